Source: an optimization exercise on an open RTL-to-GDS flow (aim: small area, a short achievable clock period and few clock cycles per item). Production flows keep margins and buffers that such runs may drop.
At most, simulation tests tie the RTL to the original design; equivalence was not proved.
Runs are listed by start time; runs that overlapped did not see each other's results, and the first one shown may already differ from the original design.
The series may have gaps, and a smaller design here may also do less where the tests do not look.
Function not checked in runs 2 to 5, 11 and 13: the RTL went through the layout flow alone.

### flow/design.v
module fp_mul #(
  parameter int NEXP  = 8,
  parameter int NSIG  = 23,
  parameter int NFLAG = 6
) (
  input  logic [NEXP+NSIG:0] a,
  input  logic [NEXP+NSIG:0] b,
  input  logic [2:0]         rnd,
  output logic [NEXP+NSIG:0] p,
  output logic [NFLAG-1:0]   flags
);
  localparam int PW   = 2 * (NSIG + 1);
  localparam int EMAX = (1 << NEXP) - 1;
  localparam int BIAS = (1 << (NEXP - 1)) - 1;
  localparam int F_SNAN = 0, F_QNAN = 1, F_INF = 2, F_ZERO = 3, F_SUB = 4, F_NORM = 5;
  logic                 sgn, nanA, nanB, infA, infB, zeroA, zeroB, snanAny, guard;
  logic [NEXP-1:0]      expA, expB, expField, pExp;
  logic [NSIG-1:0]      fracA, fracB, pFrac;
  logic [PW-1:0]        prod, norm;
  logic [NEXP+NSIG-1:0] mag;
  int                   pos, eRes;
  always_comb begin
    sgn   = a[NEXP+NSIG] ^ b[NEXP+NSIG];
    expA  = a[NEXP+NSIG-1:NSIG];
    expB  = b[NEXP+NSIG-1:NSIG];
    fracA = a[NSIG-1:0];
    fracB = b[NSIG-1:0];
    nanA  = (&expA) & (|fracA);
    nanB  = (&expB) & (|fracB);
    infA  = (&expA) & ~(|fracA);
    infB  = (&expB) & ~(|fracB);
    zeroA = ~(|expA) & ~(|fracA);
    zeroB = ~(|expB) & ~(|fracB);
    snanAny = (nanA & ~fracA[NSIG-1]) | (nanB & ~fracB[NSIG-1]);
    prod = {{(NSIG+1){1'b0}}, |expA, fracA} * {{(NSIG+1){1'b0}}, |expB, fracB};
    pos = 0;
    for (int unsigned i = 0; i < PW; i++) begin
      if (prod[i]) pos = int'(i);
    end
    eRes = ((expA == '0) ? 1 : int'(expA)) + ((expB == '0) ? 1 : int'(expB))
           - BIAS + pos - 2 * NSIG;
    norm = prod << (PW - 1 - pos);
    expField = '0;
    if (eRes < 1) norm = norm >> (1 - eRes);
    else          expField = NEXP'(eRes);
    guard = norm[NSIG];
    mag   = {expField, norm[PW-2:NSIG+1]} + (NEXP+NSIG)'(rnd == 3'b100 && guard);
    if (nanA || nanB || (infA && zeroB) || (zeroA && infB))
      p = {1'b0, {NEXP{1'b1}}, 1'b1, {(NSIG-1){1'b0}}};
    else if (infA || infB)
      p = {sgn, {NEXP{1'b1}}, {NSIG{1'b0}}};
    else if (prod == '0)
      p = {sgn, {(NEXP+NSIG){1'b0}}};
    else if (eRes > EMAX - 1)
      p = {sgn, {NEXP{1'b1}}, {NSIG{1'b0}}};
    else
      p = {sgn, mag};
    pExp  = p[NEXP+NSIG-1:NSIG];
    pFrac = p[NSIG-1:0];
    flags = '0;
    flags[F_SNAN] = snanAny;
    if (&pExp) begin
      if (|pFrac) flags[F_QNAN] = 1'b1;
      else        flags[F_INF]  = 1'b1;
    end else if (pExp == '0) begin
      if (|pFrac) flags[F_SUB]  = 1'b1;
      else        flags[F_ZERO] = 1'b1;
    end else begin
      flags[F_NORM] = 1'b1;
    end
  end
endmodule
module fp_mul_rr_sched #(
  parameter int NEXP  = 8,
  parameter int NSIG  = 23,
  parameter int NREQ  = 4,
  parameter int IDW   = $clog2(NREQ),
  parameter int NFLAG = 6
) (
  input  logic                           clk,
  input  logic                           rst_n,
  input  logic [NREQ-1:0]                req_valid,
  output logic [NREQ-1:0]                req_ready,
  input  logic [NREQ*(NEXP+NSIG+1)-1:0]  req_a,
  input  logic [NREQ*(NEXP+NSIG+1)-1:0]  req_b,
  input  logic [NREQ*3-1:0]              req_rnd,
  output logic                           rsp_valid,
  input  logic                           rsp_ready,
  output logic [NEXP+NSIG:0]             rsp_p,
  output logic [NFLAG-1:0]               rsp_flags,
  output logic [IDW-1:0]                 rsp_id,
  output logic                           busy
);
  localparam int W = NEXP + NSIG + 1;
  logic             adv1, adv2, grantHit, accept, s1Valid;
  logic [IDW-1:0]   grantIdx, rrPtr, s1Id;
  logic [W-1:0]     s1A, s1B, mulP;
  logic [2:0]       s1Rnd;
  logic [NFLAG-1:0] mulFlags;
  int unsigned      arbIdx;
  always_comb begin
    grantHit = 1'b0;
    grantIdx = '0;
    arbIdx   = 0;
    for (int unsigned k = 1; k <= NREQ; k++) begin
      arbIdx = (32'(rrPtr) + k) % NREQ;
      if (!grantHit && req_valid[arbIdx]) begin
        grantHit = 1'b1;
        grantIdx = IDW'(arbIdx);
      end
    end
  end
  always_comb begin
    adv2   = !rsp_valid || rsp_ready;
    adv1   = !s1Valid || adv2;
    accept = rst_n && adv1 && grantHit;
    req_ready = '0;
    if (accept) req_ready[grantIdx] = 1'b1;
    busy = s1Valid || rsp_valid;
  end
  always_ff @(posedge clk or negedge rst_n) begin
    if (!rst_n) begin
      s1Valid <= 1'b0;
      s1A     <= '0;
      s1B     <= '0;
      s1Rnd   <= '0;
      s1Id    <= '0;
      rrPtr   <= IDW'(NREQ - 1);
    end else if (adv1) begin
      s1Valid <= accept;
      if (accept) begin
        s1A   <= req_a[grantIdx*W +: W];
        s1B   <= req_b[grantIdx*W +: W];
        s1Rnd <= req_rnd[grantIdx*3 +: 3];
        s1Id  <= grantIdx;
        rrPtr <= grantIdx;
      end
    end
  end
  fp_mul #(.NEXP(NEXP), .NSIG(NSIG), .NFLAG(NFLAG)) uMul (
    .a     (s1A),
    .b     (s1B),
    .rnd   (s1Rnd),
    .p     (mulP),
    .flags (mulFlags)
  );
  always_ff @(posedge clk or negedge rst_n) begin
    if (!rst_n) begin
      rsp_valid <= 1'b0;
      rsp_p     <= '0;
      rsp_flags <= '0;
      rsp_id    <= '0;
    end else if (adv2) begin
      rsp_valid <= s1Valid;
      rsp_p     <= mulP;
      rsp_flags <= mulFlags;
      rsp_id    <= s1Id;
    end
  end
endmodule
### flow/run.sh
#!/bin/bash
# synth_recipe.tcl (not shown) runs the flow's synth.tcl, then flattens the netlist and writes it again
# the make line also repeats each setting of config.mk as NAME=value (left out here)
make -C /OpenROAD-flow-scripts/flow DESIGN_CONFIG=/design/flow/config.mk WORK_HOME=/design/flow/orfs CLKGATE_MAP_FILE= SYNTH_SCRIPT=/design/flow/synth_recipe.tcl finish
### flow/config.mk
export PLATFORM = sky130hd
export DESIGN_NAME = fp_mul_rr_sched
export DESIGN_NICKNAME = fp_mul_rr_sched
export VERILOG_FILES = /design/flow/design.v
export SDC_FILE = /design/flow/constraint.sdc
export NUM_CORES = 4
export LEC_CHECK = 0
export CAP_MARGIN = 20
export CORE_MARGIN = 2
export CORE_UTILIZATION = 40
export SLEW_MARGIN = 20
### flow/constraint.sdc
create_clock -name core_clock -period 18.0 [get_ports {clk}]
set_input_delay 3.6000 -clock core_clock [delete_from_list [all_inputs] [get_ports {clk}]]
set_output_delay 3.6000 -clock core_clock [all_outputs]
set_load 0.01 [all_outputs]
==> results of run 1 <==
-- placed cells by master, fill, tap and decap left out, types with 15 or more instances in the layout --
cell type	netlist	routed
a22oi_1	15	15
a21o_1	40	40
ha_1	199	199
inv_1	583	583
mux2i_1	33	33
nor3_1	91	91
nor2_1	380	379
dfrtp_1	111	108
nand3_1	171	171
o21ai_1	20	20
nand4_1	40	40
fa_1	489	489
o21a_1	34	33
o221ai_1	16	15
xor2_1	18	18
o211a_1	19	19
o211ai_1	50	50
a211oi_1	39	38
o21ai_0	257	256
nor4_1	36	34
a211o_1	16	16
buf_4	11	103
clkdlybuf4s50_1	0	319
o31ai_1	36	36
a21oi_1	128	128
or2_2	16	16
nand2_1	756	756
a31oi_1	36	35
xnor2_1	32	32
and4_1	18	18
or3_1	41	41
o22ai_1	38	38
clkbuf_16	0	17
and2_1	309	309
and3_1	37	37
nand2b_1	17	16
-- per-layer routing --
metal	track usage	vias up	part of all wire
met5	0	-	0
met4	0.1005	0	0.037
met3	0.03378	255	0.064
met2	0.4860	1506	0.46
met1	0.4196	17790	0.43
li1	-	16320	-
-- through the flow --
stage	hold slack, ns	area [sq um]	utilization
final	0.4664	40890	0.4557
after global routing	0.5103	40890	0.4557
after CTS	0.4706	40860	0.4553
after detailed placement	0.4552	40290	0.4490
after global placement	0.4521	40290	0.4489
after floorplan	0.4403	36050	-
-- path summary, 6_finish.rpt --
path	startpoint	to	slack (ns)	depth (start not counted)
setup / recovery	s1B[3]$_DFFE_PN0P_	rsp_flags[4]$_DFFE_PN0P_	1.10	51
hold / removal	rsp_id[0]$_DFFE_PN0P_	rsp_id[0]$_DFFE_PN0P_	0.47	2
hold reg to reg	rsp_id[0]$_DFFE_PN0P_	rsp_id[0]$_DFFE_PN0P_	0.47	2
min in group asynchronous	rst_n	rsp_p[21]$_DFFE_PN0P_	3.24	1
setup reg to reg	s1B[3]$_DFFE_PN0P_	rsp_flags[4]$_DFFE_PN0P_	1.10	51
max in group asynchronous	rst_n	s1B[6]$_DFFE_PN0P_	13.46	2
-- sequential cells by signal (all words and copies together) (netlist names) --
signal     count
rsp_id         2
s1Valid        1
s1Id           2
rsp_p         32
rrPtr          2
s1B           32
rsp_valid      1
s1Rnd          3
rsp_flags      6
s1A           32
-- worst max-delay path, delay by kind of cell (launching register included) --
kind	cells	cell delay, ns
adder cells (fa/ha/maj)	12	5.09
XOR/XNOR	1	0.47
AND/OR/NAND/NOR	15	5.54
flip-flops	1	0.98
multiplexers	1	0.38
buffers and inverters	8	0.75
AO/OA/AOI/OAI	14	3.59
-- layout make-up --
| type | instances | area (sq um) | area share |
|---|---|---|---|
| clock inverters | 14 | 133.9 | 0.003274 |
| multi-input cells | 3765 | 29830 | 0.7296 |
| clock buffers | 18 | 429.2 | 0.01050 |
| flip-flops and latches | 113 | 2834 | 0.06931 |
| repair buffers | 422 | 3966 | 0.09700 |
| inverters | 591 | 2223 | 0.05438 |
| well taps | 1176 | 1471 | 0.03599 |
-- kinds of logic after synthesis --
logic type	Yosys count	synth area share
compound gates	981	0.1900
xor+xnor	52	0.01305
fa+ha+maj	688	0.3406
buf+inv	894	0.09700
flops	113	0.07850
mux	47	0.01416
simple gates	1997	0.2667
==> impl_metrics.csv, run 1 <==
group,metric,value,unit
run_status,status,"no timing/DRC/antenna violations",
run,maxCapViolations,0,
place,dp_hpwl,114700,um
clocking,h-tree-depth,4,
cells_and_area,nNetsFinal,5873,
place,numPortBuffers,320,
worst_setup_path,crit_type,"flop to flop",
global_routing,grt_start_max_net_pins,88,
sta,period_needed,16.90,ns
cells_and_area,fill_cells,9175,
synth,synth_area_leader_cell,"fa_1",
synth,yosysMostFrequentCell,"nand2_1",
clocking,cts_buffers,17,
sta,relSlewSlack,0.2153,
sta,max_freq,59.17,MHz
detailed_routing,drt_iter0_markers,3567,
sta,setup_viol,0,
detailed_routing,antenna_left,0,
floorplanning,io_pins,321,
clocking,clk-insertion-delay-late,0.45,ns
place,place.gp.congestion,1.000,
global_routing,grt_pass1_wl,217800,um
synth,ys_seq_elements,113,
detailed_routing,num_vias,35870,
clocking,cts_hold_buf,0,
place,dpl_worst_slack,1.126,ns
floorplanning,die_h,304.2,um
detailed_routing,drcViolationCount,0,
cells_and_area,final_cells,6099,
detailed_routing,firstDrtPassIters,6,
clocking,post_cts.repair.setup_buffers,0,
synth,ys_seq_area_frac,0.07850,
worst_hold_path,worstHoldPathType,"flop to flop",
sta,hold_viol_final,0,
global_routing,grt_usage,0.3009,
synth,synth_area_leaders,"fa_1 (27%), nand2_1 (7.9%), dfrtp_1 (7.7%)",
worst_setup_path,start_kind,"flop",
sta,finalWorstSetupSlack,1.099,ns
sta,rsz0062_at_grt,"false",
worst_setup_path,cp_data_arrival_time,17.28,ns
synth,synth_common_cells,"nand2_1 (756), inv_1 (583), fa_1 (489)",
worst_setup_path,cp_common_cell,"fa_1",
clocking,cts_tree,"built",
worst_setup_path,crit_slowest_cell,"dfrtp_1",
sta,fin_tns_setup,0,ns
detailed_routing,via_per_inst,5.882,
worst_setup_path,end_kind,"flop",
synth,synth_area,36050,sq um
worst_setup_path,worst_ep_required_time,18.38,ns
clocking,cts_resized,0,
detailed_routing,post_drt_wl_per_cell,23.05,um
synth,syn_avg_cell_area,7.555,sq um
synth,ys_async_sr_fraction,1.000,
floorplanning,die_w,304.2,um
clocking,ctsRootBufferMaster,"clkbuf_16",
cells_and_area,drive_gt1_frac,0.05383,
clocking,cts.clk_slew.worst_paths,0.07,ns
worst_setup_path,slowest_delay,0.98,ns
global_routing,antenna_found_initial,1,
clocking,clkSinkCount,113,
global_routing,grt-ovfl-total,0,
sta,clock_skew,0.01626,ns
synth,yosys_most_used_dff,"dfrtp_1",
floorplanning,dieArea,92550,sq um
sta,slew_viol_final,0,
synth,synthDistinctLibCells,127,
clocking,cts.path.max_buffers,2,
cells_and_area,diodes,0,
sta,min_period_over_period,0.9389,
worst_setup_path,cp_max_fo,26,
synth,ys.warnings.count,2,
synth,syn_inst,4772,
detailed_routing,drt-total-wl,140600,um
cells_and_area,syn2layout_area_growth,13.41,%
floorplanning,initial_utilization,0.4018,
synth,netlist.area_leader.share,0.2715,
global_routing,grt_pass1_vias,35080,
place,dpl.cell_count,6067,
sta,tightest_slew,1.170,ns
floorplanning,core_area,89740,sq um
floorplanning,placementRows,110,
synth,synth-edff-count,0,
Testbench counts, summed over its fixed seeds: cycles 14,674, items 12,800.
Power of run 1 is not shown: default switching activity piles up to over one toggle a cycle in this logic, so the estimate is an artifact.
==> run 2: too many edits to list; what changed since run 1 <==
flow/design.v: 160 -> 2482 lines; modules unchanged: 0
  fp_mul_rr_sched: edited, 88 -> 172 lines
  rr_pick: new, 30 lines
  mul24: new, 2270 lines, shown in part
  bsel: new, 4 lines
  bneg: new, 3 lines
  fa3: new, 3 lines
  removed: fp_mul
==> module fp_mul_rr_sched as of run 2 <==
module fp_mul_rr_sched #(
  parameter int NEXP  = 8,
  parameter int NSIG  = 23,
  parameter int NREQ  = 4,
  parameter int IDW   = $clog2(NREQ),
  parameter int NFLAG = 6
) (
  input  logic                           clk,
  input  logic                           rst_n,
  input  logic [NREQ-1:0]                req_valid,
  output logic [NREQ-1:0]                req_ready,
  input  logic [NREQ*(NEXP+NSIG+1)-1:0]  req_a,
  input  logic [NREQ*(NEXP+NSIG+1)-1:0]  req_b,
  input  logic [NREQ*3-1:0]              req_rnd,
  output logic                           rsp_valid,
  input  logic                           rsp_ready,
  output logic [NEXP+NSIG:0]             rsp_p,
  output logic [NFLAG-1:0]               rsp_flags,
  output logic [IDW-1:0]                 rsp_id,
  output logic                           busy
);
  localparam int W = NEXP + NSIG + 1;
  logic           v1, v2, adv1, adv2, adv3;
  logic [IDW-1:0] rrPtr, grantIdx;
  logic [NREQ-1:0] grantOh;
  assign adv3 = !rsp_valid || rsp_ready;
  assign adv2 = !v2 || adv3;
  assign adv1 = !v1 || adv2;
  assign busy = v1 || v2 || rsp_valid;
  logic rdy, roomRdy;
  rr_pick #(.NREQ(NREQ), .IDW(IDW)) uPickReady (
    .valid(req_valid), .ptr(rrPtr), .room(roomRdy),
    .take(rsp_ready), .en(rdy), .oh(req_ready), .idx());
  rr_pick #(.NREQ(NREQ), .IDW(IDW)) uPickSel (
    .valid(req_valid), .ptr(rrPtr), .room(1'b1),
    .take(1'b1), .en(1'b1), .oh(grantOh), .idx(grantIdx));
  always_ff @(posedge clk or negedge rst_n) begin
    if (!rst_n) begin
      v1        <= 1'b0;
      v2        <= 1'b0;
      rsp_valid <= 1'b0;
      rrPtr     <= IDW'(NREQ - 1);
      rdy       <= 1'b0;
      roomRdy   <= 1'b0;
    end else begin
      if (adv1) v1 <= rdy && |req_valid;
      if (adv2) v2 <= v1;
      if (adv3) rsp_valid <= v2;
      rdy     <= 1'b1;
      roomRdy <= !((adv1 ? rdy && |req_valid : v1) && (adv2 ? v1 : v2) && (adv3 ? v2 : rsp_valid));
      if (adv1 && rdy && |req_valid) rrPtr <= grantIdx;
    end
  end
  logic [W-1:0]   s1A, s1B;
  logic           s1Rnd;
  logic [IDW-1:0] s1Id;
  always_comb begin
    logic [W-1:0] a, b;
    logic [2:0]   r;
    a = '0; b = '0; r = '0;
    for (int i = 0; i < NREQ; i++) begin
      a |= req_a[i*W +: W] & {W{grantOh[i]}};
      b |= req_b[i*W +: W] & {W{grantOh[i]}};
      r |= req_rnd[i*3 +: 3] & {3{grantOh[i]}};
    end
    s1In_a = a; s1In_b = b; s1In_r = (r == 3'b100);
  end
  logic [W-1:0] s1In_a, s1In_b;
  logic         s1In_r;
  always_ff @(posedge clk) begin
    if (adv1) begin
      s1A   <= s1In_a;
      s1B   <= s1In_b;
      s1Rnd <= s1In_r;
      s1Id  <= grantIdx;
    end
  end
  logic [NEXP-1:0] expA, expB;
  logic [NSIG-1:0] fracA, fracB;
  logic            nanA, nanB, infA, infB, zeroA, zeroB, subA, subB;
  logic [47:0]     prod;
  logic [4:0]      lzA, lzB;
  logic [5:0]      lzm;
  logic signed [10:0] k, d, c, u;
  assign expA  = s1A[W-2:NSIG];
  assign expB  = s1B[W-2:NSIG];
  assign fracA = s1A[NSIG-1:0];
  assign fracB = s1B[NSIG-1:0];
  assign subA  = ~(|expA);
  assign subB  = ~(|expB);
  assign nanA  = (&expA) & (|fracA);
  assign nanB  = (&expB) & (|fracB);
  assign infA  = (&expA) & ~(|fracA);
  assign infB  = (&expB) & ~(|fracB);
  assign zeroA = subA & ~(|fracA);
  assign zeroB = subB & ~(|fracB);
  mul24 uMul (.a({~subA, fracA}), .b({~subB, fracB}), .p(prod));
  always_comb begin
    lzA = 5'd24;
    for (int i = 0; i < NSIG; i++) if (fracA[i]) lzA = 5'(NSIG - i);
    if (!subA) lzA = 5'd0;
    lzB = 5'd24;
    for (int i = 0; i < NSIG; i++) if (fracB[i]) lzB = 5'(NSIG - i);
    if (!subB) lzB = 5'd0;
    lzm = 6'(lzA) + 6'(lzB);
    k = 11'({expA[7:1], expA[0] | subA}) + 11'({expB[7:1], expB[0] | subB}) - 11'sd127;
    d = k - 11'(lzm);
    c = (d >= 0) ? 11'(lzm) : k;
    u = 11'sd24 - c;
  end
  logic [47:0]    s2P;
  logic [5:0]     s2U;
  logic           s2Uz, s2DGe0, s2DGt0;
  logic [8:0]     s2D;
  logic           s2Sgn, s2Rnd, s2Nan, s2Inf, s2Zero, s2Snan;
  logic [IDW-1:0] s2Id;
  always_ff @(posedge clk) begin
    if (adv2) begin
      s2P    <= prod;
      s2U    <= u[5:0];
      s2Uz   <= u > 11'sd49;
      s2D    <= d[8:0];
      s2DGe0 <= d >= 0;
      s2DGt0 <= d > 0;
      s2Sgn  <= s1A[W-1] ^ s1B[W-1];
      s2Rnd  <= s1Rnd;
      s2Nan  <= nanA | nanB | (infA & zeroB) | (zeroA & infB);
      s2Inf  <= infA | infB;
      s2Zero <= zeroA | zeroB;
      s2Snan <= (nanA & ~fracA[NSIG-1]) | (nanB & ~fracB[NSIG-1]);
      s2Id   <= s1Id;
    end
  end
  logic [49:0] pExt;
  logic [25:0] q;
  logic        q47, fine, guard, ovf;
  logic [22:0] frac;
  logic [9:0]  e;
  logic [30:0] mag;
  logic [31:0] pOut;
  always_comb begin
    pExt  = {s2P, 2'b00};
    q     = s2Uz ? 26'b0 : 26'(pExt >> s2U);
    q47   = q[25];
    fine  = s2DGt0 & ~q47;
    frac  = fine ? q[23:1] : q[24:2];
    guard = fine ? q[0] : q[1];
    e     = s2DGe0 ? 10'(s2D) + 10'(q47) : 10'd0;
    ovf   = e > 10'd254;
    mag   = {e[7:0], frac} + 31'(s2Rnd & guard);
    if (s2Nan)                pOut = 32'h7FC00000;
    else if (s2Inf || ovf)    pOut = {s2Sgn, 8'hFF, 23'b0};
    else if (s2Zero)          pOut = {s2Sgn, 31'b0};
    else                      pOut = {s2Sgn, mag};
  end
  logic rSnan;
  always_ff @(posedge clk) begin
    if (adv3) begin
      rsp_p  <= pOut;
      rSnan  <= s2Snan;
      rsp_id <= s2Id;
    end
  end
  logic allOnes, allZero, fracNz;
  always_comb begin
    allOnes = &rsp_p[30:23];
    allZero = ~(|rsp_p[30:23]);
    fracNz  = |rsp_p[22:0];
    rsp_flags = {~allOnes & ~allZero, allZero & fracNz, allZero & ~fracNz,
                 allOnes & ~fracNz, allOnes & fracNz, rSnan};
  end
endmodule
==> module rr_pick as of run 2 <==
module rr_pick #(
  parameter int NREQ = 4,
  parameter int IDW  = 2
) (
  input  logic [NREQ-1:0] valid,
  input  logic [IDW-1:0]  ptr,
  input  logic            room,    
  input  logic            take,    
  input  logic            en,
  output logic [NREQ-1:0] oh,
  output logic [IDW-1:0]  idx
);
  always_comb begin
    logic [IDW-1:0] p;
    logic           clear, win;
    oh  = '0;
    idx = '0;
    for (int i = 0; i < NREQ; i++) begin
      win = 1'b0;
      for (int gap = 1; gap <= NREQ; gap++) begin
        p = IDW'(i) - IDW'(gap);
        clear = 1'b1;
        for (int m = 1; m < gap; m++) clear &= ~valid[IDW'(i) - IDW'(m)];
        win |= (ptr == p) & clear;
      end
      oh[i] = valid[i] & win & (room | (en & take));
      idx |= (valid[i] & win) ? IDW'(i) : '0;
    end
  end
endmodule
==> module mul24 as of run 2, first 127 of 2270 lines <==
module mul24 (
  input  logic [23:0] a,
  input  logic [23:0] b,
  output logic [47:0] p
);
  logic one1;
  logic two2;
  logic neg3;
  logic oneN4;
  logic twoN5;
  logic pp6;
  logic pp7;
  logic t8;
  logic pp9;
  logic t10;
  logic pp11;
  logic t12;
  logic pp13;
  logic t14;
  logic pp15;
  logic t16;
  logic pp17;
  logic t18;
  logic pp19;
  logic t20;
  logic pp21;
  logic t22;
  logic pp23;
  logic t24;
  logic pp25;
  logic t26;
  logic pp27;
  logic t28;
  logic pp29;
  logic t30;
  logic pp31;
  logic t32;
  logic pp33;
  logic t34;
  logic pp35;
  logic t36;
  logic pp37;
  logic t38;
  logic pp39;
  logic t40;
  logic pp41;
  logic t42;
  logic pp43;
  logic t44;
  logic pp45;
  logic t46;
  logic pp47;
  logic t48;
  logic pp49;
  logic t50;
  logic pp51;
  logic t52;
  logic pp53;
  logic ns54;
  logic one55;
  logic two56;
  logic neg57;
  logic oneN58;
  logic twoN59;
  logic pp60;
  logic pp61;
  logic t62;
  logic pp63;
  logic t64;
  logic pp65;
  logic t66;
  logic pp67;
  logic t68;
  logic pp69;
  logic t70;
  logic pp71;
  logic t72;
  logic pp73;
  logic t74;
  logic pp75;
  logic t76;
  logic pp77;
  logic t78;
  logic pp79;
  logic t80;
  logic pp81;
  logic t82;
  logic pp83;
  logic t84;
  logic pp85;
  logic t86;
  logic pp87;
  logic t88;
  logic pp89;
  logic t90;
  logic pp91;
  logic t92;
  logic pp93;
  logic t94;
  logic pp95;
  logic t96;
  logic pp97;
  logic t98;
  logic pp99;
  logic t100;
  logic pp101;
  logic t102;
  logic pp103;
  logic t104;
  logic pp105;
  logic t106;
  logic pp107;
  logic ns108;
  logic one109;
  logic two110;
  logic neg111;
  logic oneN112;
  logic twoN113;
  logic pp114;
  logic pp115;
  logic t116;
  logic pp117;
  logic t118;
  logic pp119;
  logic t120;
  logic pp121;
  logic t122;
==> module bsel as of run 2 <==
module bsel (input logic x1n, input logic x0n, input logic oneN, input logic twoN,
             output logic y);
  assign y = ~((x1n | oneN) & (x0n | twoN));
endmodule
==> module bneg as of run 2 <==
module bneg (input logic t, input logic neg, output logic pp);
  assign pp = t ^ neg;
endmodule
==> module fa3 as of run 2 <==
module fa3 (input logic a, input logic b, input logic c, output logic s, output logic co);
  assign {co, s} = a + b + c;
endmodule
removed: flow/run.sh
==> flow/flow/run.sh (new file) <==
#!/bin/bash
# Standard ORFS layout (standard.sh), with plain buffers on the ports
# instead of the delay cells buffer_ports picks by default.
set -euo pipefail
export BUFFER_PORTS_ARGS="-buffer_cell sky130_fd_sc_hd__buf_1"
bash standard.sh finish > standard_flow.log 2>&1
==> flow/standard.sh (new file) <==
#!/bin/bash
# synth_recipe.tcl (not shown) runs the flow's synth.tcl, then flattens the netlist and writes it again
# the make line also repeats each setting of config.mk as NAME=value (left out here)
make -C /OpenROAD-flow-scripts/flow DESIGN_CONFIG=/design/flow/config.mk WORK_HOME=/design/flow/orfs CLKGATE_MAP_FILE= SYNTH_SCRIPT=/design/flow/synth_recipe.tcl "${@:-finish}"
--- a/flow/config.mk
+++ b/flow/config.mk
@@ -9,3 +9,4 @@
 export CORE_MARGIN = 2
 export CORE_UTILIZATION = 40
 export SLEW_MARGIN = 20
+export SYNTH_HIERARCHICAL = 1
==> impl_metrics.csv, run 2 <==
group,metric,value,unit
run_status,status,"no timing/DRC/antenna violations",
sta,hold_viol_final,0,
floorplanning,io_pins,321,
worst_setup_path,path_buf_inv,2,
global_routing,antenna_found_initial,6,
worst_hold_path,worstHoldPathType,"flop to flop",
clocking,cts.clk_slew.worst_paths,0.08,ns
detailed_routing,num_vias,25060,
detailed_routing,via_per_inst,6.331,
global_routing,grt_start_max_net_pins,76,
sta,period_needed,8.150,ns
cells_and_area,syn2layout_area_growth,10.98,%
clocking,clk-insertion-delay-late,0.49,ns
detailed_routing,drt_iter0_markers,2438,
clocking,cts.path.max_buffers,2,
floorplanning,core_area,67510,sq um
floorplanning,dieArea,70660,sq um
worst_setup_path,reg2reg_from,"s1B[24]$_DFFE_PN_",
clocking,ctsRootBufferMaster,"clkbuf_16",
global_routing,grt_usage,0.2722,
clocking,post_cts.repair.setup_buffers,0,
sta,fin_tns_setup,0,ns
floorplanning,die_h,265.8,um
floorplanning,placementRows,95,
worst_setup_path,crit_type,"primary input to output pin",
cells_and_area,mostFrequentLayoutCell,"buf_1",
detailed_routing,post_drt_wl_per_cell,24.60,um
clocking,cts_resized,0,
cells_and_area,largest-register,"s2P",
sta,min_period_over_period,0.4528,
synth,synth_area,27420,sq um
sta,clock_skew,0.02397,ns
global_routing,grt_pass1_wl,149000,um
worst_setup_path,cp_max_fo,8,
place,dp_hpwl,71750,um
cells_and_area,regArea,5463,sq um
worst_setup_path,end_kind,"output pin",
worst_setup_path,cp_top_family,"buffers and inverters",
clocking,cts_tree,"built",
sta,relSlewSlack,0.1726,
run,maxCapViolations,0,
cells_and_area,nNetsFinal,3710,
floorplanning,die_w,265.8,um
clocking,h-tree-depth,4,
worst_setup_path,r2r_end,"s2P[41]$_DFFE_PN_",
global_routing,grt-ovfl-total,0,
place,place.gp.congestion,0.9635,
synth,ys.warnings.count,18,
worst_hold_path,hold_end,"rsp_id[0]$_DFFE_PN_",
worst_setup_path,worst_ep_required_time,14.40,ns
synth,syn_inst,2754,
place,numPortBuffers,320,
cells_and_area,drive_gt1_frac,0.07825,
sta,rsz0062_at_grt,"false",
detailed_routing,antenna_left,0,
global_routing,grt_pass1_vias,25490,
worst_setup_path,path_cells,"buf_1 -> nor3_1 -> o311a_1 -> buf_1",
worst_hold_path,hold_depth,0,
detailed_routing,firstDrtPassIters,6,
synth,syn_avg_cell_area,9.957,sq um
cells_and_area,multiInputGateArea,21110,sq um
clocking,cts_hold_buf,0,
worst_setup_path,cp_data_arrival_time,4.55,ns
detailed_routing,drt-total-wl,97400,um
detailed_routing,drcViolationCount,0,
clocking,cts_buffers,17,
cells_and_area,final_cell_mix,"buf_1 (320), xor2_1 (314), o22ai_1 (294)",
clocking,clkSinkCount,183,
worst_setup_path,cp_common_cell,"buf_1",
worst_setup_path,slowest_delay,0.40,ns
worst_setup_path,worst-r2r-cell-count,24,
worst_setup_path,start_kind,"primary input",
cells_and_area,largest_reg_flops,48,
sta,setup_viol,0,
sta,slew_viol_final,0,
cells_and_area,fill_cells,6511,
floorplanning,initial_utilization,0.4062,
sta,tightest_slew,1.240,ns
worst_setup_path,crit_slowest_cell,"o311a_1",
sta,max_freq,122.7,MHz
worst_hold_path,hold_start,"s2Id[0]$_DFFE_PN_",
worst_setup_path,reg2reg_slack,9.88,ns
==> run 2: metal layers <==
metal / wire (um) / part of all wire / global-route usage / up-vias
met5: 0 / 0 / 0 / -
met4: 4461 / 0.046 / 0.1262 / 0
met3: 8537 / 0.088 / 0.05074 / 244
met2: 46040 / 0.47 / 0.4493 / 1491
met1: 38360 / 0.39 / 0.3462 / 12270
li1: - / - / - / 11060
==> run 2: metrics by stage <==
stage | worst slack (ns) | std cells | instance area [sq um] | hold slack (ns) | util
3_3_place_gp | 9.898 | 3920 | 29810 | 0.4026 | 0.4416
2_1_floorplan | 10.03 | 2757 | 27430 | 0.4003 | -
4_1_cts | 9.874 | 3952 | 30400 | 0.4132 | 0.4502
5_1_grt | 9.448 | 3959 | 30430 | 0.4146 | 0.4508
6_report | 9.850 | 3959 | 30430 | 0.4135 | 0.4508
3_5_place_dp | 9.873 | 3920 | 29810 | 0.4083 | 0.4416
==> run 2: worst register-to-register path, cell delays in order (launching register included) <==
cell	delay (ns)
edfxtp_1	0.41
nor4_1	0.10
nand2_2	0.07
buf_4	0.52
clkinv_1	0.80
nor3_1	0.37
a21oi_1	0.08
buf_4	0.27
o22ai_1	0.21
xor2_1	0.20
fa_1	0.46
fa_1	0.43
fa_1	0.53
fa_1	0.45
fa_1	0.51
ha_1	0.41
nand2_1	0.17
o21ai_1	0.34
a41oi_1	0.08
a41o_1	0.24
nor4_1	0.46
o21ai_2	0.13
o211a_1	0.27
o21a_1	0.21
a311oi_2	0.23
==> run 2: worst max path at each step <==
stage	from	endpoint	slack, ns	cells past startpoint
final	req_valid[0]	req_ready[1]	9.85	4
after global routing	s1B[24]$_DFFE_PN_	s2P[41]$_DFFE_PN_	9.45	24
after CTS	req_valid[0]	req_ready[1]	9.87	4
after detailed placement	req_valid[0]	req_ready[1]	9.87	4
after global placement	req_valid[0]	req_ready[1]	9.90	4
after floorplan	s1B[28]$_DFFE_PN_	s2P[41]$_DFFE_PN_	10.03	22
==> run 2: final cells by class <==
| cell class | count | share of cell area |
|---|---|---|
| Multi-Input combinational cell | 2365 | 0.6937 |
| Sequential cell | 183 | 0.1795 |
| Timing Repair Buffer | 396 | 0.05834 |
| Tap cell | 873 | 0.03589 |
| Clock buffer | 17 | 0.01398 |
| Inverter | 104 | 0.01283 |
| Clock inverter | 15 | 0.005221 |
| Antenna cell | 6 | 0.0004934 |
Power of run 2 is left out for the same reason.
==> run 3: changes to the inputs <==
--- a/flow/design.v
+++ b/flow/design.v
@@ -2468,7 +2468,7 @@
   logic [47:0] r0, r1;
   assign r0 = {c1259, c1257, c1255, c1253, c1251, c1249, c1247, c1245, c1243, c1241, c1239, c1237, c1235, c1233, c1231, c1229, c1227, c1225, c1223, c1221, c1219, c1217, c1215, c1213, c1211, c1209, c1207, c1205, c1203, c1201, c1199, c1197, c1195, c1193, c1191, c1189, c1187, c1185, c1183, c1181, c1179, c1177, c1175, c1173, c1171, s1170, pp7, pp6};
   assign r1 = {s1260, s1258, s1256, s1254, s1252, s1250, s1248, s1246, s1244, s1242, s1240, s1238, s1236, s1234, s1232, s1230, s1228, s1226, s1224, s1222, s1220, s1218, s1216, s1214, s1212, s1210, s1208, s1206, s1204, s1202, s1200, s1198, s1196, s1194, s1192, s1190, s1188, s1186, s1184, s1182, s1180, s1178, s1176, s1174, s1172, neg57, 1'b0, neg3};
-  assign p = r0 + r1;
+  bkadd48 uAdd (.a(r0), .b(r1), .y(p));
 endmodule
 module bsel (input logic x1n, input logic x0n, input logic oneN, input logic twoN,
              output logic y);
@@ -2480,3 +2480,321 @@
 module fa3 (input logic a, input logic b, input logic c, output logic s, output logic co);
   assign {co, s} = a + b + c;
 endmodule
+module bkadd48 (input logic [47:0] a, input logic [47:0] b, output logic [47:0] y);
+  logic [47:0] g, p, c;
+  assign g = a & b;
+  assign p = a ^ b;
+  logic gg1, pp1;
+  assign gg1 = g[1] | (p[1] & g[0]);
+  assign pp1 = p[1] & p[0];
+  logic gg2, pp2;
+  assign gg2 = g[3] | (p[3] & g[2]);
+  assign pp2 = p[3] & p[2];
+  logic gg3, pp3;
+  assign gg3 = g[5] | (p[5] & g[4]);
+  assign pp3 = p[5] & p[4];
+  logic gg4, pp4;
+  assign gg4 = g[7] | (p[7] & g[6]);
+  assign pp4 = p[7] & p[6];
+  logic gg5, pp5;
+  assign gg5 = g[9] | (p[9] & g[8]);
+  assign pp5 = p[9] & p[8];
+  logic gg6, pp6;
+  assign gg6 = g[11] | (p[11] & g[10]);
+  assign pp6 = p[11] & p[10];
+  logic gg7, pp7;
+  assign gg7 = g[13] | (p[13] & g[12]);
+  assign pp7 = p[13] & p[12];
+  logic gg8, pp8;
+  assign gg8 = g[15] | (p[15] & g[14]);
+  assign pp8 = p[15] & p[14];
+  logic gg9, pp9;
+  assign gg9 = g[17] | (p[17] & g[16]);
+  assign pp9 = p[17] & p[16];
+  logic gg10, pp10;
+  assign gg10 = g[19] | (p[19] & g[18]);
+  assign pp10 = p[19] & p[18];
+  logic gg11, pp11;
+  assign gg11 = g[21] | (p[21] & g[20]);
+  assign pp11 = p[21] & p[20];
+  logic gg12, pp12;
+  assign gg12 = g[23] | (p[23] & g[22]);
+  assign pp12 = p[23] & p[22];
+  logic gg13, pp13;
+  assign gg13 = g[25] | (p[25] & g[24]);
+  assign pp13 = p[25] & p[24];
+  logic gg14, pp14;
+  assign gg14 = g[27] | (p[27] & g[26]);
+  assign pp14 = p[27] & p[26];
+  logic gg15, pp15;
+  assign gg15 = g[29] | (p[29] & g[28]);
+  assign pp15 = p[29] & p[28];
+  logic gg16, pp16;
+  assign gg16 = g[31] | (p[31] & g[30]);
+  assign pp16 = p[31] & p[30];
+  logic gg17, pp17;
+  assign gg17 = g[33] | (p[33] & g[32]);
+  assign pp17 = p[33] & p[32];
+  logic gg18, pp18;
+  assign gg18 = g[35] | (p[35] & g[34]);
+  assign pp18 = p[35] & p[34];
+  logic gg19, pp19;
+  assign gg19 = g[37] | (p[37] & g[36]);
+  assign pp19 = p[37] & p[36];
+  logic gg20, pp20;
+  assign gg20 = g[39] | (p[39] & g[38]);
+  assign pp20 = p[39] & p[38];
+  logic gg21, pp21;
+  assign gg21 = g[41] | (p[41] & g[40]);
+  assign pp21 = p[41] & p[40];
+  logic gg22, pp22;
+  assign gg22 = g[43] | (p[43] & g[42]);
+  assign pp22 = p[43] & p[42];
+  logic gg23, pp23;
+  assign gg23 = g[45] | (p[45] & g[44]);
+  assign pp23 = p[45] & p[44];
+  logic gg24, pp24;
+  assign gg24 = g[47] | (p[47] & g[46]);
+  assign pp24 = p[47] & p[46];
+  logic gg25, pp25;
+  assign gg25 = gg2 | (pp2 & gg1);
+  assign pp25 = pp2 & pp1;
+  logic gg26, pp26;
+  assign gg26 = gg4 | (pp4 & gg3);
+  assign pp26 = pp4 & pp3;
+  logic gg27, pp27;
+  assign gg27 = gg6 | (pp6 & gg5);
+  assign pp27 = pp6 & pp5;
+  logic gg28, pp28;
+  assign gg28 = gg8 | (pp8 & gg7);
+  assign pp28 = pp8 & pp7;
+  logic gg29, pp29;
+  assign gg29 = gg10 | (pp10 & gg9);
+  assign pp29 = pp10 & pp9;
+  logic gg30, pp30;
+  assign gg30 = gg12 | (pp12 & gg11);
+  assign pp30 = pp12 & pp11;
+  logic gg31, pp31;
+  assign gg31 = gg14 | (pp14 & gg13);
+  assign pp31 = pp14 & pp13;
+  logic gg32, pp32;
+  assign gg32 = gg16 | (pp16 & gg15);
+  assign pp32 = pp16 & pp15;
+  logic gg33, pp33;
+  assign gg33 = gg18 | (pp18 & gg17);
+  assign pp33 = pp18 & pp17;
+  logic gg34, pp34;
+  assign gg34 = gg20 | (pp20 & gg19);
+  assign pp34 = pp20 & pp19;
+  logic gg35, pp35;
+  assign gg35 = gg22 | (pp22 & gg21);
+  assign pp35 = pp22 & pp21;
+  logic gg36, pp36;
+  assign gg36 = gg24 | (pp24 & gg23);
+  assign pp36 = pp24 & pp23;
+  logic gg37, pp37;
+  assign gg37 = gg26 | (pp26 & gg25);
+  assign pp37 = pp26 & pp25;
+  logic gg38, pp38;
+  assign gg38 = gg28 | (pp28 & gg27);
+  assign pp38 = pp28 & pp27;
+  logic gg39, pp39;
+  assign gg39 = gg30 | (pp30 & gg29);
+  assign pp39 = pp30 & pp29;
+  logic gg40, pp40;
+  assign gg40 = gg32 | (pp32 & gg31);
+  assign pp40 = pp32 & pp31;
+  logic gg41, pp41;
+  assign gg41 = gg34 | (pp34 & gg33);
+  assign pp41 = pp34 & pp33;
+  logic gg42, pp42;
+  assign gg42 = gg36 | (pp36 & gg35);
+  assign pp42 = pp36 & pp35;
+  logic gg43, pp43;
+  assign gg43 = gg38 | (pp38 & gg37);
+  assign pp43 = pp38 & pp37;
+  logic gg44, pp44;
+  assign gg44 = gg40 | (pp40 & gg39);
+  assign pp44 = pp40 & pp39;
+  logic gg45, pp45;
+  assign gg45 = gg42 | (pp42 & gg41);
+  assign pp45 = pp42 & pp41;
+  logic gg46, pp46;
+  assign gg46 = gg44 | (pp44 & gg43);
+  assign pp46 = pp44 & pp43;
+  logic gg47, pp47;
+  assign gg47 = gg45 | (pp45 & gg46);
+  assign pp47 = pp45 & pp46;
+  logic gg48, pp48;
+  assign gg48 = gg39 | (pp39 & gg43);
+  assign pp48 = pp39 & pp43;
+  logic gg49, pp49;
+  assign gg49 = gg41 | (pp41 & gg46);
+  assign pp49 = pp41 & pp46;
+  logic gg50, pp50;
+  assign gg50 = gg27 | (pp27 & gg37);
+  assign pp50 = pp27 & pp37;
+  logic gg51, pp51;
+  assign gg51 = gg29 | (pp29 & gg43);
+  assign pp51 = pp29 & pp43;
+  logic gg52, pp52;
+  assign gg52 = gg31 | (pp31 & gg48);
+  assign pp52 = pp31 & pp48;
+  logic gg53, pp53;
+  assign gg53 = gg33 | (pp33 & gg46);
+  assign pp53 = pp33 & pp46;
+  logic gg54, pp54;
+  assign gg54 = gg35 | (pp35 & gg49);
+  assign pp54 = pp35 & pp49;
+  logic gg55, pp55;
+  assign gg55 = gg3 | (pp3 & gg25);
+  assign pp55 = pp3 & pp25;
+  logic gg56, pp56;
+  assign gg56 = gg5 | (pp5 & gg37);
+  assign pp56 = pp5 & pp37;
+  logic gg57, pp57;
+  assign gg57 = gg7 | (pp7 & gg50);
+  assign pp57 = pp7 & pp50;
+  logic gg58, pp58;
+  assign gg58 = gg9 | (pp9 & gg43);
+  assign pp58 = pp9 & pp43;
+  logic gg59, pp59;
+  assign gg59 = gg11 | (pp11 & gg51);
+  assign pp59 = pp11 & pp51;
+  logic gg60, pp60;
+  assign gg60 = gg13 | (pp13 & gg48);
+  assign pp60 = pp13 & pp48;
+  logic gg61, pp61;
+  assign gg61 = gg15 | (pp15 & gg52);
+  assign pp61 = pp15 & pp52;
+  logic gg62, pp62;
+  assign gg62 = gg17 | (pp17 & gg46);
+  assign pp62 = pp17 & pp46;
+  logic gg63, pp63;
+  assign gg63 = gg19 | (pp19 & gg53);
+  assign pp63 = pp19 & pp53;
+  logic gg64, pp64;
+  assign gg64 = gg21 | (pp21 & gg49);
+  assign pp64 = pp21 & pp49;
+  logic gg65, pp65;
+  assign gg65 = gg23 | (pp23 & gg54);
+  assign pp65 = pp23 & pp54;
+  logic gg66, pp66;
+  assign gg66 = g[2] | (p[2] & gg1);
+  assign pp66 = p[2] & pp1;
+  logic gg67, pp67;
+  assign gg67 = g[4] | (p[4] & gg25);
+  assign pp67 = p[4] & pp25;
+  logic gg68, pp68;
+  assign gg68 = g[6] | (p[6] & gg55);
+  assign pp68 = p[6] & pp55;
+  logic gg69, pp69;
+  assign gg69 = g[8] | (p[8] & gg37);
+  assign pp69 = p[8] & pp37;
+  logic gg70, pp70;
+  assign gg70 = g[10] | (p[10] & gg56);
+  assign pp70 = p[10] & pp56;
+  logic gg71, pp71;
+  assign gg71 = g[12] | (p[12] & gg50);
+  assign pp71 = p[12] & pp50;
+  logic gg72, pp72;
+  assign gg72 = g[14] | (p[14] & gg57);
+  assign pp72 = p[14] & pp57;
+  logic gg73, pp73;
+  assign gg73 = g[16] | (p[16] & gg43);
+  assign pp73 = p[16] & pp43;
+  logic gg74, pp74;
+  assign gg74 = g[18] | (p[18] & gg58);
+  assign pp74 = p[18] & pp58;
+  logic gg75, pp75;
+  assign gg75 = g[20] | (p[20] & gg51);
+  assign pp75 = p[20] & pp51;
+  logic gg76, pp76;
+  assign gg76 = g[22] | (p[22] & gg59);
+  assign pp76 = p[22] & pp59;
+  logic gg77, pp77;
+  assign gg77 = g[24] | (p[24] & gg48);
+  assign pp77 = p[24] & pp48;
+  logic gg78, pp78;
+  assign gg78 = g[26] | (p[26] & gg60);
+  assign pp78 = p[26] & pp60;
+  logic gg79, pp79;
+  assign gg79 = g[28] | (p[28] & gg52);
+  assign pp79 = p[28] & pp52;
+  logic gg80, pp80;
+  assign gg80 = g[30] | (p[30] & gg61);
+  assign pp80 = p[30] & pp61;
+  logic gg81, pp81;
+  assign gg81 = g[32] | (p[32] & gg46);
+  assign pp81 = p[32] & pp46;
+  logic gg82, pp82;
+  assign gg82 = g[34] | (p[34] & gg62);
+  assign pp82 = p[34] & pp62;
+  logic gg83, pp83;
+  assign gg83 = g[36] | (p[36] & gg53);
+  assign pp83 = p[36] & pp53;
+  logic gg84, pp84;
+  assign gg84 = g[38] | (p[38] & gg63);
+  assign pp84 = p[38] & pp63;
+  logic gg85, pp85;
+  assign gg85 = g[40] | (p[40] & gg49);
+  assign pp85 = p[40] & pp49;
+  logic gg86, pp86;
+  assign gg86 = g[42] | (p[42] & gg64);
+  assign pp86 = p[42] & pp64;
+  logic gg87, pp87;
+  assign gg87 = g[44] | (p[44] & gg54);
+  assign pp87 = p[44] & pp54;
+  logic gg88, pp88;
+  assign gg88 = g[46] | (p[46] & gg65);
+  assign pp88 = p[46] & pp65;
+  assign c[0] = 1'b0;
+  assign c[1] = g[0];
+  assign c[2] = gg1;
+  assign c[3] = gg66;
+  assign c[4] = gg25;
+  assign c[5] = gg67;
+  assign c[6] = gg55;
+  assign c[7] = gg68;
+  assign c[8] = gg37;
+  assign c[9] = gg69;
+  assign c[10] = gg56;
+  assign c[11] = gg70;
+  assign c[12] = gg50;
+  assign c[13] = gg71;
+  assign c[14] = gg57;
+  assign c[15] = gg72;
+  assign c[16] = gg43;
+  assign c[17] = gg73;
+  assign c[18] = gg58;
+  assign c[19] = gg74;
+  assign c[20] = gg51;
+  assign c[21] = gg75;
+  assign c[22] = gg59;
+  assign c[23] = gg76;
+  assign c[24] = gg48;
+  assign c[25] = gg77;
+  assign c[26] = gg60;
+  assign c[27] = gg78;
+  assign c[28] = gg52;
+  assign c[29] = gg79;
+  assign c[30] = gg61;
+  assign c[31] = gg80;
+  assign c[32] = gg46;
+  assign c[33] = gg81;
+  assign c[34] = gg62;
+  assign c[35] = gg82;
+  assign c[36] = gg53;
+  assign c[37] = gg83;
+  assign c[38] = gg63;
+  assign c[39] = gg84;
+  assign c[40] = gg49;
+  assign c[41] = gg85;
+  assign c[42] = gg64;
+  assign c[43] = gg86;
+  assign c[44] = gg54;
+  assign c[45] = gg87;
+  assign c[46] = gg65;
+  assign c[47] = gg88;
+  assign y = p ^ c;
+endmodule
==> impl_metrics.csv, run 3 <==
group,metric,value,unit
run_status,status,"no timing/DRC/antenna violations",
detailed_routing,antenna_left,0,
detailed_routing,drt_iter0_markers,2284,
floorplanning,die_h,264.9,um
cells_and_area,largest-register,"s2P",
sta,max_freq,123.9,MHz
clocking,cts_buffers,17,
detailed_routing,m1WireLength,38790,um
cells_and_area,syn2layout_area_growth,10.92,%
synth,synth_area,27220,sq um
detailed_routing,drt-total-wl,96860,um
worst_setup_path,path_cells,"buf_1 -> nor3_1 -> o311a_1 -> buf_1",
worst_setup_path,cp_top_family,"buffers and inverters",
worst_setup_path,path_buf_inv,2,
run,maxCapViolations,0,
sta,rsz0062_at_grt,"false",
global_routing,grt_pass1_vias,25080,
detailed_routing,post_drt_wl_per_cell,24.74,um
synth,syn_avg_cell_area,10.05,sq um
cells_and_area,final_cell_mix,"buf_1 (320), xor2_1 (306), fa_1 (291)",
cells_and_area,fin_area,30200,sq um
clocking,clkSinkCount,183,
place,place.gp.congestion,0.9797,
clocking,cts_resized,0,
clocking,cts_hold_buf,0,
worst_setup_path,start_kind,"primary input",
worst_hold_path,worstHoldPathType,"flop to flop",
sta,slew_viol_final,0,
sta,hold_viol_final,0,
sta,tightest_slew,1.190,ns
worst_setup_path,cp_max_fo,8,
cells_and_area,mostFrequentLayoutCell,"buf_1",
floorplanning,initial_utilization,0.4046,
detailed_routing,highest_layer,"met4",
place,dpl_worst_slack,9.930,ns
clocking,cts_tree,"built",
place,dp_hpwl,71750,um
sta,clock_skew,0.02284,ns
worst_setup_path,crit_type,"primary input to output pin",
detailed_routing,firstDrtPassIters,6,
floorplanning,dieArea,70160,sq um
global_routing,grt-ovfl-total,0,
synth,syn_inst,2709,
floorplanning,die_w,264.9,um
clocking,cts.path.max_buffers,2,
cells_and_area,drive_gt1_frac,0.08161,
clocking,h-tree-depth,4,
cells_and_area,fill_cells,6435,
worst_setup_path,end_kind,"output pin",
global_routing,grt_start_max_net_pins,76,
global_routing,antenna_found_initial,3,
sta,relSlewSlack,0.2056,
sta,finalWorstSetupSlack,9.927,ns
clocking,post_cts.repair.setup_buffers,0,
worst_setup_path,worst_ep_required_time,14.40,ns
detailed_routing,drcViolationCount,0,
clocking,cts.clk_slew.worst_paths,0.07,ns
worst_setup_path,cp_data_arrival_time,4.47,ns
detailed_routing,num_vias,24630,
sta,min_period_over_period,0.4485,
floorplanning,io_pins,321,
floorplanning,placementRows,95,
cells_and_area,largest_reg_flops,48,
place,placed_area,29560,sq um
detailed_routing,met2WireLength,45290,um
sta,setup_viol,0,
clocking,ctsRootBufferMaster,"clkbuf_16",
worst_setup_path,cp_common_cell,"buf_1",
place,numPortBuffers,320,
clocking,clk-insertion-delay-late,0.48,ns
detailed_routing,via_per_inst,6.290,
floorplanning,core_area,67280,sq um
worst_setup_path,slowest_delay,0.36,ns
detailed_routing,wl_met3,8183,um
sta,period_needed,8.073,ns
cells_and_area,nNetsFinal,3690,
sta,fin_tns_setup,0,ns
synth,ys.warnings.count,18,
global_routing,grt_usage,0.2718,
worst_setup_path,crit_slowest_cell,"o311a_1",
global_routing,grt_pass1_wl,147600,um
[run 3: worst paths after layout]
path | startpoint | to | slack (ns) | cells after the start
worst max-delay path | req_valid[0] | req_ready[1] | 9.93 | 4
worst max register to register | s1A[24]$_DFFE_PN_ | s2P[46]$_DFFE_PN_ | 10.08 | 21
worst min register to register | s1Id[1]$_DFFE_PN_ | s2Id[1]$_DFFE_PN_ | 0.42 | 0
min in group asynchronous | rst_n | rsp_valid$_DFF_PN0_ | 3.03 | 1
max in group asynchronous | rst_n | rrPtr[0]$_DFFE_PN1P_ | 14.62 | 1
worst min-delay path | s1Id[1]$_DFFE_PN_ | s2Id[1]$_DFFE_PN_ | 0.42 | 0
[run 3: layer usage]
layer	global-route usage	vias up
met2	0.4423	1398
met3	0.05462	235
li1	-	10830
met1	0.3473	12170
met5	0	-
met4	0.1289	0
[run 3: metrics by stage]
stage	instances	hold slack, ns	utilization
2_1_floorplan	2712	0.4003	-
3_3_place_gp	3880	0.4089	0.4392
3_5_place_dp	3880	0.4065	0.4393
4_1_cts	3912	0.4251	0.4487
5_1_grt	3915	0.4434	0.4488
6_report	3915	0.4229	0.4488
[run 3: final cells by class]
cell class,instances,area [sq um],share of cell area
Clock buffer,17,425.4,0.01409
Clock inverter,15,201.4,0.006671
Antenna cell,3,7.507,0.0002486
Inverter,133,499.2,0.01653
Multi-Input combinational cell,2302,20790,0.6884
Sequential cell,183,5463,0.1809
Timing Repair Buffer,389,1719,0.05693
Tap cell,873,1092,0.03617
[run 3: worst reg2reg max path, cell delays in order (launching register included)]
cell and delay, ns:
edfxtp_1 0.46, nor4_1 0.40, nand2_1 0.13, buf_4 0.26, inv_1 0.81, o22ai_1 0.20, xor2_1 0.22, fa_1 0.47
fa_1 0.57, fa_1 0.49, fa_1 0.62, fa_1 0.44, ha_1 0.35, nand2_1 0.10, nor3_1 0.43, nand4_1 0.16
a2111oi_0 0.42, a2111oi_1 0.16, nor3_1 0.29, nand4_1 0.13, nand4b_1 0.12, fa_1 0.42
Power of run 3 is left out for the same reason.
==> run 4: changes to the inputs <==
--- a/flow/design.v
+++ b/flow/design.v
@@ -20,60 +20,74 @@
   output logic                           busy
 );
   localparam int W = NEXP + NSIG + 1;
-  logic           v1, v2, adv1, adv2, adv3;
-  logic [IDW-1:0] rrPtr, grantIdx;
-  logic [NREQ-1:0] grantOh;
+  logic            v2, adv2, adv3, take, room;
+  logic [IDW-1:0]  rrPtr, s1Id, predIdx, ptrNext;
+  logic [NREQ-1:0] s1Oh, s1Mask, predOh, predMask;
+  logic            s1Ok, predOk;
   assign adv3 = !rsp_valid || rsp_ready;
   assign adv2 = !v2 || adv3;
-  assign adv1 = !v1 || adv2;
-  assign busy = v1 || v2 || rsp_valid;
-  logic rdy, roomRdy;
-  rr_pick #(.NREQ(NREQ), .IDW(IDW)) uPickReady (
-    .valid(req_valid), .ptr(rrPtr), .room(roomRdy),
-    .take(rsp_ready), .en(rdy), .oh(req_ready), .idx());
-  rr_pick #(.NREQ(NREQ), .IDW(IDW)) uPickSel (
-    .valid(req_valid), .ptr(rrPtr), .room(1'b1),
-    .take(1'b1), .en(1'b1), .oh(grantOh), .idx(grantIdx));
+  assign busy = v2 || rsp_valid;
+  assign take = s1Ok && |(req_valid & s1Oh) && !(|(req_valid & s1Mask)) && (room || rsp_ready);
+  assign req_ready = take ? s1Oh : '0;
+  always_comb begin
+    logic [IDW-1:0] cand;
+    logic [NREQ-1:0] seen;
+    ptrNext  = take ? s1Id : rrPtr;
+    predOk   = 1'b0;
+    predIdx  = ptrNext;
+    predOh   = '0;
+    predMask = '0;
+    seen     = '0;
+    for (int k = 1; k <= NREQ; k++) begin
+      cand = ptrNext + IDW'(k);
+      if (!predOk && req_valid[cand] && !(take && cand == s1Id)) begin
+        predOk  = 1'b1;
+        predIdx = cand;
+        predOh[cand] = 1'b1;
+        predMask = seen;
+      end
+      seen[cand] = 1'b1;
+    end
+  end
   always_ff @(posedge clk or negedge rst_n) begin
     if (!rst_n) begin
-      v1        <= 1'b0;
       v2        <= 1'b0;
       rsp_valid <= 1'b0;
       rrPtr     <= IDW'(NREQ - 1);
-      rdy       <= 1'b0;
-      roomRdy   <= 1'b0;
+      s1Ok      <= 1'b0;
+      room      <= 1'b0;
     end else begin
-      if (adv1) v1 <= rdy && |req_valid;
-      if (adv2) v2 <= v1;
+      if (adv2) v2 <= take;
       if (adv3) rsp_valid <= v2;
-      rdy     <= 1'b1;
-      roomRdy <= !((adv1 ? rdy && |req_valid : v1) && (adv2 ? v1 : v2) && (adv3 ? v2 : rsp_valid));
-      if (adv1 && rdy && |req_valid) rrPtr <= grantIdx;
+      rrPtr <= ptrNext;
+      s1Ok  <= predOk;
+      room  <= !((adv2 ? take : v2) && (adv3 ? v2 : rsp_valid));
     end
   end
   logic [W-1:0]   s1A, s1B;
-  logic           s1Rnd;
-  logic [IDW-1:0] s1Id;
+  logic           s1Rnd, s1HidA, s1HidB;
   always_comb begin
     logic [W-1:0] a, b;
     logic [2:0]   r;
     a = '0; b = '0; r = '0;
     for (int i = 0; i < NREQ; i++) begin
-      a |= req_a[i*W +: W] & {W{grantOh[i]}};
-      b |= req_b[i*W +: W] & {W{grantOh[i]}};
-      r |= req_rnd[i*3 +: 3] & {3{grantOh[i]}};
+      a |= req_a[i*W +: W] & {W{predOh[i]}};
+      b |= req_b[i*W +: W] & {W{predOh[i]}};
+      r |= req_rnd[i*3 +: 3] & {3{predOh[i]}};
     end
     s1In_a = a; s1In_b = b; s1In_r = (r == 3'b100);
   end
   logic [W-1:0] s1In_a, s1In_b;
   logic         s1In_r;
   always_ff @(posedge clk) begin
-    if (adv1) begin
-      s1A   <= s1In_a;
-      s1B   <= s1In_b;
-      s1Rnd <= s1In_r;
-      s1Id  <= grantIdx;
-    end
+    s1A    <= s1In_a;
+    s1B    <= s1In_b;
+    s1Rnd  <= s1In_r;
+    s1HidA <= |s1In_a[W-2:NSIG];
+    s1HidB <= |s1In_b[W-2:NSIG];
+    s1Id   <= predIdx;
+    s1Oh   <= predOh;
+    s1Mask <= predMask;
   end
   logic [NEXP-1:0] expA, expB;
   logic [NSIG-1:0] fracA, fracB;
@@ -94,7 +108,7 @@
   assign infB  = (&expB) & ~(|fracB);
   assign zeroA = subA & ~(|fracA);
   assign zeroB = subB & ~(|fracB);
-  mul24 uMul (.a({~subA, fracA}), .b({~subB, fracB}), .p(prod));
+  mul24 uMul (.a({s1HidA, fracA}), .b({s1HidB, fracB}), .p(prod));
   always_comb begin
     lzA = 5'd24;
     for (int i = 0; i < NSIG; i++) if (fracA[i]) lzA = 5'(NSIG - i);
@@ -170,36 +184,6 @@
                  allOnes & ~fracNz, allOnes & fracNz, rSnan};
   end
 endmodule
-module rr_pick #(
-  parameter int NREQ = 4,
-  parameter int IDW  = 2
-) (
-  input  logic [NREQ-1:0] valid,
-  input  logic [IDW-1:0]  ptr,
-  input  logic            room,    
-  input  logic            take,    
-  input  logic            en,
-  output logic [NREQ-1:0] oh,
-  output logic [IDW-1:0]  idx
-);
-  always_comb begin
-    logic [IDW-1:0] p;
-    logic           clear, win;
-    oh  = '0;
-    idx = '0;
-    for (int i = 0; i < NREQ; i++) begin
-      win = 1'b0;
-      for (int gap = 1; gap <= NREQ; gap++) begin
-        p = IDW'(i) - IDW'(gap);
-        clear = 1'b1;
-        for (int m = 1; m < gap; m++) clear &= ~valid[IDW'(i) - IDW'(m)];
-        win |= (ptr == p) & clear;
-      end
-      oh[i] = valid[i] & win & (room | (en & take));
-      idx |= (valid[i] & win) ? IDW'(i) : '0;
-    end
-  end
-endmodule
 module mul24 (
   input  logic [23:0] a,
   input  logic [23:0] b,
==> impl_metrics.csv, run 4 <==
group,metric,value,unit
run_status,status,"no timing/DRC/antenna violations",
synth,ys_seq_elements,192,
synth,synth_area_leaders,"fa_1 (22%), edfxtp_1 (12%), xor2_1 (10%)",
worst_setup_path,end_kind,"flop",
synth,synth-edff-count,109,
detailed_routing,via_per_inst,6.273,
synth,netlist.area_leader.share,0.2195,
clocking,cts_buffers,17,
cells_and_area,diodes,0,
cells_and_area,nNetsFinal,3648,
detailed_routing,antenna_left,0,
cells_and_area,final_cell_mix,"buf_1 (320), xor2_1 (305), fa_1 (291)",
worst_setup_path,crit_type,"primary input to flop",
clocking,cts_resized,0,
floorplanning,core_area,65750,sq um
sta,hold_viol_final,0,
detailed_routing,drcViolationCount,0,
clocking,cts.path.max_buffers,2,
worst_setup_path,r2r_end,"s2P[47]$_DFFE_PN_",
floorplanning,die_w,261.6,um
clocking,cts_tree,"built",
global_routing,grt_start_max_net_pins,70,
sta,relSlewSlack,0.1902,
detailed_routing,num_vias,24170,
global_routing,grt_usage,0.2709,
sta,clock_skew,0.03136,ns
synth,synth_area_leader_cell,"fa_1",
cells_and_area,drive_gt1_frac,0.07695,
clocking,ctsRootBufferMaster,"clkbuf_16",
worst_setup_path,worst-r2r-cell-count,22,
clocking,cts.clk_slew.worst_paths,0.08,ns
synth,synth_area,26540,sq um
cells_and_area,fill_cells,6229,
run,maxCapViolations,0,
detailed_routing,drt-total-wl,93680,um
sta,max_freq,110.0,MHz
sta,rsz0062_at_grt,"false",
clocking,cts_hold_buf,0,
global_routing,antenna_found_initial,0,
clocking,clkSinkCount,192,
cells_and_area,largest_reg_flops,48,
sta,tightest_slew,1.207,ns
clocking,clk-insertion-delay-late,0.49,ns
worst_setup_path,start_kind,"primary input",
sta,min_period_over_period,0.5052,
floorplanning,initial_utilization,0.4036,
global_routing,grt-ovfl-total,0,
place,numPortBuffers,320,
worst_hold_path,worstHoldPathType,"flop to flop",
sta,slew_viol_final,0,
synth,yosys_most_used_dff,"edfxtp_1",
worst_setup_path,worst_ep_required_time,18.36,ns
worst_hold_path,hold_start,"s2Id[0]$_DFFE_PN_",
global_routing,grt_pass1_wl,142800,um
synth,ys_async_sr_fraction,0.03125,
floorplanning,die_h,261.6,um
sta,fin_tns_setup,0,ns
synth,yosysMostFrequentCell,"xor2_1",
floorplanning,io_pins,321,
place,place.gp.congestion,0.9516,
place,dp_hpwl,70260,um
worst_setup_path,cp_max_fo,59,
clocking,h-tree-depth,4,
floorplanning,placementRows,94,
worst_setup_path,reg2reg_from,"s1B[13]$_DFF_P_",
synth,synth_common_cells,"xor2_1 (305), fa_1 (291), o22ai_1 (289)",
worst_hold_path,hold_end,"rsp_id[0]$_DFFE_PN_",
detailed_routing,drt_iter0_markers,2557,
worst_setup_path,cp_data_arrival_time,9.46,ns
sta,setup_viol,0,
cells_and_area,syn2layout_area_growth,11.28,%
synth,ys_seq_area_frac,0.1872,
cells_and_area,largest-register,"s2P",
floorplanning,dieArea,68420,sq um
sta,period_needed,9.094,ns
worst_setup_path,reg2reg_slack,10.27,ns
clocking,post_cts.repair.setup_buffers,0,
global_routing,grt_pass1_vias,24610,
cells_and_area,mostFrequentLayoutCell,"buf_1",
synth,ys.warnings.count,7,
synth,syn_avg_cell_area,9.976,sq um
detailed_routing,firstDrtPassIters,9,
synth,synthDistinctLibCells,95,
synth,syn_inst,2660,
worst_hold_path,hold_depth,0,
detailed_routing,post_drt_wl_per_cell,24.31,um
## run 4: worst max path at each step
stage	depth (start not counted)	startpoint	to	slack (ns)
after floorplan	4	req_valid[2]	req_ready[0]	9.89
after global placement	15	req_valid[0]	s1HidB$_DFF_P_	8.41
after detailed placement	15	req_valid[0]	s1HidB$_DFF_P_	8.23
after CTS	15	req_valid[0]	s1HidB$_DFF_P_	8.77
after global routing	15	req_valid[2]	s1HidB$_DFF_P_	8.60
final	15	req_valid[0]	s1HidB$_DFF_P_	8.91
## run 4: per-layer routing
| layer | vias up | share of wire | global-route usage |
|---|---|---|---|
| li1 | 10600 | - | - |
| met2 | 1354 | 0.48 | 0.4508 |
| met3 | 233 | 0.086 | 0.05430 |
| met5 | - | 0 | 0 |
| met4 | 0 | 0.041 | 0.1154 |
| met1 | 11980 | 0.39 | 0.3431 |
## run 4: cell type report
| type | instances | area (sq um) | area share |
|---|---|---|---|
| clock buffers | 17 | 425.4 | 0.01441 |
| clock inverters | 15 | 183.9 | 0.006229 |
| inverters | 133 | 499.2 | 0.01691 |
| multi-input cells | 2245 | 20660 | 0.6997 |
| flip-flops and latches | 192 | 4975 | 0.1685 |
| well taps | 864 | 1081 | 0.03661 |
| repair buffers | 387 | 1704 | 0.05771 |
## run 4: cells by family (layout without fill, tap and decap cells)
logic type | after synthesis | in the layout | synth area share
AO/OA/AOI/OAI | 718 | 718 | 0.1862
XOR/XNOR | 364 | 364 | 0.1204
adder cells (fa/ha/maj) | 398 | 398 | 0.2699
buffers and inverters | 223 | 552 | 0.03588
flip-flops | 192 | 192 | 0.1872
multiplexers | 140 | 140 | 0.08657
other | 1 | 1 | 0.0001413
AND/OR/NAND/NOR | 624 | 624 | 0.1137
## run 4: modules after synthesis, one instance, submodules excluded
module           cell area [sq um]  flops+latches  times used
bkadd48                       2006              0           1
bneg                         8.758              0         276
bsel                         6.256              0         276
fa3                          20.02              0         264
fp_mul_rr_sched              13890            192           1
mul24                         1211              0           1
## run 4: worst max-delay path, stage by stage
cell and delay, ns:
buf_1 0.38, a22oi_1 0.22, a211o_1 0.43, nor2_1 0.24
mux2i_1 0.77, ha_1 0.52, nand2b_1 0.16, o22ai_1 0.08
mux2i_1 0.87, nor2_2 0.38, a221o_4 0.69, a222oi_1 0.44
nand2_1 0.12, nor4_1 0.42, nand2_1 0.10
## run 4: metrics by stage
step                hold slack [ns]    util  setup slack (ns)  cells  cell area, sq um
floorplan                    0.3855       -             9.891   2660             26540
global route                 0.4300  0.4491             8.596   3853             29530
finish                       0.4349  0.4491             8.906   3853             29530
detailed placement           0.4168  0.4394             8.225   3821             28890
CTS                          0.4283  0.4487             8.771   3853             29500
global placement             0.4058  0.4394             8.415   3821             28890
Power of run 4 is left out for the same reason.
==> run 5: changes to the inputs <==
--- a/flow/design.v
+++ b/flow/design.v
@@ -20,74 +20,78 @@
   output logic                           busy
 );
   localparam int W = NEXP + NSIG + 1;
-  logic            v2, adv2, adv3, take, room;
-  logic [IDW-1:0]  rrPtr, s1Id, predIdx, ptrNext;
-  logic [NREQ-1:0] s1Oh, s1Mask, predOh, predMask;
-  logic            s1Ok, predOk;
+  logic            v2, adv2, adv3, take, room, s1Ok, predOk;
+  logic [IDW-1:0]  s1Id, predIdx;
+  logic [NREQ-1:0] ptrOh, s1Oh, choiceOh, nextOh, predOh;
   assign adv3 = !rsp_valid || rsp_ready;
   assign adv2 = !v2 || adv3;
   assign busy = v2 || rsp_valid;
-  assign take = s1Ok && |(req_valid & s1Oh) && !(|(req_valid & s1Mask)) && (room || rsp_ready);
-  assign req_ready = take ? s1Oh : '0;
-  always_comb begin
-    logic [IDW-1:0] cand;
-    logic [NREQ-1:0] seen;
-    ptrNext  = take ? s1Id : rrPtr;
-    predOk   = 1'b0;
-    predIdx  = ptrNext;
-    predOh   = '0;
-    predMask = '0;
-    seen     = '0;
-    for (int k = 1; k <= NREQ; k++) begin
-      cand = ptrNext + IDW'(k);
-      if (!predOk && req_valid[cand] && !(take && cand == s1Id)) begin
-        predOk  = 1'b1;
-        predIdx = cand;
-        predOh[cand] = 1'b1;
-        predMask = seen;
+  function automatic logic [NREQ-1:0] rr_first(input logic [NREQ-1:0] v,
+                                               input logic [NREQ-1:0] startOh);
+    logic [NREQ-1:0] r;
+    logic            hit, clear;
+    for (int i = 0; i < NREQ; i++) begin
+      hit = 1'b0;
+      for (int gap = 1; gap <= NREQ; gap++) begin
+        clear = 1'b1;
+        for (int m = 1; m < gap; m++) clear = clear & ~v[(i - m + NREQ) % NREQ];
+        hit = hit | (startOh[(i - gap + NREQ) % NREQ] & clear);
       end
-      seen[cand] = 1'b1;
+      r[i] = v[i] & hit;
     end
+    rr_first = r;
+  endfunction
+  assign choiceOh  = rr_first(req_valid, ptrOh);
+  assign take      = s1Ok && |(choiceOh & s1Oh) && (room || rsp_ready);
+  assign req_ready = (s1Ok && (room || rsp_ready)) ? (choiceOh & s1Oh) : '0;
+  assign nextOh = rr_first(req_valid & ~s1Oh, s1Oh);
+  assign predOh = take ? nextOh : choiceOh;
+  assign predOk = |predOh;
+  always_comb begin
+    predIdx = '0;
+    for (int i = 0; i < NREQ; i++) if (predOh[i]) predIdx = IDW'(i);
   end
   always_ff @(posedge clk or negedge rst_n) begin
     if (!rst_n) begin
       v2        <= 1'b0;
       rsp_valid <= 1'b0;
-      rrPtr     <= IDW'(NREQ - 1);
+      ptrOh     <= NREQ'(1) << (NREQ - 1);
       s1Ok      <= 1'b0;
       room      <= 1'b0;
     end else begin
       if (adv2) v2 <= take;
       if (adv3) rsp_valid <= v2;
-      rrPtr <= ptrNext;
+      if (take) ptrOh <= s1Oh;
       s1Ok  <= predOk;
       room  <= !((adv2 ? take : v2) && (adv3 ? v2 : rsp_valid));
     end
   end
   logic [W-1:0]   s1A, s1B;
   logic           s1Rnd, s1HidA, s1HidB;
+  logic [W-1:0]   s1In_a, s1In_b;
+  logic           s1In_r, s1In_ha, s1In_hb;
   always_comb begin
     logic [W-1:0] a, b;
     logic [2:0]   r;
-    a = '0; b = '0; r = '0;
+    logic         ha, hb;
+    a = '0; b = '0; r = '0; ha = 1'b0; hb = 1'b0;
     for (int i = 0; i < NREQ; i++) begin
-      a |= req_a[i*W +: W] & {W{predOh[i]}};
-      b |= req_b[i*W +: W] & {W{predOh[i]}};
-      r |= req_rnd[i*3 +: 3] & {3{predOh[i]}};
+      a  |= req_a[i*W +: W] & {W{predOh[i]}};
+      b  |= req_b[i*W +: W] & {W{predOh[i]}};
+      r  |= req_rnd[i*3 +: 3] & {3{predOh[i]}};
+      ha |= (|req_a[i*W + NSIG +: NEXP]) & predOh[i];
+      hb |= (|req_b[i*W + NSIG +: NEXP]) & predOh[i];
     end
-    s1In_a = a; s1In_b = b; s1In_r = (r == 3'b100);
+    s1In_a = a; s1In_b = b; s1In_r = (r == 3'b100); s1In_ha = ha; s1In_hb = hb;
   end
-  logic [W-1:0] s1In_a, s1In_b;
-  logic         s1In_r;
   always_ff @(posedge clk) begin
     s1A    <= s1In_a;
     s1B    <= s1In_b;
     s1Rnd  <= s1In_r;
-    s1HidA <= |s1In_a[W-2:NSIG];
-    s1HidB <= |s1In_b[W-2:NSIG];
+    s1HidA <= s1In_ha;
+    s1HidB <= s1In_hb;
     s1Id   <= predIdx;
     s1Oh   <= predOh;
-    s1Mask <= predMask;
   end
   logic [NEXP-1:0] expA, expB;
   logic [NSIG-1:0] fracA, fracB;
@@ -124,15 +128,14 @@
   end
   logic [47:0]    s2P;
   logic [5:0]     s2U;
-  logic           s2Uz, s2DGe0, s2DGt0;
+  logic           s2DGe0, s2DGt0;
   logic [8:0]     s2D;
   logic           s2Sgn, s2Rnd, s2Nan, s2Inf, s2Zero, s2Snan;
   logic [IDW-1:0] s2Id;
   always_ff @(posedge clk) begin
     if (adv2) begin
       s2P    <= prod;
-      s2U    <= u[5:0];
-      s2Uz   <= u > 11'sd49;
+      s2U    <= (u > 11'sd49) ? 6'd63 : u[5:0];    
       s2D    <= d[8:0];
       s2DGe0 <= d >= 0;
       s2DGt0 <= d > 0;
@@ -152,9 +155,9 @@
   logic [9:0]  e;
   logic [30:0] mag;
   logic [31:0] pOut;
+  assign pExt = {s2P, 2'b00};
+  shr26 uShr (.x(pExt), .u(s2U), .q(q));
   always_comb begin
-    pExt  = {s2P, 2'b00};
-    q     = s2Uz ? 26'b0 : 26'(pExt >> s2U);
     q47   = q[25];
     fine  = s2DGt0 & ~q47;
     frac  = fine ? q[23:1] : q[24:2];
@@ -2782,3 +2785,448 @@
   assign c[47] = gg88;
   assign y = p ^ c;
 endmodule
+module shr26 (input logic [49:0] x, input logic [5:0] u, output logic [25:0] q);
+  logic [5:0] un;
+  assign un = ~u;
+  logic w1;
+  mxi uw1 (.a(x[32]), .b(x[0]), .s(u[5]), .sn(un[5]), .y(w1));
+  logic w2;
+  mxi uw2 (.a(x[33]), .b(x[1]), .s(u[5]), .sn(un[5]), .y(w2));
+  logic w3;
+  mxi uw3 (.a(x[34]), .b(x[2]), .s(u[5]), .sn(un[5]), .y(w3));
+  logic w4;
+  mxi uw4 (.a(x[35]), .b(x[3]), .s(u[5]), .sn(un[5]), .y(w4));
+  logic w5;
+  mxi uw5 (.a(x[36]), .b(x[4]), .s(u[5]), .sn(un[5]), .y(w5));
+  logic w6;
+  mxi uw6 (.a(x[37]), .b(x[5]), .s(u[5]), .sn(un[5]), .y(w6));
+  logic w7;
+  mxi uw7 (.a(x[38]), .b(x[6]), .s(u[5]), .sn(un[5]), .y(w7));
+  logic w8;
+  mxi uw8 (.a(x[39]), .b(x[7]), .s(u[5]), .sn(un[5]), .y(w8));
+  logic w9;
+  mxi uw9 (.a(x[40]), .b(x[8]), .s(u[5]), .sn(un[5]), .y(w9));
+  logic w10;
+  mxi uw10 (.a(x[41]), .b(x[9]), .s(u[5]), .sn(un[5]), .y(w10));
+  logic w11;
+  mxi uw11 (.a(x[42]), .b(x[10]), .s(u[5]), .sn(un[5]), .y(w11));
+  logic w12;
+  mxi uw12 (.a(x[43]), .b(x[11]), .s(u[5]), .sn(un[5]), .y(w12));
+  logic w13;
+  mxi uw13 (.a(x[44]), .b(x[12]), .s(u[5]), .sn(un[5]), .y(w13));
+  logic w14;
+  mxi uw14 (.a(x[45]), .b(x[13]), .s(u[5]), .sn(un[5]), .y(w14));
+  logic w15;
+  mxi uw15 (.a(x[46]), .b(x[14]), .s(u[5]), .sn(un[5]), .y(w15));
+  logic w16;
+  mxi uw16 (.a(x[47]), .b(x[15]), .s(u[5]), .sn(un[5]), .y(w16));
+  logic w17;
+  mxi uw17 (.a(x[48]), .b(x[16]), .s(u[5]), .sn(un[5]), .y(w17));
+  logic w18;
+  mxi uw18 (.a(x[49]), .b(x[17]), .s(u[5]), .sn(un[5]), .y(w18));
+  logic w19;
+  assign w19 = ~(un[5] & x[18]);
+  logic w20;
+  assign w20 = ~(un[5] & x[19]);
+  logic w21;
+  assign w21 = ~(un[5] & x[20]);
+  logic w22;
+  assign w22 = ~(un[5] & x[21]);
+  logic w23;
+  assign w23 = ~(un[5] & x[22]);
+  logic w24;
+  assign w24 = ~(un[5] & x[23]);
+  logic w25;
+  assign w25 = ~(un[5] & x[24]);
+  logic w26;
+  assign w26 = ~(un[5] & x[25]);
+  logic w27;
+  assign w27 = ~(un[5] & x[26]);
+  logic w28;
+  assign w28 = ~(un[5] & x[27]);
+  logic w29;
+  assign w29 = ~(un[5] & x[28]);
+  logic w30;
+  assign w30 = ~(un[5] & x[29]);
+  logic w31;
+  assign w31 = ~(un[5] & x[30]);
+  logic w32;
+  assign w32 = ~(un[5] & x[31]);
+  logic w33;
+  assign w33 = ~(un[5] & x[32]);
+  logic w34;
+  assign w34 = ~(un[5] & x[33]);
+  logic w35;
+  assign w35 = ~(un[5] & x[34]);
+  logic w36;
+  assign w36 = ~(un[5] & x[35]);
+  logic w37;
+  assign w37 = ~(un[5] & x[36]);
+  logic w38;
+  assign w38 = ~(un[5] & x[37]);
+  logic w39;
+  assign w39 = ~(un[5] & x[38]);
+  logic w40;
+  assign w40 = ~(un[5] & x[39]);
+  logic w41;
+  assign w41 = ~(un[5] & x[40]);
+  logic w42;
+  assign w42 = ~(un[5] & x[41]);
+  logic w43;
+  assign w43 = ~(un[5] & x[42]);
+  logic w44;
+  assign w44 = ~(un[5] & x[43]);
+  logic w45;
+  assign w45 = ~(un[5] & x[44]);
+  logic w46;
+  assign w46 = ~(un[5] & x[45]);
+  logic w47;
+  assign w47 = ~(un[5] & x[46]);
+  logic w48;
+  assign w48 = ~(un[5] & x[47]);
+  logic w49;
+  assign w49 = ~(un[5] & x[48]);
+  logic w50;
+  assign w50 = ~(un[5] & x[49]);
+  logic w51;
+  mxi uw51 (.a(w17), .b(w1), .s(u[4]), .sn(un[4]), .y(w51));
+  logic w52;
+  mxi uw52 (.a(w18), .b(w2), .s(u[4]), .sn(un[4]), .y(w52));
+  logic w53;
+  mxi uw53 (.a(w19), .b(w3), .s(u[4]), .sn(un[4]), .y(w53));
+  logic w54;
+  mxi uw54 (.a(w20), .b(w4), .s(u[4]), .sn(un[4]), .y(w54));
+  logic w55;
+  mxi uw55 (.a(w21), .b(w5), .s(u[4]), .sn(un[4]), .y(w55));
+  logic w56;
+  mxi uw56 (.a(w22), .b(w6), .s(u[4]), .sn(un[4]), .y(w56));
+  logic w57;
+  mxi uw57 (.a(w23), .b(w7), .s(u[4]), .sn(un[4]), .y(w57));
+  logic w58;
+  mxi uw58 (.a(w24), .b(w8), .s(u[4]), .sn(un[4]), .y(w58));
+  logic w59;
+  mxi uw59 (.a(w25), .b(w9), .s(u[4]), .sn(un[4]), .y(w59));
+  logic w60;
+  mxi uw60 (.a(w26), .b(w10), .s(u[4]), .sn(un[4]), .y(w60));
+  logic w61;
+  mxi uw61 (.a(w27), .b(w11), .s(u[4]), .sn(un[4]), .y(w61));
+  logic w62;
+  mxi uw62 (.a(w28), .b(w12), .s(u[4]), .sn(un[4]), .y(w62));
+  logic w63;
+  mxi uw63 (.a(w29), .b(w13), .s(u[4]), .sn(un[4]), .y(w63));
+  logic w64;
+  mxi uw64 (.a(w30), .b(w14), .s(u[4]), .sn(un[4]), .y(w64));
+  logic w65;
+  mxi uw65 (.a(w31), .b(w15), .s(u[4]), .sn(un[4]), .y(w65));
+  logic w66;
+  mxi uw66 (.a(w32), .b(w16), .s(u[4]), .sn(un[4]), .y(w66));
+  logic w67;
+  mxi uw67 (.a(w33), .b(w17), .s(u[4]), .sn(un[4]), .y(w67));
+  logic w68;
+  mxi uw68 (.a(w34), .b(w18), .s(u[4]), .sn(un[4]), .y(w68));
+  logic w69;
+  mxi uw69 (.a(w35), .b(w19), .s(u[4]), .sn(un[4]), .y(w69));
+  logic w70;
+  mxi uw70 (.a(w36), .b(w20), .s(u[4]), .sn(un[4]), .y(w70));
+  logic w71;
+  mxi uw71 (.a(w37), .b(w21), .s(u[4]), .sn(un[4]), .y(w71));
+  logic w72;
+  mxi uw72 (.a(w38), .b(w22), .s(u[4]), .sn(un[4]), .y(w72));
+  logic w73;
+  mxi uw73 (.a(w39), .b(w23), .s(u[4]), .sn(un[4]), .y(w73));
+  logic w74;
+  mxi uw74 (.a(w40), .b(w24), .s(u[4]), .sn(un[4]), .y(w74));
+  logic w75;
+  mxi uw75 (.a(w41), .b(w25), .s(u[4]), .sn(un[4]), .y(w75));
+  logic w76;
+  mxi uw76 (.a(w42), .b(w26), .s(u[4]), .sn(un[4]), .y(w76));
+  logic w77;
+  mxi uw77 (.a(w43), .b(w27), .s(u[4]), .sn(un[4]), .y(w77));
+  logic w78;
+  mxi uw78 (.a(w44), .b(w28), .s(u[4]), .sn(un[4]), .y(w78));
+  logic w79;
+  mxi uw79 (.a(w45), .b(w29), .s(u[4]), .sn(un[4]), .y(w79));
+  logic w80;
+  mxi uw80 (.a(w46), .b(w30), .s(u[4]), .sn(un[4]), .y(w80));
+  logic w81;
+  mxi uw81 (.a(w47), .b(w31), .s(u[4]), .sn(un[4]), .y(w81));
+  logic w82;
+  mxi uw82 (.a(w48), .b(w32), .s(u[4]), .sn(un[4]), .y(w82));
+  logic w83;
+  mxi uw83 (.a(w49), .b(w33), .s(u[4]), .sn(un[4]), .y(w83));
+  logic w84;
+  mxi uw84 (.a(w50), .b(w34), .s(u[4]), .sn(un[4]), .y(w84));
+  logic w85;
+  assign w85 = un[4] & ~w35;
+  logic w86;
+  assign w86 = un[4] & ~w36;
+  logic w87;
+  assign w87 = un[4] & ~w37;
+  logic w88;
+  assign w88 = un[4] & ~w38;
+  logic w89;
+  assign w89 = un[4] & ~w39;
+  logic w90;
+  assign w90 = un[4] & ~w40;
+  logic w91;
+  assign w91 = un[4] & ~w41;
+  logic w92;
+  mxi uw92 (.a(w59), .b(w51), .s(u[3]), .sn(un[3]), .y(w92));
+  logic w93;
+  mxi uw93 (.a(w60), .b(w52), .s(u[3]), .sn(un[3]), .y(w93));
+  logic w94;
+  mxi uw94 (.a(w61), .b(w53), .s(u[3]), .sn(un[3]), .y(w94));
+  logic w95;
+  mxi uw95 (.a(w62), .b(w54), .s(u[3]), .sn(un[3]), .y(w95));
+  logic w96;
+  mxi uw96 (.a(w63), .b(w55), .s(u[3]), .sn(un[3]), .y(w96));
+  logic w97;
+  mxi uw97 (.a(w64), .b(w56), .s(u[3]), .sn(un[3]), .y(w97));
+  logic w98;
+  mxi uw98 (.a(w65), .b(w57), .s(u[3]), .sn(un[3]), .y(w98));
+  logic w99;
+  mxi uw99 (.a(w66), .b(w58), .s(u[3]), .sn(un[3]), .y(w99));
+  logic w100;
+  mxi uw100 (.a(w67), .b(w59), .s(u[3]), .sn(un[3]), .y(w100));
+  logic w101;
+  mxi uw101 (.a(w68), .b(w60), .s(u[3]), .sn(un[3]), .y(w101));
+  logic w102;
+  mxi uw102 (.a(w69), .b(w61), .s(u[3]), .sn(un[3]), .y(w102));
+  logic w103;
+  mxi uw103 (.a(w70), .b(w62), .s(u[3]), .sn(un[3]), .y(w103));
+  logic w104;
+  mxi uw104 (.a(w71), .b(w63), .s(u[3]), .sn(un[3]), .y(w104));
+  logic w105;
+  mxi uw105 (.a(w72), .b(w64), .s(u[3]), .sn(un[3]), .y(w105));
+  logic w106;
+  mxi uw106 (.a(w73), .b(w65), .s(u[3]), .sn(un[3]), .y(w106));
+  logic w107;
+  mxi uw107 (.a(w74), .b(w66), .s(u[3]), .sn(un[3]), .y(w107));
+  logic w108;
+  mxi uw108 (.a(w75), .b(w67), .s(u[3]), .sn(un[3]), .y(w108));
+  logic w109;
+  mxi uw109 (.a(w76), .b(w68), .s(u[3]), .sn(un[3]), .y(w109));
+  logic w110;
+  mxi uw110 (.a(w77), .b(w69), .s(u[3]), .sn(un[3]), .y(w110));
+  logic w111;
+  mxi uw111 (.a(w78), .b(w70), .s(u[3]), .sn(un[3]), .y(w111));
+  logic w112;
+  mxi uw112 (.a(w79), .b(w71), .s(u[3]), .sn(un[3]), .y(w112));
+  logic w113;
+  mxi uw113 (.a(w80), .b(w72), .s(u[3]), .sn(un[3]), .y(w113));
+  logic w114;
+  mxi uw114 (.a(w81), .b(w73), .s(u[3]), .sn(un[3]), .y(w114));
+  logic w115;
+  mxi uw115 (.a(w82), .b(w74), .s(u[3]), .sn(un[3]), .y(w115));
+  logic w116;
+  mxi uw116 (.a(w83), .b(w75), .s(u[3]), .sn(un[3]), .y(w116));
+  logic w117;
+  mxi uw117 (.a(w84), .b(w76), .s(u[3]), .sn(un[3]), .y(w117));
+  logic w118;
+  mxi uw118 (.a(w85), .b(w77), .s(u[3]), .sn(un[3]), .y(w118));
+  logic w119;
+  mxi uw119 (.a(w86), .b(w78), .s(u[3]), .sn(un[3]), .y(w119));
+  logic w120;
+  mxi uw120 (.a(w87), .b(w79), .s(u[3]), .sn(un[3]), .y(w120));
+  logic w121;
+  mxi uw121 (.a(w88), .b(w80), .s(u[3]), .sn(un[3]), .y(w121));
+  logic w122;
+  mxi uw122 (.a(w89), .b(w81), .s(u[3]), .sn(un[3]), .y(w122));
+  logic w123;
+  mxi uw123 (.a(w90), .b(w82), .s(u[3]), .sn(un[3]), .y(w123));
+  logic w124;
+  mxi uw124 (.a(w91), .b(w83), .s(u[3]), .sn(un[3]), .y(w124));
+  logic w125;
+  mxi uw125 (.a(w96), .b(w92), .s(u[2]), .sn(un[2]), .y(w125));
+  logic w126;
+  mxi uw126 (.a(w97), .b(w93), .s(u[2]), .sn(un[2]), .y(w126));
+  logic w127;
+  mxi uw127 (.a(w98), .b(w94), .s(u[2]), .sn(un[2]), .y(w127));
+  logic w128;
+  mxi uw128 (.a(w99), .b(w95), .s(u[2]), .sn(un[2]), .y(w128));
+  logic w129;
+  mxi uw129 (.a(w100), .b(w96), .s(u[2]), .sn(un[2]), .y(w129));
+  logic w130;
+  mxi uw130 (.a(w101), .b(w97), .s(u[2]), .sn(un[2]), .y(w130));
+  logic w131;
+  mxi uw131 (.a(w102), .b(w98), .s(u[2]), .sn(un[2]), .y(w131));
+  logic w132;
+  mxi uw132 (.a(w103), .b(w99), .s(u[2]), .sn(un[2]), .y(w132));
+  logic w133;
+  mxi uw133 (.a(w104), .b(w100), .s(u[2]), .sn(un[2]), .y(w133));
+  logic w134;
+  mxi uw134 (.a(w105), .b(w101), .s(u[2]), .sn(un[2]), .y(w134));
+  logic w135;
+  mxi uw135 (.a(w106), .b(w102), .s(u[2]), .sn(un[2]), .y(w135));
+  logic w136;
+  mxi uw136 (.a(w107), .b(w103), .s(u[2]), .sn(un[2]), .y(w136));
+  logic w137;
+  mxi uw137 (.a(w108), .b(w104), .s(u[2]), .sn(un[2]), .y(w137));
+  logic w138;
+  mxi uw138 (.a(w109), .b(w105), .s(u[2]), .sn(un[2]), .y(w138));
+  logic w139;
+  mxi uw139 (.a(w110), .b(w106), .s(u[2]), .sn(un[2]), .y(w139));
+  logic w140;
+  mxi uw140 (.a(w111), .b(w107), .s(u[2]), .sn(un[2]), .y(w140));
+  logic w141;
+  mxi uw141 (.a(w112), .b(w108), .s(u[2]), .sn(un[2]), .y(w141));
+  logic w142;
+  mxi uw142 (.a(w113), .b(w109), .s(u[2]), .sn(un[2]), .y(w142));
+  logic w143;
+  mxi uw143 (.a(w114), .b(w110), .s(u[2]), .sn(un[2]), .y(w143));
+  logic w144;
+  mxi uw144 (.a(w115), .b(w111), .s(u[2]), .sn(un[2]), .y(w144));
+  logic w145;
+  mxi uw145 (.a(w116), .b(w112), .s(u[2]), .sn(un[2]), .y(w145));
+  logic w146;
+  mxi uw146 (.a(w117), .b(w113), .s(u[2]), .sn(un[2]), .y(w146));
+  logic w147;
+  mxi uw147 (.a(w118), .b(w114), .s(u[2]), .sn(un[2]), .y(w147));
+  logic w148;
+  mxi uw148 (.a(w119), .b(w115), .s(u[2]), .sn(un[2]), .y(w148));
+  logic w149;
+  mxi uw149 (.a(w120), .b(w116), .s(u[2]), .sn(un[2]), .y(w149));
+  logic w150;
+  mxi uw150 (.a(w121), .b(w117), .s(u[2]), .sn(un[2]), .y(w150));
+  logic w151;
+  mxi uw151 (.a(w122), .b(w118), .s(u[2]), .sn(un[2]), .y(w151));
+  logic w152;
+  mxi uw152 (.a(w123), .b(w119), .s(u[2]), .sn(un[2]), .y(w152));
+  logic w153;
+  mxi uw153 (.a(w124), .b(w120), .s(u[2]), .sn(un[2]), .y(w153));
+  logic w154;
+  mxi uw154 (.a(w127), .b(w125), .s(u[1]), .sn(un[1]), .y(w154));
+  logic w155;
+  mxi uw155 (.a(w128), .b(w126), .s(u[1]), .sn(un[1]), .y(w155));
+  logic w156;
+  mxi uw156 (.a(w129), .b(w127), .s(u[1]), .sn(un[1]), .y(w156));
+  logic w157;
+  mxi uw157 (.a(w130), .b(w128), .s(u[1]), .sn(un[1]), .y(w157));
+  logic w158;
+  mxi uw158 (.a(w131), .b(w129), .s(u[1]), .sn(un[1]), .y(w158));
+  logic w159;
+  mxi uw159 (.a(w132), .b(w130), .s(u[1]), .sn(un[1]), .y(w159));
+  logic w160;
+  mxi uw160 (.a(w133), .b(w131), .s(u[1]), .sn(un[1]), .y(w160));
+  logic w161;
+  mxi uw161 (.a(w134), .b(w132), .s(u[1]), .sn(un[1]), .y(w161));
+  logic w162;
+  mxi uw162 (.a(w135), .b(w133), .s(u[1]), .sn(un[1]), .y(w162));
+  logic w163;
+  mxi uw163 (.a(w136), .b(w134), .s(u[1]), .sn(un[1]), .y(w163));
+  logic w164;
+  mxi uw164 (.a(w137), .b(w135), .s(u[1]), .sn(un[1]), .y(w164));
+  logic w165;
+  mxi uw165 (.a(w138), .b(w136), .s(u[1]), .sn(un[1]), .y(w165));
+  logic w166;
+  mxi uw166 (.a(w139), .b(w137), .s(u[1]), .sn(un[1]), .y(w166));
+  logic w167;
+  mxi uw167 (.a(w140), .b(w138), .s(u[1]), .sn(un[1]), .y(w167));
+  logic w168;
+  mxi uw168 (.a(w141), .b(w139), .s(u[1]), .sn(un[1]), .y(w168));
+  logic w169;
+  mxi uw169 (.a(w142), .b(w140), .s(u[1]), .sn(un[1]), .y(w169));
+  logic w170;
+  mxi uw170 (.a(w143), .b(w141), .s(u[1]), .sn(un[1]), .y(w170));
+  logic w171;
+  mxi uw171 (.a(w144), .b(w142), .s(u[1]), .sn(un[1]), .y(w171));
+  logic w172;
+  mxi uw172 (.a(w145), .b(w143), .s(u[1]), .sn(un[1]), .y(w172));
+  logic w173;
+  mxi uw173 (.a(w146), .b(w144), .s(u[1]), .sn(un[1]), .y(w173));
+  logic w174;
+  mxi uw174 (.a(w147), .b(w145), .s(u[1]), .sn(un[1]), .y(w174));
+  logic w175;
+  mxi uw175 (.a(w148), .b(w146), .s(u[1]), .sn(un[1]), .y(w175));
+  logic w176;
+  mxi uw176 (.a(w149), .b(w147), .s(u[1]), .sn(un[1]), .y(w176));
+  logic w177;
+  mxi uw177 (.a(w150), .b(w148), .s(u[1]), .sn(un[1]), .y(w177));
+  logic w178;
+  mxi uw178 (.a(w151), .b(w149), .s(u[1]), .sn(un[1]), .y(w178));
+  logic w179;
+  mxi uw179 (.a(w152), .b(w150), .s(u[1]), .sn(un[1]), .y(w179));
+  logic w180;
+  mxi uw180 (.a(w153), .b(w151), .s(u[1]), .sn(un[1]), .y(w180));
+  logic w181;
+  mxi uw181 (.a(w155), .b(w154), .s(u[0]), .sn(un[0]), .y(w181));
+  logic w182;
+  mxi uw182 (.a(w156), .b(w155), .s(u[0]), .sn(un[0]), .y(w182));
+  logic w183;
+  mxi uw183 (.a(w157), .b(w156), .s(u[0]), .sn(un[0]), .y(w183));
+  logic w184;
+  mxi uw184 (.a(w158), .b(w157), .s(u[0]), .sn(un[0]), .y(w184));
+  logic w185;
+  mxi uw185 (.a(w159), .b(w158), .s(u[0]), .sn(un[0]), .y(w185));
+  logic w186;
+  mxi uw186 (.a(w160), .b(w159), .s(u[0]), .sn(un[0]), .y(w186));
+  logic w187;
+  mxi uw187 (.a(w161), .b(w160), .s(u[0]), .sn(un[0]), .y(w187));
+  logic w188;
+  mxi uw188 (.a(w162), .b(w161), .s(u[0]), .sn(un[0]), .y(w188));
+  logic w189;
+  mxi uw189 (.a(w163), .b(w162), .s(u[0]), .sn(un[0]), .y(w189));
+  logic w190;
+  mxi uw190 (.a(w164), .b(w163), .s(u[0]), .sn(un[0]), .y(w190));
+  logic w191;
+  mxi uw191 (.a(w165), .b(w164), .s(u[0]), .sn(un[0]), .y(w191));
+  logic w192;
+  mxi uw192 (.a(w166), .b(w165), .s(u[0]), .sn(un[0]), .y(w192));
+  logic w193;
+  mxi uw193 (.a(w167), .b(w166), .s(u[0]), .sn(un[0]), .y(w193));
+  logic w194;
+  mxi uw194 (.a(w168), .b(w167), .s(u[0]), .sn(un[0]), .y(w194));
+  logic w195;
+  mxi uw195 (.a(w169), .b(w168), .s(u[0]), .sn(un[0]), .y(w195));
+  logic w196;
+  mxi uw196 (.a(w170), .b(w169), .s(u[0]), .sn(un[0]), .y(w196));
+  logic w197;
+  mxi uw197 (.a(w171), .b(w170), .s(u[0]), .sn(un[0]), .y(w197));
+  logic w198;
+  mxi uw198 (.a(w172), .b(w171), .s(u[0]), .sn(un[0]), .y(w198));
+  logic w199;
+  mxi uw199 (.a(w173), .b(w172), .s(u[0]), .sn(un[0]), .y(w199));
+  logic w200;
+  mxi uw200 (.a(w174), .b(w173), .s(u[0]), .sn(un[0]), .y(w200));
+  logic w201;
+  mxi uw201 (.a(w175), .b(w174), .s(u[0]), .sn(un[0]), .y(w201));
+  logic w202;
+  mxi uw202 (.a(w176), .b(w175), .s(u[0]), .sn(un[0]), .y(w202));
+  logic w203;
+  mxi uw203 (.a(w177), .b(w176), .s(u[0]), .sn(un[0]), .y(w203));
+  logic w204;
+  mxi uw204 (.a(w178), .b(w177), .s(u[0]), .sn(un[0]), .y(w204));
+  logic w205;
+  mxi uw205 (.a(w179), .b(w178), .s(u[0]), .sn(un[0]), .y(w205));
+  logic w206;
+  mxi uw206 (.a(w180), .b(w179), .s(u[0]), .sn(un[0]), .y(w206));
+  assign q[0] = w181;
+  assign q[1] = w182;
+  assign q[2] = w183;
+  assign q[3] = w184;
+  assign q[4] = w185;
+  assign q[5] = w186;
+  assign q[6] = w187;
+  assign q[7] = w188;
+  assign q[8] = w189;
+  assign q[9] = w190;
+  assign q[10] = w191;
+  assign q[11] = w192;
+  assign q[12] = w193;
+  assign q[13] = w194;
+  assign q[14] = w195;
+  assign q[15] = w196;
+  assign q[16] = w197;
+  assign q[17] = w198;
+  assign q[18] = w199;
+  assign q[19] = w200;
+  assign q[20] = w201;
+  assign q[21] = w202;
+  assign q[22] = w203;
+  assign q[23] = w204;
+  assign q[24] = w205;
+  assign q[25] = w206;
+endmodule
+module mxi (input logic a, input logic b, input logic s, input logic sn, output logic y);
+  assign y = ~((a | sn) & (b | s));
+endmodule
==> impl_metrics.csv, run 5 <==
group,metric,value,unit
place,dp_hpwl,65260,um
synth,yosysMostFrequentCell,"o22ai_1",
synth,muxShareOfSynthArea,0.007546,
global_routing,antenna_found_initial,2,
sta,min_period_over_period,0.4757,
run_status,status,"no timing/DRC/antenna violations",
place,numPortBuffers,320,
synth,synthDistinctLibCells,88,
floorplanning,die_h,252.5,um
worst_setup_path,crit_slowest_cell,"nor2_1",
worst_setup_path,path_buf_inv,3,
cells_and_area,largest-register,"s2P",
worst_setup_path,cp_data_arrival_time,4.96,ns
cells_and_area,largest_reg_flops,48,
floorplanning,initial_utilization,0.4026,
worst_hold_path,hold_depth,0,
clocking,ctsRootBufferMaster,"clkbuf_16",
sta,clock_skew,0.02897,ns
synth,synth-simple-area-share,0.1072,
place,place.gp.congestion,1.028,
place,placed_area,26920,sq um
worst_setup_path,crit_type,"primary input to output pin",
worst_setup_path,crit_path_start,"req_valid[1]",
clocking,clk-insertion-delay-late,0.50,ns
detailed_routing,drt_iter0_markers,2465,
floorplanning,die_w,252.5,um
sta,relSlewSlack,0.1859,
synth,synth_area_leaders,"fa_1 (24%), edfxtp_1 (13%), o22ai_1 (11%)",
detailed_routing,antenna_left,0,
worst_setup_path,reg2reg_from,"s1B[0]$_DFF_P_",
cells_and_area,final_cell_mix,"o22ai_1 (452), buf_1 (320), xor2_1 (309)",
synth,synth_common_cells,"o22ai_1 (452), xor2_1 (309), fa_1 (291)",
detailed_routing,firstDrtPassIters,6,
worst_setup_path,cp_max_fo,6,
worst_hold_path,hold_start,"s1Id[1]$_SDFF_PP1_",
sta,hold_viol_final,0,
clocking,cts_resized,0,
synth,synth_area_leader_cell,"fa_1",
worst_setup_path,start_kind,"primary input",
synth,synthAdderAreaFrac,0.2854,
synth,synth_comb_area_leader,"adder cells",
floorplanning,core_area,61370,sq um
worst_setup_path,reg2reg_slack,9.83,ns
global_routing,grt_pass1_wl,134700,um
clocking,h-tree-depth,4,
floorplanning,dieArea,63770,sq um
clocking,clkSinkCount,189,
worst_setup_path,worst_ep_required_time,14.40,ns
sta,setup_viol,0,
worst_setup_path,cp_common_cell,"buf_1",
sta,fin_hold_ws,0.4219,ns
synth,ys_seq_area_frac,0.1986,
sta,max_freq,116.8,MHz
worst_setup_path,worst-r2r-cell-count,20,
global_routing,grt-ovfl-total,0,
cells_and_area,fin_area,27590,sq um
synth,ys_seq_elements,189,
cells_and_area,nNetsFinal,3583,
clocking,post_cts.repair.setup_buffers,0,
global_routing,grt_start_max_net_pins,75,
worst_setup_path,path_cells,"buf_1 -> inv_2 -> a21oi_1 -> o311ai_1 -> nand3_1 -> nor2_1 -> buf_1",
synth,ys_async_sr_fraction,0.04233,
sta,tightest_slew,1.220,ns
detailed_routing,drcViolationCount,0,
global_routing,grt_usage,0.2747,
clocking,cts_tree,"built",
synth,synth-edff-count,108,
sta,period_needed,8.563,ns
floorplanning,placementRows,91,
synth,yosys_most_used_dff,"edfxtp_1",
synth,syn_avg_cell_area,9.491,sq um
global_routing,grt_pass1_vias,23110,
cells_and_area,syn2layout_area_growth,11.69,%
cells_and_area,drive_gt1_frac,0.05593,
clocking,cts.clk_slew.worst_paths,0.08,ns
detailed_routing,num_vias,23110,
floorplanning,io_pins,321,
synth,synth_area,24710,sq um
synth,yosys.area_share.xor_xnor,0.1325,
worst_hold_path,worstHoldPathType,"flop to flop",
sta,fin_tns_setup,0,ns
clocking,cts.path.max_buffers,2,
cells_and_area,fill_cells,5860,
worst_setup_path,r2r_end,"s2P[47]$_DFFE_PN_",
detailed_routing,drt-total-wl,88480,um
cells_and_area,mostFrequentLayoutCell,"o22ai_1",
detailed_routing,via_per_inst,6.205,
synth,syn_inst,2603,
synth,synth-compound-area-share,0.2281,
clocking,cts_buffers,17,
synth,ys.warnings.count,7,
run,maxCapViolations,0,
synth,netlist.area_leader.share,0.2358,
sta,slew_viol_final,0,
worst_hold_path,hold_end,"s2Id[1]$_DFFE_PN_",
worst_setup_path,end_kind,"output pin",
clocking,cts_hold_buf,0,
worst_setup_path,slowest_delay,0.31,ns
sta,rsz0062_at_grt,"false",
worst_setup_path,cp_top_family,"simple AND/OR/NAND/NOR gates",
detailed_routing,post_drt_wl_per_cell,23.76,um
run 5: cell types whose count changed in the layout (fill, tap and decap cells not counted), moves of 24 or more:
| cell | previous run | this run |
|---|---|---|
| o22ai_1 | 289 | 452 |
| a22oi_1 | 28 | 134 |
| a222oi_1 | 56 | 0 |
| nand2_1 | 243 | 190 |
| mux4_2 | 41 | 0 |
| mux2i_1 | 48 | 13 |
| nand2b_1 | 17 | 43 |
| mux2_2 | 29 | 5 |
run 5: layout make-up:
class                           instances  area, sq um  share of cell area
Multi-Input combinational cell       2192        18850              0.6830
Sequential cell                       189         4916              0.1782
Timing Repair Buffer                  381         1679             0.06085
Tap cell                              790        988.4             0.03582
Inverter                              138        518.0             0.01877
Clock buffer                           18        450.4             0.01632
Clock inverter                         14        191.4            0.006938
Antenna cell                            2        5.005           0.0001814
run 5: through the flow:
stage               instances  utilization  setup WS [ns]
finish                   3724       0.4496          9.437
CTS                      3721       0.4491          9.504
detailed placement       3689       0.4386          9.516
floorplan                2604            -          10.06
global placement         3689       0.4386          9.441
global route             3724       0.4496          9.397
run 5: Yosys stat by module (local to each module, per instance):
module           cells  flip-flops and latches
shr26               76                       0
bsel                 1                       0
fp_mul_rr_sched   1099                     189
mxi                  1                       0
fa3                  1                       0
bneg                 1                       0
bkadd48            241                       0
mul24              204                       0
run 5: kinds of logic (layout without fill, tap and decap cells):
kind of cell | count (synthesis) | in the layout
AO/OA/AOI/OAI | 864 | 864
XOR/XNOR | 370 | 370
multiplexers | 18 | 18
flip-flops | 189 | 189
AND/OR/NAND/NOR | 548 | 548
buffers and inverters | 223 | 551
other | 2 | 5
adder cells (fa/ha/maj) | 389 | 389
run 5: layer usage:
layer	wire length [um]	vias to the layer above	GRT usage	part of all wire
met5	0	-	0	0
met4	4176	0	0.1309	0.047
met3	7965	231	0.05778	0.090
met2	40410	1338	0.4356	0.46
met1	35930	11250	0.3579	0.41
li1	-	10290	-	-
run 5: worst max-delay path by stage:
stage	end	slack, ns	cells past startpoint
after CTS	req_ready[0]	9.50	7
after global placement	req_ready[0]	9.44	7
after detailed placement	req_ready[0]	9.52	7
final	req_ready[0]	9.44	7
after global routing	req_ready[3]	9.40	7
after floorplan	req_ready[0]	10.06	5
Power of run 5 is left out for the same reason.
==> run 6: changes to the inputs <==
--- a/flow/design.v
+++ b/flow/design.v
@@ -70,20 +70,30 @@
   logic           s1Rnd, s1HidA, s1HidB;
   logic [W-1:0]   s1In_a, s1In_b;
   logic           s1In_r, s1In_ha, s1In_hb;
+  localparam int SW = 2 * W + 3;
+  logic [SW-1:0]   selIn [NREQ];
+  logic [SW-1:0]   selOut;
+  logic [NREQ-1:0] predN;
+  assign predN = ~predOh;
   always_comb begin
-    logic [W-1:0] a, b;
-    logic [2:0]   r;
-    logic         ha, hb;
-    a = '0; b = '0; r = '0; ha = 1'b0; hb = 1'b0;
-    for (int i = 0; i < NREQ; i++) begin
-      a  |= req_a[i*W +: W] & {W{predOh[i]}};
-      b  |= req_b[i*W +: W] & {W{predOh[i]}};
-      r  |= req_rnd[i*3 +: 3] & {3{predOh[i]}};
-      ha |= (|req_a[i*W + NSIG +: NEXP]) & predOh[i];
-      hb |= (|req_b[i*W + NSIG +: NEXP]) & predOh[i];
+    for (int i = 0; i < NREQ; i++)
+      selIn[i] = {req_a[i*W +: W], req_b[i*W +: W], req_rnd[i*3 +: 3] == 3'b100,
+                  |req_a[i*W + NSIG +: NEXP], |req_b[i*W + NSIG +: NEXP]};
+  end
+  if (NREQ == 4) begin : gSel4
+    for (genvar g = 0; g < SW; g++) begin : gBit
+      logic h01, h23;
+      mxi uLo (.a(selIn[0][g]), .b(selIn[1][g]), .sn(predN[0]), .s(predN[1]), .y(h01));
+      mxi uHi (.a(selIn[2][g]), .b(selIn[3][g]), .sn(predN[2]), .s(predN[3]), .y(h23));
+      assign selOut[g] = ~(h01 | h23);
+    end
+  end else begin : gSelN
+    always_comb begin
+      selOut = '0;
+      for (int i = 0; i < NREQ; i++) selOut |= selIn[i] & {SW{predOh[i]}};
     end
-    s1In_a = a; s1In_b = b; s1In_r = (r == 3'b100); s1In_ha = ha; s1In_hb = hb;
   end
+  assign {s1In_a, s1In_b, s1In_r, s1In_ha, s1In_hb} = selOut;
   always_ff @(posedge clk) begin
     s1A    <= s1In_a;
     s1B    <= s1In_b;
==> impl_metrics.csv, run 6 <==
group,metric,value,unit
floorplanning,initial_utilization,0.4038,
cells_and_area,nNetsFinal,3572,
place,numPortBuffers,320,
synth,synth_common_cells,"o22ai_1 (583), xor2_1 (311), fa_1 (291)",
sta,fin_hold_ws,0.4091,ns
synth,synth_area,24280,sq um
place,dp_hpwl,63370,um
synth,ys_async_sr_fraction,0.04233,
floorplanning,core_area,60130,sq um
synth,synthDistinctLibCells,86,
global_routing,antenna_found_initial,3,
place,place.gp.congestion,0.9809,
detailed_routing,post_drt_wl_per_cell,23.53,um
synth,synth_area_leader_cell,"fa_1",
global_routing,grt_usage,0.2717,
global_routing,grt-ovfl-total,0,
sta,relSlewSlack,0.1814,
cells_and_area,drive_gt1_frac,0.05101,
clocking,cts_tree,"built",
clocking,post_cts.repair.setup_buffers,0,
cells_and_area,largest_reg_flops,48,
synth,netlist.area_leader.share,0.2399,
place,dpl.cell_count,3671,
cells_and_area,diodes,0,
detailed_routing,num_vias,22940,
sta,rsz0062_at_grt,"false",
worst_setup_path,cp_data_arrival_time,4.84,ns
global_routing,grt_pass1_wl,131800,um
cells_and_area,largest-register,"s2P",
cells_and_area,final_cell_mix,"o22ai_1 (583), buf_1 (320), xor2_1 (311)",
clocking,clkSinkCount,189,
global_routing,grt_start_max_net_pins,75,
clocking,ctsRootBufferMaster,"clkbuf_16",
clocking,cts_resized,0,
cells_and_area,mostFrequentLayoutCell,"o22ai_1",
synth,yosys_most_used_dff,"edfxtp_1",
place,placed_area,26670,sq um
synth,synth-simple-area-share,0.1097,
clocking,clk-insertion-delay-late,0.49,ns
detailed_routing,via_per_inst,6.194,
clocking,h-tree-depth,4,
sta,period_needed,8.438,ns
detailed_routing,drt-total-wl,87150,um
worst_setup_path,worst_ep_required_time,14.40,ns
synth,syn_avg_cell_area,9.497,sq um
synth,synth_comb_area_leader,"adder cells",
cells_and_area,syn2layout_area_growth,12.37,%
sta,setup_viol,0,
synth,synth-compound-area-share,0.2219,
worst_setup_path,reg2reg_from,"s1B[0]$_DFF_P_",
run,maxCapViolations,0,
synth,syn_inst,2557,
synth,muxShareOfSynthArea,0.005513,
detailed_routing,antenna_left,0,
worst_setup_path,crit_path_start,"req_valid[1]",
clocking,cts.path.max_buffers,2,
clocking,cts_buffers,17,
detailed_routing,drt_iter0_markers,2488,
cells_and_area,final_cells,3703,
sta,clock_skew,0.01738,ns
global_routing,grt_pass1_vias,22480,
sta,slew_viol_final,0,
synth,ys_seq_elements,189,
floorplanning,die_w,250.4,um
synth,synth_area_leaders,"fa_1 (24%), o22ai_1 (15%), edfxtp_1 (13%)",
sta,fin_tns_setup,0,ns
worst_setup_path,worst-r2r-cell-count,19,
worst_hold_path,hold_depth,0,
synth,ys_seq_area_frac,0.2020,
detailed_routing,drcViolationCount,0,
worst_setup_path,end_kind,"output pin",
clocking,cts.clk_slew.worst_paths,0.08,ns
sta,tightest_slew,1.227,ns
floorplanning,io_pins,321,
floorplanning,dieArea,62700,sq um
worst_hold_path,worstHoldPathType,"flop to flop",
worst_setup_path,r2r_end,"s2P[45]$_DFFE_PN_",
synth,synth-edff-count,108,
synth,yosys.area_share.xor_xnor,0.1352,
worst_setup_path,crit_type,"primary input to output pin",
floorplanning,placementRows,90,
sta,max_freq,118.5,MHz
synth,synthAdderAreaFrac,0.2908,
floorplanning,die_h,250.4,um
sta,min_period_over_period,0.4688,
worst_setup_path,start_kind,"primary input",
worst_setup_path,reg2reg_slack,10.01,ns
synth,ys.warnings.count,9,
detailed_routing,firstDrtPassIters,6,
synth,yosysMostFrequentCell,"o22ai_1",
worst_setup_path,crit_path_end,"req_ready[0]",
run_status,status,"no timing/DRC/antenna violations",
cells_and_area,fin_area,27290,sq um
worst_setup_path,cp_max_fo,7,
sta,hold_viol_final,0,
clocking,cts_hold_buf,0,
## run 6: layout make-up
cell class,instances,area (sq um)
Clock buffer,17,425.4
Sequential cell,189,4910
Clock inverter,15,195.2
Inverter,141,529.3
Fill cell,5819,32840
Timing Repair Buffer,381,1659
Tap cell,782,978.4
Multi-Input combinational cell,2178,18590
## run 6: worst min-delay path by stage
stage                            start                end
CTS                 s1Id[1]$_SDFF_PP1_  s2Id[1]$_DFFE_PN_
global placement    s1Id[1]$_SDFF_PP1_  s2Id[1]$_DFFE_PN_
global route        s1Id[1]$_SDFF_PP1_  s2Id[1]$_DFFE_PN_
finish              s1Id[1]$_SDFF_PP1_  s2Id[1]$_DFFE_PN_
floorplan           s1Id[0]$_SDFF_PP1_  s2Id[0]$_DFFE_PN_
detailed placement  s1Id[1]$_SDFF_PP1_  s2Id[1]$_DFFE_PN_
## run 6: layer usage
metal  track usage  vias to the layer above  wire length, um
li1              -                    10230                -
met1        0.3554                    11180            35090
met2        0.4262                     1312            39580
met3       0.05996                      207             8179
met4        0.1333                        6             4256
met5             0                        -               42
## run 6: logic make-up (layout without fill, tap and decap cells)
group | after synthesis | after routing
DFF | 189 | 189
other | 2 | 3
xor gates and xnor gates | 374 | 374
buffers and inverters | 191 | 554
and+or+nand+nor | 545 | 545
AOI/OAI and AO/OA | 854 | 854
adders and majority gates | 390 | 390
muxes | 12 | 12
## run 6: modules after synthesis (local to each module, per instance)
| module | cell area (sq um) | copies in the design |
|---|---|---|
| bneg | 8.758 | 276 |
| bsel | 6.256 | 276 |
| fa3 | 20.02 | 264 |
| fp_mul_rr_sched | 9264 | 1 |
| mxi | 6.256 | 301 |
| mul24 | 1211 | 1 |
| bkadd48 | 2003 | 1 |
| shr26 | 494.2 | 1 |
## run 6: critical path: stages
cell      delay [ns]
buf_1           0.27
inv_1           0.12
a21oi_1         0.19
nor2_1          0.06
nor2_1          0.09
nor2_1          0.05
o211ai_1        0.23
nor2_1          0.07
buf_1           0.15
## run 6: metrics by stage
| stage | worst slack, ns | utilization |
|---|---|---|
| floorplan | 10.02 | - |
| global placement | 9.522 | 0.4435 |
| detailed placement | 9.549 | 0.4435 |
| CTS | 9.546 | 0.4538 |
| global route | 9.375 | 0.4538 |
| finish | 9.562 | 0.4538 |
Testbench counts for the RTL of run 6, summed over its fixed seeds: cycles 14,682, items 12,800.
Power of run 6 is not shown: the default activity estimate is doubtful for this run.
==> run 7: changes to the inputs <==
--- a/flow/design.v
+++ b/flow/design.v
@@ -20,9 +20,11 @@
   output logic                           busy
 );
   localparam int W = NEXP + NSIG + 1;
-  logic            v2, adv2, adv3, take, room, s1Ok, predOk;
+  logic            v2, adv2, adv3, take, room;
   logic [IDW-1:0]  s1Id, predIdx;
-  logic [NREQ-1:0] ptrOh, s1Oh, choiceOh, nextOh, predOh;
+  logic [NREQ-1:0] ptrOh, s1Oh, choiceOh, nextOh, predOh, ptrNext;
+  logic [NREQ-1:0] s1Mask, predMask;
+  logic            go;
   assign adv3 = !rsp_valid || rsp_ready;
   assign adv2 = !v2 || adv3;
   assign busy = v2 || rsp_valid;
@@ -41,12 +43,31 @@
     end
     rr_first = r;
   endfunction
+  function automatic logic [NREQ-1:0] between(input logic [NREQ-1:0] p,
+                                              input logic [NREQ-1:0] q);
+    logic [NREQ-1:0] r;
+    logic            seenQ;
+    for (int j = 0; j < NREQ; j++) begin
+      r[j]  = 1'b0;
+      seenQ = 1'b0;
+      for (int d = 1; d < NREQ; d++) begin
+        seenQ = seenQ | q[(j - d + 1 + NREQ) % NREQ];
+        r[j]  = r[j] | (p[(j - d + NREQ) % NREQ] & ~seenQ);
+      end
+    end
+    between = r;
+  endfunction
+  assign go        = room || rsp_ready;
+  assign take      = |(req_valid & s1Oh) && !(|(req_valid & s1Mask)) && go;
+  always_comb begin
+    for (int i = 0; i < NREQ; i++)
+      req_ready[i] = s1Oh[i] && req_valid[i] && !(|(req_valid & s1Mask)) && go;
+  end
   assign choiceOh  = rr_first(req_valid, ptrOh);
-  assign take      = s1Ok && |(choiceOh & s1Oh) && (room || rsp_ready);
-  assign req_ready = (s1Ok && (room || rsp_ready)) ? (choiceOh & s1Oh) : '0;
   assign nextOh = rr_first(req_valid & ~s1Oh, s1Oh);
-  assign predOh = take ? nextOh : choiceOh;
-  assign predOk = |predOh;
+  assign predOh   = take ? nextOh : choiceOh;
+  assign ptrNext  = take ? s1Oh : ptrOh;
+  assign predMask = between(ptrNext, predOh);
   always_comb begin
     predIdx = '0;
     for (int i = 0; i < NREQ; i++) if (predOh[i]) predIdx = IDW'(i);
@@ -56,13 +77,13 @@
       v2        <= 1'b0;
       rsp_valid <= 1'b0;
       ptrOh     <= NREQ'(1) << (NREQ - 1);
-      s1Ok      <= 1'b0;
+      s1Oh      <= '0;
       room      <= 1'b0;
     end else begin
       if (adv2) v2 <= take;
       if (adv3) rsp_valid <= v2;
-      if (take) ptrOh <= s1Oh;
-      s1Ok  <= predOk;
+      ptrOh <= ptrNext;
+      s1Oh  <= predOh;
       room  <= !((adv2 ? take : v2) && (adv3 ? v2 : rsp_valid));
     end
   end
@@ -101,15 +122,16 @@
     s1HidA <= s1In_ha;
     s1HidB <= s1In_hb;
     s1Id   <= predIdx;
-    s1Oh   <= predOh;
+    s1Mask <= predMask;
   end
   logic [NEXP-1:0] expA, expB;
   logic [NSIG-1:0] fracA, fracB;
   logic            nanA, nanB, infA, infB, zeroA, zeroB, subA, subB;
   logic [47:0]     prod;
-  logic [4:0]      lzA, lzB;
-  logic [5:0]      lzm;
-  logic signed [10:0] k, d, c, u;
+  logic [4:0]      lzA, lzB, lzm;
+  logic [8:0]      sumE;
+  logic signed [10:0] d;
+  logic [5:0]      uL, uR;
   assign expA  = s1A[W-2:NSIG];
   assign expB  = s1B[W-2:NSIG];
   assign fracA = s1A[NSIG-1:0];
@@ -130,24 +152,23 @@
     lzB = 5'd24;
     for (int i = 0; i < NSIG; i++) if (fracB[i]) lzB = 5'(NSIG - i);
     if (!subB) lzB = 5'd0;
-    lzm = 6'(lzA) + 6'(lzB);
-    k = 11'({expA[7:1], expA[0] | subA}) + 11'({expB[7:1], expB[0] | subB}) - 11'sd127;
-    d = k - 11'(lzm);
-    c = (d >= 0) ? 11'(lzm) : k;
-    u = 11'sd24 - c;
+    lzm = lzA | lzB;
+    sumE = 9'({expA[7:1], expA[0] | subA}) + 9'({expB[7:1], expB[0] | subB});
+    d = 11'(sumE) - 11'sd127 - 11'(lzm);
+    uL = 6'd24 - 6'(lzm);
+    uR = (sumE < 9'd102) ? 6'd63 : 6'(9'd151 - sumE);
   end
   logic [47:0]    s2P;
   logic [5:0]     s2U;
-  logic           s2DGe0, s2DGt0;
-  logic [8:0]     s2D;
+  logic           s2DGt0;
+  logic [7:0]     s2E;
   logic           s2Sgn, s2Rnd, s2Nan, s2Inf, s2Zero, s2Snan;
   logic [IDW-1:0] s2Id;
   always_ff @(posedge clk) begin
     if (adv2) begin
       s2P    <= prod;
-      s2U    <= (u > 11'sd49) ? 6'd63 : u[5:0];    
-      s2D    <= d[8:0];
-      s2DGe0 <= d >= 0;
+      s2U    <= (d >= 0) ? uL : uR;
+      s2E    <= (d < 0) ? 8'd0 : (d > 11'sd255) ? 8'd255 : d[7:0];    
       s2DGt0 <= d > 0;
       s2Sgn  <= s1A[W-1] ^ s1B[W-1];
       s2Rnd  <= s1Rnd;
@@ -172,7 +193,7 @@
     fine  = s2DGt0 & ~q47;
     frac  = fine ? q[23:1] : q[24:2];
     guard = fine ? q[0] : q[1];
-    e     = s2DGe0 ? 10'(s2D) + 10'(q47) : 10'd0;
+    e     = 10'(s2E) + 10'(q47);    
     ovf   = e > 10'd254;
     mag   = {e[7:0], frac} + 31'(s2Rnd & guard);
     if (s2Nan)                pOut = 32'h7FC00000;
==> flow/flow/run.sh (replaced) <==
#!/bin/bash
# Standard ORFS layout (standard.sh), with plain buffers on the ports
# instead of the delay cells buffer_ports picks by default, and with timing
# repair asked to keep a setup margin, so that it works on the paths that set
# the achieved period rather than stopping once the 18 ns clock is met.
set -euo pipefail
export BUFFER_PORTS_ARGS="-buffer_cell sky130_fd_sc_hd__buf_1"
export SETUP_SLACK_MARGIN=10.6
bash standard.sh finish > standard_flow.log 2>&1
==> impl_metrics.csv, run 7 <==
group,metric,value,unit
sta,relSlewSlack,0.1693,
synth,netlist.area_leader.share,0.2387,
floorplanning,dieArea,62790,sq um
clocking,clkSinkCount,190,
synth,ys_seq_elements,190,
global_routing,grt_start_max_net_pins,73,
global_routing,grt-ovfl-total,0,
detailed_routing,firstDrtPassIters,6,
synth,ys_async_sr_fraction,0.05789,
place,dp_hpwl,64740,um
sta,rsz0062_at_grt,"true",
place,dpl.cell_count,3656,
run,maxCapViolations,0,
clocking,ctsRootBufferMaster,"clkbuf_16",
synth,synthDistinctLibCells,98,
synth,synth-edff-count,106,
global_routing,grt_pass1_vias,22910,
cells_and_area,mostFrequentLayoutCell,"o22ai_1",
floorplanning,placementRows,90,
synth,ys.warnings.count,9,
floorplanning,die_h,250.6,um
clocking,clk-insertion-delay-late,0.49,ns
worst_setup_path,end_kind,"output pin",
floorplanning,io_pins,321,
worst_setup_path,worst_ep_required_time,14.40,ns
sta,slew_viol_final,0,
synth,ys_seq_area_frac,0.2024,
global_routing,antenna_found_initial,4,
synth,yosysMostFrequentCell,"o22ai_1",
cells_and_area,drive_gt1_frac,0.06671,
clocking,cts.path.max_buffers,2,
detailed_routing,drt_iter0_markers,2284,
sta,clock_skew,0.01585,ns
synth,yosys_most_used_dff,"edfxtp_1",
synth,syn_inst,2560,
worst_hold_path,worstHoldPathType,"flop to flop",
sta,tightest_slew,1.245,ns
floorplanning,core_area,60250,sq um
synth,synth_area_leader_cell,"fa_1",
sta,min_period_over_period,0.4414,
worst_setup_path,cp_max_fo,5,
synth,synth_common_cells,"o22ai_1 (591), xor2_1 (299), fa_1 (290)",
sta,period_needed,7.945,ns
cells_and_area,largest-register,"s2P",
sta,fin_tns_setup,0,ns
global_routing,grt_usage,0.2747,
worst_setup_path,cp_data_arrival_time,4.34,ns
clocking,cts_hold_buf,0,
cells_and_area,syn2layout_area_growth,13.71,%
detailed_routing,post_drt_wl_per_cell,23.79,um
sta,max_freq,125.9,MHz
clocking,h-tree-depth,4,
floorplanning,initial_utilization,0.4037,
detailed_routing,via_per_inst,6.245,
worst_setup_path,crit_type,"primary input to output pin",
worst_setup_path,start_kind,"primary input",
place,numPortBuffers,320,
detailed_routing,antenna_left,0,
clocking,cts_tree,"built",
cells_and_area,largest_reg_flops,48,
run_status,status,"no timing/DRC/antenna violations",
synth,synth_area,24320,sq um
cells_and_area,final_cells,3707,
clocking,cts_buffers,17,
cells_and_area,nNetsFinal,3562,
sta,hold_viol_final,0,
cells_and_area,fin_area,27650,sq um
synth,syn_avg_cell_area,9.499,sq um
clocking,cts.clk_slew.worst_paths,0.08,ns
global_routing,grt_pass1_wl,133500,um
cells_and_area,final_cell_mix,"o22ai_1 (591), buf_1 (312), xor2_1 (299)",
place,placed_area,26570,sq um
detailed_routing,drt-total-wl,88200,um
place,place.gp.congestion,0.9762,
synth,synth_area_leaders,"fa_1 (24%), o22ai_1 (15%), edfxtp_1 (13%)",
worst_setup_path,reg2reg_slack,10.84,ns
detailed_routing,drcViolationCount,0,
floorplanning,die_w,250.6,um
detailed_routing,num_vias,23150,
sta,setup_viol,0,
run 7: changes by cell type in the layout (fill, tap and decap cells not counted), sizes merged, moves of 8 or more:
cell,change
inv,-14
xor2,-11
a21oi,+10
nor2,-18
nand3,-9
o22ai,+8
o21a,+11
ha,-11
run 7: kinds of logic (layout without fill, tap and decap cells):
kind of cell | count (synthesis) | after routing | synth area share
and+or+nand+nor | 543 | 543 | 0.1108
AOI/OAI and AO/OA | 889 | 889 | 0.2328
other | 2 | 5 | 0.0003088
muxes | 10 | 10 | 0.004270
DFF | 190 | 190 | 0.2024
xor gates and xnor gates | 365 | 365 | 0.1324
adders and majority gates | 378 | 378 | 0.2840
buffers and inverters | 183 | 545 | 0.03319
run 7: Yosys stat by module, one instance, submodules excluded:
module	flip-flops and latches	cell area, sq um	cells inside	copies in the design
bkadd48	0	2044	234	1
bneg	0	8.758	1	276
bsel	0	6.256	1	276
fa3	0	20.02	1	264
fp_mul_rr_sched	190	9256	929	1
mul24	0	1211	204	1
mxi	0	6.256	1	301
shr26	0	494.2	76	1
run 7: routing by layer:
layer  global-route usage  up-vias  routed length [um]
li1                     -    10300                   -
met1               0.3587    11250               35520
met2               0.4460     1345               40680
met3              0.05217      253                7847
met4               0.1172        4                4128
met5                    0        -                  23
run 7: per-stage QoR:
| stage | hold slack [ns] | utilization | setup slack [ns] |
|---|---|---|---|
| 6_report | 0.4098 | 0.4590 | 10.06 |
| 5_1_grt | 0.4224 | 0.4590 | 9.985 |
| 4_1_cts | 0.4086 | 0.4534 | 10.05 |
| 3_5_place_dp | 0.3963 | 0.4411 | 9.849 |
| 3_3_place_gp | 0.3895 | 0.4411 | 9.940 |
| 2_1_floorplan | 0.3855 | - | 10.31 |
run 7: path summary, 6_finish.rpt:
path                                         start                 to  cells past startpoint
worst max-delay path                  req_valid[0]       req_ready[2]                      5
worst min-delay path            s1Id[0]$_SDFF_PP1_  s2Id[0]$_DFFE_PN_                      0
worst max register to register     s1B[11]$_DFF_P_  s2P[46]$_DFFE_PN_                     21
worst min register to register  s1Id[0]$_SDFF_PP1_  s2Id[0]$_DFFE_PN_                      0
max in group asynchronous                    rst_n       v2$_DFF_PN0_                      1
min in group asynchronous                    rst_n  s1Oh[2]$_DFF_PN0_                      1
run 7: area by class of cell:
class | count | area (sq um)
antenna | 2 | 5.005
clock buffer | 18 | 450.4
clock inverter | 14 | 186.4
fill | 5712 | 32590
inverter | 131 | 516.7
multi-input combinational | 2188 | 18680
sequential | 190 | 4950
tap | 782 | 978.4
timing repair buffer | 380 | 1881
timing repair inverter | 2 | 10.01
run 7: worst max-delay path: stages:
cell and delay (ns):
buf_8 0.10, a22oi_2 0.14, o211ai_1 0.19, nor2_1 0.17, buf_2 0.15
run 7: timing repair:
item                       CTS  global route
gates cloned                 0             2
gates resized for setup     32            25
setup buffers                1            10
setup endpoints to repair   23            18
pin swaps                    5             5
Testbench counts for the RTL of run 7, summed over its fixed seeds: cycles 14,682, items 12,800.
Power of run 7 is not shown: the default activity estimate is doubtful for this run.
==> run 8: changes to the inputs <==
--- a/flow/flow/run.sh
+++ b/flow/flow/run.sh
@@ -5,5 +5,5 @@
 # the achieved period rather than stopping once the 18 ns clock is met.
 set -euo pipefail
 export BUFFER_PORTS_ARGS="-buffer_cell sky130_fd_sc_hd__buf_1"
-export SETUP_SLACK_MARGIN=10.6
+export SETUP_SLACK_MARGIN=10
 bash standard.sh finish > standard_flow.log 2>&1
==> impl_metrics.csv, run 8 <==
group,metric,value,unit
global_routing,grt-ovfl-total,0,
worst_setup_path,path_buf_inv,2,
synth,synthDistinctLibCells,98,
worst_setup_path,cp_data_arrival_time,4.37,ns
sta,period_needed,7.972,ns
cells_and_area,final_cell_mix,"o22ai_1 (591), buf_1 (311), xor2_1 (299)",
worst_hold_path,hold_start,"s1Id[0]$_SDFF_PP1_",
worst_hold_path,hold_depth,0,
synth,ys_async_sr_fraction,0.05789,
synth,syn_avg_cell_area,9.499,sq um
clocking,cts.clk_slew.worst_paths,0.08,ns
synth,netlist.area_leader.share,0.2387,
cells_and_area,fin_area,27460,sq um
worst_setup_path,end_kind,"output pin",
worst_setup_path,crit_slowest_cell,"o211ai_1",
cells_and_area,nNetsFinal,3556,
run,maxCapViolations,0,
cells_and_area,mostFrequentLayoutCell,"o22ai_1",
worst_setup_path,timing.critical_path.depth,5,
global_routing,antenna_found_initial,6,
floorplanning,dieArea,62790,sq um
worst_setup_path,cp_top_family,"compound AO/OA/AOI/OAI gates",
detailed_routing,drt-total-wl,88720,um
worst_setup_path,path_cells,"buf_8 -> a22oi_2 -> o211ai_1 -> nor2_1 -> buf_2",
worst_setup_path,worst-r2r-cell-count,22,
clocking,ctsRootBufferMaster,"clkbuf_16",
sta,slew_viol_final,0,
synth,ys.warnings.count,9,
worst_setup_path,reg2reg_from,"s1B[17]$_DFF_P_",
cells_and_area,drive_gt1_frac,0.06068,
worst_hold_path,worstHoldPathType,"flop to flop",
place,placed_area,26610,sq um
synth,ys_seq_elements,190,
clocking,cts_tree,"built",
synth,synth_area_leaders,"fa_1 (24%), o22ai_1 (15%), edfxtp_1 (13%)",
cells_and_area,syn2layout_area_growth,12.93,%
synth,yosysMostFrequentCell,"o22ai_1",
clocking,clkSinkCount,190,
floorplanning,core_area,60250,sq um
sta,max_freq,125.4,MHz
synth,ys_seq_area_frac,0.2024,
synth,yosys_most_used_dff,"edfxtp_1",
worst_setup_path,slowest_delay,0.22,ns
clocking,h-tree-depth,4,
detailed_routing,num_vias,23120,
sta,clock_skew,0.02089,ns
synth,synth_area_leader_cell,"fa_1",
floorplanning,io_pins,321,
sta,rsz0062_at_grt,"true",
floorplanning,placementRows,90,
global_routing,grt_pass1_wl,134600,um
sta,finalWorstSetupSlack,10.03,ns
worst_setup_path,crit_type,"primary input to output pin",
synth,synth_area,24320,sq um
worst_setup_path,start_kind,"primary input",
clocking,clk-insertion-delay-late,0.50,ns
global_routing,grt_usage,0.2778,
floorplanning,initial_utilization,0.4037,
sta,relSlewSlack,0.1591,
sta,tightest_slew,1.260,ns
synth,synth_common_cells,"o22ai_1 (591), xor2_1 (299), fa_1 (290)",
cells_and_area,largest_reg_flops,48,
run_status,status,"no timing/DRC/antenna violations",
synth,synth-edff-count,106,
place,place.gp.congestion,0.9897,
worst_setup_path,worst_ep_required_time,14.40,ns
detailed_routing,antenna_left,0,
floorplanning,die_w,250.6,um
sta,fin_tns_setup,0,ns
sta,min_period_over_period,0.4429,
place,dpl.cell_count,3661,
detailed_routing,drcViolationCount,0,
place,dp_hpwl,65630,um
sta,hold_viol_final,0,
worst_setup_path,crit_path_start,"req_valid[1]",
detailed_routing,firstDrtPassIters,6,
global_routing,grt_pass1_vias,23310,
clocking,cts_hold_buf,0,
detailed_routing,post_drt_wl_per_cell,23.97,um
cells_and_area,final_cells,3701,
place,dpl_worst_slack,9.881,ns
floorplanning,die_h,250.6,um
sta,setup_viol,0,
detailed_routing,drt_iter0_markers,2437,
clocking,cts.path.max_buffers,2,
worst_setup_path,cp_max_fo,5,
global_routing,grt_start_max_net_pins,73,
cells_and_area,largest-register,"s2P",
place,numPortBuffers,320,
synth,syn_inst,2560,
detailed_routing,via_per_inst,6.247,
clocking,cts_buffers,17,
-- run 8: modules after synthesis (local to each module, per instance) --
module | cells inside | copies in the design
bneg | 1 | 276
bkadd48 | 234 | 1
shr26 | 76 | 1
bsel | 1 | 276
fp_mul_rr_sched | 929 | 1
mul24 | 204 | 1
fa3 | 1 | 264
mxi | 1 | 301
-- run 8: timing repair --
| action | 4_1_cts | 5_1_grt |
|---|---|---|
| endpoints found under the hold margin | 0 | 0 |
| setup buffers | 0 | 1 |
| endpoints found under the setup margin | 7 | 18 |
| pin swaps | 6 | 4 |
| gates resized for setup | 15 | 14 |
| gates cloned | 0 | 0 |
-- run 8: cell families (layout without fill, tap and decap cells) --
kind of cell / after synthesis / count (layout) / synth area share
xor+xnor: 365 / 365 / 0.1324
flops: 190 / 190 / 0.2024
mux: 10 / 10 / 0.004270
fa+ha+maj: 378 / 378 / 0.2840
simple gates: 543 / 543 / 0.1108
other cells: 2 / 5 / 0.0003088
compound gates: 889 / 889 / 0.2328
buf+inv: 183 / 539 / 0.03319
-- run 8: through the flow --
step	utilization	hold WS, ns
final	0.4558	0.4104
after global routing	0.4558	0.4183
after CTS	0.4529	0.4088
after detailed placement	0.4417	0.3887
after global placement	0.4415	0.3884
after floorplan	-	0.3855
-- run 8: final timing paths --
check	slack [ns]	end
max	10.03	req_ready[1]
min	0.41	s2Id[0]$_DFFE_PN_
max reg2reg	10.36	s2P[45]$_DFFE_PN_
min reg2reg	0.41	s2Id[0]$_DFFE_PN_
max in group asynchronous	14.49	s1Oh[3]$_DFF_PN0_
min in group asynchronous	3.10	ptrOh[0]$_DFF_PN0_
-- run 8: final cells by class --
cell class	count	area, sq um
diodes	2	5.005
clock buffers	17	425.4
clock inverters	15	214.0
fillers	5752	32780
inverters	131	495.5
multi-input cells	2188	18660
flip-flops and latches	190	4942
well taps	782	978.4
repair buffers	376	1745
-- run 8: metal layers --
metal	global-route usage	part of all wire
met4	0.1358	0.050
met1	0.3524	0.40
met5	0	0.00015
met3	0.06484	0.092
met2	0.4463	0.46
-- run 8: worst register-to-register path: stages, from the launching register on --
cell	delay (ns)
dfxtp_1	0.31
buf_4	0.51
inv_1	0.39
nor3_1	0.26
a21oi_1	0.06
buf_4	0.29
o22ai_1	0.20
xor2_1	0.29
fa_1	0.53
fa_1	0.48
fa_1	0.41
fa_1	0.57
fa_1	0.44
ha_1	0.33
a21oi_1	0.23
o21ai_0	0.17
a221oi_2	0.51
nand3_1	0.22
a2bb2oi_2	0.26
nor3_2	0.08
or3_1	0.33
fa_1	0.38
xor2_1	0.17
Power of run 8 is not shown: the default activity estimate is doubtful for this run.
==> run 9: changes to the inputs <==
--- a/flow/flow/run.sh
+++ b/flow/flow/run.sh
@@ -6,4 +6,5 @@
 set -euo pipefail
 export BUFFER_PORTS_ARGS="-buffer_cell sky130_fd_sc_hd__buf_1"
 export SETUP_SLACK_MARGIN=10
+export RECOVER_POWER=100
 bash standard.sh finish > standard_flow.log 2>&1
==> impl_metrics.csv, run 9 <==
group,metric,value,unit
floorplanning,core_area,60250,sq um
synth,ys_async_sr_fraction,0.05789,
clocking,cts_hold_buf,0,
worst_setup_path,crit_type,"flop to flop",
synth,synth-edff-count,106,
worst_setup_path,crit_slowest_cell,"clkbuf_1",
place,dp_hpwl,65630,um
sta,max_freq,101.8,MHz
floorplanning,die_w,250.6,um
sta,slew_viol_final,257,
detailed_routing,via_per_inst,6.286,
worst_setup_path,cp_common_cell,"fa_1",
sta,hold_viol_final,0,
sta,min_period_over_period,0.5458,
floorplanning,initial_utilization,0.4037,
worst_setup_path,start_kind,"flop",
sta,setup_viol,0,
detailed_routing,drcViolationCount,0,
cells_and_area,drive_gt1_frac,0.05074,
synth,synth_area,24320,sq um
synth,yosysMostFrequentCell,"o22ai_1",
run,maxCapViolations,5,
detailed_routing,drt-total-wl,88910,um
worst_setup_path,slowest_delay,1.74,ns
sta,tightest_slew,3.986,ns
detailed_routing,drt_iter0_markers,2500,
worst_setup_path,path_buf_inv,1,
worst_hold_path,worstHoldPathType,"flop to flop",
synth,synth_area_leaders,"fa_1 (24%), o22ai_1 (15%), edfxtp_1 (13%)",
place,numPortBuffers,320,
clocking,clk-insertion-delay-late,0.50,ns
place,place.gp.congestion,0.9897,
floorplanning,placementRows,90,
detailed_routing,post_drt_wl_per_cell,24.02,um
synth,netlist.area_leader.share,0.2387,
clocking,h-tree-depth,4,
synth,ys.warnings.count,9,
sta,period_needed,9.825,ns
cells_and_area,syn2layout_area_growth,12.44,%
cells_and_area,largest_reg_flops,48,
worst_setup_path,worst_ep_required_time,18.25,ns
global_routing,grt_pass1_vias,23310,
floorplanning,io_pins,321,
sta,clock_skew,0.01999,ns
detailed_routing,antenna_left,0,
global_routing,grt-ovfl-total,0,
cells_and_area,fill_cells,5776,
clocking,cts_buffers,17,
clocking,cts.clk_slew.worst_paths,0.09,ns
synth,synth_common_cells,"o22ai_1 (591), xor2_1 (299), fa_1 (290)",
detailed_routing,firstDrtPassIters,6,
global_routing,grt_pass1_wl,134600,um
worst_setup_path,cp_max_fo,34,
worst_setup_path,cp_data_arrival_time,10.08,ns
clocking,cts.path.max_buffers,2,
synth,ys_seq_elements,190,
cells_and_area,mostFrequentLayoutCell,"o22ai_1",
synth,yosys_most_used_dff,"edfxtp_1",
synth,synthDistinctLibCells,98,
worst_setup_path,end_kind,"flop",
detailed_routing,num_vias,23270,
sta,fin_tns_setup,0,ns
synth,syn_inst,2560,
floorplanning,dieArea,62790,sq um
floorplanning,die_h,250.6,um
clocking,clkSinkCount,190,
synth,syn_avg_cell_area,9.499,sq um
synth,ys_seq_area_frac,0.2024,
run_status,violations,"max-capacitance violations, max-slew violations",
sta,relSlewSlack,-1.657,
worst_setup_path,path_cells,"clkbuf_1 -> nand2_1 -> o22ai_1 -> xor2_1 -> fa_1 -> fa_1 -> fa_1 -> fa_1 -> fa_1 -> ha_1 -> a21oi_1 -> o21ai_0 -> a221oi_1 -> nand3_1 -> a2bb2oi_1 -> nor3_1 -> or3_1 -> fa_1 -> xor2_1",
global_routing,grt_usage,0.2778,
synth,synth_area_leader_cell,"fa_1",
global_routing,grt_start_max_net_pins,73,
cells_and_area,final_cell_mix,"o22ai_1 (591), buf_1 (310), xor2_1 (299)",
worst_setup_path,reg2reg_slack,8.18,ns
cells_and_area,largest-register,"s2P",
global_routing,antenna_found_initial,6,
clocking,ctsRootBufferMaster,"clkbuf_16",
worst_setup_path,cp_top_family,"adder cells",
clocking,cts_tree,"built",
cells_and_area,nNetsFinal,3556,
run_status,status,"complete, but fails checks",
sta,rsz0062_at_grt,"true",
[run 9: repair_timing]
item / in CTS / in global routing
gates resized for setup: 15 / 14
endpoints found under the setup margin: 7 / 18
endpoints found under the hold margin: 0 / 0
pin swaps: 6 / 4
setup buffers: 0 / 1
[run 9: path summary, 6_finish.rpt]
| check | startpoint | endpoint | cells past startpoint |
|---|---|---|---|
| max | s1B[1]$_DFF_P_ | s2P[45]$_DFFE_PN_ | 19 |
| min | s1Id[0]$_SDFF_PP1_ | s2Id[0]$_DFFE_PN_ | 0 |
| max reg2reg | s1B[1]$_DFF_P_ | s2P[45]$_DFFE_PN_ | 19 |
| min reg2reg | s1Id[0]$_SDFF_PP1_ | s2Id[0]$_DFFE_PN_ | 0 |
| max in group asynchronous | rst_n | s1Oh[3]$_DFF_PN0_ | 1 |
| min in group asynchronous | rst_n | v2$_DFF_PN0_ | 1 |
[run 9: metal layers]
layer  vias to the layer above  routed length [um]  GRT usage
met2                      1430               40960     0.4463
li1                      10290                   -          -
met1                     11270               35120     0.3524
met4                         2                4578     0.1358
met5                         -                  13          0
met3                       279                8240    0.06484
[run 9: area by class of cell]
| class | count | area (sq um) | share of cell area |
|---|---|---|---|
| diodes | 3 | 7.507 | 0.0002746 |
| clock buffers | 17 | 425.4 | 0.01556 |
| clock inverters | 15 | 214.0 | 0.007825 |
| inverters | 131 | 495.5 | 0.01812 |
| multi-input cells | 2188 | 18580 | 0.6794 |
| flip-flops and latches | 190 | 4941 | 0.1807 |
| well taps | 782 | 978.4 | 0.03578 |
| repair buffers | 376 | 1705 | 0.06237 |
[run 9: per-module statistics from Yosys (local to each module, per instance)]
| module | flops+latches | times used |
|---|---|---|
| bsel | 0 | 276 |
| bneg | 0 | 276 |
| fa3 | 0 | 264 |
| mxi | 0 | 301 |
| bkadd48 | 0 | 1 |
| shr26 | 0 | 1 |
| mul24 | 0 | 1 |
| fp_mul_rr_sched | 190 | 1 |
[run 9: kinds of logic after synthesis]
group	count (synthesis)	share of synthesized area
flip-flops	190	0.2024
AO/OA/AOI/OAI	889	0.2328
other	2	0.0003088
XOR/XNOR	365	0.1324
multiplexers	10	0.004270
buffers and inverters	183	0.03319
adder cells (fa/ha/maj)	378	0.2840
AND/OR/NAND/NOR	543	0.1108
[run 9: metrics by stage]
step           utilization  cells  hold WS (ns)  setup slack [ns]  area [sq um]
6_report            0.4539   3702        0.4101             8.175         27340
5_1_grt             0.4538   3701        0.4183             7.915         27340
4_1_cts             0.4529   3693        0.4088             10.00         27280
3_5_place_dp        0.4417   3661        0.3887             9.881         26610
3_3_place_gp        0.4415   3660        0.3884             9.949         26600
2_1_floorplan            -   2561        0.3855             10.27         24320
Power of run 9 is not shown: the default activity estimate is doubtful for this run.
==> run 10: changes to the inputs <==
--- a/flow/flow/run.sh
+++ b/flow/flow/run.sh
@@ -6,5 +6,4 @@
 set -euo pipefail
 export BUFFER_PORTS_ARGS="-buffer_cell sky130_fd_sc_hd__buf_1"
 export SETUP_SLACK_MARGIN=10
-export RECOVER_POWER=100
 bash standard.sh finish > standard_flow.log 2>&1
--- a/flow/config.mk
+++ b/flow/config.mk
@@ -7,6 +7,6 @@
 export LEC_CHECK = 0
 export CAP_MARGIN = 20
 export CORE_MARGIN = 2
-export CORE_UTILIZATION = 40
+export CORE_UTILIZATION = 70
 export SLEW_MARGIN = 20
 export SYNTH_HIERARCHICAL = 1
==> impl_metrics.csv, run 10 <==
group,metric,value,unit
run_status,status,"no timing/DRC/antenna violations",
synth,netlist.area_leader.share,0.2387,
worst_setup_path,path_cells,"buf_8 -> a22oi_2 -> o211ai_1 -> nor2_1 -> buf_2",
clocking,cts.path.max_buffers,2,
floorplanning,die_w,190.4,um
place,place.gp.congestion,0.9966,
worst_setup_path,cp_data_arrival_time,4.36,ns
floorplanning,core_area,34370,sq um
worst_setup_path,crit_path_end,"req_ready[0]",
floorplanning,initial_utilization,0.7075,
sta,clock_skew,0.02270,ns
clocking,cts_buffers,17,
global_routing,grt_start_max_net_pins,73,
synth,syn_inst,2560,
sta,min_period_over_period,0.4422,
clocking,h-tree-depth,4,
place,dp_hpwl,59660,um
worst_setup_path,slowest_delay,0.20,ns
sta,rsz0062_at_grt,"true",
synth,syn_avg_cell_area,9.499,sq um
synth,synth_common_cells,"o22ai_1 (591), xor2_1 (299), fa_1 (290)",
worst_setup_path,start_kind,"primary input",
global_routing,grt_usage,0.4677,
run,maxCapViolations,0,
worst_hold_path,worstHoldPathType,"flop to flop",
global_routing,grt_pass1_wl,130600,um
detailed_routing,num_vias,24770,
place,numPortBuffers,320,
worst_setup_path,worst_ep_required_time,14.40,ns
synth,synth_area,24320,sq um
cells_and_area,fin_area,26960,sq um
worst_setup_path,crit_slowest_cell,"o211ai_1",
worst_setup_path,reg2reg_slack,10.26,ns
worst_setup_path,crit_type,"primary input to output pin",
sta,fin_hold_ws,0.4102,ns
synth,synth-edff-count,106,
clocking,clk-insertion-delay-late,0.47,ns
worst_hold_path,hold_depth,0,
cells_and_area,nNetsFinal,3555,
synth,ys_async_sr_fraction,0.05789,
detailed_routing,via_per_inst,7.341,
synth,synth_area_leader_cell,"fa_1",
worst_setup_path,crit_path_start,"req_valid[0]",
global_routing,grt_pass1_vias,24510,
worst_setup_path,end_kind,"output pin",
floorplanning,dieArea,36250,sq um
sta,period_needed,7.959,ns
cells_and_area,drive_gt1_frac,0.05864,
detailed_routing,post_drt_wl_per_cell,25.17,um
worst_setup_path,r2r_end,"s2P[45]$_DFFE_PN_",
sta,tightest_slew,1.276,ns
sta,slew_viol_final,0,
synth,ys_seq_elements,190,
detailed_routing,drcViolationCount,0,
synth,yosysMostFrequentCell,"o22ai_1",
detailed_routing,drt-total-wl,84910,um
clocking,clkSinkCount,190,
clocking,cts.clk_slew.worst_paths,0.08,ns
sta,max_freq,125.6,MHz
worst_setup_path,cp_max_fo,5,
cells_and_area,largest_reg_flops,48,
detailed_routing,drt_iter0_markers,4122,
worst_setup_path,reg2reg_from,"s1B[1]$_DFF_P_",
sta,hold_viol_final,0,
cells_and_area,largest-register,"s2P",
floorplanning,die_h,190.4,um
detailed_routing,antenna_left,0,
worst_setup_path,worst-r2r-cell-count,19,
synth,ys_seq_area_frac,0.2024,
cells_and_area,mostFrequentLayoutCell,"o22ai_1",
clocking,ctsRootBufferMaster,"clkbuf_16",
synth,ys.warnings.count,9,
synth,synthDistinctLibCells,98,
floorplanning,placementRows,68,
synth,yosys_most_used_dff,"edfxtp_1",
detailed_routing,firstDrtPassIters,14,
clocking,cts_tree,"built",
cells_and_area,final_cell_mix,"o22ai_1 (591), buf_1 (312), xor2_1 (299)",
floorplanning,io_pins,321,
global_routing,grt-ovfl-total,0,
place,placed_area,26170,sq um
cells_and_area,syn2layout_area_growth,10.88,%
sta,fin_tns_setup,0,ns
global_routing,antenna_found_initial,5,
sta,setup_viol,0,
synth,synth_area_leaders,"fa_1 (24%), o22ai_1 (15%), edfxtp_1 (13%)",
sta,relSlewSlack,0.1485,
## run 10: cell types whose count changed in the layout (fill, tap and decap cells not counted), moves of 3 or more
cell	change
clkbuf_1	-13
buf_4	+7
buf_2	+6
inv_12	-5
nand2_1	-3
nand2_2	+3
nor3_1	-3
nor3_2	+3
o21ai_0	-3
## run 10: metrics by stage
step,util,cells,setup WS (ns)
2_1_floorplan,-,2561,10.27
3_3_place_gp,0.7614,3332,9.962
3_5_place_dp,0.7614,3332,9.903
4_1_cts,0.7805,3364,10.00
5_1_grt,0.7843,3372,9.994
6_report,0.7845,3374,10.04
## run 10: worst min path at each step
stage                        from           endpoint  slack, ns
2_1_floorplan  s1Id[0]$_SDFF_PP1_  s2Id[0]$_DFFE_PN_       0.39
3_3_place_gp   s1Id[1]$_SDFF_PP1_  s2Id[1]$_DFFE_PN_       0.39
3_5_place_dp   s1Id[1]$_SDFF_PP1_  s2Id[1]$_DFFE_PN_       0.39
4_1_cts        s1Id[1]$_SDFF_PP1_  s2Id[1]$_DFFE_PN_       0.41
5_1_grt        s1Id[0]$_SDFF_PP1_  s2Id[0]$_DFFE_PN_       0.43
6_report       s1Id[1]$_SDFF_PP1_  s2Id[1]$_DFFE_PN_       0.41
## run 10: what timing repair did
action	in CTS	in global routing
hold buffers	0	0
setup endpoints to repair	4	10
pin swaps	6	4
setup buffers	0	2
resized for setup	8	15
## run 10: per-layer routing
metal	part of all wire	track usage
met4	0.070	0.2734
met3	0.14	0.1623
met5	0.00040	0
met2	0.44	0.7119
met1	0.35	0.5790
## run 10: kinds of logic after synthesis
kind of cell | Yosys count | synth area share
flops | 190 | 0.2024
buf+inv | 183 | 0.03319
xor+xnor | 365 | 0.1324
simple gates | 543 | 0.1108
compound gates | 889 | 0.2328
fa+ha+maj | 378 | 0.2840
mux | 10 | 0.004270
other cells | 2 | 0.0003088
## run 10: area by class of cell
| type | count | area [sq um] |
|---|---|---|
| fill | 2228 | 7408 |
| clock inverter | 15 | 221.5 |
| sequential | 190 | 4936 |
| tap | 455 | 569.3 |
| multi-input combinational | 2188 | 18630 |
| timing repair buffer | 375 | 1679 |
| clock buffer | 17 | 425.4 |
| antenna | 3 | 7.507 |
| inverter | 131 | 493.0 |
## run 10: worst max-delay path, delay by kind of cell
kind            cells  cell delay, ns
buf+inv             2            0.24
compound gates      2            0.37
simple gates        1            0.14
## run 10: per-module statistics from Yosys (local to each module, per instance), a selection
module | times used | cells inside | flops+latches | area [sq um]
bneg | 276 | 1 | 0 | 8.758
mxi | 301 | 1 | 0 | 6.256
fa3 | 264 | 1 | 0 | 20.02
bsel | 276 | 1 | 0 | 6.256
fp_mul_rr_sched | 1 | 929 | 190 | 9256
bkadd48 | 1 | 234 | 0 | 2044
mul24 | 1 | 204 | 0 | 1211
Power of run 10 is not shown: the default activity estimate is doubtful for this run.
==> run 11: changes to the inputs <==
--- a/flow/design.v
+++ b/flow/design.v
@@ -88,18 +88,17 @@
     end
   end
   logic [W-1:0]   s1A, s1B;
-  logic           s1Rnd, s1HidA, s1HidB;
+  logic           s1Rnd;
   logic [W-1:0]   s1In_a, s1In_b;
-  logic           s1In_r, s1In_ha, s1In_hb;
-  localparam int SW = 2 * W + 3;
+  logic           s1In_r;
+  localparam int SW = 2 * W + 1;
   logic [SW-1:0]   selIn [NREQ];
   logic [SW-1:0]   selOut;
   logic [NREQ-1:0] predN;
   assign predN = ~predOh;
   always_comb begin
     for (int i = 0; i < NREQ; i++)
-      selIn[i] = {req_a[i*W +: W], req_b[i*W +: W], req_rnd[i*3 +: 3] == 3'b100,
-                  |req_a[i*W + NSIG +: NEXP], |req_b[i*W + NSIG +: NEXP]};
+      selIn[i] = {req_a[i*W +: W], req_b[i*W +: W], req_rnd[i*3 +: 3] == 3'b100};
   end
   if (NREQ == 4) begin : gSel4
     for (genvar g = 0; g < SW; g++) begin : gBit
@@ -114,13 +113,11 @@
       for (int i = 0; i < NREQ; i++) selOut |= selIn[i] & {SW{predOh[i]}};
     end
   end
-  assign {s1In_a, s1In_b, s1In_r, s1In_ha, s1In_hb} = selOut;
+  assign {s1In_a, s1In_b, s1In_r} = selOut;
   always_ff @(posedge clk) begin
     s1A    <= s1In_a;
     s1B    <= s1In_b;
     s1Rnd  <= s1In_r;
-    s1HidA <= s1In_ha;
-    s1HidB <= s1In_hb;
     s1Id   <= predIdx;
     s1Mask <= predMask;
   end
@@ -144,7 +141,7 @@
   assign infB  = (&expB) & ~(|fracB);
   assign zeroA = subA & ~(|fracA);
   assign zeroB = subB & ~(|fracB);
-  mul24 uMul (.a({s1HidA, fracA}), .b({s1HidB, fracB}), .p(prod));
+  mul24 uMul (.a({~subA, fracA}), .b({~subB, fracB}), .p(prod));
   always_comb begin
     lzA = 5'd24;
     for (int i = 0; i < NSIG; i++) if (fracA[i]) lzA = 5'(NSIG - i);
--- a/flow/config.mk
+++ b/flow/config.mk
@@ -7,6 +7,6 @@
 export LEC_CHECK = 0
 export CAP_MARGIN = 20
 export CORE_MARGIN = 2
-export CORE_UTILIZATION = 70
+export CORE_UTILIZATION = 60
 export SLEW_MARGIN = 20
 export SYNTH_HIERARCHICAL = 1
==> impl_metrics.csv, run 11 <==
group,metric,value,unit
global_routing,grt_pass1_wl,127200,um
synth,synthDistinctLibCells,90,
clocking,cts_tree,"built",
worst_setup_path,crit_type,"primary input to output pin",
clocking,cts.path.max_buffers,2,
clocking,clk-insertion-delay-late,0.47,ns
floorplanning,placementRows,73,
synth,synth_area_leader_cell,"fa_1",
cells_and_area,syn2layout_area_growth,11.72,%
worst_setup_path,path_cells,"buf_8 -> a22oi_2 -> o21ai_1 -> a221o_1 -> nor2_1 -> buf_2",
cells_and_area,drive_gt1_frac,0.05992,
sta,rsz0062_at_grt,"true",
worst_setup_path,start_kind,"primary input",
clocking,cts_hold_buf,0,
synth,synth_area,24050,sq um
global_routing,grt_pass1_vias,23060,
sta,slew_viol_final,0,
cells_and_area,mostFrequentLayoutCell,"o22ai_1",
floorplanning,initial_utilization,0.6067,
synth,synth_common_cells,"o22ai_1 (577), xor2_1 (309), fa_1 (290)",
cells_and_area,diodes,0,
sta,clock_skew,0.01603,ns
detailed_routing,post_drt_wl_per_cell,24.43,um
synth,yosysMostFrequentCell,"o22ai_1",
clocking,cts_buffers,17,
global_routing,grt_start_max_net_pins,70,
sta,min_period_over_period,0.4510,
floorplanning,core_area,39640,sq um
synth,netlist.area_leader.share,0.2414,
cells_and_area,largest_reg_flops,48,
place,place.gp.congestion,0.9537,
place,numPortBuffers,320,
cells_and_area,nNetsFinal,3526,
detailed_routing,num_vias,23290,
synth,ys_async_sr_fraction,0.05851,
cells_and_area,largest-register,"s2P",
floorplanning,dieArea,41700,sq um
sta,setup_viol,0,
sta,relSlewSlack,0.1575,
worst_setup_path,worst_ep_required_time,14.40,ns
global_routing,use_met1,0.5112,
worst_setup_path,cp_max_fo,5,
clocking,cts.clk_slew.worst_paths,0.08,ns
global_routing,top_usage_layer,"met2",
sta,fin_tns_setup,0,ns
worst_setup_path,cp_top_family,"compound AO/OA/AOI/OAI gates",
run,maxCapViolations,0,
detailed_routing,via_per_inst,6.825,
detailed_routing,drt_iter0_markers,2934,
global_routing,grt-ovfl-total,0,
sta,period_needed,8.119,ns
worst_setup_path,cp_data_arrival_time,4.52,ns
sta,tightest_slew,1.262,ns
place,dp_hpwl,59030,um
synth,synth-edff-count,106,
run_status,status,"no timing/DRC/antenna violations",
clocking,ctsRootBufferMaster,"clkbuf_16",
global_routing,grt_usage,0.3979,
worst_setup_path,slowest_delay,0.33,ns
global_routing,antenna_found_initial,2,
worst_hold_path,worstHoldPathType,"flop to flop",
worst_setup_path,crit_slowest_cell,"a221o_1",
synth,synth_area_leaders,"fa_1 (24%), o22ai_1 (15%), edfxtp_1 (13%)",
cells_and_area,final_cell_mix,"o22ai_1 (577), buf_1 (314), xor2_1 (309)",
synth,ys.warnings.count,9,
global_routing,grtUsageMet2,0.6234,
floorplanning,die_h,204.2,um
floorplanning,io_pins,321,
synth,ys_seq_area_frac,0.2030,
synth,syn_inst,2526,
synth,syn_avg_cell_area,9.521,sq um
detailed_routing,drcViolationCount,0,
worst_setup_path,end_kind,"output pin",
floorplanning,die_w,204.2,um
clocking,clkSinkCount,188,
sta,max_freq,123.2,MHz
detailed_routing,antenna_left,0,
synth,yosys_most_used_dff,"edfxtp_1",
worst_setup_path,path_buf_inv,2,
detailed_routing,firstDrtPassIters,10,
synth,ys_seq_elements,188,
global_routing,grtUsageMet3,0.1256,
clocking,h-tree-depth,4,
detailed_routing,drt-total-wl,83340,um
sta,hold_viol_final,0,
run 11: changes by cell type after synthesis, sizes merged, moves of 7 or more:
cell | before | now
nand2 | 131 | 124
o22ai | 591 | 578
nor3 | 37 | 28
nor2 | 169 | 176
o21ai | 67 | 80
o21a | 15 | 5
xor2 | 300 | 309
nor4 | 38 | 14
o21bai | 15 | 8
run 11: area by class of cell:
class,instances,area (sq um)
Fill cell,3288,12770
Tap cell,525,656.9
Multi-Input combinational cell,2146,18360
Timing Repair Buffer,388,1828
Clock buffer,17,425.4
Sequential cell,188,4897
Inverter,133,501.7
Clock inverter,15,198.9
run 11: worst reg2reg max path, delay by kind of cell (launching register included):
| family | cells | cell delay [ns] |
|---|---|---|
| and+or+nand+nor | 7 | 2.49 |
| adders and majority gates | 7 | 3.12 |
| buffers and inverters | 2 | 0.53 |
| DFF | 1 | 0.35 |
| xor gates and xnor gates | 1 | 0.23 |
| AOI/OAI and AO/OA | 4 | 0.83 |
run 11: cells by family (layout without fill, tap and decap cells):
group                    count (synthesis)  after routing  share of synthesized area
flip-flops                             188            188                     0.2030
buffers and inverters                  193            553                    0.03564
adder cells (fa/ha/maj)                379            379                     0.2876
AND/OR/NAND/NOR                        511            511                     0.1048
multiplexers                             6              6                   0.002549
other                                    2              3                  0.0003123
XOR/XNOR                               368            368                     0.1343
AO/OA/AOI/OAI                          879            879                     0.2318
run 11: through the flow:
stage	util	worst slack [ns]	hold slack, ns	area (sq um)	std cells
after floorplan	-	10.07	0.3855	24060	2527
after global placement	0.6564	9.728	0.3892	26020	3369
after detailed placement	0.6564	9.708	0.4023	26020	3369
after CTS	0.6731	9.893	0.4205	26680	3402
after global routing	0.6778	9.796	0.4355	26870	3412
final	0.6778	9.881	0.4207	26870	3412
run 11: layer usage:
layer / routed length, um / part of all wire
met1: 31830 / 0.38
met2: 37570 / 0.45
met3: 10180 / 0.12
met4: 3736 / 0.045
met5: 21 / 0.00025
run 11: what timing repair did:
action                                  4_1_cts  5_1_grt
endpoints found under the setup margin        4       14
gates resized for setup                      13        7
setup buffers                                 1        6
pin swaps                                     4        5
run 11: worst paths after layout:
check                                   start             endpoint  slack [ns]  depth (start not counted)
max                              req_valid[0]         req_ready[1]        9.88                          6
min                        s1Id[0]$_SDFF_PP1_    s2Id[0]$_DFFE_PN_        0.42                          0
max reg2reg                   s1B[24]$_DFF_P_    s2P[46]$_DFFE_PN_       10.19                         21
min reg2reg                s1Id[0]$_SDFF_PP1_    s2Id[0]$_DFFE_PN_        0.42                          0
max in group asynchronous               rst_n    s1Oh[2]$_DFF_PN0_       14.43                          1
min in group asynchronous               rst_n  rsp_valid$_DFF_PN0_        3.13                          1
run 11: Yosys stat by module (local to each module, per instance):
module           cells  cell area, sq um  flops+latches
shr26               76             494.2              0
mul24              204              1211              0
fp_mul_rr_sched    897              9036            188
bneg                 1             8.758              0
mxi                  1             6.256              0
bsel                 1             6.256              0
bkadd48            236              2021              0
fa3                  1             20.02              0
Power of run 11 is left out: the tool's default activity adds up to more than one toggle a clock period on the data nets, which glitch-free logic cannot reach.
==> run 12: changes to the inputs <==
--- a/flow/design.v
+++ b/flow/design.v
@@ -88,17 +88,18 @@
     end
   end
   logic [W-1:0]   s1A, s1B;
-  logic           s1Rnd;
+  logic           s1Rnd, s1HidA, s1HidB;
   logic [W-1:0]   s1In_a, s1In_b;
-  logic           s1In_r;
-  localparam int SW = 2 * W + 1;
+  logic           s1In_r, s1In_ha, s1In_hb;
+  localparam int SW = 2 * W + 3;
   logic [SW-1:0]   selIn [NREQ];
   logic [SW-1:0]   selOut;
   logic [NREQ-1:0] predN;
   assign predN = ~predOh;
   always_comb begin
     for (int i = 0; i < NREQ; i++)
-      selIn[i] = {req_a[i*W +: W], req_b[i*W +: W], req_rnd[i*3 +: 3] == 3'b100};
+      selIn[i] = {req_a[i*W +: W], req_b[i*W +: W], req_rnd[i*3 +: 3] == 3'b100,
+                  |req_a[i*W + NSIG +: NEXP], |req_b[i*W + NSIG +: NEXP]};
   end
   if (NREQ == 4) begin : gSel4
     for (genvar g = 0; g < SW; g++) begin : gBit
@@ -113,11 +114,13 @@
       for (int i = 0; i < NREQ; i++) selOut |= selIn[i] & {SW{predOh[i]}};
     end
   end
-  assign {s1In_a, s1In_b, s1In_r} = selOut;
+  assign {s1In_a, s1In_b, s1In_r, s1In_ha, s1In_hb} = selOut;
   always_ff @(posedge clk) begin
     s1A    <= s1In_a;
     s1B    <= s1In_b;
     s1Rnd  <= s1In_r;
+    s1HidA <= s1In_ha;
+    s1HidB <= s1In_hb;
     s1Id   <= predIdx;
     s1Mask <= predMask;
   end
@@ -141,7 +144,7 @@
   assign infB  = (&expB) & ~(|fracB);
   assign zeroA = subA & ~(|fracA);
   assign zeroB = subB & ~(|fracB);
-  mul24 uMul (.a({~subA, fracA}), .b({~subB, fracB}), .p(prod));
+  mul24 uMul (.a({s1HidA, fracA}), .b({s1HidB, fracB}), .p(prod));
   always_comb begin
     lzA = 5'd24;
     for (int i = 0; i < NSIG; i++) if (fracA[i]) lzA = 5'(NSIG - i);
==> impl_metrics.csv, run 12 <==
group,metric,value,unit
synth,synth-compound-area-share,0.2328,
clocking,cts.path.max_buffers,2,
synth,synth_area,24320,sq um
place,numPortBuffers,320,
synth,yosysMostFrequentCell,"o22ai_1",
synth,synth-edff-count,106,
clocking,cts_buffers,17,
cells_and_area,nNetsFinal,3548,
cells_and_area,drive_gt1_frac,0.05741,
synth,yosys.area_share.xor_xnor,0.1324,
synth,ys_async_sr_fraction,0.05789,
synth,netlist.area_leader.share,0.2387,
synth,synth_area_leader_cell,"fa_1",
cells_and_area,largest_reg_flops,48,
place,dpl.cell_count,3400,
floorplanning,placementRows,73,
cells_and_area,syn2layout_area_growth,10.99,%
sta,setup_viol,0,
detailed_routing,antenna_left,0,
sta,relSlewSlack,0.1728,
global_routing,antenna_found_initial,5,
detailed_routing,post_drt_wl_per_cell,24.01,um
floorplanning,die_w,205.3,um
sta,tightest_slew,1.239,ns
detailed_routing,num_vias,23600,
worst_setup_path,start_kind,"primary input",
synth,muxShareOfSynthArea,0.004270,
global_routing,grt_pass1_vias,23440,
global_routing,grt_pass1_wl,127300,um
synth,synth_comb_area_leader,"adder cells",
run,maxCapViolations,0,
synth,syn_avg_cell_area,9.499,sq um
detailed_routing,drt_iter0_markers,2892,
cells_and_area,fin_area,26990,sq um
synth,synth_common_cells,"o22ai_1 (591), xor2_1 (299), fa_1 (290)",
floorplanning,core_area,39910,sq um
worst_setup_path,crit_type,"primary input to output pin",
worst_setup_path,cp_max_fo,6,
floorplanning,initial_utilization,0.6093,
synth,synthAdderAreaFrac,0.2840,
clocking,h-tree-depth,4,
synth,syn_inst,2560,
floorplanning,die_h,205.3,um
sta,slew_viol_final,0,
clocking,cts.clk_slew.worst_paths,0.09,ns
cells_and_area,largest-register,"s2P",
detailed_routing,firstDrtPassIters,7,
synth,ys.warnings.count,9,
run_status,status,"no timing/DRC/antenna violations",
clocking,ctsRootBufferMaster,"clkbuf_16",
floorplanning,io_pins,321,
global_routing,grt_start_max_net_pins,73,
synth,synth-simple-area-share,0.1108,
global_routing,grt_usage,0.3921,
synth,ys_seq_area_frac,0.2024,
worst_setup_path,worst-r2r-cell-count,22,
cells_and_area,final_cell_mix,"o22ai_1 (591), buf_1 (312), xor2_1 (299)",
clocking,cts_hold_buf,0,
worst_setup_path,end_kind,"output pin",
cells_and_area,utilization,0.6762,
detailed_routing,drcViolationCount,0,
clocking,clkSinkCount,190,
detailed_routing,via_per_inst,6.861,
global_routing,grt-ovfl-total,0,
sta,clock_skew,0.02016,ns
sta,rsz0062_at_grt,"true",
floorplanning,dieArea,42160,sq um
sta,period_needed,7.979,ns
worst_hold_path,hold_depth,0,
place,placed_area,26260,sq um
sta,max_freq,125.3,MHz
cells_and_area,final_cells,3439,
worst_hold_path,worstHoldPathType,"flop to flop",
place,dp_hpwl,60480,um
synth,ys_seq_elements,190,
sta,fin_tns_setup,0,ns
worst_setup_path,cp_data_arrival_time,4.38,ns
place,place.gp.congestion,0.9372,
detailed_routing,drt-total-wl,82580,um
synth,synthDistinctLibCells,98,
worst_setup_path,worst_ep_required_time,14.40,ns
sta,hold_viol_final,0,
cells_and_area,mostFrequentLayoutCell,"o22ai_1",
clocking,cts_tree,"built",
synth,synth_area_leaders,"fa_1 (24%), o22ai_1 (15%), edfxtp_1 (13%)",
clocking,clk-insertion-delay-late,0.48,ns
synth,yosys_most_used_dff,"edfxtp_1",
sta,min_period_over_period,0.4433,
run 12: cell count changes in the layout (fill, tap and decap cells not counted), moves of 6 or more:
cell	previous run	this run
nor4_1	13	38
buf_4	63	49
o22ai_1	577	591
o21ai_0	73	60
o21a_1	5	15
xor2_1	309	299
and2_1	7	14
nor3_1	27	34
nand3b_1	9	3
o21bai_1	8	14
run 12: logic make-up after synthesis:
| family | Yosys count |
|---|---|
| simple gates | 543 |
| other cells | 2 |
| buf+inv | 183 |
| xor+xnor | 365 |
| flops | 190 |
| mux | 10 |
| fa+ha+maj | 378 |
| compound gates | 889 |
run 12: area by class of cell:
cell class	count	area, sq um
multi-input cells	2188	18640
fillers	3226	12920
flip-flops and latches	190	4945
repair buffers	368	1597
well taps	525	656.9
inverters	131	493.0
clock buffers	17	425.4
clock inverters	15	224.0
diodes	5	12.51
run 12: timing repair:
| action | in CTS | in global routing |
|---|---|---|
| pin swaps | 6 | 6 |
| setup buffers | 1 | 1 |
| setup endpoints to repair | 4 | 9 |
| resized for setup | 10 | 15 |
run 12: worst max-delay path: stages:
cell	delay, ns
buf_6	0.11
a22oi_2	0.15
o211ai_1	0.20
nor2_1	0.16
buf_2	0.15
run 12: per-stage QoR:
stage / setup WS (ns) / hold WS [ns]
floorplan: 10.27 / 0.3855
global placement: 9.889 / 0.3891
detailed placement: 9.872 / 0.3906
CTS: 10.00 / 0.4129
global route: 9.970 / 0.4277
finish: 10.02 / 0.4160
run 12: per-module statistics from Yosys, one instance, submodules excluded:
module	area, sq um	flip-flops and latches	cells
bkadd48	2044	0	234
bneg	8.758	0	1
bsel	6.256	0	1
fa3	20.02	0	1
fp_mul_rr_sched	9256	190	929
mul24	1211	0	204
mxi	6.256	0	1
shr26	494.2	0	76
run 12: worst paths after layout:
| path | startpoint | end | slack, ns |
|---|---|---|---|
| worst max register to register | s1B[11]$_DFF_P_ | s2P[45]$_DFFE_PN_ | 10.33 |
| worst min register to register | s1Id[1]$_SDFF_PP1_ | s2Id[1]$_DFFE_PN_ | 0.42 |
| worst max-delay path | req_valid[1] | req_ready[1] | 10.02 |
| min in group asynchronous | rst_n | rsp_valid$_DFF_PN0_ | 3.14 |
| max in group asynchronous | rst_n | ptrOh[0]$_DFF_PN0_ | 14.40 |
| worst min-delay path | s1Id[1]$_SDFF_PP1_ | s2Id[1]$_DFFE_PN_ | 0.42 |
run 12: routing by layer:
layer  track usage  vias to the layer above  routed length (um)
met5             0                        -                  80
met4        0.2014                        4                4441
met3        0.1006                      364                8825
met2        0.6252                     1643               38170
met1        0.4937                    11300               31060
li1              -                    10290                   -
Testbench counts for the RTL of run 12, summed over its fixed seeds: cycles 14,682, items 12,800.
Power of run 12 is not shown: the default activity estimate is doubtful for this run.
==> run 13: changes to the inputs <==
--- a/flow/design.v
+++ b/flow/design.v
@@ -59,9 +59,19 @@
   endfunction
   assign go        = room || rsp_ready;
   assign take      = |(req_valid & s1Oh) && !(|(req_valid & s1Mask)) && go;
-  always_comb begin
-    for (int i = 0; i < NREQ; i++)
-      req_ready[i] = s1Oh[i] && req_valid[i] && !(|(req_valid & s1Mask)) && go;
+  if (NREQ == 4) begin : gReady4
+    for (genvar i = 0; i < 4; i++) begin : gReq
+      localparam int J1 = (i + 1) % 4, J2 = (i + 2) % 4, J3 = (i + 3) % 4;
+      logic clr;
+      aoi222 uClr (.a1(req_valid[J1]), .a2(s1Mask[J1]), .b1(req_valid[J2]), .b2(s1Mask[J2]),
+                   .c1(req_valid[J3]), .c2(s1Mask[J3]), .y(clr));
+      and4m uRdy (.a(s1Oh[i]), .b(req_valid[i]), .c(clr), .d(go), .y(req_ready[i]));
+    end
+  end else begin : gReadyN
+    always_comb begin
+      for (int i = 0; i < NREQ; i++)
+        req_ready[i] = s1Oh[i] && req_valid[i] && !(|(req_valid & s1Mask)) && go;
+    end
   end
   assign choiceOh  = rr_first(req_valid, ptrOh);
   assign nextOh = rr_first(req_valid & ~s1Oh, s1Oh);
@@ -218,6 +228,13 @@
                  allOnes & ~fracNz, allOnes & fracNz, rSnan};
   end
 endmodule
+module aoi222 (input logic a1, input logic a2, input logic b1, input logic b2,
+               input logic c1, input logic c2, output logic y);
+  assign y = ~((a1 & a2) | (b1 & b2) | (c1 & c2));
+endmodule
+module and4m (input logic a, input logic b, input logic c, input logic d, output logic y);
+  assign y = a & b & c & d;
+endmodule
 module mul24 (
   input  logic [23:0] a,
   input  logic [23:0] b,
==> impl_metrics.csv, run 13 <==
group,metric,value,unit
run_status,status,"no timing/DRC/antenna violations",
worst_hold_path,hold_end,"s2Id[0]$_DFFE_PN_",
synth,yosys.area_share.xor_xnor,0.1328,
worst_setup_path,cp_top_family,"compound AO/OA/AOI/OAI gates",
synth,ys.warnings.count,9,
synth,yosys_most_used_dff,"edfxtp_1",
cells_and_area,regArea,4942,sq um
synth,synth_area_leader_cell,"fa_1",
clocking,ctsRootBufferMaster,"clkbuf_16",
worst_setup_path,reg2reg_from,"s1B[0]$_DFF_P_",
floorplanning,dieArea,42090,sq um
synth,synth-edff-count,106,
detailed_routing,firstDrtPassIters,6,
worst_setup_path,end_kind,"output pin",
synth,netlist.area_leader.share,0.2391,
synth,muxShareOfSynthArea,0.002473,
sta,rsz0062_at_grt,"true",
synth,synth_area,24280,sq um
detailed_routing,drt-total-wl,83010,um
detailed_routing,antenna_left,0,
worst_setup_path,path_cells,"buf_12 -> a222oi_1 -> and4_1 -> buf_2",
global_routing,grt_pass1_wl,127800,um
floorplanning,placementRows,73,
floorplanning,die_h,205.2,um
floorplanning,core_area,39820,sq um
worst_setup_path,reg2reg_slack,10.21,ns
clocking,cts_buffers,17,
worst_setup_path,cp_data_arrival_time,4.44,ns
sta,setup_viol,0,
worst_setup_path,crit_slowest_cell,"a222oi_1",
clocking,clkSinkCount,190,
worst_hold_path,worstHoldPathType,"flop to flop",
global_routing,grt_start_max_net_pins,73,
synth,synth_area_leaders,"fa_1 (24%), o22ai_1 (15%), edfxtp_1 (13%)",
detailed_routing,post_drt_wl_per_cell,24.21,um
synth,synth_comb_area_leader,"adder cells",
floorplanning,initial_utilization,0.6097,
synth,synth-compound-area-share,0.2358,
global_routing,grt_usage,0.3932,
synth,synthAdderAreaFrac,0.2839,
detailed_routing,drcViolationCount,0,
synth,synth-simple-area-share,0.1070,
clocking,cts_hold_buf,0,
cells_and_area,fill_cells,3226,
floorplanning,io_pins,321,
synth,yosysMostFrequentCell,"o22ai_1",
sta,relSlewSlack,0.1712,
sta,tightest_slew,1.242,ns
cells_and_area,final_cells,3428,
cells_and_area,mostFrequentLayoutCell,"o22ai_1",
worst_setup_path,r2r_end,"s2P[39]$_DFFE_PN_",
detailed_routing,num_vias,23580,
worst_setup_path,crit_type,"primary input to output pin",
clocking,cts_tree,"built",
worst_setup_path,slowest_delay,0.33,ns
worst_setup_path,worst-r2r-cell-count,19,
place,numPortBuffers,320,
sta,period_needed,8.044,ns
worst_setup_path,worst_ep_required_time,14.40,ns
worst_setup_path,start_kind,"primary input",
detailed_routing,via_per_inst,6.880,
worst_setup_path,path_buf_inv,2,
cells_and_area,nNetsFinal,3540,
synth,syn_avg_cell_area,9.522,sq um
cells_and_area,drive_gt1_frac,0.05205,
cells_and_area,final_cell_mix,"o22ai_1 (590), buf_1 (312), xor2_1 (300)",
synth,synthDistinctLibCells,93,
synth,ys_async_sr_fraction,0.05789,
global_routing,antenna_found_initial,2,
clocking,cts.clk_slew.worst_paths,0.08,ns
global_routing,grt_pass1_vias,23430,
sta,clock_skew,0.01617,ns
sta,fin_tns_setup,0,ns
run,maxCapViolations,0,
sta,slew_viol_final,0,
detailed_routing,drt_iter0_markers,3016,
cells_and_area,largest_reg_flops,48,
place,place.gp.congestion,0.9763,
cells_and_area,multiInputGateArea,18550,sq um
worst_setup_path,cp_max_fo,5,
clocking,h-tree-depth,4,
worst_hold_path,hold_start,"s1Id[0]$_SDFF_PP1_",
global_routing,grt-ovfl-total,0,
clocking,clk-insertion-delay-late,0.47,ns
floorplanning,die_w,205.2,um
synth,ys_seq_elements,190,
worst_hold_path,hold_depth,0,
clocking,cts.path.max_buffers,2,
synth,syn_inst,2550,
cells_and_area,syn2layout_area_growth,10.88,%
place,dp_hpwl,59870,um
cells_and_area,largest-register,"s2P",
sta,min_period_over_period,0.4469,
sta,max_freq,124.3,MHz
sta,hold_viol_final,0,
synth,synth_common_cells,"o22ai_1 (590), xor2_1 (300), fa_1 (290)",
place,dpl.cell_count,3388,
synth,ys_seq_area_frac,0.2027,
[run 13: changes by cell type after synthesis, sizes merged, moves of 4 or more]
cell and change:
and4 +5, a21o +6, nor2 -15, inv +9, a21oi +5, nor3 -7, nand2 -6, o21a -8
a222oi +4, nor2b -4, o21ai -5
[run 13: layer usage]
metal,vias up,share of wire,track usage
met2,1689,0.46,0.6191
li1,10270,-,-
met1,11380,0.38,0.5166
met3,243,0.11,0.09867
met5,-,0,0
met4,0,0.043,0.1716
[run 13: worst max path at each step]
stage / end / startpoint / cells past startpoint
4_1_cts: req_ready[0] / req_valid[1] / 4
5_1_grt: req_ready[0] / req_valid[1] / 4
6_report: req_ready[0] / req_valid[1] / 4
3_5_place_dp: req_ready[0] / req_valid[1] / 4
3_3_place_gp: req_ready[2] / req_valid[3] / 4
2_1_floorplan: req_ready[0] / req_valid[1] / 2
[run 13: timing repair]
action,CTS,global route
endpoints found under the hold margin,0,0
setup endpoints to repair,4,14
setup buffers,2,3
gates resized for setup,21,8
pin swaps,4,4
[run 13: cell type report]
class	count	share of cell area
multi-input cells	2168	0.6889
flip-flops and latches	190	0.1836
repair buffers	371	0.06153
well taps	525	0.02440
inverters	140	0.01957
clock buffers	17	0.01580
clock inverters	15	0.006041
diodes	2	0.0001859
[run 13: kinds of logic after synthesis]
kind of cell	count (synthesis)
simple gates	519
buf+inv	193
flops	190
xor+xnor	365
mux	6
compound gates	898
fa+ha+maj	377
other cells	2
[run 13: stage by stage]
stage                       util  area [sq um]  setup WS [ns]  hold WS, ns
after global routing      0.6761         26920          9.917       0.4198
after global placement    0.6577         26190          9.841       0.3871
after floorplan                -         24290          10.25       0.3855
after detailed placement  0.6577         26190          9.791       0.3944
final                     0.6761         26920          9.956       0.4086
after CTS                 0.6742         26850          9.981       0.4089
[run 13: modules after synthesis, one instance, submodules excluded]
module,cells inside,times used,flops+latches,cell area [sq um]
and4m,1,4,0,8.758
aoi222,1,4,0,10.01
bkadd48,234,1,0,2049
bneg,1,276,0,8.758
bsel,1,276,0,6.256
fa3,1,264,0,20.02
fp_mul_rr_sched,911,1,190,9140
mul24,204,1,0,1211
mxi,1,301,0,6.256
shr26,76,1,0,494.2
Power of run 13 is not shown: the default activity estimate is doubtful for this run.

-- re-timing with driven ports --
In the flow no input, the clock included, has a driving cell. The finished layouts below were timed again as built, in two steps. Step 1: set_driving_cell puts a clkbuf_16 on clk and a buf_2 on each other input, an assumption about the parent block. Step 2 times the ports against the registers' clock, not the clock port: input delays grow and output delays shrink by t, the midpoint of the rising clock arrivals with the driver on. Three values: ideal ports, drivers, drivers and shift; two values: the first two.
run | shift t [ns] | setup WS [ns] | worst hold slack (ns) | worst setup path after step 2 | worst register clock-pin slew, ns
run 1 | 0.505 | 1.099 / 1.099 / 1.099 | 0.466 / 0.466 / 0.466 | register to register | 0.07 / 0.07
run 2 | 0.538 | 9.850 / 9.828 / 9.828 | 0.413 / 0.413 / 0.413 | input to output | 0.09 / 0.09
run 3 | 0.540 | 9.927 / 9.901 / 9.901 | 0.423 / 0.423 / 0.423 | input to output | 0.08 / 0.08
run 4 | 0.534 | 8.906 / 8.936 / 8.401 | 0.435 / 0.435 / 0.435 | input to register | 0.09 / 0.09
run 5 | 0.546 | 9.437 / 9.410 / 9.410 | 0.422 / 0.422 / 0.422 | input to output | 0.10 / 0.10
run 6 | 0.540 | 9.562 / 9.529 / 9.529 | 0.409 / 0.409 / 0.409 | input to output | 0.09 / 0.09
run 7 | 0.543 | 10.055 / 10.010 / 10.010 | 0.410 / 0.410 / 0.410 | input to output | 0.09 / 0.09
run 8 | 0.552 | 10.029 / 9.985 / 9.985 | 0.410 / 0.410 / 0.410 | input to output | 0.09 / 0.09
run 9 | 0.550 | 8.175 / 8.175 / 8.175 | 0.410 / 0.410 / 0.410 | register to register | 0.09 / 0.09
run 10 | 0.522 | 10.041 / 9.995 / 9.995 | 0.410 / 0.410 / 0.410 | input to output | 0.09 / 0.09
run 11 | 0.517 | 9.881 / 9.837 / 9.837 | 0.421 / 0.421 / 0.421 | input to output | 0.08 / 0.08
run 12 | 0.523 | 10.021 / 9.980 / 9.980 | 0.416 / 0.416 / 0.416 | input to output | 0.09 / 0.09
run 13 | 0.517 | 9.956 / 9.894 / 9.894 | 0.409 / 0.409 / 0.409 | input to output | 0.09 / 0.09
The setup slack of run 4, which loses most, moves by +0.030 ns with the drivers and by -0.505 ns with both steps.
